Background: an optimization exercise with open tools, aiming at a short achievable clock period and few clock cycles per item. Do not read the settings as production practice.
Only simulation tests tie the RTL to the original design; equivalence was not proved.
The runs stand in the order in which they began. Some may have run side by side, so a run need not build on the results above it, and the first need not be the original design.
Not every run is shown, and edits may drop behaviour that the tests do not exercise.

==> design.v <==
`timescale 1ns / 1ps
package uvs_pkg;
    localparam int MAX_STEPS = 256;
    localparam int MIN_STEPS = 4;
    localparam logic [8:0]  RESET_STEPS  = 9'd24;
    localparam logic [30:0] RESET_RADIUS = 31'd65536;
    localparam logic [29:0] RESET_ASTEP  = 30'd89478485;
    localparam logic [1:0] REG_STEPS  = 2'd0;
    localparam logic [1:0] REG_RADIUS = 2'd1;
    localparam logic [1:0] REG_ASTEP  = 2'd2;
    localparam logic [2:0] PH_POLES = 3'd0;
    localparam logic [2:0] PH_RING  = 3'd1;
    localparam logic [2:0] PH_NORTH = 3'd2;
    localparam logic [2:0] PH_MID   = 3'd3;
    localparam logic [2:0] PH_SOUTH = 3'd4;
    localparam logic [2:0] PH_IDLE  = 3'd5;
    localparam logic [1:0] KIND_VERTEX = 2'd0;
    localparam logic [1:0] KIND_TRI    = 2'd1;
    localparam logic [1:0] KIND_IDLE   = 2'd2;
    typedef struct packed {
        logic [1:0]  kind;
        logic [15:0] a;
        logic [15:0] b;
        logic [15:0] c;
        logic        last;
        logic        pole;
        logic        south;
    } sb_t;
endpackage
`timescale 1ns / 1ps
module uvs_ctrl (
    input  logic               clk,
    input  logic               rst_n,
    input  logic               adv,
    input  logic               v0,
    input  logic               rs0,
    input  logic [8:0]         steps,
    input  logic [29:0]        astep,
    output logic [31:0]        th_ang,
    output logic [31:0]        ph_ang,
    output logic               sb_v,
    output uvs_pkg::sb_t       sb
);
    logic [2:0]  ph_q;
    logic [7:0]  ring_q, col_q;
    logic        half_q;
    logic [31:0] th_q, pa_q;
    logic [15:0] base_q;
    logic [2:0]  c_ph, n_ph;
    logic [7:0]  c_ring, c_col, n_ring, n_col;
    logic        c_half, n_half;
    logic [31:0] n_th, n_pa;
    logic [15:0] n_base;
    logic        c_cl, c_rl, c_rl2;
    logic        v1;
    logic [2:0]  k1_ph;
    logic        k1_half, k1_cl, k1_south;
    logic [7:0]  k1_col;
    logic [15:0] k1_shift;
    always_comb
    begin
        if (rs0)
        begin
            c_ph   = uvs_pkg::PH_POLES;
            c_ring = '0;
            c_col  = '0;
            c_half = 1'b0;
        end
        else
        begin
            c_ph   = ph_q;
            c_ring = ring_q;
            c_col  = col_q;
            c_half = half_q;
        end
        c_cl  = ({1'b0, c_col} + 9'd1) >= steps;
        c_rl  = ({1'b0, c_ring} + 9'd1) >= steps;
        c_rl2 = ({2'd0, c_ring} + 10'd2) >= {1'b0, steps};
        n_ph   = c_ph;
        n_ring = c_ring;
        n_col  = c_col;
        n_half = c_half;
        n_th   = th_q;
        n_pa   = pa_q;
        n_base = base_q;
        unique case (c_ph)
            uvs_pkg::PH_POLES:
            begin
                if (c_col == 8'd0)
                    n_col = 8'd1;
                else
                begin
                    n_ph   = uvs_pkg::PH_RING;
                    n_ring = 8'd1;
                    n_col  = '0;
                    n_th   = {2'd0, astep};
                    n_pa   = '0;
                end
            end
            uvs_pkg::PH_RING:
            begin
                if (c_cl)
                begin
                    n_col = '0;
                    n_pa  = '0;
                    n_th  = th_q + {2'd0, astep};
                    if (c_rl)
                    begin
                        n_ph   = uvs_pkg::PH_NORTH;
                        n_ring = '0;
                    end
                    else
                        n_ring = c_ring + 8'd1;
                end
                else
                begin
                    n_col = c_col + 8'd1;
                    n_pa  = pa_q + {1'b0, astep, 1'b0};
                end
            end
            uvs_pkg::PH_NORTH:
            begin
                if (c_cl)
                begin
                    n_ph   = uvs_pkg::PH_MID;
                    n_ring = 8'd1;
                    n_col  = '0;
                    n_half = 1'b0;
                    n_base = 16'd2;
                end
                else
                    n_col = c_col + 8'd1;
            end
            uvs_pkg::PH_MID:
            begin
                if (!c_half)
                    n_half = 1'b1;
                else
                begin
                    n_half = 1'b0;
                    if (c_cl)
                    begin
                        n_col  = '0;
                        n_base = base_q + {7'd0, steps};
                        if (c_rl2)
                        begin
                            n_ph   = uvs_pkg::PH_SOUTH;
                            n_ring = '0;
                        end
                        else
                            n_ring = c_ring + 8'd1;
                    end
                    else
                        n_col = c_col + 8'd1;
                end
            end
            uvs_pkg::PH_SOUTH:
            begin
                if (c_cl)
                begin
                    n_ph  = uvs_pkg::PH_IDLE;
                    n_col = '0;
                end
                else
                    n_col = c_col + 8'd1;
            end
            default: ;
        endcase
    end
    always_ff @(posedge clk or negedge rst_n)
    begin
        if (!rst_n)
        begin
            ph_q   <= uvs_pkg::PH_POLES;
            ring_q <= '0;
            col_q  <= '0;
            half_q <= 1'b0;
            v1     <= 1'b0;
            sb_v   <= 1'b0;
        end
        else if (adv)
        begin
            v1   <= v0;
            sb_v <= v1;
            if (v0)
            begin
                ph_q   <= n_ph;
                ring_q <= n_ring;
                col_q  <= n_col;
                half_q <= n_half;
            end
        end
    end
    always_ff @(posedge clk)
    begin
        if (adv)
        begin
            if (v0)
            begin
                th_q   <= n_th;
                pa_q   <= n_pa;
                base_q <= n_base;
            end
            k1_ph    <= c_ph;
            k1_half  <= c_half;
            k1_cl    <= c_cl;
            k1_col   <= c_col;
            k1_south <= (c_col != 8'd0);
            k1_shift <= (c_ph == uvs_pkg::PH_MID || c_ph == uvs_pkg::PH_SOUTH) ? base_q : 16'd2;
            th_ang   <= th_q;
            ph_ang   <= pa_q;
        end
    end
    logic [15:0] steps16, ca, cb;
    uvs_pkg::sb_t sb_n;
    assign steps16 = {7'd0, steps};
    always_comb
    begin
        ca = k1_shift + {8'd0, k1_col};
        cb = k1_cl ? k1_shift : ca + 16'd1;
        sb_n       = '0;
        sb_n.south = k1_south;
        unique case (k1_ph)
            uvs_pkg::PH_POLES:
            begin
                sb_n.kind = uvs_pkg::KIND_VERTEX;
                sb_n.pole = 1'b1;
            end
            uvs_pkg::PH_RING: sb_n.kind = uvs_pkg::KIND_VERTEX;
            uvs_pkg::PH_NORTH:
            begin
                sb_n.kind = uvs_pkg::KIND_TRI;
                sb_n.a    = ca;
                sb_n.b    = cb;
            end
            uvs_pkg::PH_MID:
            begin
                sb_n.kind = uvs_pkg::KIND_TRI;
                if (!k1_half)
                begin
                    sb_n.a = ca;
                    sb_n.b = ca + steps16;
                    sb_n.c = cb;
                end
                else
                begin
                    sb_n.a = cb + steps16;
                    sb_n.b = cb;
                    sb_n.c = ca + steps16;
                end
            end
            uvs_pkg::PH_SOUTH:
            begin
                sb_n.kind = uvs_pkg::KIND_TRI;
                sb_n.a    = ca;
                sb_n.b    = 16'd1;
                sb_n.c    = cb;
                sb_n.last = k1_cl;
            end
            default: sb_n.kind = uvs_pkg::KIND_IDLE;
        endcase
    end
    always_ff @(posedge clk)
    begin
        if (adv)
            sb <= sb_n;
    end
endmodule
`timescale 1ns / 1ps
module uvs_dp (
    input  logic               clk,
    input  logic               adv,
    input  logic [31:0]        th_ang,
    input  logic [31:0]        ph_ang,
    input  logic [30:0]        radius,
    output logic [63:0]        q_x,
    output logic [63:0]        q_y,
    output logic [63:0]        q_z,
    output logic signed [15:0] n_x,
    output logic signed [15:0] n_y,
    output logic signed [15:0] n_z
);
    logic signed [31:0] t_z0c;
    assign t_z0c = {th_ang[30], th_ang[30:0]};
    logic [0:0] t_c0;
    logic t_d0;
    assign t_c0[0] = (t_z0c < 32'sd0);
    assign t_d0 = t_c0[0];
    logic [1:0] t_c1;
    logic t_d1;
    assign t_c1[0] = (t_z0c < 32'sd536870912);
    assign t_c1[1] = (t_z0c < -32'sd536870912);
    assign t_d1 = t_c1[{t_d0}];
    logic [3:0] t_c2;
    logic t_d2;
    assign t_c2[0] = (t_z0c < 32'sd853804318);
    assign t_c2[1] = (t_z0c < 32'sd219937506);
    assign t_c2[2] = (t_z0c < -32'sd219937506);
    assign t_c2[3] = (t_z0c < -32'sd853804318);
    assign t_d2 = t_c2[{t_d0, t_d1}];
    logic [7:0] t_c3;
    logic t_d3;
    assign t_c3[0] = (t_z0c < 32'sd1021263225);
    assign t_c3[1] = (t_z0c < 32'sd686345411);
    assign t_c3[2] = (t_z0c < 32'sd387396413);
    assign t_c3[3] = (t_z0c < 32'sd52478599);
    assign t_c3[4] = (t_z0c < -32'sd52478599);
    assign t_c3[5] = (t_z0c < -32'sd387396413);
    assign t_c3[6] = (t_z0c < -32'sd686345411);
    assign t_c3[7] = (t_z0c < -32'sd1021263225);
    assign t_d3 = t_c3[{t_d0, t_d1, t_d2}];
    logic [15:0] t_c4;
    logic t_d4;
    assign t_c4[0] = (t_z0c < 32'sd1106267981);
    assign t_c4[1] = (t_z0c < 32'sd936258469);
    assign t_c4[2] = (t_z0c < 32'sd771350167);
    assign t_c4[3] = (t_z0c < 32'sd601340655);
    assign t_c4[4] = (t_z0c < 32'sd472401169);
    assign t_c4[5] = (t_z0c < 32'sd302391657);
    assign t_c4[6] = (t_z0c < 32'sd137483355);
    assign t_c4[7] = (t_z0c < -32'sd32526157);
    assign t_c4[8] = (t_z0c < 32'sd32526157);
    assign t_c4[9] = (t_z0c < -32'sd137483355);
    assign t_c4[10] = (t_z0c < -32'sd302391657);
    assign t_c4[11] = (t_z0c < -32'sd472401169);
    assign t_c4[12] = (t_z0c < -32'sd601340655);
    assign t_c4[13] = (t_z0c < -32'sd771350167);
    assign t_c4[14] = (t_z0c < -32'sd936258469);
    assign t_c4[15] = (t_z0c < -32'sd1106267981);
    assign t_d4 = t_c4[{t_d0, t_d1, t_d2, t_d3}];
    logic [31:0] t_c5;
    logic t_d5;
    assign t_c5[0] = (t_z0c < 32'sd1148935312);
    assign t_c5[1] = (t_z0c < 32'sd1063600650);
    assign t_c5[2] = (t_z0c < 32'sd978925800);
    assign t_c5[3] = (t_z0c < 32'sd893591138);
    assign t_c5[4] = (t_z0c < 32'sd814017498);
    assign t_c5[5] = (t_z0c < 32'sd728682836);
    assign t_c5[6] = (t_z0c < 32'sd644007986);
    assign t_c5[7] = (t_z0c < 32'sd558673324);
    assign t_c5[8] = (t_z0c < 32'sd515068500);
    assign t_c5[9] = (t_z0c < 32'sd429733838);
    assign t_c5[10] = (t_z0c < 32'sd345058988);
    assign t_c5[11] = (t_z0c < 32'sd259724326);
    assign t_c5[12] = (t_z0c < 32'sd180150686);
    assign t_c5[13] = (t_z0c < 32'sd94816024);
    assign t_c5[14] = (t_z0c < 32'sd10141174);
    assign t_c5[15] = (t_z0c < -32'sd75193488);
    assign t_c5[16] = (t_z0c < 32'sd75193488);
    assign t_c5[17] = (t_z0c < -32'sd10141174);
    assign t_c5[18] = (t_z0c < -32'sd94816024);
    assign t_c5[19] = (t_z0c < -32'sd180150686);
    assign t_c5[20] = (t_z0c < -32'sd259724326);
    assign t_c5[21] = (t_z0c < -32'sd345058988);
    assign t_c5[22] = (t_z0c < -32'sd429733838);
    assign t_c5[23] = (t_z0c < -32'sd515068500);
    assign t_c5[24] = (t_z0c < -32'sd558673324);
    assign t_c5[25] = (t_z0c < -32'sd644007986);
    assign t_c5[26] = (t_z0c < -32'sd728682836);
    assign t_c5[27] = (t_z0c < -32'sd814017498);
    assign t_c5[28] = (t_z0c < -32'sd893591138);
    assign t_c5[29] = (t_z0c < -32'sd978925800);
    assign t_c5[30] = (t_z0c < -32'sd1063600650);
    assign t_c5[31] = (t_z0c < -32'sd1148935312);
    assign t_d5 = t_c5[{t_d0, t_d1, t_d2, t_d3, t_d4}];
    logic [5:0] t_dA;
    logic signed [31:0] t_zA;
    logic [0:0] t_fA;
    logic signed [31:0] p_z0c;
    assign p_z0c = {ph_ang[30], ph_ang[30:0]};
    logic [0:0] p_c0;
    logic p_d0;
    assign p_c0[0] = (p_z0c < 32'sd0);
    assign p_d0 = p_c0[0];
    logic [1:0] p_c1;
    logic p_d1;
    assign p_c1[0] = (p_z0c < 32'sd536870912);
    assign p_c1[1] = (p_z0c < -32'sd536870912);
    assign p_d1 = p_c1[{p_d0}];
    logic [3:0] p_c2;
    logic p_d2;
    assign p_c2[0] = (p_z0c < 32'sd853804318);
    assign p_c2[1] = (p_z0c < 32'sd219937506);
    assign p_c2[2] = (p_z0c < -32'sd219937506);
    assign p_c2[3] = (p_z0c < -32'sd853804318);
    assign p_d2 = p_c2[{p_d0, p_d1}];
    logic [7:0] p_c3;
    logic p_d3;
    assign p_c3[0] = (p_z0c < 32'sd1021263225);
    assign p_c3[1] = (p_z0c < 32'sd686345411);
    assign p_c3[2] = (p_z0c < 32'sd387396413);
    assign p_c3[3] = (p_z0c < 32'sd52478599);
    assign p_c3[4] = (p_z0c < -32'sd52478599);
    assign p_c3[5] = (p_z0c < -32'sd387396413);
    assign p_c3[6] = (p_z0c < -32'sd686345411);
    assign p_c3[7] = (p_z0c < -32'sd1021263225);
    assign p_d3 = p_c3[{p_d0, p_d1, p_d2}];
    logic [15:0] p_c4;
    logic p_d4;
    assign p_c4[0] = (p_z0c < 32'sd1106267981);
    assign p_c4[1] = (p_z0c < 32'sd936258469);
    assign p_c4[2] = (p_z0c < 32'sd771350167);
    assign p_c4[3] = (p_z0c < 32'sd601340655);
    assign p_c4[4] = (p_z0c < 32'sd472401169);
    assign p_c4[5] = (p_z0c < 32'sd302391657);
    assign p_c4[6] = (p_z0c < 32'sd137483355);
    assign p_c4[7] = (p_z0c < -32'sd32526157);
    assign p_c4[8] = (p_z0c < 32'sd32526157);
    assign p_c4[9] = (p_z0c < -32'sd137483355);
    assign p_c4[10] = (p_z0c < -32'sd302391657);
    assign p_c4[11] = (p_z0c < -32'sd472401169);
    assign p_c4[12] = (p_z0c < -32'sd601340655);
    assign p_c4[13] = (p_z0c < -32'sd771350167);
    assign p_c4[14] = (p_z0c < -32'sd936258469);
    assign p_c4[15] = (p_z0c < -32'sd1106267981);
    assign p_d4 = p_c4[{p_d0, p_d1, p_d2, p_d3}];
    logic [31:0] p_c5;
    logic p_d5;
    assign p_c5[0] = (p_z0c < 32'sd1148935312);
    assign p_c5[1] = (p_z0c < 32'sd1063600650);
    assign p_c5[2] = (p_z0c < 32'sd978925800);
    assign p_c5[3] = (p_z0c < 32'sd893591138);
    assign p_c5[4] = (p_z0c < 32'sd814017498);
    assign p_c5[5] = (p_z0c < 32'sd728682836);
    assign p_c5[6] = (p_z0c < 32'sd644007986);
    assign p_c5[7] = (p_z0c < 32'sd558673324);
    assign p_c5[8] = (p_z0c < 32'sd515068500);
    assign p_c5[9] = (p_z0c < 32'sd429733838);
    assign p_c5[10] = (p_z0c < 32'sd345058988);
    assign p_c5[11] = (p_z0c < 32'sd259724326);
    assign p_c5[12] = (p_z0c < 32'sd180150686);
    assign p_c5[13] = (p_z0c < 32'sd94816024);
    assign p_c5[14] = (p_z0c < 32'sd10141174);
    assign p_c5[15] = (p_z0c < -32'sd75193488);
    assign p_c5[16] = (p_z0c < 32'sd75193488);
    assign p_c5[17] = (p_z0c < -32'sd10141174);
    assign p_c5[18] = (p_z0c < -32'sd94816024);
    assign p_c5[19] = (p_z0c < -32'sd180150686);
    assign p_c5[20] = (p_z0c < -32'sd259724326);
    assign p_c5[21] = (p_z0c < -32'sd345058988);
    assign p_c5[22] = (p_z0c < -32'sd429733838);
    assign p_c5[23] = (p_z0c < -32'sd515068500);
    assign p_c5[24] = (p_z0c < -32'sd558673324);
    assign p_c5[25] = (p_z0c < -32'sd644007986);
    assign p_c5[26] = (p_z0c < -32'sd728682836);
    assign p_c5[27] = (p_z0c < -32'sd814017498);
    assign p_c5[28] = (p_z0c < -32'sd893591138);
    assign p_c5[29] = (p_z0c < -32'sd978925800);
    assign p_c5[30] = (p_z0c < -32'sd1063600650);
    assign p_c5[31] = (p_z0c < -32'sd1148935312);
    assign p_d5 = p_c5[{p_d0, p_d1, p_d2, p_d3, p_d4}];
    logic [5:0] p_dA;
    logic signed [31:0] p_zA;
    logic [0:0] p_fA;
    always_ff @(posedge clk)
    begin
        if (adv)
        begin
            t_dA <= {t_d0, t_d1, t_d2, t_d3, t_d4, t_d5};
            t_zA <= t_z0c;
            t_fA <= th_ang[31] ^ th_ang[30];
            p_dA <= {p_d0, p_d1, p_d2, p_d3, p_d4, p_d5};
            p_zA <= p_z0c;
            p_fA <= ph_ang[31] ^ ph_ang[30];
        end
    end
    logic signed [31:0] t_xt, t_yt;
    logic signed [33:0] t_pt;
    always_comb
    begin
        unique case (t_dA)
            6'd0: begin t_xt = -32'sd151128833; t_yt = 32'sd1062876462; t_pt = 34'sd1170289777; end
            6'd1: begin t_xt = -32'sd84468979; t_yt = 32'sd1070238894; t_pt = 34'sd1127580847; end
            6'd2: begin t_xt = -32'sd17610140; t_yt = 32'sd1073422649; t_pt = 34'sd1084955115; end
            6'd3: begin t_xt = 32'sd49447684; t_yt = 32'sd1072427727; t_pt = 34'sd1042246185; end
            6'd4: begin t_xt = 32'sd115152414; t_yt = 32'sd1067373516; t_pt = 34'sd1000280265; end
            6'd5: begin t_xt = 32'sd181573486; t_yt = 32'sd1058100832; t_pt = 34'sd957571335; end
            6'd6: begin t_xt = 32'sd247158823; t_yt = 32'sd1044729065; t_pt = 34'sd914945603; end
            6'd7: begin t_xt = 32'sd311908425; t_yt = 32'sd1027258215; t_pt = 34'sd872236673; end
            6'd8: begin t_xt = 32'sd366828187; t_yt = 32'sd1008951625; t_pt = 34'sd835371963; end
            6'd9: begin t_xt = 32'sd429110379; t_yt = 32'sd984078545; t_pt = 34'sd792663033; end
            6'd10: begin t_xt = 32'sd489601711; t_yt = 32'sd955424757; t_pt = 34'sd750037301; end
            6'd11: begin t_xt = 32'sd548302179; t_yt = 32'sd922990261; t_pt = 34'sd707328371; end
            6'd12: begin t_xt = 32'sd603898489; t_yt = 32'sd887610791; t_pt = 34'sd665362451; end
            6'd13: begin t_xt = 32'sd658141701; t_yt = 32'sd848172037; t_pt = 34'sd622653521; end
            6'd14: begin t_xt = 32'sd709718521; t_yt = 32'sd805509729; t_pt = 34'sd580027789; end
            6'd15: begin t_xt = 32'sd758628945; t_yt = 32'sd759623871; t_pt = 34'sd537318859; end
            6'd16: begin t_xt = 32'sd759623871; t_yt = 32'sd758628945; t_pt = 34'sd536422965; end
            6'd17: begin t_xt = 32'sd805509729; t_yt = 32'sd709718521; t_pt = 34'sd493714035; end
            6'd18: begin t_xt = 32'sd848172037; t_yt = 32'sd658141701; t_pt = 34'sd451088303; end
            6'd19: begin t_xt = 32'sd887610791; t_yt = 32'sd603898489; t_pt = 34'sd408379373; end
            6'd20: begin t_xt = 32'sd922990261; t_yt = 32'sd548302179; t_pt = 34'sd366413453; end
            6'd21: begin t_xt = 32'sd955424757; t_yt = 32'sd489601711; t_pt = 34'sd323704523; end
            6'd22: begin t_xt = 32'sd984078545; t_yt = 32'sd429110379; t_pt = 34'sd281078791; end
            6'd23: begin t_xt = 32'sd1008951625; t_yt = 32'sd366828187; t_pt = 34'sd238369861; end
            6'd24: begin t_xt = 32'sd1027258215; t_yt = 32'sd311908425; t_pt = 34'sd201505151; end
            6'd25: begin t_xt = 32'sd1044729065; t_yt = 32'sd247158823; t_pt = 34'sd158796221; end
            6'd26: begin t_xt = 32'sd1058100832; t_yt = 32'sd181573486; t_pt = 34'sd116170489; end
            6'd27: begin t_xt = 32'sd1067373516; t_yt = 32'sd115152414; t_pt = 34'sd73461559; end
            6'd28: begin t_xt = 32'sd1072427727; t_yt = 32'sd49447684; t_pt = 34'sd31495639; end
            6'd29: begin t_xt = 32'sd1073422649; t_yt = -32'sd17610140; t_pt = -34'sd11213291; end
            6'd30: begin t_xt = 32'sd1070238894; t_yt = -32'sd84468979; t_pt = -34'sd53839023; end
            6'd31: begin t_xt = 32'sd1062876462; t_yt = -32'sd151128833; t_pt = -34'sd96547953; end
            6'd32: begin t_xt = 32'sd1062876466; t_yt = 32'sd151128833; t_pt = 34'sd96547953; end
            6'd33: begin t_xt = 32'sd1070238896; t_yt = 32'sd84468979; t_pt = 34'sd53839023; end
            6'd34: begin t_xt = 32'sd1073422651; t_yt = 32'sd17610140; t_pt = 34'sd11213291; end
            6'd35: begin t_xt = 32'sd1072427727; t_yt = -32'sd49447684; t_pt = -34'sd31495639; end
            6'd36: begin t_xt = 32'sd1067373518; t_yt = -32'sd115152414; t_pt = -34'sd73461559; end
            6'd37: begin t_xt = 32'sd1058100832; t_yt = -32'sd181573486; t_pt = -34'sd116170489; end
            6'd38: begin t_xt = 32'sd1044729065; t_yt = -32'sd247158823; t_pt = -34'sd158796221; end
            6'd39: begin t_xt = 32'sd1027258213; t_yt = -32'sd311908425; t_pt = -34'sd201505151; end
            6'd40: begin t_xt = 32'sd1008951627; t_yt = -32'sd366828187; t_pt = -34'sd238369861; end
            6'd41: begin t_xt = 32'sd984078545; t_yt = -32'sd429110379; t_pt = -34'sd281078791; end
            6'd42: begin t_xt = 32'sd955424757; t_yt = -32'sd489601711; t_pt = -34'sd323704523; end
            6'd43: begin t_xt = 32'sd922990259; t_yt = -32'sd548302179; t_pt = -34'sd366413453; end
            6'd44: begin t_xt = 32'sd887610791; t_yt = -32'sd603898489; t_pt = -34'sd408379373; end
            6'd45: begin t_xt = 32'sd848172035; t_yt = -32'sd658141701; t_pt = -34'sd451088303; end
            6'd46: begin t_xt = 32'sd805509727; t_yt = -32'sd709718521; t_pt = -34'sd493714035; end
            6'd47: begin t_xt = 32'sd759623867; t_yt = -32'sd758628945; t_pt = -34'sd536422965; end
            6'd48: begin t_xt = 32'sd758628949; t_yt = -32'sd759623871; t_pt = -34'sd537318859; end
            6'd49: begin t_xt = 32'sd709718523; t_yt = -32'sd805509729; t_pt = -34'sd580027789; end
            6'd50: begin t_xt = 32'sd658141703; t_yt = -32'sd848172036; t_pt = -34'sd622653521; end
            6'd51: begin t_xt = 32'sd603898489; t_yt = -32'sd887610792; t_pt = -34'sd665362451; end
            6'd52: begin t_xt = 32'sd548302181; t_yt = -32'sd922990261; t_pt = -34'sd707328371; end
            6'd53: begin t_xt = 32'sd489601711; t_yt = -32'sd955424757; t_pt = -34'sd750037301; end
            6'd54: begin t_xt = 32'sd429110379; t_yt = -32'sd984078545; t_pt = -34'sd792663033; end
            6'd55: begin t_xt = 32'sd366828185; t_yt = -32'sd1008951625; t_pt = -34'sd835371963; end
            6'd56: begin t_xt = 32'sd311908427; t_yt = -32'sd1027258215; t_pt = -34'sd872236673; end
            6'd57: begin t_xt = 32'sd247158823; t_yt = -32'sd1044729065; t_pt = -34'sd914945603; end
            6'd58: begin t_xt = 32'sd181573486; t_yt = -32'sd1058100832; t_pt = -34'sd957571335; end
            6'd59: begin t_xt = 32'sd115152412; t_yt = -32'sd1067373516; t_pt = -34'sd1000280265; end
            6'd60: begin t_xt = 32'sd49447684; t_yt = -32'sd1072427727; t_pt = -34'sd1042246185; end
            6'd61: begin t_xt = -32'sd17610142; t_yt = -32'sd1073422649; t_pt = -34'sd1084955115; end
            6'd62: begin t_xt = -32'sd84468981; t_yt = -32'sd1070238894; t_pt = -34'sd1127580847; end
            6'd63: begin t_xt = -32'sd151128837; t_yt = -32'sd1062876462; t_pt = -34'sd1170289777; end
            default: begin t_xt = '0; t_yt = '0; t_pt = '0; end
        endcase
    end
    logic signed [33:0] t_zB;
    assign t_zB = {{2{t_zA[31]}}, t_zA} - t_pt;
    logic signed [31:0] t_x6;
    logic signed [31:0] t_y6;
    logic signed [26:0] t_z6;
    logic [0:0] t_fB;
    logic signed [31:0] p_xt, p_yt;
    logic signed [33:0] p_pt;
    always_comb
    begin
        unique case (p_dA)
            6'd0: begin p_xt = -32'sd151128833; p_yt = 32'sd1062876462; p_pt = 34'sd1170289777; end
            6'd1: begin p_xt = -32'sd84468979; p_yt = 32'sd1070238894; p_pt = 34'sd1127580847; end
            6'd2: begin p_xt = -32'sd17610140; p_yt = 32'sd1073422649; p_pt = 34'sd1084955115; end
            6'd3: begin p_xt = 32'sd49447684; p_yt = 32'sd1072427727; p_pt = 34'sd1042246185; end
            6'd4: begin p_xt = 32'sd115152414; p_yt = 32'sd1067373516; p_pt = 34'sd1000280265; end
            6'd5: begin p_xt = 32'sd181573486; p_yt = 32'sd1058100832; p_pt = 34'sd957571335; end
            6'd6: begin p_xt = 32'sd247158823; p_yt = 32'sd1044729065; p_pt = 34'sd914945603; end
            6'd7: begin p_xt = 32'sd311908425; p_yt = 32'sd1027258215; p_pt = 34'sd872236673; end
            6'd8: begin p_xt = 32'sd366828187; p_yt = 32'sd1008951625; p_pt = 34'sd835371963; end
            6'd9: begin p_xt = 32'sd429110379; p_yt = 32'sd984078545; p_pt = 34'sd792663033; end
            6'd10: begin p_xt = 32'sd489601711; p_yt = 32'sd955424757; p_pt = 34'sd750037301; end
            6'd11: begin p_xt = 32'sd548302179; p_yt = 32'sd922990261; p_pt = 34'sd707328371; end
            6'd12: begin p_xt = 32'sd603898489; p_yt = 32'sd887610791; p_pt = 34'sd665362451; end
            6'd13: begin p_xt = 32'sd658141701; p_yt = 32'sd848172037; p_pt = 34'sd622653521; end
            6'd14: begin p_xt = 32'sd709718521; p_yt = 32'sd805509729; p_pt = 34'sd580027789; end
            6'd15: begin p_xt = 32'sd758628945; p_yt = 32'sd759623871; p_pt = 34'sd537318859; end
            6'd16: begin p_xt = 32'sd759623871; p_yt = 32'sd758628945; p_pt = 34'sd536422965; end
            6'd17: begin p_xt = 32'sd805509729; p_yt = 32'sd709718521; p_pt = 34'sd493714035; end
            6'd18: begin p_xt = 32'sd848172037; p_yt = 32'sd658141701; p_pt = 34'sd451088303; end
            6'd19: begin p_xt = 32'sd887610791; p_yt = 32'sd603898489; p_pt = 34'sd408379373; end
            6'd20: begin p_xt = 32'sd922990261; p_yt = 32'sd548302179; p_pt = 34'sd366413453; end
            6'd21: begin p_xt = 32'sd955424757; p_yt = 32'sd489601711; p_pt = 34'sd323704523; end
            6'd22: begin p_xt = 32'sd984078545; p_yt = 32'sd429110379; p_pt = 34'sd281078791; end
            6'd23: begin p_xt = 32'sd1008951625; p_yt = 32'sd366828187; p_pt = 34'sd238369861; end
            6'd24: begin p_xt = 32'sd1027258215; p_yt = 32'sd311908425; p_pt = 34'sd201505151; end
            6'd25: begin p_xt = 32'sd1044729065; p_yt = 32'sd247158823; p_pt = 34'sd158796221; end
            6'd26: begin p_xt = 32'sd1058100832; p_yt = 32'sd181573486; p_pt = 34'sd116170489; end
            6'd27: begin p_xt = 32'sd1067373516; p_yt = 32'sd115152414; p_pt = 34'sd73461559; end
            6'd28: begin p_xt = 32'sd1072427727; p_yt = 32'sd49447684; p_pt = 34'sd31495639; end
            6'd29: begin p_xt = 32'sd1073422649; p_yt = -32'sd17610140; p_pt = -34'sd11213291; end
            6'd30: begin p_xt = 32'sd1070238894; p_yt = -32'sd84468979; p_pt = -34'sd53839023; end
            6'd31: begin p_xt = 32'sd1062876462; p_yt = -32'sd151128833; p_pt = -34'sd96547953; end
            6'd32: begin p_xt = 32'sd1062876466; p_yt = 32'sd151128833; p_pt = 34'sd96547953; end
            6'd33: begin p_xt = 32'sd1070238896; p_yt = 32'sd84468979; p_pt = 34'sd53839023; end
            6'd34: begin p_xt = 32'sd1073422651; p_yt = 32'sd17610140; p_pt = 34'sd11213291; end
            6'd35: begin p_xt = 32'sd1072427727; p_yt = -32'sd49447684; p_pt = -34'sd31495639; end
            6'd36: begin p_xt = 32'sd1067373518; p_yt = -32'sd115152414; p_pt = -34'sd73461559; end
            6'd37: begin p_xt = 32'sd1058100832; p_yt = -32'sd181573486; p_pt = -34'sd116170489; end
            6'd38: begin p_xt = 32'sd1044729065; p_yt = -32'sd247158823; p_pt = -34'sd158796221; end
            6'd39: begin p_xt = 32'sd1027258213; p_yt = -32'sd311908425; p_pt = -34'sd201505151; end
            6'd40: begin p_xt = 32'sd1008951627; p_yt = -32'sd366828187; p_pt = -34'sd238369861; end
            6'd41: begin p_xt = 32'sd984078545; p_yt = -32'sd429110379; p_pt = -34'sd281078791; end
            6'd42: begin p_xt = 32'sd955424757; p_yt = -32'sd489601711; p_pt = -34'sd323704523; end
            6'd43: begin p_xt = 32'sd922990259; p_yt = -32'sd548302179; p_pt = -34'sd366413453; end
            6'd44: begin p_xt = 32'sd887610791; p_yt = -32'sd603898489; p_pt = -34'sd408379373; end
            6'd45: begin p_xt = 32'sd848172035; p_yt = -32'sd658141701; p_pt = -34'sd451088303; end
            6'd46: begin p_xt = 32'sd805509727; p_yt = -32'sd709718521; p_pt = -34'sd493714035; end
            6'd47: begin p_xt = 32'sd759623867; p_yt = -32'sd758628945; p_pt = -34'sd536422965; end
            6'd48: begin p_xt = 32'sd758628949; p_yt = -32'sd759623871; p_pt = -34'sd537318859; end
            6'd49: begin p_xt = 32'sd709718523; p_yt = -32'sd805509729; p_pt = -34'sd580027789; end
            6'd50: begin p_xt = 32'sd658141703; p_yt = -32'sd848172036; p_pt = -34'sd622653521; end
            6'd51: begin p_xt = 32'sd603898489; p_yt = -32'sd887610792; p_pt = -34'sd665362451; end
            6'd52: begin p_xt = 32'sd548302181; p_yt = -32'sd922990261; p_pt = -34'sd707328371; end
            6'd53: begin p_xt = 32'sd489601711; p_yt = -32'sd955424757; p_pt = -34'sd750037301; end
            6'd54: begin p_xt = 32'sd429110379; p_yt = -32'sd984078545; p_pt = -34'sd792663033; end
            6'd55: begin p_xt = 32'sd366828185; p_yt = -32'sd1008951625; p_pt = -34'sd835371963; end
            6'd56: begin p_xt = 32'sd311908427; p_yt = -32'sd1027258215; p_pt = -34'sd872236673; end
            6'd57: begin p_xt = 32'sd247158823; p_yt = -32'sd1044729065; p_pt = -34'sd914945603; end
            6'd58: begin p_xt = 32'sd181573486; p_yt = -32'sd1058100832; p_pt = -34'sd957571335; end
            6'd59: begin p_xt = 32'sd115152412; p_yt = -32'sd1067373516; p_pt = -34'sd1000280265; end
            6'd60: begin p_xt = 32'sd49447684; p_yt = -32'sd1072427727; p_pt = -34'sd1042246185; end
            6'd61: begin p_xt = -32'sd17610142; p_yt = -32'sd1073422649; p_pt = -34'sd1084955115; end
            6'd62: begin p_xt = -32'sd84468981; p_yt = -32'sd1070238894; p_pt = -34'sd1127580847; end
            6'd63: begin p_xt = -32'sd151128837; p_yt = -32'sd1062876462; p_pt = -34'sd1170289777; end
            default: begin p_xt = '0; p_yt = '0; p_pt = '0; end
        endcase
    end
    logic signed [33:0] p_zB;
    assign p_zB = {{2{p_zA[31]}}, p_zA} - p_pt;
    logic signed [31:0] p_x6;
    logic signed [31:0] p_y6;
    logic signed [26:0] p_z6;
    logic [0:0] p_fB;
    always_ff @(posedge clk)
    begin
        if (adv)
        begin
            t_x6 <= t_xt;
            t_y6 <= t_yt;
            t_z6 <= t_zB[26:0];
            t_fB <= t_fA;
            p_x6 <= p_xt;
            p_y6 <= p_yt;
            p_z6 <= p_zB[26:0];
            p_fB <= p_fA;
        end
    end
    logic signed [31:0] t_x7_w, t_y7_w;
    assign t_x7_w = t_z6[26] ? t_x6 + (t_y6 >>> 6) : t_x6 - (t_y6 >>> 6);
    assign t_y7_w = t_z6[26] ? t_y6 - (t_x6 >>> 6) : t_y6 + (t_x6 >>> 6);
    logic signed [26:0] t_z7_w;
    assign t_z7_w = t_z6[26] ? t_z6 + 27'sd10679838 : t_z6 - 27'sd10679838;
    logic signed [31:0] t_x8_w, t_y8_w;
    assign t_x8_w = t_z7_w[26] ? t_x7_w + (t_y7_w >>> 7) : t_x7_w - (t_y7_w >>> 7);
    assign t_y8_w = t_z7_w[26] ? t_y7_w - (t_x7_w >>> 7) : t_y7_w + (t_x7_w >>> 7);
    logic signed [26:0] t_z8_w;
    assign t_z8_w = t_z7_w[26] ? t_z7_w + 27'sd5340245 : t_z7_w - 27'sd5340245;
    logic signed [31:0] t_x8;
    logic signed [31:0] t_y8;
    logic signed [26:0] t_z8;
    logic [0:0] t_f8;
    logic signed [31:0] p_x7_w, p_y7_w;
    assign p_x7_w = p_z6[26] ? p_x6 + (p_y6 >>> 6) : p_x6 - (p_y6 >>> 6);
    assign p_y7_w = p_z6[26] ? p_y6 - (p_x6 >>> 6) : p_y6 + (p_x6 >>> 6);
    logic signed [26:0] p_z7_w;
    assign p_z7_w = p_z6[26] ? p_z6 + 27'sd10679838 : p_z6 - 27'sd10679838;
    logic signed [31:0] p_x8_w, p_y8_w;
    assign p_x8_w = p_z7_w[26] ? p_x7_w + (p_y7_w >>> 7) : p_x7_w - (p_y7_w >>> 7);
    assign p_y8_w = p_z7_w[26] ? p_y7_w - (p_x7_w >>> 7) : p_y7_w + (p_x7_w >>> 7);
    logic signed [26:0] p_z8_w;
    assign p_z8_w = p_z7_w[26] ? p_z7_w + 27'sd5340245 : p_z7_w - 27'sd5340245;
    logic signed [31:0] p_x8;
    logic signed [31:0] p_y8;
    logic signed [26:0] p_z8;
    logic [0:0] p_f8;
    always_ff @(posedge clk)
    begin
        if (adv)
        begin
            t_x8 <= t_x8_w;
            t_y8 <= t_y8_w;
            t_z8 <= t_z8_w;
            t_f8 <= t_fB;
            p_x8 <= p_x8_w;
            p_y8 <= p_y8_w;
            p_z8 <= p_z8_w;
            p_f8 <= p_fB;
        end
    end
    logic signed [31:0] t_x9_w, t_y9_w;
    assign t_x9_w = t_z8[26] ? t_x8 + (t_y8 >>> 8) : t_x8 - (t_y8 >>> 8);
    assign t_y9_w = t_z8[26] ? t_y8 - (t_x8 >>> 8) : t_y8 + (t_x8 >>> 8);
    logic signed [26:0] t_z9_w;
    assign t_z9_w = t_z8[26] ? t_z8 + 27'sd2670163 : t_z8 - 27'sd2670163;
    logic signed [31:0] t_x10_w, t_y10_w;
    assign t_x10_w = t_z9_w[26] ? t_x9_w + (t_y9_w >>> 9) : t_x9_w - (t_y9_w >>> 9);
    assign t_y10_w = t_z9_w[26] ? t_y9_w - (t_x9_w >>> 9) : t_y9_w + (t_x9_w >>> 9);
    logic signed [26:0] t_z10_w;
    assign t_z10_w = t_z9_w[26] ? t_z9_w + 27'sd1335087 : t_z9_w - 27'sd1335087;
    logic signed [31:0] t_x10;
    logic signed [31:0] t_y10;
    logic signed [26:0] t_z10;
    logic [0:0] t_f10;
    logic signed [31:0] p_x9_w, p_y9_w;
    assign p_x9_w = p_z8[26] ? p_x8 + (p_y8 >>> 8) : p_x8 - (p_y8 >>> 8);
    assign p_y9_w = p_z8[26] ? p_y8 - (p_x8 >>> 8) : p_y8 + (p_x8 >>> 8);
    logic signed [26:0] p_z9_w;
    assign p_z9_w = p_z8[26] ? p_z8 + 27'sd2670163 : p_z8 - 27'sd2670163;
    logic signed [31:0] p_x10_w, p_y10_w;
    assign p_x10_w = p_z9_w[26] ? p_x9_w + (p_y9_w >>> 9) : p_x9_w - (p_y9_w >>> 9);
    assign p_y10_w = p_z9_w[26] ? p_y9_w - (p_x9_w >>> 9) : p_y9_w + (p_x9_w >>> 9);
    logic signed [26:0] p_z10_w;
    assign p_z10_w = p_z9_w[26] ? p_z9_w + 27'sd1335087 : p_z9_w - 27'sd1335087;
    logic signed [31:0] p_x10;
    logic signed [31:0] p_y10;
    logic signed [26:0] p_z10;
    logic [0:0] p_f10;
    always_ff @(posedge clk)
    begin
        if (adv)
        begin
            t_x10 <= t_x10_w;
            t_y10 <= t_y10_w;
            t_z10 <= t_z10_w;
            t_f10 <= t_f8;
            p_x10 <= p_x10_w;
            p_y10 <= p_y10_w;
            p_z10 <= p_z10_w;
            p_f10 <= p_f8;
        end
    end
    logic signed [31:0] t_x11_w, t_y11_w;
    assign t_x11_w = t_z10[26] ? t_x10 + (t_y10 >>> 10) : t_x10 - (t_y10 >>> 10);
    assign t_y11_w = t_z10[26] ? t_y10 - (t_x10 >>> 10) : t_y10 + (t_x10 >>> 10);
    logic signed [26:0] t_z11_w;
    assign t_z11_w = t_z10[26] ? t_z10 + 27'sd667544 : t_z10 - 27'sd667544;
    logic signed [31:0] t_x12_w, t_y12_w;
    assign t_x12_w = t_z11_w[26] ? t_x11_w + (t_y11_w >>> 11) : t_x11_w - (t_y11_w >>> 11);
    assign t_y12_w = t_z11_w[26] ? t_y11_w - (t_x11_w >>> 11) : t_y11_w + (t_x11_w >>> 11);
    logic signed [26:0] t_z12_w;
    assign t_z12_w = t_z11_w[26] ? t_z11_w + 27'sd333772 : t_z11_w - 27'sd333772;
    logic signed [31:0] t_x12;
    logic signed [31:0] t_y12;
    logic signed [26:0] t_z12;
    logic [0:0] t_f12;
    logic signed [31:0] p_x11_w, p_y11_w;
    assign p_x11_w = p_z10[26] ? p_x10 + (p_y10 >>> 10) : p_x10 - (p_y10 >>> 10);
    assign p_y11_w = p_z10[26] ? p_y10 - (p_x10 >>> 10) : p_y10 + (p_x10 >>> 10);
    logic signed [26:0] p_z11_w;
    assign p_z11_w = p_z10[26] ? p_z10 + 27'sd667544 : p_z10 - 27'sd667544;
    logic signed [31:0] p_x12_w, p_y12_w;
    assign p_x12_w = p_z11_w[26] ? p_x11_w + (p_y11_w >>> 11) : p_x11_w - (p_y11_w >>> 11);
    assign p_y12_w = p_z11_w[26] ? p_y11_w - (p_x11_w >>> 11) : p_y11_w + (p_x11_w >>> 11);
    logic signed [26:0] p_z12_w;
    assign p_z12_w = p_z11_w[26] ? p_z11_w + 27'sd333772 : p_z11_w - 27'sd333772;
    logic signed [31:0] p_x12;
    logic signed [31:0] p_y12;
    logic signed [26:0] p_z12;
    logic [0:0] p_f12;
    always_ff @(posedge clk)
    begin
        if (adv)
        begin
            t_x12 <= t_x12_w;
            t_y12 <= t_y12_w;
            t_z12 <= t_z12_w;
            t_f12 <= t_f10;
            p_x12 <= p_x12_w;
            p_y12 <= p_y12_w;
            p_z12 <= p_z12_w;
            p_f12 <= p_f10;
        end
    end
    logic signed [31:0] t_x13_w, t_y13_w;
    assign t_x13_w = t_z12[26] ? t_x12 + (t_y12 >>> 12) : t_x12 - (t_y12 >>> 12);
    assign t_y13_w = t_z12[26] ? t_y12 - (t_x12 >>> 12) : t_y12 + (t_x12 >>> 12);
    logic signed [26:0] t_z13_w;
    assign t_z13_w = t_z12[26] ? t_z12 + 27'sd166886 : t_z12 - 27'sd166886;
    logic signed [31:0] t_x14_w, t_y14_w;
    assign t_x14_w = t_z13_w[26] ? t_x13_w + (t_y13_w >>> 13) : t_x13_w - (t_y13_w >>> 13);
    assign t_y14_w = t_z13_w[26] ? t_y13_w - (t_x13_w >>> 13) : t_y13_w + (t_x13_w >>> 13);
    logic signed [26:0] t_z14_w;
    assign t_z14_w = t_z13_w[26] ? t_z13_w + 27'sd83443 : t_z13_w - 27'sd83443;
    logic signed [31:0] t_x14;
    logic signed [31:0] t_y14;
    logic signed [26:0] t_z14;
    logic [0:0] t_f14;
    logic signed [31:0] p_x13_w, p_y13_w;
    assign p_x13_w = p_z12[26] ? p_x12 + (p_y12 >>> 12) : p_x12 - (p_y12 >>> 12);
    assign p_y13_w = p_z12[26] ? p_y12 - (p_x12 >>> 12) : p_y12 + (p_x12 >>> 12);
    logic signed [26:0] p_z13_w;
    assign p_z13_w = p_z12[26] ? p_z12 + 27'sd166886 : p_z12 - 27'sd166886;
    logic signed [31:0] p_x14_w, p_y14_w;
    assign p_x14_w = p_z13_w[26] ? p_x13_w + (p_y13_w >>> 13) : p_x13_w - (p_y13_w >>> 13);
    assign p_y14_w = p_z13_w[26] ? p_y13_w - (p_x13_w >>> 13) : p_y13_w + (p_x13_w >>> 13);
    logic signed [26:0] p_z14_w;
    assign p_z14_w = p_z13_w[26] ? p_z13_w + 27'sd83443 : p_z13_w - 27'sd83443;
    logic signed [31:0] p_x14;
    logic signed [31:0] p_y14;
    logic signed [26:0] p_z14;
    logic [0:0] p_f14;
    always_ff @(posedge clk)
    begin
        if (adv)
        begin
            t_x14 <= t_x14_w;
            t_y14 <= t_y14_w;
            t_z14 <= t_z14_w;
            t_f14 <= t_f12;
            p_x14 <= p_x14_w;
            p_y14 <= p_y14_w;
            p_z14 <= p_z14_w;
            p_f14 <= p_f12;
        end
    end
    logic signed [31:0] t_x15_w, t_y15_w;
    assign t_x15_w = t_z14[26] ? t_x14 + (t_y14 >>> 14) : t_x14 - (t_y14 >>> 14);
    assign t_y15_w = t_z14[26] ? t_y14 - (t_x14 >>> 14) : t_y14 + (t_x14 >>> 14);
    logic signed [26:0] t_z15_w;
    assign t_z15_w = t_z14[26] ? t_z14 + 27'sd41722 : t_z14 - 27'sd41722;
    logic signed [31:0] t_x16_w, t_y16_w;
    assign t_x16_w = t_z15_w[26] ? t_x15_w + (t_y15_w >>> 15) : t_x15_w - (t_y15_w >>> 15);
    assign t_y16_w = t_z15_w[26] ? t_y15_w - (t_x15_w >>> 15) : t_y15_w + (t_x15_w >>> 15);
    logic signed [31:0] t_x16;
    logic signed [31:0] t_y16;
    logic [0:0] t_f16;
    logic signed [31:0] p_x15_w, p_y15_w;
    assign p_x15_w = p_z14[26] ? p_x14 + (p_y14 >>> 14) : p_x14 - (p_y14 >>> 14);
    assign p_y15_w = p_z14[26] ? p_y14 - (p_x14 >>> 14) : p_y14 + (p_x14 >>> 14);
    logic signed [26:0] p_z15_w;
    assign p_z15_w = p_z14[26] ? p_z14 + 27'sd41722 : p_z14 - 27'sd41722;
    logic signed [31:0] p_x16_w, p_y16_w;
    assign p_x16_w = p_z15_w[26] ? p_x15_w + (p_y15_w >>> 15) : p_x15_w - (p_y15_w >>> 15);
    assign p_y16_w = p_z15_w[26] ? p_y15_w - (p_x15_w >>> 15) : p_y15_w + (p_x15_w >>> 15);
    logic signed [31:0] p_x16;
    logic signed [31:0] p_y16;
    logic [0:0] p_f16;
    always_ff @(posedge clk)
    begin
        if (adv)
        begin
            t_x16 <= t_x16_w;
            t_y16 <= t_y16_w;
            t_f16 <= t_f14;
            p_x16 <= p_x16_w;
            p_y16 <= p_y16_w;
            p_f16 <= p_f14;
        end
    end
    logic m1_g;
    assign m1_g = t_f16 ^ p_f16;
    logic [63:0] m1_a;
    logic [31:0] m1_yx;
    assign m1_yx = t_y16 ^ {32{m1_g}};
    assign m1_a = {{32{m1_yx[31]}}, m1_yx};
    logic [63:0] m1x_r0_0;
    assign m1x_r0_0 = p_x16[0] ? (m1_a << 0) : 64'd0;
    logic [63:0] m1x_r0_1;
    assign m1x_r0_1 = p_x16[1] ? (m1_a << 1) : 64'd0;
    logic [63:0] m1x_r0_2;
    assign m1x_r0_2 = p_x16[2] ? (m1_a << 2) : 64'd0;
    logic [63:0] m1x_r0_3;
    assign m1x_r0_3 = p_x16[3] ? (m1_a << 3) : 64'd0;
    logic [63:0] m1x_r0_4;
    assign m1x_r0_4 = p_x16[4] ? (m1_a << 4) : 64'd0;
    logic [63:0] m1x_r0_5;
    assign m1x_r0_5 = p_x16[5] ? (m1_a << 5) : 64'd0;
    logic [63:0] m1x_r0_6;
    assign m1x_r0_6 = p_x16[6] ? (m1_a << 6) : 64'd0;
    logic [63:0] m1x_r0_7;
    assign m1x_r0_7 = p_x16[7] ? (m1_a << 7) : 64'd0;
    logic [63:0] m1x_r0_8;
    assign m1x_r0_8 = p_x16[8] ? (m1_a << 8) : 64'd0;
    logic [63:0] m1x_r0_9;
    assign m1x_r0_9 = p_x16[9] ? (m1_a << 9) : 64'd0;
    logic [63:0] m1x_r0_10;
    assign m1x_r0_10 = p_x16[10] ? (m1_a << 10) : 64'd0;
    logic [63:0] m1x_r0_11;
    assign m1x_r0_11 = p_x16[11] ? (m1_a << 11) : 64'd0;
    logic [63:0] m1x_r0_12;
    assign m1x_r0_12 = p_x16[12] ? (m1_a << 12) : 64'd0;
    logic [63:0] m1x_r0_13;
    assign m1x_r0_13 = p_x16[13] ? (m1_a << 13) : 64'd0;
    logic [63:0] m1x_r0_14;
    assign m1x_r0_14 = p_x16[14] ? (m1_a << 14) : 64'd0;
    logic [63:0] m1x_r0_15;
    assign m1x_r0_15 = p_x16[15] ? (m1_a << 15) : 64'd0;
    logic [63:0] m1x_r0_16;
    assign m1x_r0_16 = p_x16[16] ? (m1_a << 16) : 64'd0;
    logic [63:0] m1x_r0_17;
    assign m1x_r0_17 = p_x16[17] ? (m1_a << 17) : 64'd0;
    logic [63:0] m1x_r0_18;
    assign m1x_r0_18 = p_x16[18] ? (m1_a << 18) : 64'd0;
    logic [63:0] m1x_r0_19;
    assign m1x_r0_19 = p_x16[19] ? (m1_a << 19) : 64'd0;
    logic [63:0] m1x_r0_20;
    assign m1x_r0_20 = p_x16[20] ? (m1_a << 20) : 64'd0;
    logic [63:0] m1x_r0_21;
    assign m1x_r0_21 = p_x16[21] ? (m1_a << 21) : 64'd0;
    logic [63:0] m1x_r0_22;
    assign m1x_r0_22 = p_x16[22] ? (m1_a << 22) : 64'd0;
    logic [63:0] m1x_r0_23;
    assign m1x_r0_23 = p_x16[23] ? (m1_a << 23) : 64'd0;
    logic [63:0] m1x_r0_24;
    assign m1x_r0_24 = p_x16[24] ? (m1_a << 24) : 64'd0;
    logic [63:0] m1x_r0_25;
    assign m1x_r0_25 = p_x16[25] ? (m1_a << 25) : 64'd0;
    logic [63:0] m1x_r0_26;
    assign m1x_r0_26 = p_x16[26] ? (m1_a << 26) : 64'd0;
    logic [63:0] m1x_r0_27;
    assign m1x_r0_27 = p_x16[27] ? (m1_a << 27) : 64'd0;
    logic [63:0] m1x_r0_28;
    assign m1x_r0_28 = p_x16[28] ? (m1_a << 28) : 64'd0;
    logic [63:0] m1x_r0_29;
    assign m1x_r0_29 = p_x16[29] ? (m1_a << 29) : 64'd0;
    logic [63:0] m1x_r0_30;
    assign m1x_r0_30 = p_x16[30] ? (m1_a << 30) : 64'd0;
    logic [63:0] m1x_r0_31;
    assign m1x_r0_31 = p_x16[31] ? ((~m1_a) << 31) : 64'd0;
    logic [63:0] m1x_r0_32;
    assign m1x_r0_32 = 64'd536870912 | {32'd0, p_x16[31], 31'd0};
    logic [63:0] m1x_r0_33;
    assign m1x_r0_33 = m1_g ? {{32{p_x16[31]}}, p_x16} : 64'd0;
    logic [63:0] m1y_r0_0;
    assign m1y_r0_0 = p_y16[0] ? (m1_a << 0) : 64'd0;
    logic [63:0] m1y_r0_1;
    assign m1y_r0_1 = p_y16[1] ? (m1_a << 1) : 64'd0;
    logic [63:0] m1y_r0_2;
    assign m1y_r0_2 = p_y16[2] ? (m1_a << 2) : 64'd0;
    logic [63:0] m1y_r0_3;
    assign m1y_r0_3 = p_y16[3] ? (m1_a << 3) : 64'd0;
    logic [63:0] m1y_r0_4;
    assign m1y_r0_4 = p_y16[4] ? (m1_a << 4) : 64'd0;
    logic [63:0] m1y_r0_5;
    assign m1y_r0_5 = p_y16[5] ? (m1_a << 5) : 64'd0;
    logic [63:0] m1y_r0_6;
    assign m1y_r0_6 = p_y16[6] ? (m1_a << 6) : 64'd0;
    logic [63:0] m1y_r0_7;
    assign m1y_r0_7 = p_y16[7] ? (m1_a << 7) : 64'd0;
    logic [63:0] m1y_r0_8;
    assign m1y_r0_8 = p_y16[8] ? (m1_a << 8) : 64'd0;
    logic [63:0] m1y_r0_9;
    assign m1y_r0_9 = p_y16[9] ? (m1_a << 9) : 64'd0;
    logic [63:0] m1y_r0_10;
    assign m1y_r0_10 = p_y16[10] ? (m1_a << 10) : 64'd0;
    logic [63:0] m1y_r0_11;
    assign m1y_r0_11 = p_y16[11] ? (m1_a << 11) : 64'd0;
    logic [63:0] m1y_r0_12;
    assign m1y_r0_12 = p_y16[12] ? (m1_a << 12) : 64'd0;
    logic [63:0] m1y_r0_13;
    assign m1y_r0_13 = p_y16[13] ? (m1_a << 13) : 64'd0;
    logic [63:0] m1y_r0_14;
    assign m1y_r0_14 = p_y16[14] ? (m1_a << 14) : 64'd0;
    logic [63:0] m1y_r0_15;
    assign m1y_r0_15 = p_y16[15] ? (m1_a << 15) : 64'd0;
    logic [63:0] m1y_r0_16;
    assign m1y_r0_16 = p_y16[16] ? (m1_a << 16) : 64'd0;
    logic [63:0] m1y_r0_17;
    assign m1y_r0_17 = p_y16[17] ? (m1_a << 17) : 64'd0;
    logic [63:0] m1y_r0_18;
    assign m1y_r0_18 = p_y16[18] ? (m1_a << 18) : 64'd0;
    logic [63:0] m1y_r0_19;
    assign m1y_r0_19 = p_y16[19] ? (m1_a << 19) : 64'd0;
    logic [63:0] m1y_r0_20;
    assign m1y_r0_20 = p_y16[20] ? (m1_a << 20) : 64'd0;
    logic [63:0] m1y_r0_21;
    assign m1y_r0_21 = p_y16[21] ? (m1_a << 21) : 64'd0;
    logic [63:0] m1y_r0_22;
    assign m1y_r0_22 = p_y16[22] ? (m1_a << 22) : 64'd0;
    logic [63:0] m1y_r0_23;
    assign m1y_r0_23 = p_y16[23] ? (m1_a << 23) : 64'd0;
    logic [63:0] m1y_r0_24;
    assign m1y_r0_24 = p_y16[24] ? (m1_a << 24) : 64'd0;
    logic [63:0] m1y_r0_25;
    assign m1y_r0_25 = p_y16[25] ? (m1_a << 25) : 64'd0;
    logic [63:0] m1y_r0_26;
    assign m1y_r0_26 = p_y16[26] ? (m1_a << 26) : 64'd0;
    logic [63:0] m1y_r0_27;
    assign m1y_r0_27 = p_y16[27] ? (m1_a << 27) : 64'd0;
    logic [63:0] m1y_r0_28;
    assign m1y_r0_28 = p_y16[28] ? (m1_a << 28) : 64'd0;
    logic [63:0] m1y_r0_29;
    assign m1y_r0_29 = p_y16[29] ? (m1_a << 29) : 64'd0;
    logic [63:0] m1y_r0_30;
    assign m1y_r0_30 = p_y16[30] ? (m1_a << 30) : 64'd0;
    logic [63:0] m1y_r0_31;
    assign m1y_r0_31 = p_y16[31] ? ((~m1_a) << 31) : 64'd0;
    logic [63:0] m1y_r0_32;
    assign m1y_r0_32 = 64'd536870912 | {32'd0, p_y16[31], 31'd0};
    logic [63:0] m1y_r0_33;
    assign m1y_r0_33 = m1_g ? {{32{p_y16[31]}}, p_y16} : 64'd0;
    logic [63:0] m1x_r1_0, m1x_r1_1;
    assign m1x_r1_0 = m1x_r0_0 ^ m1x_r0_1 ^ m1x_r0_2;
    assign m1x_r1_1 = {(m1x_r0_0[62:0] & m1x_r0_1[62:0]) | (m1x_r0_0[62:0] & m1x_r0_2[62:0]) | (m1x_r0_1[62:0] & m1x_r0_2[62:0]), 1'b0};
    logic [63:0] m1x_r1_2, m1x_r1_3;
    assign m1x_r1_2 = m1x_r0_3 ^ m1x_r0_4 ^ m1x_r0_5;
    assign m1x_r1_3 = {(m1x_r0_3[62:0] & m1x_r0_4[62:0]) | (m1x_r0_3[62:0] & m1x_r0_5[62:0]) | (m1x_r0_4[62:0] & m1x_r0_5[62:0]), 1'b0};
    logic [63:0] m1x_r1_4, m1x_r1_5;
    assign m1x_r1_4 = m1x_r0_6 ^ m1x_r0_7 ^ m1x_r0_8;
    assign m1x_r1_5 = {(m1x_r0_6[62:0] & m1x_r0_7[62:0]) | (m1x_r0_6[62:0] & m1x_r0_8[62:0]) | (m1x_r0_7[62:0] & m1x_r0_8[62:0]), 1'b0};
    logic [63:0] m1x_r1_6, m1x_r1_7;
    assign m1x_r1_6 = m1x_r0_9 ^ m1x_r0_10 ^ m1x_r0_11;
    assign m1x_r1_7 = {(m1x_r0_9[62:0] & m1x_r0_10[62:0]) | (m1x_r0_9[62:0] & m1x_r0_11[62:0]) | (m1x_r0_10[62:0] & m1x_r0_11[62:0]), 1'b0};
    logic [63:0] m1x_r1_8, m1x_r1_9;
    assign m1x_r1_8 = m1x_r0_12 ^ m1x_r0_13 ^ m1x_r0_14;
    assign m1x_r1_9 = {(m1x_r0_12[62:0] & m1x_r0_13[62:0]) | (m1x_r0_12[62:0] & m1x_r0_14[62:0]) | (m1x_r0_13[62:0] & m1x_r0_14[62:0]), 1'b0};
    logic [63:0] m1x_r1_10, m1x_r1_11;
    assign m1x_r1_10 = m1x_r0_15 ^ m1x_r0_16 ^ m1x_r0_17;
    assign m1x_r1_11 = {(m1x_r0_15[62:0] & m1x_r0_16[62:0]) | (m1x_r0_15[62:0] & m1x_r0_17[62:0]) | (m1x_r0_16[62:0] & m1x_r0_17[62:0]), 1'b0};
    logic [63:0] m1x_r1_12, m1x_r1_13;
    assign m1x_r1_12 = m1x_r0_18 ^ m1x_r0_19 ^ m1x_r0_20;
    assign m1x_r1_13 = {(m1x_r0_18[62:0] & m1x_r0_19[62:0]) | (m1x_r0_18[62:0] & m1x_r0_20[62:0]) | (m1x_r0_19[62:0] & m1x_r0_20[62:0]), 1'b0};
    logic [63:0] m1x_r1_14, m1x_r1_15;
    assign m1x_r1_14 = m1x_r0_21 ^ m1x_r0_22 ^ m1x_r0_23;
    assign m1x_r1_15 = {(m1x_r0_21[62:0] & m1x_r0_22[62:0]) | (m1x_r0_21[62:0] & m1x_r0_23[62:0]) | (m1x_r0_22[62:0] & m1x_r0_23[62:0]), 1'b0};
    logic [63:0] m1x_r1_16, m1x_r1_17;
    assign m1x_r1_16 = m1x_r0_24 ^ m1x_r0_25 ^ m1x_r0_26;
    assign m1x_r1_17 = {(m1x_r0_24[62:0] & m1x_r0_25[62:0]) | (m1x_r0_24[62:0] & m1x_r0_26[62:0]) | (m1x_r0_25[62:0] & m1x_r0_26[62:0]), 1'b0};
    logic [63:0] m1x_r1_18, m1x_r1_19;
    assign m1x_r1_18 = m1x_r0_27 ^ m1x_r0_28 ^ m1x_r0_29;
    assign m1x_r1_19 = {(m1x_r0_27[62:0] & m1x_r0_28[62:0]) | (m1x_r0_27[62:0] & m1x_r0_29[62:0]) | (m1x_r0_28[62:0] & m1x_r0_29[62:0]), 1'b0};
    logic [63:0] m1x_r1_20, m1x_r1_21;
    assign m1x_r1_20 = m1x_r0_30 ^ m1x_r0_31 ^ m1x_r0_32;
    assign m1x_r1_21 = {(m1x_r0_30[62:0] & m1x_r0_31[62:0]) | (m1x_r0_30[62:0] & m1x_r0_32[62:0]) | (m1x_r0_31[62:0] & m1x_r0_32[62:0]), 1'b0};
    logic [63:0] m1x_r2_0, m1x_r2_1;
    assign m1x_r2_0 = m1x_r1_0 ^ m1x_r1_1 ^ m1x_r1_2;
    assign m1x_r2_1 = {(m1x_r1_0[62:0] & m1x_r1_1[62:0]) | (m1x_r1_0[62:0] & m1x_r1_2[62:0]) | (m1x_r1_1[62:0] & m1x_r1_2[62:0]), 1'b0};
    logic [63:0] m1x_r2_2, m1x_r2_3;
    assign m1x_r2_2 = m1x_r1_3 ^ m1x_r1_4 ^ m1x_r1_5;
    assign m1x_r2_3 = {(m1x_r1_3[62:0] & m1x_r1_4[62:0]) | (m1x_r1_3[62:0] & m1x_r1_5[62:0]) | (m1x_r1_4[62:0] & m1x_r1_5[62:0]), 1'b0};
    logic [63:0] m1x_r2_4, m1x_r2_5;
    assign m1x_r2_4 = m1x_r1_6 ^ m1x_r1_7 ^ m1x_r1_8;
    assign m1x_r2_5 = {(m1x_r1_6[62:0] & m1x_r1_7[62:0]) | (m1x_r1_6[62:0] & m1x_r1_8[62:0]) | (m1x_r1_7[62:0] & m1x_r1_8[62:0]), 1'b0};
    logic [63:0] m1x_r2_6, m1x_r2_7;
    assign m1x_r2_6 = m1x_r1_9 ^ m1x_r1_10 ^ m1x_r1_11;
    assign m1x_r2_7 = {(m1x_r1_9[62:0] & m1x_r1_10[62:0]) | (m1x_r1_9[62:0] & m1x_r1_11[62:0]) | (m1x_r1_10[62:0] & m1x_r1_11[62:0]), 1'b0};
    logic [63:0] m1x_r2_8, m1x_r2_9;
    assign m1x_r2_8 = m1x_r1_12 ^ m1x_r1_13 ^ m1x_r1_14;
    assign m1x_r2_9 = {(m1x_r1_12[62:0] & m1x_r1_13[62:0]) | (m1x_r1_12[62:0] & m1x_r1_14[62:0]) | (m1x_r1_13[62:0] & m1x_r1_14[62:0]), 1'b0};
    logic [63:0] m1x_r2_10, m1x_r2_11;
    assign m1x_r2_10 = m1x_r1_15 ^ m1x_r1_16 ^ m1x_r1_17;
    assign m1x_r2_11 = {(m1x_r1_15[62:0] & m1x_r1_16[62:0]) | (m1x_r1_15[62:0] & m1x_r1_17[62:0]) | (m1x_r1_16[62:0] & m1x_r1_17[62:0]), 1'b0};
    logic [63:0] m1x_r2_12, m1x_r2_13;
    assign m1x_r2_12 = m1x_r1_18 ^ m1x_r1_19 ^ m1x_r1_20;
    assign m1x_r2_13 = {(m1x_r1_18[62:0] & m1x_r1_19[62:0]) | (m1x_r1_18[62:0] & m1x_r1_20[62:0]) | (m1x_r1_19[62:0] & m1x_r1_20[62:0]), 1'b0};
    logic [63:0] m1x_r3_0, m1x_r3_1;
    assign m1x_r3_0 = m1x_r2_0 ^ m1x_r2_1 ^ m1x_r2_2;
    assign m1x_r3_1 = {(m1x_r2_0[62:0] & m1x_r2_1[62:0]) | (m1x_r2_0[62:0] & m1x_r2_2[62:0]) | (m1x_r2_1[62:0] & m1x_r2_2[62:0]), 1'b0};
    logic [63:0] m1x_r3_2, m1x_r3_3;
    assign m1x_r3_2 = m1x_r2_3 ^ m1x_r2_4 ^ m1x_r2_5;
    assign m1x_r3_3 = {(m1x_r2_3[62:0] & m1x_r2_4[62:0]) | (m1x_r2_3[62:0] & m1x_r2_5[62:0]) | (m1x_r2_4[62:0] & m1x_r2_5[62:0]), 1'b0};
    logic [63:0] m1x_r3_4, m1x_r3_5;
    assign m1x_r3_4 = m1x_r2_6 ^ m1x_r2_7 ^ m1x_r2_8;
    assign m1x_r3_5 = {(m1x_r2_6[62:0] & m1x_r2_7[62:0]) | (m1x_r2_6[62:0] & m1x_r2_8[62:0]) | (m1x_r2_7[62:0] & m1x_r2_8[62:0]), 1'b0};
    logic [63:0] m1x_r3_6, m1x_r3_7;
    assign m1x_r3_6 = m1x_r2_9 ^ m1x_r2_10 ^ m1x_r2_11;
    assign m1x_r3_7 = {(m1x_r2_9[62:0] & m1x_r2_10[62:0]) | (m1x_r2_9[62:0] & m1x_r2_11[62:0]) | (m1x_r2_10[62:0] & m1x_r2_11[62:0]), 1'b0};
    logic [63:0] m1x_r3_8, m1x_r3_9;
    assign m1x_r3_8 = m1x_r2_12 ^ m1x_r2_13 ^ m1x_r1_21;
    assign m1x_r3_9 = {(m1x_r2_12[62:0] & m1x_r2_13[62:0]) | (m1x_r2_12[62:0] & m1x_r1_21[62:0]) | (m1x_r2_13[62:0] & m1x_r1_21[62:0]), 1'b0};
    logic [63:0] m1x_r4_0, m1x_r4_1;
    assign m1x_r4_0 = m1x_r3_0 ^ m1x_r3_1 ^ m1x_r3_2;
    assign m1x_r4_1 = {(m1x_r3_0[62:0] & m1x_r3_1[62:0]) | (m1x_r3_0[62:0] & m1x_r3_2[62:0]) | (m1x_r3_1[62:0] & m1x_r3_2[62:0]), 1'b0};
    logic [63:0] m1x_r4_2, m1x_r4_3;
    assign m1x_r4_2 = m1x_r3_3 ^ m1x_r3_4 ^ m1x_r3_5;
    assign m1x_r4_3 = {(m1x_r3_3[62:0] & m1x_r3_4[62:0]) | (m1x_r3_3[62:0] & m1x_r3_5[62:0]) | (m1x_r3_4[62:0] & m1x_r3_5[62:0]), 1'b0};
    logic [63:0] m1x_r4_4, m1x_r4_5;
    assign m1x_r4_4 = m1x_r3_6 ^ m1x_r3_7 ^ m1x_r3_8;
    assign m1x_r4_5 = {(m1x_r3_6[62:0] & m1x_r3_7[62:0]) | (m1x_r3_6[62:0] & m1x_r3_8[62:0]) | (m1x_r3_7[62:0] & m1x_r3_8[62:0]), 1'b0};
    logic [63:0] m1y_r1_0, m1y_r1_1;
    assign m1y_r1_0 = m1y_r0_0 ^ m1y_r0_1 ^ m1y_r0_2;
    assign m1y_r1_1 = {(m1y_r0_0[62:0] & m1y_r0_1[62:0]) | (m1y_r0_0[62:0] & m1y_r0_2[62:0]) | (m1y_r0_1[62:0] & m1y_r0_2[62:0]), 1'b0};
    logic [63:0] m1y_r1_2, m1y_r1_3;
    assign m1y_r1_2 = m1y_r0_3 ^ m1y_r0_4 ^ m1y_r0_5;
    assign m1y_r1_3 = {(m1y_r0_3[62:0] & m1y_r0_4[62:0]) | (m1y_r0_3[62:0] & m1y_r0_5[62:0]) | (m1y_r0_4[62:0] & m1y_r0_5[62:0]), 1'b0};
    logic [63:0] m1y_r1_4, m1y_r1_5;
    assign m1y_r1_4 = m1y_r0_6 ^ m1y_r0_7 ^ m1y_r0_8;
    assign m1y_r1_5 = {(m1y_r0_6[62:0] & m1y_r0_7[62:0]) | (m1y_r0_6[62:0] & m1y_r0_8[62:0]) | (m1y_r0_7[62:0] & m1y_r0_8[62:0]), 1'b0};
    logic [63:0] m1y_r1_6, m1y_r1_7;
    assign m1y_r1_6 = m1y_r0_9 ^ m1y_r0_10 ^ m1y_r0_11;
    assign m1y_r1_7 = {(m1y_r0_9[62:0] & m1y_r0_10[62:0]) | (m1y_r0_9[62:0] & m1y_r0_11[62:0]) | (m1y_r0_10[62:0] & m1y_r0_11[62:0]), 1'b0};
    logic [63:0] m1y_r1_8, m1y_r1_9;
    assign m1y_r1_8 = m1y_r0_12 ^ m1y_r0_13 ^ m1y_r0_14;
    assign m1y_r1_9 = {(m1y_r0_12[62:0] & m1y_r0_13[62:0]) | (m1y_r0_12[62:0] & m1y_r0_14[62:0]) | (m1y_r0_13[62:0] & m1y_r0_14[62:0]), 1'b0};
    logic [63:0] m1y_r1_10, m1y_r1_11;
    assign m1y_r1_10 = m1y_r0_15 ^ m1y_r0_16 ^ m1y_r0_17;
    assign m1y_r1_11 = {(m1y_r0_15[62:0] & m1y_r0_16[62:0]) | (m1y_r0_15[62:0] & m1y_r0_17[62:0]) | (m1y_r0_16[62:0] & m1y_r0_17[62:0]), 1'b0};
    logic [63:0] m1y_r1_12, m1y_r1_13;
    assign m1y_r1_12 = m1y_r0_18 ^ m1y_r0_19 ^ m1y_r0_20;
    assign m1y_r1_13 = {(m1y_r0_18[62:0] & m1y_r0_19[62:0]) | (m1y_r0_18[62:0] & m1y_r0_20[62:0]) | (m1y_r0_19[62:0] & m1y_r0_20[62:0]), 1'b0};
    logic [63:0] m1y_r1_14, m1y_r1_15;
    assign m1y_r1_14 = m1y_r0_21 ^ m1y_r0_22 ^ m1y_r0_23;
    assign m1y_r1_15 = {(m1y_r0_21[62:0] & m1y_r0_22[62:0]) | (m1y_r0_21[62:0] & m1y_r0_23[62:0]) | (m1y_r0_22[62:0] & m1y_r0_23[62:0]), 1'b0};
    logic [63:0] m1y_r1_16, m1y_r1_17;
    assign m1y_r1_16 = m1y_r0_24 ^ m1y_r0_25 ^ m1y_r0_26;
    assign m1y_r1_17 = {(m1y_r0_24[62:0] & m1y_r0_25[62:0]) | (m1y_r0_24[62:0] & m1y_r0_26[62:0]) | (m1y_r0_25[62:0] & m1y_r0_26[62:0]), 1'b0};
    logic [63:0] m1y_r1_18, m1y_r1_19;
    assign m1y_r1_18 = m1y_r0_27 ^ m1y_r0_28 ^ m1y_r0_29;
    assign m1y_r1_19 = {(m1y_r0_27[62:0] & m1y_r0_28[62:0]) | (m1y_r0_27[62:0] & m1y_r0_29[62:0]) | (m1y_r0_28[62:0] & m1y_r0_29[62:0]), 1'b0};
    logic [63:0] m1y_r1_20, m1y_r1_21;
    assign m1y_r1_20 = m1y_r0_30 ^ m1y_r0_31 ^ m1y_r0_32;
    assign m1y_r1_21 = {(m1y_r0_30[62:0] & m1y_r0_31[62:0]) | (m1y_r0_30[62:0] & m1y_r0_32[62:0]) | (m1y_r0_31[62:0] & m1y_r0_32[62:0]), 1'b0};
    logic [63:0] m1y_r2_0, m1y_r2_1;
    assign m1y_r2_0 = m1y_r1_0 ^ m1y_r1_1 ^ m1y_r1_2;
    assign m1y_r2_1 = {(m1y_r1_0[62:0] & m1y_r1_1[62:0]) | (m1y_r1_0[62:0] & m1y_r1_2[62:0]) | (m1y_r1_1[62:0] & m1y_r1_2[62:0]), 1'b0};
    logic [63:0] m1y_r2_2, m1y_r2_3;
    assign m1y_r2_2 = m1y_r1_3 ^ m1y_r1_4 ^ m1y_r1_5;
    assign m1y_r2_3 = {(m1y_r1_3[62:0] & m1y_r1_4[62:0]) | (m1y_r1_3[62:0] & m1y_r1_5[62:0]) | (m1y_r1_4[62:0] & m1y_r1_5[62:0]), 1'b0};
    logic [63:0] m1y_r2_4, m1y_r2_5;
    assign m1y_r2_4 = m1y_r1_6 ^ m1y_r1_7 ^ m1y_r1_8;
    assign m1y_r2_5 = {(m1y_r1_6[62:0] & m1y_r1_7[62:0]) | (m1y_r1_6[62:0] & m1y_r1_8[62:0]) | (m1y_r1_7[62:0] & m1y_r1_8[62:0]), 1'b0};
    logic [63:0] m1y_r2_6, m1y_r2_7;
    assign m1y_r2_6 = m1y_r1_9 ^ m1y_r1_10 ^ m1y_r1_11;
    assign m1y_r2_7 = {(m1y_r1_9[62:0] & m1y_r1_10[62:0]) | (m1y_r1_9[62:0] & m1y_r1_11[62:0]) | (m1y_r1_10[62:0] & m1y_r1_11[62:0]), 1'b0};
    logic [63:0] m1y_r2_8, m1y_r2_9;
    assign m1y_r2_8 = m1y_r1_12 ^ m1y_r1_13 ^ m1y_r1_14;
    assign m1y_r2_9 = {(m1y_r1_12[62:0] & m1y_r1_13[62:0]) | (m1y_r1_12[62:0] & m1y_r1_14[62:0]) | (m1y_r1_13[62:0] & m1y_r1_14[62:0]), 1'b0};
    logic [63:0] m1y_r2_10, m1y_r2_11;
    assign m1y_r2_10 = m1y_r1_15 ^ m1y_r1_16 ^ m1y_r1_17;
    assign m1y_r2_11 = {(m1y_r1_15[62:0] & m1y_r1_16[62:0]) | (m1y_r1_15[62:0] & m1y_r1_17[62:0]) | (m1y_r1_16[62:0] & m1y_r1_17[62:0]), 1'b0};
    logic [63:0] m1y_r2_12, m1y_r2_13;
    assign m1y_r2_12 = m1y_r1_18 ^ m1y_r1_19 ^ m1y_r1_20;
    assign m1y_r2_13 = {(m1y_r1_18[62:0] & m1y_r1_19[62:0]) | (m1y_r1_18[62:0] & m1y_r1_20[62:0]) | (m1y_r1_19[62:0] & m1y_r1_20[62:0]), 1'b0};
    logic [63:0] m1y_r3_0, m1y_r3_1;
    assign m1y_r3_0 = m1y_r2_0 ^ m1y_r2_1 ^ m1y_r2_2;
    assign m1y_r3_1 = {(m1y_r2_0[62:0] & m1y_r2_1[62:0]) | (m1y_r2_0[62:0] & m1y_r2_2[62:0]) | (m1y_r2_1[62:0] & m1y_r2_2[62:0]), 1'b0};
    logic [63:0] m1y_r3_2, m1y_r3_3;
    assign m1y_r3_2 = m1y_r2_3 ^ m1y_r2_4 ^ m1y_r2_5;
    assign m1y_r3_3 = {(m1y_r2_3[62:0] & m1y_r2_4[62:0]) | (m1y_r2_3[62:0] & m1y_r2_5[62:0]) | (m1y_r2_4[62:0] & m1y_r2_5[62:0]), 1'b0};
    logic [63:0] m1y_r3_4, m1y_r3_5;
    assign m1y_r3_4 = m1y_r2_6 ^ m1y_r2_7 ^ m1y_r2_8;
    assign m1y_r3_5 = {(m1y_r2_6[62:0] & m1y_r2_7[62:0]) | (m1y_r2_6[62:0] & m1y_r2_8[62:0]) | (m1y_r2_7[62:0] & m1y_r2_8[62:0]), 1'b0};
    logic [63:0] m1y_r3_6, m1y_r3_7;
    assign m1y_r3_6 = m1y_r2_9 ^ m1y_r2_10 ^ m1y_r2_11;
    assign m1y_r3_7 = {(m1y_r2_9[62:0] & m1y_r2_10[62:0]) | (m1y_r2_9[62:0] & m1y_r2_11[62:0]) | (m1y_r2_10[62:0] & m1y_r2_11[62:0]), 1'b0};
    logic [63:0] m1y_r3_8, m1y_r3_9;
    assign m1y_r3_8 = m1y_r2_12 ^ m1y_r2_13 ^ m1y_r1_21;
    assign m1y_r3_9 = {(m1y_r2_12[62:0] & m1y_r2_13[62:0]) | (m1y_r2_12[62:0] & m1y_r1_21[62:0]) | (m1y_r2_13[62:0] & m1y_r1_21[62:0]), 1'b0};
    logic [63:0] m1y_r4_0, m1y_r4_1;
    assign m1y_r4_0 = m1y_r3_0 ^ m1y_r3_1 ^ m1y_r3_2;
    assign m1y_r4_1 = {(m1y_r3_0[62:0] & m1y_r3_1[62:0]) | (m1y_r3_0[62:0] & m1y_r3_2[62:0]) | (m1y_r3_1[62:0] & m1y_r3_2[62:0]), 1'b0};
    logic [63:0] m1y_r4_2, m1y_r4_3;
    assign m1y_r4_2 = m1y_r3_3 ^ m1y_r3_4 ^ m1y_r3_5;
    assign m1y_r4_3 = {(m1y_r3_3[62:0] & m1y_r3_4[62:0]) | (m1y_r3_3[62:0] & m1y_r3_5[62:0]) | (m1y_r3_4[62:0] & m1y_r3_5[62:0]), 1'b0};
    logic [63:0] m1y_r4_4, m1y_r4_5;
    assign m1y_r4_4 = m1y_r3_6 ^ m1y_r3_7 ^ m1y_r3_8;
    assign m1y_r4_5 = {(m1y_r3_6[62:0] & m1y_r3_7[62:0]) | (m1y_r3_6[62:0] & m1y_r3_8[62:0]) | (m1y_r3_7[62:0] & m1y_r3_8[62:0]), 1'b0};
    logic [63:0] m1x_q4_0;
    logic [63:0] m1x_q4_1;
    logic [63:0] m1x_q4_2;
    logic [63:0] m1x_q4_3;
    logic [63:0] m1x_q4_4;
    logic [63:0] m1x_q4_5;
    logic [63:0] m1x_q4_6;
    logic [63:0] m1x_q4_7;
    logic [63:0] m1y_q4_0;
    logic [63:0] m1y_q4_1;
    logic [63:0] m1y_q4_2;
    logic [63:0] m1y_q4_3;
    logic [63:0] m1y_q4_4;
    logic [63:0] m1y_q4_5;
    logic [63:0] m1y_q4_6;
    logic [63:0] m1y_q4_7;
    logic signed [31:0] m1a_xt;
    logic [0:0] m1a_ft;
    always_ff @(posedge clk)
    begin
        if (adv)
        begin
            m1x_q4_0 <= m1x_r4_0;
            m1x_q4_1 <= m1x_r4_1;
            m1x_q4_2 <= m1x_r4_2;
            m1x_q4_3 <= m1x_r4_3;
            m1x_q4_4 <= m1x_r4_4;
            m1x_q4_5 <= m1x_r4_5;
            m1x_q4_6 <= m1x_r3_9;
            m1x_q4_7 <= m1x_r0_33;
            m1y_q4_0 <= m1y_r4_0;
            m1y_q4_1 <= m1y_r4_1;
            m1y_q4_2 <= m1y_r4_2;
            m1y_q4_3 <= m1y_r4_3;
            m1y_q4_4 <= m1y_r4_4;
            m1y_q4_5 <= m1y_r4_5;
            m1y_q4_6 <= m1y_r3_9;
            m1y_q4_7 <= m1y_r0_33;
            m1a_xt <= t_x16;
            m1a_ft <= t_f16;
        end
    end
    logic [63:0] m1x_r5_0, m1x_r5_1;
    assign m1x_r5_0 = m1x_q4_0 ^ m1x_q4_1 ^ m1x_q4_2;
    assign m1x_r5_1 = {(m1x_q4_0[62:0] & m1x_q4_1[62:0]) | (m1x_q4_0[62:0] & m1x_q4_2[62:0]) | (m1x_q4_1[62:0] & m1x_q4_2[62:0]), 1'b0};
    logic [63:0] m1x_r5_2, m1x_r5_3;
    assign m1x_r5_2 = m1x_q4_3 ^ m1x_q4_4 ^ m1x_q4_5;
    assign m1x_r5_3 = {(m1x_q4_3[62:0] & m1x_q4_4[62:0]) | (m1x_q4_3[62:0] & m1x_q4_5[62:0]) | (m1x_q4_4[62:0] & m1x_q4_5[62:0]), 1'b0};
    logic [63:0] m1x_r6_0, m1x_r6_1;
    assign m1x_r6_0 = m1x_r5_0 ^ m1x_r5_1 ^ m1x_r5_2;
    assign m1x_r6_1 = {(m1x_r5_0[62:0] & m1x_r5_1[62:0]) | (m1x_r5_0[62:0] & m1x_r5_2[62:0]) | (m1x_r5_1[62:0] & m1x_r5_2[62:0]), 1'b0};
    logic [63:0] m1x_r6_2, m1x_r6_3;
    assign m1x_r6_2 = m1x_r5_3 ^ m1x_q4_6 ^ m1x_q4_7;
    assign m1x_r6_3 = {(m1x_r5_3[62:0] & m1x_q4_6[62:0]) | (m1x_r5_3[62:0] & m1x_q4_7[62:0]) | (m1x_q4_6[62:0] & m1x_q4_7[62:0]), 1'b0};
    logic [63:0] m1x_r7_0, m1x_r7_1;
    assign m1x_r7_0 = m1x_r6_0 ^ m1x_r6_1 ^ m1x_r6_2;
    assign m1x_r7_1 = {(m1x_r6_0[62:0] & m1x_r6_1[62:0]) | (m1x_r6_0[62:0] & m1x_r6_2[62:0]) | (m1x_r6_1[62:0] & m1x_r6_2[62:0]), 1'b0};
    logic [63:0] m1x_r8_0, m1x_r8_1;
    assign m1x_r8_0 = m1x_r7_0 ^ m1x_r7_1 ^ m1x_r6_3;
    assign m1x_r8_1 = {(m1x_r7_0[62:0] & m1x_r7_1[62:0]) | (m1x_r7_0[62:0] & m1x_r6_3[62:0]) | (m1x_r7_1[62:0] & m1x_r6_3[62:0]), 1'b0};
    logic [63:0] m1y_r5_0, m1y_r5_1;
    assign m1y_r5_0 = m1y_q4_0 ^ m1y_q4_1 ^ m1y_q4_2;
    assign m1y_r5_1 = {(m1y_q4_0[62:0] & m1y_q4_1[62:0]) | (m1y_q4_0[62:0] & m1y_q4_2[62:0]) | (m1y_q4_1[62:0] & m1y_q4_2[62:0]), 1'b0};
    logic [63:0] m1y_r5_2, m1y_r5_3;
    assign m1y_r5_2 = m1y_q4_3 ^ m1y_q4_4 ^ m1y_q4_5;
    assign m1y_r5_3 = {(m1y_q4_3[62:0] & m1y_q4_4[62:0]) | (m1y_q4_3[62:0] & m1y_q4_5[62:0]) | (m1y_q4_4[62:0] & m1y_q4_5[62:0]), 1'b0};
    logic [63:0] m1y_r6_0, m1y_r6_1;
    assign m1y_r6_0 = m1y_r5_0 ^ m1y_r5_1 ^ m1y_r5_2;
    assign m1y_r6_1 = {(m1y_r5_0[62:0] & m1y_r5_1[62:0]) | (m1y_r5_0[62:0] & m1y_r5_2[62:0]) | (m1y_r5_1[62:0] & m1y_r5_2[62:0]), 1'b0};
    logic [63:0] m1y_r6_2, m1y_r6_3;
    assign m1y_r6_2 = m1y_r5_3 ^ m1y_q4_6 ^ m1y_q4_7;
    assign m1y_r6_3 = {(m1y_r5_3[62:0] & m1y_q4_6[62:0]) | (m1y_r5_3[62:0] & m1y_q4_7[62:0]) | (m1y_q4_6[62:0] & m1y_q4_7[62:0]), 1'b0};
    logic [63:0] m1y_r7_0, m1y_r7_1;
    assign m1y_r7_0 = m1y_r6_0 ^ m1y_r6_1 ^ m1y_r6_2;
    assign m1y_r7_1 = {(m1y_r6_0[62:0] & m1y_r6_1[62:0]) | (m1y_r6_0[62:0] & m1y_r6_2[62:0]) | (m1y_r6_1[62:0] & m1y_r6_2[62:0]), 1'b0};
    logic [63:0] m1y_r8_0, m1y_r8_1;
    assign m1y_r8_0 = m1y_r7_0 ^ m1y_r7_1 ^ m1y_r6_3;
    assign m1y_r8_1 = {(m1y_r7_0[62:0] & m1y_r7_1[62:0]) | (m1y_r7_0[62:0] & m1y_r6_3[62:0]) | (m1y_r7_1[62:0] & m1y_r6_3[62:0]), 1'b0};
    logic [63:0] m1x_q8_0;
    logic [63:0] m1x_q8_1;
    logic [63:0] m1y_q8_0;
    logic [63:0] m1y_q8_1;
    logic signed [31:0] m1b_xt;
    logic [0:0] m1b_ft;
    always_ff @(posedge clk)
    begin
        if (adv)
        begin
            m1x_q8_0 <= m1x_r8_0;
            m1x_q8_1 <= m1x_r8_1;
            m1y_q8_0 <= m1y_r8_0;
            m1y_q8_1 <= m1y_r8_1;
            m1b_xt <= m1a_xt;
            m1b_ft <= m1a_ft;
        end
    end
    logic [63:0] m1_sx, m1_sy;
    assign m1_sx = m1x_q8_0 + m1x_q8_1;
    assign m1_sy = m1y_q8_0 + m1y_q8_1;
    logic signed [33:0] m1_nx;
    logic signed [33:0] m1_ny;
    logic signed [31:0] m1c_xt;
    logic [0:0] m1c_ft;
    always_ff @(posedge clk)
    begin
        if (adv)
        begin
            m1_nx <= m1_sx[63:30];
            m1_ny <= m1_sy[63:30];
            m1c_xt <= m1b_xt;
            m1c_ft <= m1b_ft;
        end
    end
    logic [63:0] m2_ax, m2_ay, m2_az;
    assign m2_ax = {{30{m1_nx[33]}}, m1_nx};
    assign m2_ay = {{30{m1_ny[33]}}, m1_ny};
    logic [31:0] m2_xx;
    assign m2_xx = m1c_xt ^ {32{m1c_ft}};
    assign m2_az = {{32{m2_xx[31]}}, m2_xx};
    logic [63:0] m2x_r0_0;
    assign m2x_r0_0 = radius[0] ? (m2_ax << 0) : 64'd0;
    logic [63:0] m2x_r0_1;
    assign m2x_r0_1 = radius[1] ? (m2_ax << 1) : 64'd0;
    logic [63:0] m2x_r0_2;
    assign m2x_r0_2 = radius[2] ? (m2_ax << 2) : 64'd0;
    logic [63:0] m2x_r0_3;
    assign m2x_r0_3 = radius[3] ? (m2_ax << 3) : 64'd0;
    logic [63:0] m2x_r0_4;
    assign m2x_r0_4 = radius[4] ? (m2_ax << 4) : 64'd0;
    logic [63:0] m2x_r0_5;
    assign m2x_r0_5 = radius[5] ? (m2_ax << 5) : 64'd0;
    logic [63:0] m2x_r0_6;
    assign m2x_r0_6 = radius[6] ? (m2_ax << 6) : 64'd0;
    logic [63:0] m2x_r0_7;
    assign m2x_r0_7 = radius[7] ? (m2_ax << 7) : 64'd0;
    logic [63:0] m2x_r0_8;
    assign m2x_r0_8 = radius[8] ? (m2_ax << 8) : 64'd0;
    logic [63:0] m2x_r0_9;
    assign m2x_r0_9 = radius[9] ? (m2_ax << 9) : 64'd0;
    logic [63:0] m2x_r0_10;
    assign m2x_r0_10 = radius[10] ? (m2_ax << 10) : 64'd0;
    logic [63:0] m2x_r0_11;
    assign m2x_r0_11 = radius[11] ? (m2_ax << 11) : 64'd0;
    logic [63:0] m2x_r0_12;
    assign m2x_r0_12 = radius[12] ? (m2_ax << 12) : 64'd0;
    logic [63:0] m2x_r0_13;
    assign m2x_r0_13 = radius[13] ? (m2_ax << 13) : 64'd0;
    logic [63:0] m2x_r0_14;
    assign m2x_r0_14 = radius[14] ? (m2_ax << 14) : 64'd0;
    logic [63:0] m2x_r0_15;
    assign m2x_r0_15 = radius[15] ? (m2_ax << 15) : 64'd0;
    logic [63:0] m2x_r0_16;
    assign m2x_r0_16 = radius[16] ? (m2_ax << 16) : 64'd0;
    logic [63:0] m2x_r0_17;
    assign m2x_r0_17 = radius[17] ? (m2_ax << 17) : 64'd0;
    logic [63:0] m2x_r0_18;
    assign m2x_r0_18 = radius[18] ? (m2_ax << 18) : 64'd0;
    logic [63:0] m2x_r0_19;
    assign m2x_r0_19 = radius[19] ? (m2_ax << 19) : 64'd0;
    logic [63:0] m2x_r0_20;
    assign m2x_r0_20 = radius[20] ? (m2_ax << 20) : 64'd0;
    logic [63:0] m2x_r0_21;
    assign m2x_r0_21 = radius[21] ? (m2_ax << 21) : 64'd0;
    logic [63:0] m2x_r0_22;
    assign m2x_r0_22 = radius[22] ? (m2_ax << 22) : 64'd0;
    logic [63:0] m2x_r0_23;
    assign m2x_r0_23 = radius[23] ? (m2_ax << 23) : 64'd0;
    logic [63:0] m2x_r0_24;
    assign m2x_r0_24 = radius[24] ? (m2_ax << 24) : 64'd0;
    logic [63:0] m2x_r0_25;
    assign m2x_r0_25 = radius[25] ? (m2_ax << 25) : 64'd0;
    logic [63:0] m2x_r0_26;
    assign m2x_r0_26 = radius[26] ? (m2_ax << 26) : 64'd0;
    logic [63:0] m2x_r0_27;
    assign m2x_r0_27 = radius[27] ? (m2_ax << 27) : 64'd0;
    logic [63:0] m2x_r0_28;
    assign m2x_r0_28 = radius[28] ? (m2_ax << 28) : 64'd0;
    logic [63:0] m2x_r0_29;
    assign m2x_r0_29 = radius[29] ? (m2_ax << 29) : 64'd0;
    logic [63:0] m2x_r0_30;
    assign m2x_r0_30 = radius[30] ? (m2_ax << 30) : 64'd0;
    logic [63:0] m2x_r0_31;
    assign m2x_r0_31 = 64'd536870912;
    logic [63:0] m2y_r0_0;
    assign m2y_r0_0 = radius[0] ? (m2_ay << 0) : 64'd0;
    logic [63:0] m2y_r0_1;
    assign m2y_r0_1 = radius[1] ? (m2_ay << 1) : 64'd0;
    logic [63:0] m2y_r0_2;
    assign m2y_r0_2 = radius[2] ? (m2_ay << 2) : 64'd0;
    logic [63:0] m2y_r0_3;
    assign m2y_r0_3 = radius[3] ? (m2_ay << 3) : 64'd0;
    logic [63:0] m2y_r0_4;
    assign m2y_r0_4 = radius[4] ? (m2_ay << 4) : 64'd0;
    logic [63:0] m2y_r0_5;
    assign m2y_r0_5 = radius[5] ? (m2_ay << 5) : 64'd0;
    logic [63:0] m2y_r0_6;
    assign m2y_r0_6 = radius[6] ? (m2_ay << 6) : 64'd0;
    logic [63:0] m2y_r0_7;
    assign m2y_r0_7 = radius[7] ? (m2_ay << 7) : 64'd0;
    logic [63:0] m2y_r0_8;
    assign m2y_r0_8 = radius[8] ? (m2_ay << 8) : 64'd0;
    logic [63:0] m2y_r0_9;
    assign m2y_r0_9 = radius[9] ? (m2_ay << 9) : 64'd0;
    logic [63:0] m2y_r0_10;
    assign m2y_r0_10 = radius[10] ? (m2_ay << 10) : 64'd0;
    logic [63:0] m2y_r0_11;
    assign m2y_r0_11 = radius[11] ? (m2_ay << 11) : 64'd0;
    logic [63:0] m2y_r0_12;
    assign m2y_r0_12 = radius[12] ? (m2_ay << 12) : 64'd0;
    logic [63:0] m2y_r0_13;
    assign m2y_r0_13 = radius[13] ? (m2_ay << 13) : 64'd0;
    logic [63:0] m2y_r0_14;
    assign m2y_r0_14 = radius[14] ? (m2_ay << 14) : 64'd0;
    logic [63:0] m2y_r0_15;
    assign m2y_r0_15 = radius[15] ? (m2_ay << 15) : 64'd0;
    logic [63:0] m2y_r0_16;
    assign m2y_r0_16 = radius[16] ? (m2_ay << 16) : 64'd0;
    logic [63:0] m2y_r0_17;
    assign m2y_r0_17 = radius[17] ? (m2_ay << 17) : 64'd0;
    logic [63:0] m2y_r0_18;
    assign m2y_r0_18 = radius[18] ? (m2_ay << 18) : 64'd0;
    logic [63:0] m2y_r0_19;
    assign m2y_r0_19 = radius[19] ? (m2_ay << 19) : 64'd0;
    logic [63:0] m2y_r0_20;
    assign m2y_r0_20 = radius[20] ? (m2_ay << 20) : 64'd0;
    logic [63:0] m2y_r0_21;
    assign m2y_r0_21 = radius[21] ? (m2_ay << 21) : 64'd0;
    logic [63:0] m2y_r0_22;
    assign m2y_r0_22 = radius[22] ? (m2_ay << 22) : 64'd0;
    logic [63:0] m2y_r0_23;
    assign m2y_r0_23 = radius[23] ? (m2_ay << 23) : 64'd0;
    logic [63:0] m2y_r0_24;
    assign m2y_r0_24 = radius[24] ? (m2_ay << 24) : 64'd0;
    logic [63:0] m2y_r0_25;
    assign m2y_r0_25 = radius[25] ? (m2_ay << 25) : 64'd0;
    logic [63:0] m2y_r0_26;
    assign m2y_r0_26 = radius[26] ? (m2_ay << 26) : 64'd0;
    logic [63:0] m2y_r0_27;
    assign m2y_r0_27 = radius[27] ? (m2_ay << 27) : 64'd0;
    logic [63:0] m2y_r0_28;
    assign m2y_r0_28 = radius[28] ? (m2_ay << 28) : 64'd0;
    logic [63:0] m2y_r0_29;
    assign m2y_r0_29 = radius[29] ? (m2_ay << 29) : 64'd0;
    logic [63:0] m2y_r0_30;
    assign m2y_r0_30 = radius[30] ? (m2_ay << 30) : 64'd0;
    logic [63:0] m2y_r0_31;
    assign m2y_r0_31 = 64'd536870912;
    logic [63:0] m2z_r0_0;
    assign m2z_r0_0 = radius[0] ? (m2_az << 0) : 64'd0;
    logic [63:0] m2z_r0_1;
    assign m2z_r0_1 = radius[1] ? (m2_az << 1) : 64'd0;
    logic [63:0] m2z_r0_2;
    assign m2z_r0_2 = radius[2] ? (m2_az << 2) : 64'd0;
    logic [63:0] m2z_r0_3;
    assign m2z_r0_3 = radius[3] ? (m2_az << 3) : 64'd0;
    logic [63:0] m2z_r0_4;
    assign m2z_r0_4 = radius[4] ? (m2_az << 4) : 64'd0;
    logic [63:0] m2z_r0_5;
    assign m2z_r0_5 = radius[5] ? (m2_az << 5) : 64'd0;
    logic [63:0] m2z_r0_6;
    assign m2z_r0_6 = radius[6] ? (m2_az << 6) : 64'd0;
    logic [63:0] m2z_r0_7;
    assign m2z_r0_7 = radius[7] ? (m2_az << 7) : 64'd0;
    logic [63:0] m2z_r0_8;
    assign m2z_r0_8 = radius[8] ? (m2_az << 8) : 64'd0;
    logic [63:0] m2z_r0_9;
    assign m2z_r0_9 = radius[9] ? (m2_az << 9) : 64'd0;
    logic [63:0] m2z_r0_10;
    assign m2z_r0_10 = radius[10] ? (m2_az << 10) : 64'd0;
    logic [63:0] m2z_r0_11;
    assign m2z_r0_11 = radius[11] ? (m2_az << 11) : 64'd0;
    logic [63:0] m2z_r0_12;
    assign m2z_r0_12 = radius[12] ? (m2_az << 12) : 64'd0;
    logic [63:0] m2z_r0_13;
    assign m2z_r0_13 = radius[13] ? (m2_az << 13) : 64'd0;
    logic [63:0] m2z_r0_14;
    assign m2z_r0_14 = radius[14] ? (m2_az << 14) : 64'd0;
    logic [63:0] m2z_r0_15;
    assign m2z_r0_15 = radius[15] ? (m2_az << 15) : 64'd0;
    logic [63:0] m2z_r0_16;
    assign m2z_r0_16 = radius[16] ? (m2_az << 16) : 64'd0;
    logic [63:0] m2z_r0_17;
    assign m2z_r0_17 = radius[17] ? (m2_az << 17) : 64'd0;
    logic [63:0] m2z_r0_18;
    assign m2z_r0_18 = radius[18] ? (m2_az << 18) : 64'd0;
    logic [63:0] m2z_r0_19;
    assign m2z_r0_19 = radius[19] ? (m2_az << 19) : 64'd0;
    logic [63:0] m2z_r0_20;
    assign m2z_r0_20 = radius[20] ? (m2_az << 20) : 64'd0;
    logic [63:0] m2z_r0_21;
    assign m2z_r0_21 = radius[21] ? (m2_az << 21) : 64'd0;
    logic [63:0] m2z_r0_22;
    assign m2z_r0_22 = radius[22] ? (m2_az << 22) : 64'd0;
    logic [63:0] m2z_r0_23;
    assign m2z_r0_23 = radius[23] ? (m2_az << 23) : 64'd0;
    logic [63:0] m2z_r0_24;
    assign m2z_r0_24 = radius[24] ? (m2_az << 24) : 64'd0;
    logic [63:0] m2z_r0_25;
    assign m2z_r0_25 = radius[25] ? (m2_az << 25) : 64'd0;
    logic [63:0] m2z_r0_26;
    assign m2z_r0_26 = radius[26] ? (m2_az << 26) : 64'd0;
    logic [63:0] m2z_r0_27;
    assign m2z_r0_27 = radius[27] ? (m2_az << 27) : 64'd0;
    logic [63:0] m2z_r0_28;
    assign m2z_r0_28 = radius[28] ? (m2_az << 28) : 64'd0;
    logic [63:0] m2z_r0_29;
    assign m2z_r0_29 = radius[29] ? (m2_az << 29) : 64'd0;
    logic [63:0] m2z_r0_30;
    assign m2z_r0_30 = radius[30] ? (m2_az << 30) : 64'd0;
    logic [63:0] m2z_r0_31;
    assign m2z_r0_31 = 64'd536870912;
    logic [63:0] m2z_r0_32;
    assign m2z_r0_32 = m1c_ft ? {33'd0, radius} : 64'd0;
    logic signed [33:0] m2_qx_t;
    logic signed [15:0] m2_qx;
    assign m2_qx_t = (m1_nx + 34'sd32768) >>> 16;
    assign m2_qx = (m2_qx_t > 34'sd16384) ? 16'sd16384 : (m2_qx_t < -34'sd16384) ? -16'sd16384 : m2_qx_t[15:0];
    logic signed [33:0] m2_qy_t;
    logic signed [15:0] m2_qy;
    assign m2_qy_t = (m1_ny + 34'sd32768) >>> 16;
    assign m2_qy = (m2_qy_t > 34'sd16384) ? 16'sd16384 : (m2_qy_t < -34'sd16384) ? -16'sd16384 : m2_qy_t[15:0];
    logic signed [33:0] m2_ct;
    assign m2_ct = {{2{m2_xx[31]}}, m2_xx} + {33'd0, m1c_ft} + 34'd32768;
    logic signed [33:0] m2_qz_t;
    logic signed [15:0] m2_qz;
    assign m2_qz_t = (m2_ct) >>> 16;
    assign m2_qz = (m2_qz_t > 34'sd16384) ? 16'sd16384 : (m2_qz_t < -34'sd16384) ? -16'sd16384 : m2_qz_t[15:0];
    logic [63:0] m2x_r1_0, m2x_r1_1;
    assign m2x_r1_0 = m2x_r0_0 ^ m2x_r0_1 ^ m2x_r0_2;
    assign m2x_r1_1 = {(m2x_r0_0[62:0] & m2x_r0_1[62:0]) | (m2x_r0_0[62:0] & m2x_r0_2[62:0]) | (m2x_r0_1[62:0] & m2x_r0_2[62:0]), 1'b0};
    logic [63:0] m2x_r1_2, m2x_r1_3;
    assign m2x_r1_2 = m2x_r0_3 ^ m2x_r0_4 ^ m2x_r0_5;
    assign m2x_r1_3 = {(m2x_r0_3[62:0] & m2x_r0_4[62:0]) | (m2x_r0_3[62:0] & m2x_r0_5[62:0]) | (m2x_r0_4[62:0] & m2x_r0_5[62:0]), 1'b0};
    logic [63:0] m2x_r1_4, m2x_r1_5;
    assign m2x_r1_4 = m2x_r0_6 ^ m2x_r0_7 ^ m2x_r0_8;
    assign m2x_r1_5 = {(m2x_r0_6[62:0] & m2x_r0_7[62:0]) | (m2x_r0_6[62:0] & m2x_r0_8[62:0]) | (m2x_r0_7[62:0] & m2x_r0_8[62:0]), 1'b0};
    logic [63:0] m2x_r1_6, m2x_r1_7;
    assign m2x_r1_6 = m2x_r0_9 ^ m2x_r0_10 ^ m2x_r0_11;
    assign m2x_r1_7 = {(m2x_r0_9[62:0] & m2x_r0_10[62:0]) | (m2x_r0_9[62:0] & m2x_r0_11[62:0]) | (m2x_r0_10[62:0] & m2x_r0_11[62:0]), 1'b0};
    logic [63:0] m2x_r1_8, m2x_r1_9;
    assign m2x_r1_8 = m2x_r0_12 ^ m2x_r0_13 ^ m2x_r0_14;
    assign m2x_r1_9 = {(m2x_r0_12[62:0] & m2x_r0_13[62:0]) | (m2x_r0_12[62:0] & m2x_r0_14[62:0]) | (m2x_r0_13[62:0] & m2x_r0_14[62:0]), 1'b0};
    logic [63:0] m2x_r1_10, m2x_r1_11;
    assign m2x_r1_10 = m2x_r0_15 ^ m2x_r0_16 ^ m2x_r0_17;
    assign m2x_r1_11 = {(m2x_r0_15[62:0] & m2x_r0_16[62:0]) | (m2x_r0_15[62:0] & m2x_r0_17[62:0]) | (m2x_r0_16[62:0] & m2x_r0_17[62:0]), 1'b0};
    logic [63:0] m2x_r1_12, m2x_r1_13;
    assign m2x_r1_12 = m2x_r0_18 ^ m2x_r0_19 ^ m2x_r0_20;
    assign m2x_r1_13 = {(m2x_r0_18[62:0] & m2x_r0_19[62:0]) | (m2x_r0_18[62:0] & m2x_r0_20[62:0]) | (m2x_r0_19[62:0] & m2x_r0_20[62:0]), 1'b0};
    logic [63:0] m2x_r1_14, m2x_r1_15;
    assign m2x_r1_14 = m2x_r0_21 ^ m2x_r0_22 ^ m2x_r0_23;
    assign m2x_r1_15 = {(m2x_r0_21[62:0] & m2x_r0_22[62:0]) | (m2x_r0_21[62:0] & m2x_r0_23[62:0]) | (m2x_r0_22[62:0] & m2x_r0_23[62:0]), 1'b0};
    logic [63:0] m2x_r1_16, m2x_r1_17;
    assign m2x_r1_16 = m2x_r0_24 ^ m2x_r0_25 ^ m2x_r0_26;
    assign m2x_r1_17 = {(m2x_r0_24[62:0] & m2x_r0_25[62:0]) | (m2x_r0_24[62:0] & m2x_r0_26[62:0]) | (m2x_r0_25[62:0] & m2x_r0_26[62:0]), 1'b0};
    logic [63:0] m2x_r1_18, m2x_r1_19;
    assign m2x_r1_18 = m2x_r0_27 ^ m2x_r0_28 ^ m2x_r0_29;
    assign m2x_r1_19 = {(m2x_r0_27[62:0] & m2x_r0_28[62:0]) | (m2x_r0_27[62:0] & m2x_r0_29[62:0]) | (m2x_r0_28[62:0] & m2x_r0_29[62:0]), 1'b0};
    logic [63:0] m2x_r2_0, m2x_r2_1;
    assign m2x_r2_0 = m2x_r1_0 ^ m2x_r1_1 ^ m2x_r1_2;
    assign m2x_r2_1 = {(m2x_r1_0[62:0] & m2x_r1_1[62:0]) | (m2x_r1_0[62:0] & m2x_r1_2[62:0]) | (m2x_r1_1[62:0] & m2x_r1_2[62:0]), 1'b0};
    logic [63:0] m2x_r2_2, m2x_r2_3;
    assign m2x_r2_2 = m2x_r1_3 ^ m2x_r1_4 ^ m2x_r1_5;
    assign m2x_r2_3 = {(m2x_r1_3[62:0] & m2x_r1_4[62:0]) | (m2x_r1_3[62:0] & m2x_r1_5[62:0]) | (m2x_r1_4[62:0] & m2x_r1_5[62:0]), 1'b0};
    logic [63:0] m2x_r2_4, m2x_r2_5;
    assign m2x_r2_4 = m2x_r1_6 ^ m2x_r1_7 ^ m2x_r1_8;
    assign m2x_r2_5 = {(m2x_r1_6[62:0] & m2x_r1_7[62:0]) | (m2x_r1_6[62:0] & m2x_r1_8[62:0]) | (m2x_r1_7[62:0] & m2x_r1_8[62:0]), 1'b0};
    logic [63:0] m2x_r2_6, m2x_r2_7;
    assign m2x_r2_6 = m2x_r1_9 ^ m2x_r1_10 ^ m2x_r1_11;
    assign m2x_r2_7 = {(m2x_r1_9[62:0] & m2x_r1_10[62:0]) | (m2x_r1_9[62:0] & m2x_r1_11[62:0]) | (m2x_r1_10[62:0] & m2x_r1_11[62:0]), 1'b0};
    logic [63:0] m2x_r2_8, m2x_r2_9;
    assign m2x_r2_8 = m2x_r1_12 ^ m2x_r1_13 ^ m2x_r1_14;
    assign m2x_r2_9 = {(m2x_r1_12[62:0] & m2x_r1_13[62:0]) | (m2x_r1_12[62:0] & m2x_r1_14[62:0]) | (m2x_r1_13[62:0] & m2x_r1_14[62:0]), 1'b0};
    logic [63:0] m2x_r2_10, m2x_r2_11;
    assign m2x_r2_10 = m2x_r1_15 ^ m2x_r1_16 ^ m2x_r1_17;
    assign m2x_r2_11 = {(m2x_r1_15[62:0] & m2x_r1_16[62:0]) | (m2x_r1_15[62:0] & m2x_r1_17[62:0]) | (m2x_r1_16[62:0] & m2x_r1_17[62:0]), 1'b0};
    logic [63:0] m2x_r2_12, m2x_r2_13;
    assign m2x_r2_12 = m2x_r1_18 ^ m2x_r1_19 ^ m2x_r0_30;
    assign m2x_r2_13 = {(m2x_r1_18[62:0] & m2x_r1_19[62:0]) | (m2x_r1_18[62:0] & m2x_r0_30[62:0]) | (m2x_r1_19[62:0] & m2x_r0_30[62:0]), 1'b0};
    logic [63:0] m2x_r3_0, m2x_r3_1;
    assign m2x_r3_0 = m2x_r2_0 ^ m2x_r2_1 ^ m2x_r2_2;
    assign m2x_r3_1 = {(m2x_r2_0[62:0] & m2x_r2_1[62:0]) | (m2x_r2_0[62:0] & m2x_r2_2[62:0]) | (m2x_r2_1[62:0] & m2x_r2_2[62:0]), 1'b0};
    logic [63:0] m2x_r3_2, m2x_r3_3;
    assign m2x_r3_2 = m2x_r2_3 ^ m2x_r2_4 ^ m2x_r2_5;
    assign m2x_r3_3 = {(m2x_r2_3[62:0] & m2x_r2_4[62:0]) | (m2x_r2_3[62:0] & m2x_r2_5[62:0]) | (m2x_r2_4[62:0] & m2x_r2_5[62:0]), 1'b0};
    logic [63:0] m2x_r3_4, m2x_r3_5;
    assign m2x_r3_4 = m2x_r2_6 ^ m2x_r2_7 ^ m2x_r2_8;
    assign m2x_r3_5 = {(m2x_r2_6[62:0] & m2x_r2_7[62:0]) | (m2x_r2_6[62:0] & m2x_r2_8[62:0]) | (m2x_r2_7[62:0] & m2x_r2_8[62:0]), 1'b0};
    logic [63:0] m2x_r3_6, m2x_r3_7;
    assign m2x_r3_6 = m2x_r2_9 ^ m2x_r2_10 ^ m2x_r2_11;
    assign m2x_r3_7 = {(m2x_r2_9[62:0] & m2x_r2_10[62:0]) | (m2x_r2_9[62:0] & m2x_r2_11[62:0]) | (m2x_r2_10[62:0] & m2x_r2_11[62:0]), 1'b0};
    logic [63:0] m2x_r3_8, m2x_r3_9;
    assign m2x_r3_8 = m2x_r2_12 ^ m2x_r2_13 ^ m2x_r0_31;
    assign m2x_r3_9 = {(m2x_r2_12[62:0] & m2x_r2_13[62:0]) | (m2x_r2_12[62:0] & m2x_r0_31[62:0]) | (m2x_r2_13[62:0] & m2x_r0_31[62:0]), 1'b0};
    logic [63:0] m2x_r4_0, m2x_r4_1;
    assign m2x_r4_0 = m2x_r3_0 ^ m2x_r3_1 ^ m2x_r3_2;
    assign m2x_r4_1 = {(m2x_r3_0[62:0] & m2x_r3_1[62:0]) | (m2x_r3_0[62:0] & m2x_r3_2[62:0]) | (m2x_r3_1[62:0] & m2x_r3_2[62:0]), 1'b0};
    logic [63:0] m2x_r4_2, m2x_r4_3;
    assign m2x_r4_2 = m2x_r3_3 ^ m2x_r3_4 ^ m2x_r3_5;
    assign m2x_r4_3 = {(m2x_r3_3[62:0] & m2x_r3_4[62:0]) | (m2x_r3_3[62:0] & m2x_r3_5[62:0]) | (m2x_r3_4[62:0] & m2x_r3_5[62:0]), 1'b0};
    logic [63:0] m2x_r4_4, m2x_r4_5;
    assign m2x_r4_4 = m2x_r3_6 ^ m2x_r3_7 ^ m2x_r3_8;
    assign m2x_r4_5 = {(m2x_r3_6[62:0] & m2x_r3_7[62:0]) | (m2x_r3_6[62:0] & m2x_r3_8[62:0]) | (m2x_r3_7[62:0] & m2x_r3_8[62:0]), 1'b0};
    logic [63:0] m2x_q4_0;
    logic [63:0] m2x_q4_1;
    logic [63:0] m2x_q4_2;
    logic [63:0] m2x_q4_3;
    logic [63:0] m2x_q4_4;
    logic [63:0] m2x_q4_5;
    logic [63:0] m2x_q4_6;
    logic [63:0] m2y_r1_0, m2y_r1_1;
    assign m2y_r1_0 = m2y_r0_0 ^ m2y_r0_1 ^ m2y_r0_2;
    assign m2y_r1_1 = {(m2y_r0_0[62:0] & m2y_r0_1[62:0]) | (m2y_r0_0[62:0] & m2y_r0_2[62:0]) | (m2y_r0_1[62:0] & m2y_r0_2[62:0]), 1'b0};
    logic [63:0] m2y_r1_2, m2y_r1_3;
    assign m2y_r1_2 = m2y_r0_3 ^ m2y_r0_4 ^ m2y_r0_5;
    assign m2y_r1_3 = {(m2y_r0_3[62:0] & m2y_r0_4[62:0]) | (m2y_r0_3[62:0] & m2y_r0_5[62:0]) | (m2y_r0_4[62:0] & m2y_r0_5[62:0]), 1'b0};
    logic [63:0] m2y_r1_4, m2y_r1_5;
    assign m2y_r1_4 = m2y_r0_6 ^ m2y_r0_7 ^ m2y_r0_8;
    assign m2y_r1_5 = {(m2y_r0_6[62:0] & m2y_r0_7[62:0]) | (m2y_r0_6[62:0] & m2y_r0_8[62:0]) | (m2y_r0_7[62:0] & m2y_r0_8[62:0]), 1'b0};
    logic [63:0] m2y_r1_6, m2y_r1_7;
    assign m2y_r1_6 = m2y_r0_9 ^ m2y_r0_10 ^ m2y_r0_11;
    assign m2y_r1_7 = {(m2y_r0_9[62:0] & m2y_r0_10[62:0]) | (m2y_r0_9[62:0] & m2y_r0_11[62:0]) | (m2y_r0_10[62:0] & m2y_r0_11[62:0]), 1'b0};
    logic [63:0] m2y_r1_8, m2y_r1_9;
    assign m2y_r1_8 = m2y_r0_12 ^ m2y_r0_13 ^ m2y_r0_14;
    assign m2y_r1_9 = {(m2y_r0_12[62:0] & m2y_r0_13[62:0]) | (m2y_r0_12[62:0] & m2y_r0_14[62:0]) | (m2y_r0_13[62:0] & m2y_r0_14[62:0]), 1'b0};
    logic [63:0] m2y_r1_10, m2y_r1_11;
    assign m2y_r1_10 = m2y_r0_15 ^ m2y_r0_16 ^ m2y_r0_17;
    assign m2y_r1_11 = {(m2y_r0_15[62:0] & m2y_r0_16[62:0]) | (m2y_r0_15[62:0] & m2y_r0_17[62:0]) | (m2y_r0_16[62:0] & m2y_r0_17[62:0]), 1'b0};
    logic [63:0] m2y_r1_12, m2y_r1_13;
    assign m2y_r1_12 = m2y_r0_18 ^ m2y_r0_19 ^ m2y_r0_20;
    assign m2y_r1_13 = {(m2y_r0_18[62:0] & m2y_r0_19[62:0]) | (m2y_r0_18[62:0] & m2y_r0_20[62:0]) | (m2y_r0_19[62:0] & m2y_r0_20[62:0]), 1'b0};
    logic [63:0] m2y_r1_14, m2y_r1_15;
    assign m2y_r1_14 = m2y_r0_21 ^ m2y_r0_22 ^ m2y_r0_23;
    assign m2y_r1_15 = {(m2y_r0_21[62:0] & m2y_r0_22[62:0]) | (m2y_r0_21[62:0] & m2y_r0_23[62:0]) | (m2y_r0_22[62:0] & m2y_r0_23[62:0]), 1'b0};
    logic [63:0] m2y_r1_16, m2y_r1_17;
    assign m2y_r1_16 = m2y_r0_24 ^ m2y_r0_25 ^ m2y_r0_26;
    assign m2y_r1_17 = {(m2y_r0_24[62:0] & m2y_r0_25[62:0]) | (m2y_r0_24[62:0] & m2y_r0_26[62:0]) | (m2y_r0_25[62:0] & m2y_r0_26[62:0]), 1'b0};
    logic [63:0] m2y_r1_18, m2y_r1_19;
    assign m2y_r1_18 = m2y_r0_27 ^ m2y_r0_28 ^ m2y_r0_29;
    assign m2y_r1_19 = {(m2y_r0_27[62:0] & m2y_r0_28[62:0]) | (m2y_r0_27[62:0] & m2y_r0_29[62:0]) | (m2y_r0_28[62:0] & m2y_r0_29[62:0]), 1'b0};
    logic [63:0] m2y_r2_0, m2y_r2_1;
    assign m2y_r2_0 = m2y_r1_0 ^ m2y_r1_1 ^ m2y_r1_2;
    assign m2y_r2_1 = {(m2y_r1_0[62:0] & m2y_r1_1[62:0]) | (m2y_r1_0[62:0] & m2y_r1_2[62:0]) | (m2y_r1_1[62:0] & m2y_r1_2[62:0]), 1'b0};
    logic [63:0] m2y_r2_2, m2y_r2_3;
    assign m2y_r2_2 = m2y_r1_3 ^ m2y_r1_4 ^ m2y_r1_5;
    assign m2y_r2_3 = {(m2y_r1_3[62:0] & m2y_r1_4[62:0]) | (m2y_r1_3[62:0] & m2y_r1_5[62:0]) | (m2y_r1_4[62:0] & m2y_r1_5[62:0]), 1'b0};
    logic [63:0] m2y_r2_4, m2y_r2_5;
    assign m2y_r2_4 = m2y_r1_6 ^ m2y_r1_7 ^ m2y_r1_8;
    assign m2y_r2_5 = {(m2y_r1_6[62:0] & m2y_r1_7[62:0]) | (m2y_r1_6[62:0] & m2y_r1_8[62:0]) | (m2y_r1_7[62:0] & m2y_r1_8[62:0]), 1'b0};
    logic [63:0] m2y_r2_6, m2y_r2_7;
    assign m2y_r2_6 = m2y_r1_9 ^ m2y_r1_10 ^ m2y_r1_11;
    assign m2y_r2_7 = {(m2y_r1_9[62:0] & m2y_r1_10[62:0]) | (m2y_r1_9[62:0] & m2y_r1_11[62:0]) | (m2y_r1_10[62:0] & m2y_r1_11[62:0]), 1'b0};
    logic [63:0] m2y_r2_8, m2y_r2_9;
    assign m2y_r2_8 = m2y_r1_12 ^ m2y_r1_13 ^ m2y_r1_14;
    assign m2y_r2_9 = {(m2y_r1_12[62:0] & m2y_r1_13[62:0]) | (m2y_r1_12[62:0] & m2y_r1_14[62:0]) | (m2y_r1_13[62:0] & m2y_r1_14[62:0]), 1'b0};
    logic [63:0] m2y_r2_10, m2y_r2_11;
    assign m2y_r2_10 = m2y_r1_15 ^ m2y_r1_16 ^ m2y_r1_17;
    assign m2y_r2_11 = {(m2y_r1_15[62:0] & m2y_r1_16[62:0]) | (m2y_r1_15[62:0] & m2y_r1_17[62:0]) | (m2y_r1_16[62:0] & m2y_r1_17[62:0]), 1'b0};
    logic [63:0] m2y_r2_12, m2y_r2_13;
    assign m2y_r2_12 = m2y_r1_18 ^ m2y_r1_19 ^ m2y_r0_30;
    assign m2y_r2_13 = {(m2y_r1_18[62:0] & m2y_r1_19[62:0]) | (m2y_r1_18[62:0] & m2y_r0_30[62:0]) | (m2y_r1_19[62:0] & m2y_r0_30[62:0]), 1'b0};
    logic [63:0] m2y_r3_0, m2y_r3_1;
    assign m2y_r3_0 = m2y_r2_0 ^ m2y_r2_1 ^ m2y_r2_2;
    assign m2y_r3_1 = {(m2y_r2_0[62:0] & m2y_r2_1[62:0]) | (m2y_r2_0[62:0] & m2y_r2_2[62:0]) | (m2y_r2_1[62:0] & m2y_r2_2[62:0]), 1'b0};
    logic [63:0] m2y_r3_2, m2y_r3_3;
    assign m2y_r3_2 = m2y_r2_3 ^ m2y_r2_4 ^ m2y_r2_5;
    assign m2y_r3_3 = {(m2y_r2_3[62:0] & m2y_r2_4[62:0]) | (m2y_r2_3[62:0] & m2y_r2_5[62:0]) | (m2y_r2_4[62:0] & m2y_r2_5[62:0]), 1'b0};
    logic [63:0] m2y_r3_4, m2y_r3_5;
    assign m2y_r3_4 = m2y_r2_6 ^ m2y_r2_7 ^ m2y_r2_8;
    assign m2y_r3_5 = {(m2y_r2_6[62:0] & m2y_r2_7[62:0]) | (m2y_r2_6[62:0] & m2y_r2_8[62:0]) | (m2y_r2_7[62:0] & m2y_r2_8[62:0]), 1'b0};
    logic [63:0] m2y_r3_6, m2y_r3_7;
    assign m2y_r3_6 = m2y_r2_9 ^ m2y_r2_10 ^ m2y_r2_11;
    assign m2y_r3_7 = {(m2y_r2_9[62:0] & m2y_r2_10[62:0]) | (m2y_r2_9[62:0] & m2y_r2_11[62:0]) | (m2y_r2_10[62:0] & m2y_r2_11[62:0]), 1'b0};
    logic [63:0] m2y_r3_8, m2y_r3_9;
    assign m2y_r3_8 = m2y_r2_12 ^ m2y_r2_13 ^ m2y_r0_31;
    assign m2y_r3_9 = {(m2y_r2_12[62:0] & m2y_r2_13[62:0]) | (m2y_r2_12[62:0] & m2y_r0_31[62:0]) | (m2y_r2_13[62:0] & m2y_r0_31[62:0]), 1'b0};
    logic [63:0] m2y_r4_0, m2y_r4_1;
    assign m2y_r4_0 = m2y_r3_0 ^ m2y_r3_1 ^ m2y_r3_2;
    assign m2y_r4_1 = {(m2y_r3_0[62:0] & m2y_r3_1[62:0]) | (m2y_r3_0[62:0] & m2y_r3_2[62:0]) | (m2y_r3_1[62:0] & m2y_r3_2[62:0]), 1'b0};
    logic [63:0] m2y_r4_2, m2y_r4_3;
    assign m2y_r4_2 = m2y_r3_3 ^ m2y_r3_4 ^ m2y_r3_5;
    assign m2y_r4_3 = {(m2y_r3_3[62:0] & m2y_r3_4[62:0]) | (m2y_r3_3[62:0] & m2y_r3_5[62:0]) | (m2y_r3_4[62:0] & m2y_r3_5[62:0]), 1'b0};
    logic [63:0] m2y_r4_4, m2y_r4_5;
    assign m2y_r4_4 = m2y_r3_6 ^ m2y_r3_7 ^ m2y_r3_8;
    assign m2y_r4_5 = {(m2y_r3_6[62:0] & m2y_r3_7[62:0]) | (m2y_r3_6[62:0] & m2y_r3_8[62:0]) | (m2y_r3_7[62:0] & m2y_r3_8[62:0]), 1'b0};
    logic [63:0] m2y_q4_0;
    logic [63:0] m2y_q4_1;
    logic [63:0] m2y_q4_2;
    logic [63:0] m2y_q4_3;
    logic [63:0] m2y_q4_4;
    logic [63:0] m2y_q4_5;
    logic [63:0] m2y_q4_6;
    logic [63:0] m2z_r1_0, m2z_r1_1;
    assign m2z_r1_0 = m2z_r0_0 ^ m2z_r0_1 ^ m2z_r0_2;
    assign m2z_r1_1 = {(m2z_r0_0[62:0] & m2z_r0_1[62:0]) | (m2z_r0_0[62:0] & m2z_r0_2[62:0]) | (m2z_r0_1[62:0] & m2z_r0_2[62:0]), 1'b0};
    logic [63:0] m2z_r1_2, m2z_r1_3;
    assign m2z_r1_2 = m2z_r0_3 ^ m2z_r0_4 ^ m2z_r0_5;
    assign m2z_r1_3 = {(m2z_r0_3[62:0] & m2z_r0_4[62:0]) | (m2z_r0_3[62:0] & m2z_r0_5[62:0]) | (m2z_r0_4[62:0] & m2z_r0_5[62:0]), 1'b0};
    logic [63:0] m2z_r1_4, m2z_r1_5;
    assign m2z_r1_4 = m2z_r0_6 ^ m2z_r0_7 ^ m2z_r0_8;
    assign m2z_r1_5 = {(m2z_r0_6[62:0] & m2z_r0_7[62:0]) | (m2z_r0_6[62:0] & m2z_r0_8[62:0]) | (m2z_r0_7[62:0] & m2z_r0_8[62:0]), 1'b0};
    logic [63:0] m2z_r1_6, m2z_r1_7;
    assign m2z_r1_6 = m2z_r0_9 ^ m2z_r0_10 ^ m2z_r0_11;
    assign m2z_r1_7 = {(m2z_r0_9[62:0] & m2z_r0_10[62:0]) | (m2z_r0_9[62:0] & m2z_r0_11[62:0]) | (m2z_r0_10[62:0] & m2z_r0_11[62:0]), 1'b0};
    logic [63:0] m2z_r1_8, m2z_r1_9;
    assign m2z_r1_8 = m2z_r0_12 ^ m2z_r0_13 ^ m2z_r0_14;
    assign m2z_r1_9 = {(m2z_r0_12[62:0] & m2z_r0_13[62:0]) | (m2z_r0_12[62:0] & m2z_r0_14[62:0]) | (m2z_r0_13[62:0] & m2z_r0_14[62:0]), 1'b0};
    logic [63:0] m2z_r1_10, m2z_r1_11;
    assign m2z_r1_10 = m2z_r0_15 ^ m2z_r0_16 ^ m2z_r0_17;
    assign m2z_r1_11 = {(m2z_r0_15[62:0] & m2z_r0_16[62:0]) | (m2z_r0_15[62:0] & m2z_r0_17[62:0]) | (m2z_r0_16[62:0] & m2z_r0_17[62:0]), 1'b0};
    logic [63:0] m2z_r1_12, m2z_r1_13;
    assign m2z_r1_12 = m2z_r0_18 ^ m2z_r0_19 ^ m2z_r0_20;
    assign m2z_r1_13 = {(m2z_r0_18[62:0] & m2z_r0_19[62:0]) | (m2z_r0_18[62:0] & m2z_r0_20[62:0]) | (m2z_r0_19[62:0] & m2z_r0_20[62:0]), 1'b0};
    logic [63:0] m2z_r1_14, m2z_r1_15;
    assign m2z_r1_14 = m2z_r0_21 ^ m2z_r0_22 ^ m2z_r0_23;
    assign m2z_r1_15 = {(m2z_r0_21[62:0] & m2z_r0_22[62:0]) | (m2z_r0_21[62:0] & m2z_r0_23[62:0]) | (m2z_r0_22[62:0] & m2z_r0_23[62:0]), 1'b0};
    logic [63:0] m2z_r1_16, m2z_r1_17;
    assign m2z_r1_16 = m2z_r0_24 ^ m2z_r0_25 ^ m2z_r0_26;
    assign m2z_r1_17 = {(m2z_r0_24[62:0] & m2z_r0_25[62:0]) | (m2z_r0_24[62:0] & m2z_r0_26[62:0]) | (m2z_r0_25[62:0] & m2z_r0_26[62:0]), 1'b0};
    logic [63:0] m2z_r1_18, m2z_r1_19;
    assign m2z_r1_18 = m2z_r0_27 ^ m2z_r0_28 ^ m2z_r0_29;
    assign m2z_r1_19 = {(m2z_r0_27[62:0] & m2z_r0_28[62:0]) | (m2z_r0_27[62:0] & m2z_r0_29[62:0]) | (m2z_r0_28[62:0] & m2z_r0_29[62:0]), 1'b0};
    logic [63:0] m2z_r1_20, m2z_r1_21;
    assign m2z_r1_20 = m2z_r0_30 ^ m2z_r0_31 ^ m2z_r0_32;
    assign m2z_r1_21 = {(m2z_r0_30[62:0] & m2z_r0_31[62:0]) | (m2z_r0_30[62:0] & m2z_r0_32[62:0]) | (m2z_r0_31[62:0] & m2z_r0_32[62:0]), 1'b0};
    logic [63:0] m2z_r2_0, m2z_r2_1;
    assign m2z_r2_0 = m2z_r1_0 ^ m2z_r1_1 ^ m2z_r1_2;
    assign m2z_r2_1 = {(m2z_r1_0[62:0] & m2z_r1_1[62:0]) | (m2z_r1_0[62:0] & m2z_r1_2[62:0]) | (m2z_r1_1[62:0] & m2z_r1_2[62:0]), 1'b0};
    logic [63:0] m2z_r2_2, m2z_r2_3;
    assign m2z_r2_2 = m2z_r1_3 ^ m2z_r1_4 ^ m2z_r1_5;
    assign m2z_r2_3 = {(m2z_r1_3[62:0] & m2z_r1_4[62:0]) | (m2z_r1_3[62:0] & m2z_r1_5[62:0]) | (m2z_r1_4[62:0] & m2z_r1_5[62:0]), 1'b0};
    logic [63:0] m2z_r2_4, m2z_r2_5;
    assign m2z_r2_4 = m2z_r1_6 ^ m2z_r1_7 ^ m2z_r1_8;
    assign m2z_r2_5 = {(m2z_r1_6[62:0] & m2z_r1_7[62:0]) | (m2z_r1_6[62:0] & m2z_r1_8[62:0]) | (m2z_r1_7[62:0] & m2z_r1_8[62:0]), 1'b0};
    logic [63:0] m2z_r2_6, m2z_r2_7;
    assign m2z_r2_6 = m2z_r1_9 ^ m2z_r1_10 ^ m2z_r1_11;
    assign m2z_r2_7 = {(m2z_r1_9[62:0] & m2z_r1_10[62:0]) | (m2z_r1_9[62:0] & m2z_r1_11[62:0]) | (m2z_r1_10[62:0] & m2z_r1_11[62:0]), 1'b0};
    logic [63:0] m2z_r2_8, m2z_r2_9;
    assign m2z_r2_8 = m2z_r1_12 ^ m2z_r1_13 ^ m2z_r1_14;
    assign m2z_r2_9 = {(m2z_r1_12[62:0] & m2z_r1_13[62:0]) | (m2z_r1_12[62:0] & m2z_r1_14[62:0]) | (m2z_r1_13[62:0] & m2z_r1_14[62:0]), 1'b0};
    logic [63:0] m2z_r2_10, m2z_r2_11;
    assign m2z_r2_10 = m2z_r1_15 ^ m2z_r1_16 ^ m2z_r1_17;
    assign m2z_r2_11 = {(m2z_r1_15[62:0] & m2z_r1_16[62:0]) | (m2z_r1_15[62:0] & m2z_r1_17[62:0]) | (m2z_r1_16[62:0] & m2z_r1_17[62:0]), 1'b0};
    logic [63:0] m2z_r2_12, m2z_r2_13;
    assign m2z_r2_12 = m2z_r1_18 ^ m2z_r1_19 ^ m2z_r1_20;
    assign m2z_r2_13 = {(m2z_r1_18[62:0] & m2z_r1_19[62:0]) | (m2z_r1_18[62:0] & m2z_r1_20[62:0]) | (m2z_r1_19[62:0] & m2z_r1_20[62:0]), 1'b0};
    logic [63:0] m2z_r3_0, m2z_r3_1;
    assign m2z_r3_0 = m2z_r2_0 ^ m2z_r2_1 ^ m2z_r2_2;
    assign m2z_r3_1 = {(m2z_r2_0[62:0] & m2z_r2_1[62:0]) | (m2z_r2_0[62:0] & m2z_r2_2[62:0]) | (m2z_r2_1[62:0] & m2z_r2_2[62:0]), 1'b0};
    logic [63:0] m2z_r3_2, m2z_r3_3;
    assign m2z_r3_2 = m2z_r2_3 ^ m2z_r2_4 ^ m2z_r2_5;
    assign m2z_r3_3 = {(m2z_r2_3[62:0] & m2z_r2_4[62:0]) | (m2z_r2_3[62:0] & m2z_r2_5[62:0]) | (m2z_r2_4[62:0] & m2z_r2_5[62:0]), 1'b0};
    logic [63:0] m2z_r3_4, m2z_r3_5;
    assign m2z_r3_4 = m2z_r2_6 ^ m2z_r2_7 ^ m2z_r2_8;
    assign m2z_r3_5 = {(m2z_r2_6[62:0] & m2z_r2_7[62:0]) | (m2z_r2_6[62:0] & m2z_r2_8[62:0]) | (m2z_r2_7[62:0] & m2z_r2_8[62:0]), 1'b0};
    logic [63:0] m2z_r3_6, m2z_r3_7;
    assign m2z_r3_6 = m2z_r2_9 ^ m2z_r2_10 ^ m2z_r2_11;
    assign m2z_r3_7 = {(m2z_r2_9[62:0] & m2z_r2_10[62:0]) | (m2z_r2_9[62:0] & m2z_r2_11[62:0]) | (m2z_r2_10[62:0] & m2z_r2_11[62:0]), 1'b0};
    logic [63:0] m2z_r3_8, m2z_r3_9;
    assign m2z_r3_8 = m2z_r2_12 ^ m2z_r2_13 ^ m2z_r1_21;
    assign m2z_r3_9 = {(m2z_r2_12[62:0] & m2z_r2_13[62:0]) | (m2z_r2_12[62:0] & m2z_r1_21[62:0]) | (m2z_r2_13[62:0] & m2z_r1_21[62:0]), 1'b0};
    logic [63:0] m2z_r4_0, m2z_r4_1;
    assign m2z_r4_0 = m2z_r3_0 ^ m2z_r3_1 ^ m2z_r3_2;
    assign m2z_r4_1 = {(m2z_r3_0[62:0] & m2z_r3_1[62:0]) | (m2z_r3_0[62:0] & m2z_r3_2[62:0]) | (m2z_r3_1[62:0] & m2z_r3_2[62:0]), 1'b0};
    logic [63:0] m2z_r4_2, m2z_r4_3;
    assign m2z_r4_2 = m2z_r3_3 ^ m2z_r3_4 ^ m2z_r3_5;
    assign m2z_r4_3 = {(m2z_r3_3[62:0] & m2z_r3_4[62:0]) | (m2z_r3_3[62:0] & m2z_r3_5[62:0]) | (m2z_r3_4[62:0] & m2z_r3_5[62:0]), 1'b0};
    logic [63:0] m2z_r4_4, m2z_r4_5;
    assign m2z_r4_4 = m2z_r3_6 ^ m2z_r3_7 ^ m2z_r3_8;
    assign m2z_r4_5 = {(m2z_r3_6[62:0] & m2z_r3_7[62:0]) | (m2z_r3_6[62:0] & m2z_r3_8[62:0]) | (m2z_r3_7[62:0] & m2z_r3_8[62:0]), 1'b0};
    logic [63:0] m2z_q4_0;
    logic [63:0] m2z_q4_1;
    logic [63:0] m2z_q4_2;
    logic [63:0] m2z_q4_3;
    logic [63:0] m2z_q4_4;
    logic [63:0] m2z_q4_5;
    logic [63:0] m2z_q4_6;
    logic signed [15:0] m2a_qx;
    logic signed [15:0] m2a_qy;
    logic signed [15:0] m2a_qz;
    always_ff @(posedge clk)
    begin
        if (adv)
        begin
            m2x_q4_0 <= m2x_r4_0;
            m2x_q4_1 <= m2x_r4_1;
            m2x_q4_2 <= m2x_r4_2;
            m2x_q4_3 <= m2x_r4_3;
            m2x_q4_4 <= m2x_r4_4;
            m2x_q4_5 <= m2x_r4_5;
            m2x_q4_6 <= m2x_r3_9;
            m2y_q4_0 <= m2y_r4_0;
            m2y_q4_1 <= m2y_r4_1;
            m2y_q4_2 <= m2y_r4_2;
            m2y_q4_3 <= m2y_r4_3;
            m2y_q4_4 <= m2y_r4_4;
            m2y_q4_5 <= m2y_r4_5;
            m2y_q4_6 <= m2y_r3_9;
            m2z_q4_0 <= m2z_r4_0;
            m2z_q4_1 <= m2z_r4_1;
            m2z_q4_2 <= m2z_r4_2;
            m2z_q4_3 <= m2z_r4_3;
            m2z_q4_4 <= m2z_r4_4;
            m2z_q4_5 <= m2z_r4_5;
            m2z_q4_6 <= m2z_r3_9;
            m2a_qx <= m2_qx;
            m2a_qy <= m2_qy;
            m2a_qz <= m2_qz;
        end
    end
    logic [63:0] m2x_r5_0, m2x_r5_1;
    assign m2x_r5_0 = m2x_q4_0 ^ m2x_q4_1 ^ m2x_q4_2;
    assign m2x_r5_1 = {(m2x_q4_0[62:0] & m2x_q4_1[62:0]) | (m2x_q4_0[62:0] & m2x_q4_2[62:0]) | (m2x_q4_1[62:0] & m2x_q4_2[62:0]), 1'b0};
    logic [63:0] m2x_r5_2, m2x_r5_3;
    assign m2x_r5_2 = m2x_q4_3 ^ m2x_q4_4 ^ m2x_q4_5;
    assign m2x_r5_3 = {(m2x_q4_3[62:0] & m2x_q4_4[62:0]) | (m2x_q4_3[62:0] & m2x_q4_5[62:0]) | (m2x_q4_4[62:0] & m2x_q4_5[62:0]), 1'b0};
    logic [63:0] m2x_r6_0, m2x_r6_1;
    assign m2x_r6_0 = m2x_r5_0 ^ m2x_r5_1 ^ m2x_r5_2;
    assign m2x_r6_1 = {(m2x_r5_0[62:0] & m2x_r5_1[62:0]) | (m2x_r5_0[62:0] & m2x_r5_2[62:0]) | (m2x_r5_1[62:0] & m2x_r5_2[62:0]), 1'b0};
    logic [63:0] m2x_r7_0, m2x_r7_1;
    assign m2x_r7_0 = m2x_r6_0 ^ m2x_r6_1 ^ m2x_r5_3;
    assign m2x_r7_1 = {(m2x_r6_0[62:0] & m2x_r6_1[62:0]) | (m2x_r6_0[62:0] & m2x_r5_3[62:0]) | (m2x_r6_1[62:0] & m2x_r5_3[62:0]), 1'b0};
    logic [63:0] m2x_r8_0, m2x_r8_1;
    assign m2x_r8_0 = m2x_r7_0 ^ m2x_r7_1 ^ m2x_q4_6;
    assign m2x_r8_1 = {(m2x_r7_0[62:0] & m2x_r7_1[62:0]) | (m2x_r7_0[62:0] & m2x_q4_6[62:0]) | (m2x_r7_1[62:0] & m2x_q4_6[62:0]), 1'b0};
    logic [63:0] m2x_q8_0;
    logic [63:0] m2x_q8_1;
    logic [63:0] m2y_r5_0, m2y_r5_1;
    assign m2y_r5_0 = m2y_q4_0 ^ m2y_q4_1 ^ m2y_q4_2;
    assign m2y_r5_1 = {(m2y_q4_0[62:0] & m2y_q4_1[62:0]) | (m2y_q4_0[62:0] & m2y_q4_2[62:0]) | (m2y_q4_1[62:0] & m2y_q4_2[62:0]), 1'b0};
    logic [63:0] m2y_r5_2, m2y_r5_3;
    assign m2y_r5_2 = m2y_q4_3 ^ m2y_q4_4 ^ m2y_q4_5;
    assign m2y_r5_3 = {(m2y_q4_3[62:0] & m2y_q4_4[62:0]) | (m2y_q4_3[62:0] & m2y_q4_5[62:0]) | (m2y_q4_4[62:0] & m2y_q4_5[62:0]), 1'b0};
    logic [63:0] m2y_r6_0, m2y_r6_1;
    assign m2y_r6_0 = m2y_r5_0 ^ m2y_r5_1 ^ m2y_r5_2;
    assign m2y_r6_1 = {(m2y_r5_0[62:0] & m2y_r5_1[62:0]) | (m2y_r5_0[62:0] & m2y_r5_2[62:0]) | (m2y_r5_1[62:0] & m2y_r5_2[62:0]), 1'b0};
    logic [63:0] m2y_r7_0, m2y_r7_1;
    assign m2y_r7_0 = m2y_r6_0 ^ m2y_r6_1 ^ m2y_r5_3;
    assign m2y_r7_1 = {(m2y_r6_0[62:0] & m2y_r6_1[62:0]) | (m2y_r6_0[62:0] & m2y_r5_3[62:0]) | (m2y_r6_1[62:0] & m2y_r5_3[62:0]), 1'b0};
    logic [63:0] m2y_r8_0, m2y_r8_1;
    assign m2y_r8_0 = m2y_r7_0 ^ m2y_r7_1 ^ m2y_q4_6;
    assign m2y_r8_1 = {(m2y_r7_0[62:0] & m2y_r7_1[62:0]) | (m2y_r7_0[62:0] & m2y_q4_6[62:0]) | (m2y_r7_1[62:0] & m2y_q4_6[62:0]), 1'b0};
    logic [63:0] m2y_q8_0;
    logic [63:0] m2y_q8_1;
    logic [63:0] m2z_r5_0, m2z_r5_1;
    assign m2z_r5_0 = m2z_q4_0 ^ m2z_q4_1 ^ m2z_q4_2;
    assign m2z_r5_1 = {(m2z_q4_0[62:0] & m2z_q4_1[62:0]) | (m2z_q4_0[62:0] & m2z_q4_2[62:0]) | (m2z_q4_1[62:0] & m2z_q4_2[62:0]), 1'b0};
    logic [63:0] m2z_r5_2, m2z_r5_3;
    assign m2z_r5_2 = m2z_q4_3 ^ m2z_q4_4 ^ m2z_q4_5;
    assign m2z_r5_3 = {(m2z_q4_3[62:0] & m2z_q4_4[62:0]) | (m2z_q4_3[62:0] & m2z_q4_5[62:0]) | (m2z_q4_4[62:0] & m2z_q4_5[62:0]), 1'b0};
    logic [63:0] m2z_r6_0, m2z_r6_1;
    assign m2z_r6_0 = m2z_r5_0 ^ m2z_r5_1 ^ m2z_r5_2;
    assign m2z_r6_1 = {(m2z_r5_0[62:0] & m2z_r5_1[62:0]) | (m2z_r5_0[62:0] & m2z_r5_2[62:0]) | (m2z_r5_1[62:0] & m2z_r5_2[62:0]), 1'b0};
    logic [63:0] m2z_r7_0, m2z_r7_1;
    assign m2z_r7_0 = m2z_r6_0 ^ m2z_r6_1 ^ m2z_r5_3;
    assign m2z_r7_1 = {(m2z_r6_0[62:0] & m2z_r6_1[62:0]) | (m2z_r6_0[62:0] & m2z_r5_3[62:0]) | (m2z_r6_1[62:0] & m2z_r5_3[62:0]), 1'b0};
    logic [63:0] m2z_r8_0, m2z_r8_1;
    assign m2z_r8_0 = m2z_r7_0 ^ m2z_r7_1 ^ m2z_q4_6;
    assign m2z_r8_1 = {(m2z_r7_0[62:0] & m2z_r7_1[62:0]) | (m2z_r7_0[62:0] & m2z_q4_6[62:0]) | (m2z_r7_1[62:0] & m2z_q4_6[62:0]), 1'b0};
    logic [63:0] m2z_q8_0;
    logic [63:0] m2z_q8_1;
    logic signed [15:0] m2b_qx;
    logic signed [15:0] m2b_qy;
    logic signed [15:0] m2b_qz;
    always_ff @(posedge clk)
    begin
        if (adv)
        begin
            m2x_q8_0 <= m2x_r8_0;
            m2x_q8_1 <= m2x_r8_1;
            m2y_q8_0 <= m2y_r8_0;
            m2y_q8_1 <= m2y_r8_1;
            m2z_q8_0 <= m2z_r8_0;
            m2z_q8_1 <= m2z_r8_1;
            m2b_qx <= m2a_qx;
            m2b_qy <= m2a_qy;
            m2b_qz <= m2a_qz;
        end
    end
    logic [63:0] m2_sx;
    logic [63:0] m2_sy;
    logic [63:0] m2_sz;
    logic signed [15:0] m2c_qx;
    logic signed [15:0] m2c_qy;
    logic signed [15:0] m2c_qz;
    always_ff @(posedge clk)
    begin
        if (adv)
        begin
            m2_sx <= m2x_q8_0 + m2x_q8_1;
            m2_sy <= m2y_q8_0 + m2y_q8_1;
            m2_sz <= m2z_q8_0 + m2z_q8_1;
            m2c_qx <= m2b_qx;
            m2c_qy <= m2b_qy;
            m2c_qz <= m2b_qz;
        end
    end
    assign q_x = m2_sx;
    assign q_y = m2_sy;
    assign q_z = m2_sz;
    assign n_x = m2c_qx;
    assign n_y = m2c_qy;
    assign n_z = m2c_qz;
endmodule
`timescale 1ns / 1ps
module uv_sphere_mesh_generator (
    input  logic               clk,
    input  logic               rst_n,
    input  logic               item_valid,
    output logic               item_ready,
    input  logic               restart,
    output logic               result_valid,
    input  logic               result_ready,
    output logic [1:0]         item_kind,
    output logic signed [31:0] pos_x,
    output logic signed [31:0] pos_y,
    output logic signed [31:0] pos_z,
    output logic signed [15:0] norm_x,
    output logic signed [15:0] norm_y,
    output logic signed [15:0] norm_z,
    output logic [15:0]        corner_a,
    output logic [15:0]        corner_b,
    output logic [15:0]        corner_c,
    output logic               final_item,
    input  logic               cfg_valid,
    output logic               cfg_ready,
    input  logic [1:0]         cfg_index,
    input  logic [30:0]        cfg_data
);
    localparam int SB_DELAY = 12;
    logic [8:0]  ring_steps_reg;
    logic [30:0] radius_reg;
    logic [29:0] angle_step_reg;
    logic [8:0]  steps_reg;
    assign cfg_ready = 1'b1;
    always_ff @(posedge clk or negedge rst_n)
    begin
        if (!rst_n)
        begin
            ring_steps_reg <= uvs_pkg::RESET_STEPS;
            radius_reg     <= uvs_pkg::RESET_RADIUS;
            angle_step_reg <= uvs_pkg::RESET_ASTEP;
            steps_reg      <= uvs_pkg::RESET_STEPS;
        end
        else
        begin
            if (cfg_valid)
            begin
                unique case (cfg_index)
                    uvs_pkg::REG_STEPS:  ring_steps_reg <= cfg_data[8:0];
                    uvs_pkg::REG_RADIUS: radius_reg     <= cfg_data;
                    uvs_pkg::REG_ASTEP:  angle_step_reg <= cfg_data[29:0];
                    default: ;
                endcase
            end
            if (ring_steps_reg < 9'(uvs_pkg::MIN_STEPS))
                steps_reg <= 9'(uvs_pkg::MIN_STEPS);
            else if (ring_steps_reg > 9'(uvs_pkg::MAX_STEPS))
                steps_reg <= 9'(uvs_pkg::MAX_STEPS);
            else
                steps_reg <= ring_steps_reg;
        end
    end
    logic adv, kv, ov, rdy_q;
    logic v0, rs0;
    assign adv        = !kv;
    assign item_ready = rdy_q;
    always_ff @(posedge clk or negedge rst_n)
    begin
        if (!rst_n)
            v0 <= 1'b0;
        else if (adv)
            v0 <= item_valid;
    end
    always_ff @(posedge clk)
    begin
        if (adv)
            rs0 <= restart;
    end
    logic [31:0]        th_ang, ph_ang;
    logic               sb_v;
    uvs_pkg::sb_t       sb;
    logic [63:0]        q_x, q_y, q_z;
    logic signed [15:0] n_x, n_y, n_z;
    uvs_ctrl u_ctrl (
        .clk    (clk),
        .rst_n  (rst_n),
        .adv    (adv),
        .v0     (v0),
        .rs0    (rs0),
        .steps  (steps_reg),
        .astep  (angle_step_reg),
        .th_ang (th_ang),
        .ph_ang (ph_ang),
        .sb_v   (sb_v),
        .sb     (sb)
    );
    uvs_dp u_dp (
        .clk    (clk),
        .adv    (adv),
        .th_ang (th_ang),
        .ph_ang (ph_ang),
        .radius (radius_reg),
        .q_x    (q_x),
        .q_y    (q_y),
        .q_z    (q_z),
        .n_x    (n_x),
        .n_y    (n_y),
        .n_z    (n_z)
    );
    logic         sbd_v [SB_DELAY];
    logic [52:0]  sbd   [SB_DELAY];   
    always_ff @(posedge clk or negedge rst_n)
    begin
        if (!rst_n)
        begin
            for (int i = 0; i < SB_DELAY; i++)
                sbd_v[i] <= 1'b0;
        end
        else if (adv)
        begin
            sbd_v[0] <= sb_v;
            for (int i = 1; i < SB_DELAY; i++)
                sbd_v[i] <= sbd_v[i-1];
        end
    end
    always_ff @(posedge clk)
    begin
        if (adv)
        begin
            sbd[0] <= sb;
            for (int i = 1; i < SB_DELAY; i++)
                sbd[i] <= sbd[i-1];
        end
    end
    logic               pv;
    uvs_pkg::sb_t       ps;
    logic signed [31:0] sat_x, sat_y, sat_z;
    logic [194:0]       fin, o_reg, k_reg;
    logic               o_free, p_move, kv_n;
    logic [31:0]        pole_s;
    assign pole_s = 32'd0 - {1'b0, radius_reg};
    assign pv = sbd_v[SB_DELAY-1];
    assign ps = sbd[SB_DELAY-1];
    function automatic logic signed [31:0] sat_pos(input logic [63:0] q);
        logic signed [33:0] r;
        logic signed [31:0] s;
        r = q[63:30];
        if (r > 34'sd2147483647)
            s = 32'sd2147483647;
        else if (r < -34'sd2147483647)
            s = -32'sd2147483647;
        else
            s = r[31:0];
        sat_pos = s;
    endfunction
    assign sat_x = sat_pos(q_x);
    assign sat_y = sat_pos(q_y);
    assign sat_z = sat_pos(q_z);
    logic [31:0] f_px, f_py, f_pz;
    logic [15:0] f_nx, f_ny, f_nz;
    always_comb
    begin
        f_px = '0;
        f_py = '0;
        f_pz = '0;
        f_nx = '0;
        f_ny = '0;
        f_nz = '0;
        if (ps.kind == uvs_pkg::KIND_VERTEX)
        begin
            if (ps.pole)
            begin
                f_pz = ps.south ? pole_s : {1'b0, radius_reg};
                f_nz = ps.south ? 16'hC000 : 16'h4000;
            end
            else
            begin
                f_px = sat_x;
                f_py = sat_y;
                f_pz = sat_z;
                f_nx = n_x;
                f_ny = n_y;
                f_nz = n_z;
            end
        end
    end
    assign fin = {ps.kind, f_px, f_py, f_pz, f_nx, f_ny, f_nz, ps.a, ps.b, ps.c, ps.last};
    assign o_free = !ov || result_ready;
    assign p_move = adv && pv;
    assign kv_n   = o_free ? 1'b0 : (kv || p_move);
    always_ff @(posedge clk or negedge rst_n)
    begin
        if (!rst_n)
        begin
            ov    <= 1'b0;
            kv    <= 1'b0;
            rdy_q <= 1'b1;
        end
        else
        begin
            ov    <= o_free ? (kv || p_move) : 1'b1;
            kv    <= kv_n;
            rdy_q <= !kv_n;
        end
    end
    always_ff @(posedge clk)
    begin
        if (o_free)
            o_reg <= kv ? k_reg : fin;
        if (!kv)
            k_reg <= fin;
    end
    assign result_valid = ov;
    assign {item_kind, pos_x, pos_y, pos_z, norm_x, norm_y, norm_z,
            corner_a, corner_b, corner_c, final_item} = o_reg;
endmodule
==> run.sh <==
#!/bin/bash
# synth_recipe.tcl (not shown) runs the flow's synth.tcl, then flattens the netlist and writes it again
# the make line also repeats each setting of config.mk as NAME=value (left out here)
make -C /OpenROAD-flow-scripts/flow DESIGN_CONFIG=/design/flow/config.mk WORK_HOME=/design/flow/orfs CLKGATE_MAP_FILE= SYNTH_SCRIPT=/design/flow/synth_recipe.tcl finish
==> config.mk <==
export PLATFORM = sky130hd
export DESIGN_NAME = uv_sphere_mesh_generator
export DESIGN_NICKNAME = uv_sphere_mesh_generator
export VERILOG_FILES = /design/flow/design.v
export SDC_FILE = /design/flow/constraint.sdc
export NUM_CORES = 4
export LEC_CHECK = 0
export CAP_MARGIN = 20
export CORE_MARGIN = 2
export CORE_UTILIZATION = 40
export SLEW_MARGIN = 20
==> constraint.sdc <==
create_clock -name core_clock -period 11.0 [get_ports {clk}]
set_input_delay 2.2000 -clock core_clock [delete_from_list [all_inputs] [get_ports {clk}]]
set_output_delay 2.2000 -clock core_clock [all_outputs]
set_load 0.01 [all_outputs]
==> run notes, run 1 <==
# TYPE chip_impl_metric gauge
chip_impl_info{name="error",value="ERROR: TCL interpreter returned an error: Source files actually used in the design:"} 1
chip_impl_info{name="flow.stopped_at",value="1_2_yosys"} 1
chip_impl_info{name="outcome",value="stopped before the end"} 1
chip_impl_metric{name="yosys_warnings",unit=""} 5
Testbench counts, summed over its fixed seeds: cycles 16,322, items 15,858.
--- run 2: outline of the changes from run 1 ---
design.v: 2052 -> 2441 lines; modules unchanged: 1
  uvs_dp: edited, 1570 -> 1959 lines, shown in part
  uv_sphere_mesh_generator: edited, 212 -> 212 lines
==> module uvs_dp, changes in run 2, first 49 of 2117 lines <==
@@ -367,27 +367,89 @@
     end
     logic signed [31:0] t_x7_w, t_y7_w;
-    assign t_x7_w = t_z6[26] ? t_x6 + (t_y6 >>> 6) : t_x6 - (t_y6 >>> 6);
-    assign t_y7_w = t_z6[26] ? t_y6 - (t_x6 >>> 6) : t_y6 + (t_x6 >>> 6);
+    logic t_d6;
+    assign t_d6 = t_z6[26];
+    logic [32:0] t_xs7, t_ys7;
+    logic signed [31:0] t_yh6, t_xh6;
+    assign t_yh6 = t_y6 >>> 6;
+    assign t_xh6 = t_x6 >>> 6;
+    assign t_xs7 = {t_x6, 1'b1} + {t_yh6 ^ {32{~t_d6}}, ~t_d6};
+    assign t_ys7 = {t_y6, 1'b1} + {t_xh6 ^ {32{t_d6}}, t_d6};
+    assign t_x7_w = t_xs7[32:1];
+    assign t_y7_w = t_ys7[32:1];
     logic signed [26:0] t_z7_w;
-    assign t_z7_w = t_z6[26] ? t_z6 + 27'sd10679838 : t_z6 - 27'sd10679838;
+    logic [27:0] t_zs7;
+    assign t_zs7 = {t_z6, 1'b1} + {27'sd10679838 ^ {27{~t_d6}}, ~t_d6};
+    assign t_z7_w = t_zs7[27:1];
+    logic signed [31:0] t_x7;
+    logic signed [31:0] t_y7;
+    logic signed [26:0] t_z7;
+    logic [0:0] t_f7;
+    logic signed [31:0] p_x7_w, p_y7_w;
+    logic p_d6;
+    assign p_d6 = p_z6[26];
+    logic [32:0] p_xs7, p_ys7;
+    logic signed [31:0] p_yh6, p_xh6;
+    assign p_yh6 = p_y6 >>> 6;
+    assign p_xh6 = p_x6 >>> 6;
+    assign p_xs7 = {p_x6, 1'b1} + {p_yh6 ^ {32{~p_d6}}, ~p_d6};
+    assign p_ys7 = {p_y6, 1'b1} + {p_xh6 ^ {32{p_d6}}, p_d6};
+    assign p_x7_w = p_xs7[32:1];
+    assign p_y7_w = p_ys7[32:1];
+    logic signed [26:0] p_z7_w;
+    logic [27:0] p_zs7;
+    assign p_zs7 = {p_z6, 1'b1} + {27'sd10679838 ^ {27{~p_d6}}, ~p_d6};
+    assign p_z7_w = p_zs7[27:1];
+    logic signed [31:0] p_x7;
+    logic signed [31:0] p_y7;
+    logic signed [26:0] p_z7;
+    logic [0:0] p_f7;
+    always_ff @(posedge clk)
+    begin
+        if (adv)
+        begin
+            t_x7 <= t_x7_w;
+            t_y7 <= t_y7_w;
==> module uv_sphere_mesh_generator, changes in run 2 <==
@@ -23,5 +23,5 @@
     input  logic [30:0]        cfg_data
 );
-    localparam int SB_DELAY = 12;
+    localparam int SB_DELAY = 17;
     logic [8:0]  ring_steps_reg;
     logic [30:0] radius_reg;
--- a/config.mk
+++ b/config.mk
@@ -8,4 +8,6 @@
 export CAP_MARGIN = 20
 export CORE_MARGIN = 2
-export CORE_UTILIZATION = 40
+export CORE_UTILIZATION = 55
+export SETUP_SLACK_MARGIN = 5
 export SLEW_MARGIN = 20
+export SYNTH_MEMORY_MAX_BITS = 65536
==> run 2 against run 1 <==
  * The run now finishes clean
==> run notes, run 2 <==
# TYPE chip_impl_metric gauge
chip_impl_metric{name="drt-total-wl",unit="um"} 1450000
chip_impl_metric{name="syn_area",unit="sq um"} 448000
chip_impl_info{name="worst_setup_path_start_kind",value="register"} 1
chip_impl_metric{name="start_util",unit="%"} 55.2
chip_impl_info{name="setup_repair_after_global_routing_missed_its_margin",value="yes"} 1
chip_impl_metric{name="multiInputGateArea",unit="sq um"} 246000
chip_impl_metric{name="avgSynthCellArea",unit="sq um"} 10.8
chip_impl_metric{name="synth-async-reset-ratio",unit="%"} 1.94
chip_impl_metric{name="io_count",unit=""} 237
chip_impl_metric{name="detailed_place_hpwl",unit="um"} 1010000
chip_impl_info{name="worst_r2r_startpoint",value="radius_reg[27]"} 1
chip_impl_metric{name="globalRouteMet3Util",unit="%"} 7.26
chip_impl_info{name="grt-busiest-layer",value="met2"} 1
chip_impl_metric{name="min_path_cells",unit=""} 0
chip_impl_metric{name="min_period_over_period",unit="%"} 54.8
chip_impl_metric{name="critPathBufInv",unit=""} 5
chip_impl_info{name="yosysMostFrequentCell",value="sky130_fd_sc_hd__edfxtp_1"} 1
chip_impl_metric{name="cp.arrival",unit="ns"} 6.92
chip_impl_metric{name="worst-r2r-setup-slack",unit="ns"} 4.97
chip_impl_metric{name="first_pass_grt_wire_length",unit="um"} 2130000
chip_impl_metric{name="yosys_warnings",unit=""} 5
chip_impl_metric{name="maximum_fanout_count_along_the_critical_path",unit=""} 53
chip_impl_metric{name="synth-seq-cells",unit=""} 6273
chip_impl_info{name="timing.rr.end",value="u_dp.m2z_q3_2[30]"} 1
chip_impl_metric{name="number_of_flip_flops_in_the_largest_register",unit=""} 901
chip_impl_metric{name="clock_latency",unit="ns"} 1.22
chip_impl_info{name="worst_path_dominant_cell_family",value="buffers and inverters"} 1
chip_impl_info{name="crit_type",value="register to register"} 1
chip_impl_info{name="crit_path_end_kind",value="register"} 1
chip_impl_info{name="cts_tree",value="built"} 1
chip_impl_metric{name="coreArea",unit="sq um"} 812000
chip_impl_metric{name="grt_start_max_net_pins",unit=""} 200
chip_impl_metric{name="setup_violations",unit=""} 0
chip_impl_info{name="ys_top_cells_by_area",value="sky130_fd_sc_hd__edfxtp_1 39%, sky130_fd_sc_hd__fa_1 13%, sky130_fd_sc_hd__ha_1 8.0%"} 1
chip_impl_info{name="synth_largest_area_cell",value="sky130_fd_sc_hd__edfxtp_1"} 1
chip_impl_metric{name="grt_overflow_total",unit=""} 0
chip_impl_metric{name="fin_crit",unit="ns"} 6.03
chip_impl_metric{name="gp_congestion",unit=""} 0.931
chip_impl_metric{name="final_max_slew_viol_count",unit=""} 0
chip_impl_metric{name="synth_sequential_area_ratio",unit="%"} 41.1
chip_impl_metric{name="cts-root-to-sink-buffers",unit=""} 4
chip_impl_metric{name="die_x",unit="um"} 907
chip_impl_metric{name="dp.cells",unit=""} 50500
chip_impl_info{name="crit_slowest_cell",value="sky130_fd_sc_hd__bufinv_8"} 1
chip_impl_metric{name="die_area",unit="sq um"} 822000
chip_impl_metric{name="layout-area-overhead-vs-synth",unit="%"} 9.21
chip_impl_metric{name="post_cts_hold_buffer_count",unit=""} 0
chip_impl_metric{name="cts.sinks",unit=""} 6273
chip_impl_metric{name="synth_enable_flop_cells",unit=""} 5782
chip_impl_metric{name="final_stage_net_count",unit=""} 46300
chip_impl_metric{name="htreeDepth",unit=""} 6
chip_impl_info{name="worst_hold_endpoint",value="sbd[14][9]"} 1
chip_impl_metric{name="layout.filler_cells",unit=""} 65800
chip_impl_metric{name="vias_per_cell",unit=""} 6.35
chip_impl_metric{name="stdcell_count",unit=""} 52200
chip_impl_metric{name="tightest_slew",unit="ns"} 1.35
chip_impl_metric{name="critical_path.max_stage_delay",unit="ns"} 0.66
chip_impl_metric{name="cts-buffers-inserted",unit=""} 708
chip_impl_info{name="clockRootBuffer",value="sky130_fd_sc_hd__clkbuf_16"} 1
chip_impl_info{name="synthTopCellsByCount",value="5,782 x sky130_fd_sc_hd__edfxtp_1, 3,387 x sky130_fd_sc_hd__xnor2_1, 3,014 x sky130_fd_sc_hd__nor2_1, 2,923 x sky130_fd_sc_hd__inv_1, 2,852 x sky130_fd_sc_hd__ha_1"} 1
chip_impl_metric{name="drt-wirelength-per-cell",unit="um"} 27.8
chip_impl_metric{name="fin_setup_tns",unit="ns"} 0
chip_impl_metric{name="drt-initial-drc-count",unit=""} 38500
chip_impl_metric{name="fin_worst_skew",unit="ns"} 0.119
chip_impl_metric{name="num_vias",unit=""} 332000
chip_impl_metric{name="placementRows",unit=""} 331
chip_impl_metric{name="clk_transition_reported_paths",unit="ns"} 0.06
chip_impl_metric{name="grtUsageTotal",unit="%"} 34.3
chip_impl_metric{name="endpoints_failing_hold",unit=""} 0
chip_impl_info{name="hold_path_startpoint",value="sbd[13][9]"} 1
chip_impl_info{name="holdCritPathClass",value="register to register"} 1
chip_impl_metric{name="fmaxAchievable",unit="GHz"} 0.166
chip_impl_info{name="commonest_non_fill_non_tap_cells_in_the_layout",value="5,782 x sky130_fd_sc_hd__edfxtp_1, 3,314 x sky130_fd_sc_hd__xnor2_1, 2,934 x sky130_fd_sc_hd__nor2_1"} 1
chip_impl_info{name="ys.flop_type",value="sky130_fd_sc_hd__edfxtp_1"} 1
chip_impl_info{name="layout.cells.most_common",value="sky130_fd_sc_hd__edfxtp_1"} 1
chip_impl_metric{name="timing.reg2reg.worst_path_depth",unit=""} 12
chip_impl_metric{name="die_h",unit="um"} 907
chip_impl_info{name="timing.critical_path.cells",value="bufinv_8 -> buf_4 -> ha_4 -> nor2_4 -> buf_4 -> buf_8 -> a22oi_1 -> xnor2_1 -> fa_1 -> fa_1 -> inv_1 -> fa_1"} 1
chip_impl_metric{name="post-synth-top-area-fraction",unit="%"} 38.7
chip_impl_metric{name="gr-usage-met1",unit="%"} 44.7
chip_impl_metric{name="placement.io_buffers",unit=""} 235
chip_impl_metric{name="drive_gt1_share",unit="%"} 7.02
chip_impl_info{name="timing.critical_path.mode_cell",value="sky130_fd_sc_hd__fa_1"} 1
chip_impl_metric{name="max_cap_violations",unit=""} 0
chip_impl_metric{name="detailedRoute.firstPassIterationCount",unit=""} 10
chip_impl_metric{name="grt_use_met2",unit="%"} 52.5
chip_impl_metric{name="antenna_found_initial",unit=""} 111
chip_impl_metric{name="post_route_ant_nets",unit=""} 0
chip_impl_metric{name="setup_ws",unit="ns"} 4.97
chip_impl_metric{name="synth_cells",unit=""} 41600
chip_impl_metric{name="placement.setup.worst_slack",unit="ns"} 3.83
chip_impl_metric{name="slew_headroom",unit="%"} 9.84
chip_impl_metric{name="route.detailed.drc",unit=""} 0
chip_impl_metric{name="yosys.cell_types.count",unit=""} 118
chip_impl_info{name="outcome",value="timing/DRC/antenna clean"} 1
chip_impl_metric{name="critPathRequiredTime",unit="ns"} 11.89
chip_impl_metric{name="via_count_of_the_first_global_routing_pass",unit=""} 326000
chip_impl_metric{name="final-seq-area",unit="sq um"} 184000
## run 2: final cells by class
| type | count | area share (%) |
|---|---|---|
| Clock inverter | 408 | 1.04 |
| Sequential cell | 6273 | 37.6 |
| Multi-Input combinational cell | 29500 | 50.2 |
| Timing Repair inverter | 1 | 0.00179 |
| Inverter | 2943 | 2.28 |
| Clock buffer | 908 | 3.91 |
| Antenna cell | 205 | 0.105 |
| Timing Repair Buffer | 1139 | 2.07 |
| Tap cell | 10800 | 2.77 |
## run 2: cell families (layout without fill, tap and decap cells)
| family | count (synthesis) | count (layout) | synth area share (%) |
|---|---|---|---|
| compound gates | 10500 | 10500 | 15.3 |
| simple gates | 8629 | 8631 | 8.69 |
| flops | 6273 | 6273 | 41.1 |
| fa+ha+maj | 5880 | 5880 | 21.1 |
| buf+inv | 5743 | 5399 | 4.83 |
| xor+xnor | 4364 | 4364 | 8.53 |
| mux | 194 | 194 | 0.476 |
| other cells | 2 | 208 | 0.00168 |
## run 2: worst max-delay path by stage
stage,from,to,slack [ns],depth (start not counted)
2_1_floorplan,kv,u_ctrl.th_q[0],-6.99,5
3_3_place_gp,u_ctrl.ph_ang[5],u_dp.p_xt[21],3.75,19
3_5_place_dp,u_ctrl.ph_ang[6],u_dp.p_xt[21],3.83,20
4_1_cts,u_ctrl.ph_ang[5],u_dp.p_xt[21],4.94,22
5_1_grt,u_dp.t_z7[26],u_dp.t_y8[31],4.83,19
6_report,radius_reg[27],u_dp.m2z_q3_2[30],4.97,12
## run 2: layer usage
layer,share of wire [%],wire [um]
met1,39,563000
met2,44,640000
met3,9.5,138000
met4,7.6,110000
met5,0.023,338
## run 2: what timing repair did
item	in CTS	in global routing
cloned	1	4
setup buffers	92	80
resized for setup	76	151
hold endpoints to repair	0	0
endpoints found under the setup margin	567	455
pin swaps	13	11
## run 2: through the flow
step	util (%)	hold WS [ns]	cell area [sq um]
after floorplan	-	0.386	449000
after global placement	56.9	0.389	462000
after detailed placement	56.9	0.389	462000
after CTS	60.0	0.368	487000
after global routing	60.2	0.387	489000
final	60.3	0.359	489000
Testbench counts for the RTL of run 2, summed over its fixed seeds: cycles 16,442, items 15,858.
Power of run 2 is not shown: default switching activity piles up to over one toggle a cycle in this logic, so the estimate is an artifact.

==> separate check: timing with driven ports <==
The results above use ideal ports. As a check the final layout listed here was re-extracted and re-timed, cells and wires unchanged. Step 1 (the two cells are an assumption about what drives the block):
set clk [get_ports {clk}]
set_driving_cell -lib_cell sky130_fd_sc_hd__clkbuf_16 $clk
set_driving_cell -lib_cell sky130_fd_sc_hd__buf_2 [delete_from_list [all_inputs] $clk]
Step 2 moves the port delays by t, midway between the first and last clock arrival at a register: inputs arrive t later, outputs are due t later. That takes back most of the time a late clock gives input paths. Three values: ideal ports, drivers, drivers and shift; two values: the first two.
run: run 2
shift t [ns]: 1.322
setup WS [ns]: 4.968 / 4.968 / 4.968
worst setup path at the end: register to register
After both steps setup and hold are still met in run 2. The setup slack of run 2 moves by 0.000 ns with the drivers and by 0.000 ns with both steps.
